This is an optimization exercise on Yosys and OpenROAD, whose aim is small area, not a production implementation. At most, simulation tests tie the RTL to the original design; equivalence was not proved. Order is by start time. A run may have started before the one above it ended, and the first run may already hold edits. Not every run is shown, and edits may drop behaviour that the tests do not exercise. The RTL of run 14 was laid out without a check of its function. The clock port is modelled as an ideal driver; clocking choices that lean on that would not hold on a real chip. No activity file was given, so power comes from the tool's default toggle rates.

[flow/config.mk]
export PLATFORM = sky130hd
export DESIGN_NAME = mipsCore
export DESIGN_NICKNAME = mipsCore
export VERILOG_FILES = /design/flow/design.v
export SDC_FILE = /design/flow/constraint.sdc
export NUM_CORES = 4
export LEC_CHECK = 0
export CAP_MARGIN = 40
export CORE_MARGIN = 2
export CORE_UTILIZATION = 40
export PLACE_DENSITY = 0.6
export SLEW_MARGIN = 40
[flow/design.v]
`timescale 1ns/1ps
package mipsIsaPkg;
    typedef logic [4:0] regIdx_t;
    typedef struct packed {
        logic [5:0] opcode;
        regIdx_t    rs;
        regIdx_t    rt;
        regIdx_t    rd;
        logic [4:0] shamt;
        logic [5:0] funct;
    } instr_t;
    localparam logic [5:0] opRtype = 6'h00;
    localparam logic [5:0] opJ     = 6'h02;
    localparam logic [5:0] opBeq   = 6'h04;
    localparam logic [5:0] opBne   = 6'h05;
    localparam logic [5:0] opAddi  = 6'h08;
    localparam logic [5:0] opAndi  = 6'h0c;
    localparam logic [5:0] opOri   = 6'h0d;
    localparam logic [5:0] fnSll   = 6'h00;
    localparam logic [5:0] fnSrl   = 6'h02;
    localparam logic [5:0] fnAdd   = 6'h20;
    localparam logic [5:0] fnSub   = 6'h22;
    localparam logic [5:0] fnAnd   = 6'h24;
    localparam logic [5:0] fnOr    = 6'h25;
    localparam logic [5:0] fnXor   = 6'h26;
    localparam logic [5:0] fnSlt   = 6'h2a;
    typedef enum logic [2:0] {
        aluAdd, aluSub, aluAnd, aluOr, aluXor, aluSlt, aluSll, aluSrl
    } aluOp_t;
endpackage
`timescale 1ns/1ps
package mipsPipePkg;
    typedef struct packed {
        logic [2:0] aluOp;       
        logic   useImm;      
        logic   regWrite;
        logic   beq;
        logic   bne;
        logic   jump;
    } ctrl_t;
    typedef struct packed {
        logic                    valid;
        ctrl_t                   ctrl;
        logic [4:0]              rs;
        logic [4:0]              rt;
        logic [32-1:0] rsVal;
        logic [32-1:0] rtVal;
        logic [32-1:0] imm;       
        logic [4:0]              dest;
        logic [4:0]              shamt;
        logic [32-1:0] nextPc;    
        logic [25:0]             jumpIdx;
    } idEx_t;
    typedef struct packed {
        logic                    valid;
        logic [4:0]              dest;
        logic [32-1:0] data;
    } wbPort_t;
endpackage
`timescale 1ns/1ps
module fetchUnit (
    input  logic                    clk,
    input  logic                    rst_n,
    input  logic                    redirect,
    input  logic [32-1:0] redirectPc,
    input  mipsIsaPkg::instr_t      instr,
    output logic [32-1:0] instrAddr,
    output mipsIsaPkg::instr_t      ifInstr,
    output logic                    ifValid,
    output logic [32-1:0] ifNextPc
);
    logic [32-1:0] pc;
    logic [32-1:0] pcPlus4;
    assign pcPlus4   = pc + 32'(4);
    assign instrAddr = pc;
    always_ff @(posedge clk or negedge rst_n) begin
        if (!rst_n) begin
            pc      <= 32'h0000_0000;
            ifValid <= 1'b0;
        end else begin
            pc      <= redirect ? {redirectPc[32-1:2], 2'b00} : pcPlus4;
            ifValid <= !redirect;    
        end
    end
    always_ff @(posedge clk) begin
        ifInstr  <= instr;
        ifNextPc <= pcPlus4;
    end
endmodule
`timescale 1ns/1ps
module decodeUnit (
    input  logic                    clk,
    input  logic                    rst_n,
    input  mipsIsaPkg::instr_t      ifInstr,
    input  logic                    ifValid,
    input  logic [32-1:0] ifNextPc,
    input  logic                    redirect,
    output mipsIsaPkg::regIdx_t     rsAddr,
    output mipsIsaPkg::regIdx_t     rtAddr,
    input  logic [32-1:0] rsData,
    input  logic [32-1:0] rtData,
    output mipsPipePkg::idEx_t      idEx
);
    mipsPipePkg::ctrl_t                   ctrl;
    logic [15:0]             imm16;
    logic                    zeroExt;
    logic [32-1:0] immExt;
    mipsIsaPkg::regIdx_t                 dest;
    assign rsAddr = ifInstr.rs;
    assign rtAddr = ifInstr.rt;
    always_comb begin
        ctrl       = '0;     
        ctrl.aluOp = mipsIsaPkg::aluAdd;
        case (ifInstr.opcode)
            mipsIsaPkg::opRtype: begin
                ctrl.regWrite = 1'b1;
                case (ifInstr.funct)
                    mipsIsaPkg::fnAdd:   ctrl.aluOp = mipsIsaPkg::aluAdd;
                    mipsIsaPkg::fnSub:   ctrl.aluOp = mipsIsaPkg::aluSub;
                    mipsIsaPkg::fnAnd:   ctrl.aluOp = mipsIsaPkg::aluAnd;
                    mipsIsaPkg::fnOr:    ctrl.aluOp = mipsIsaPkg::aluOr;
                    mipsIsaPkg::fnXor:   ctrl.aluOp = mipsIsaPkg::aluXor;
                    mipsIsaPkg::fnSlt:   ctrl.aluOp = mipsIsaPkg::aluSlt;
                    mipsIsaPkg::fnSll:   ctrl.aluOp = mipsIsaPkg::aluSll;
                    mipsIsaPkg::fnSrl:   ctrl.aluOp = mipsIsaPkg::aluSrl;
                    default: ctrl.regWrite = 1'b0;
                endcase
            end
            mipsIsaPkg::opAddi: begin
                ctrl.useImm   = 1'b1;
                ctrl.regWrite = 1'b1;
            end
            mipsIsaPkg::opAndi: begin
                ctrl.aluOp    = mipsIsaPkg::aluAnd;
                ctrl.useImm   = 1'b1;
                ctrl.regWrite = 1'b1;
            end
            mipsIsaPkg::opOri: begin
                ctrl.aluOp    = mipsIsaPkg::aluOr;
                ctrl.useImm   = 1'b1;
                ctrl.regWrite = 1'b1;
            end
            mipsIsaPkg::opBeq:   ctrl.beq  = 1'b1;
            mipsIsaPkg::opBne:   ctrl.bne  = 1'b1;
            mipsIsaPkg::opJ:     ctrl.jump = 1'b1;
            default: ;
        endcase
    end
    assign imm16   = {ifInstr.rd, ifInstr.shamt, ifInstr.funct};
    assign zeroExt = (ifInstr.opcode == mipsIsaPkg::opAndi) || (ifInstr.opcode == mipsIsaPkg::opOri);
    assign immExt  = zeroExt ? {{(32-16){1'b0}}, imm16}
                             : {{(32-16){imm16[15]}}, imm16};
    assign dest    = (ifInstr.opcode == mipsIsaPkg::opRtype) ? ifInstr.rd : ifInstr.rt;
    always_ff @(posedge clk or negedge rst_n) begin
        if (!rst_n) begin
            idEx <= '0;
        end else begin
            idEx.valid   <= ifValid && !redirect;    
            idEx.ctrl    <= ctrl;
            idEx.rs      <= ifInstr.rs;
            idEx.rt      <= ifInstr.rt;
            idEx.rsVal   <= rsData;
            idEx.rtVal   <= rtData;
            idEx.imm     <= immExt;
            idEx.dest    <= dest;
            idEx.shamt   <= ifInstr.shamt;
            idEx.nextPc  <= ifNextPc;
            idEx.jumpIdx <= {ifInstr.rs, ifInstr.rt, ifInstr.rd, ifInstr.shamt, ifInstr.funct};
        end
    end
endmodule
`timescale 1ns/1ps
module regFile (
    input  logic                    clk,
    input  logic                    rst_n,
    input  mipsIsaPkg::regIdx_t     rsAddr,
    input  mipsIsaPkg::regIdx_t     rtAddr,
    output logic [32-1:0] rsData,
    output logic [32-1:0] rtData,
    input  mipsPipePkg::wbPort_t    wb
);
    logic [32-1:0] regs [32];
    assign rsData = (rsAddr == 5'd0)                    ? {32{1'b0}} :
                    (wb.valid && wb.dest == rsAddr)     ? wb.data : regs[rsAddr];
    assign rtData = (rtAddr == 5'd0)                    ? {32{1'b0}} :
                    (wb.valid && wb.dest == rtAddr)     ? wb.data : regs[rtAddr];
    always_ff @(posedge clk or negedge rst_n) begin
        if (!rst_n) begin
            for (int i = 0; i < 32; i++) begin
                regs[i] <= '0;
            end
        end else if (wb.valid && wb.dest != '0) begin
            regs[wb.dest] <= wb.data;
        end
    end
endmodule
`timescale 1ns/1ps
module executeUnit (
    input  logic                    clk,
    input  logic                    rst_n,
    input  mipsPipePkg::idEx_t      idEx,
    output mipsPipePkg::wbPort_t    wb,
    output logic                    redirect,
    output logic [32-1:0] redirectPc
);
    logic [32-1:0] opA;
    logic [32-1:0] opB;
    logic [32-1:0] aluB;
    logic [32-1:0] aluResult;
    logic                    operandsEq;
    logic                    taken;
    logic [32-1:0] branchTarget;
    logic [32-1:0] jumpTarget;
    assign opA  = (wb.valid && wb.dest == idEx.rs) ? wb.data : idEx.rsVal;
    assign opB  = (wb.valid && wb.dest == idEx.rt) ? wb.data : idEx.rtVal;
    assign aluB = idEx.ctrl.useImm ? idEx.imm : opB;
    always_comb begin
        case (idEx.ctrl.aluOp)
            mipsIsaPkg::aluAdd:  aluResult = opA + aluB;
            mipsIsaPkg::aluSub:  aluResult = opA - aluB;
            mipsIsaPkg::aluAnd:  aluResult = opA & aluB;
            mipsIsaPkg::aluOr:   aluResult = opA | aluB;
            mipsIsaPkg::aluXor:  aluResult = opA ^ aluB;
            mipsIsaPkg::aluSlt: begin
                aluResult = ($signed(opA) < $signed(aluB)) ? 32'(1) : '0;
            end
            mipsIsaPkg::aluSll:  aluResult = opB << idEx.shamt;    
            mipsIsaPkg::aluSrl:  aluResult = opB >> idEx.shamt;
            default: aluResult = '0;
        endcase
    end
    assign operandsEq = (opA == opB);
    assign taken      = idEx.valid && ((idEx.ctrl.beq && operandsEq) ||
                                       (idEx.ctrl.bne && !operandsEq) ||
                                       idEx.ctrl.jump);
    assign branchTarget = idEx.nextPc + {idEx.imm[32-3:0], 2'b00};
    assign jumpTarget   = {idEx.nextPc[32-1 -: 4], idEx.jumpIdx, 2'b00};
    assign redirect   = taken;    
    assign redirectPc = idEx.ctrl.jump ? jumpTarget : branchTarget;
    always_ff @(posedge clk or negedge rst_n) begin
        if (!rst_n) begin
            wb <= '0;
        end else begin
            wb.valid <= idEx.valid && idEx.ctrl.regWrite && (idEx.dest != '0);
            wb.dest  <= idEx.dest;
            wb.data  <= aluResult;
        end
    end
endmodule
`timescale 1ns/1ps
module mipsCore (
    input  logic                    clk,
    input  logic                    rst_n,
    input  logic [31:0]             instr,
    output logic [32-1:0] instrAddr,
    output logic                    wbValid,
    output logic [4:0]              wbDest,
    output logic [32-1:0] wbData
);
    mipsIsaPkg::instr_t                  ifInstr;
    logic                    ifValid;
    logic [32-1:0] ifNextPc;
    mipsIsaPkg::regIdx_t                 rsAddr;
    mipsIsaPkg::regIdx_t                 rtAddr;
    logic [32-1:0] rsData;
    logic [32-1:0] rtData;
    mipsPipePkg::idEx_t                   idEx;
    logic                    redirect;        
    logic [32-1:0] redirectPc;
    mipsPipePkg::wbPort_t                 wb;
    assign wbValid = wb.valid;
    assign wbDest  = wb.dest;
    assign wbData  = wb.data;
    fetchUnit i_fetch (
        .clk(clk), .rst_n(rst_n),
        .redirect(redirect), .redirectPc(redirectPc),
        .instr(instr), .instrAddr(instrAddr),
        .ifInstr(ifInstr), .ifValid(ifValid), .ifNextPc(ifNextPc)
    );
    decodeUnit i_decode (
        .clk(clk), .rst_n(rst_n),
        .ifInstr(ifInstr), .ifValid(ifValid), .ifNextPc(ifNextPc),
        .redirect(redirect),
        .rsAddr(rsAddr), .rtAddr(rtAddr), .rsData(rsData), .rtData(rtData),
        .idEx(idEx)
    );
    regFile i_regFile (
        .clk(clk), .rst_n(rst_n),
        .rsAddr(rsAddr), .rtAddr(rtAddr), .rsData(rsData), .rtData(rtData),
        .wb(wb)
    );
    executeUnit i_execute (
        .clk(clk), .rst_n(rst_n),
        .idEx(idEx), .wb(wb),
        .redirect(redirect), .redirectPc(redirectPc)
    );
endmodule
[flow/constraint.sdc]
create_clock -name core_clock -period 10.0 [get_ports {clk}]
set_input_delay 2.0000 -clock core_clock [delete_from_list [all_inputs] [get_ports {clk}]]
set_output_delay 2.0000 -clock core_clock [all_outputs]
set_load 0.01 [all_outputs]
[flow/run.sh]
#!/bin/bash
# synth_recipe.tcl (not shown) runs the flow's synth.tcl, then flattens the netlist and writes it again
# the make line also repeats each setting of config.mk as NAME=value (left out here)
make -C /OpenROAD-flow-scripts/flow DESIGN_CONFIG=/design/flow/config.mk WORK_HOME=/design/flow/orfs CLKGATE_MAP_FILE= SYNTH_SCRIPT=/design/flow/synth_recipe.tcl finish
==> flow_summary.toml, run 1 <==
[outcome]
status = "no timing/DRC/antenna violations"

[layout]
fin_nets = 6136
drive_gt1_share_pct = 28.0
layout_common_cells = "dfrtp_1, mux2_2, a22oi_1"
area.growth.synth_to_final_pct = 14.1
postLayoutCellArea_um2 = 77200
final_common_cell = "dfrtp_1"

[hold_path]
hp-class = "reg -> reg"

[route]
routed_via_density = 7.19
routedWlPerCell_um = 37.9
drt_wl_total_mm = 314
drc = 0
num_vias = 59700
drtIter0Drc = 9823
drtAntennaViolNets = 0
drtPass1Iterations = 13

[die]
die_w_um = 415
die_h_um = 415
die_area_um2 = 173000
row_count = 150
pin_count = 104
start_util_pct = 40.4
core_um2 = 168000

[cts]
cts_tree = "built"
cts_root_buffer = "clkbuf_16"
ctsResizeCount = 0
clock_tree.buffer_depth = 3
path_clk_slew_ns = 0.07
htree_levels = 4
cts_setup_buffers = 0
cts_inserted_buffers = 135
insertion_delay_ns = 0.82
clock-sinks = 1258
ctsHoldBuffers = 0

[grt]
grt_util_all_layers_pct = 35.5
grt_pass1_wl_mm = 441
overflow = 0
grt_pass1_vias = 57400
grt_max_degree = 145
met1_usage_pct = 44.2
met3_usage_pct = 14.3
antenna_found_initial = 16
grt_use_met2_pct = 50.4
busiest_layer = "met2"

[place]
dpl_cell_area_um2 = 71900
dp_hpwl_mm = 183
gp_congestion = 0.997
numPortBuffers = 101
place_worst_setup_slack_ns = 3.52

[critical_path]
critical_path_class = "reg -> reg"
required_ns = 10.70
critical_path.top_delay_family = "compound AO/OA/AOI/OAI gates"
max_stage_delay_ns = 0.73
crit_chain = "xor2_1, nor4_1, and3_2, buf_4, mux2i_1, inv_1, ha_1, inv_1, fa_1, nor2b_1, o21ai_0, a21o_1, a31oi_1, a21oi_1, o41ai_2, or2_2, a221o_1, a2111oi_0, or3_1, a211o_1"
cpMaxStageDelayCell = "dfrtp_1"
path_buf_inv = 3
critPathMaxFanout = 38
worstSetupStartpointType = "flop"
crit_arrival_ns = 6.92
end_kind = "flop"
cpMostUsedCell = "inv_1"

[synthesis]
synth-seq-cells = 1258
synth_comb_area_leader = "multiplexers"
synth-xor-area-share_pct = 1.73
synth_edf_count = 0
synth_top_flop_cell = "dfrtp_1"
ys_warn_count = 5
synth-compound-area-share_pct = 17.8
avgSynthCellArea_um2 = 11.1
ys_types = 76
postSynthCellCount = 6084
ys_seq_area_share_pct = 46.1
synthAdderAreaFrac_pct = 2.42
async_reset_ff_share_pct = 95.1
syn_area_um2 = 67700
synthMuxAreaShare_pct = 21.0
synthSimpleGateAreaFrac_pct = 7.04

[sta]
timing.final.crit_share_pct = 62.2
finClkSkew_ns = 0.0358
rsz0062_at_grt = "false"
hold_ws_ns = 0.312
slew_violations = 0
setup_tns_ns = 0
fin_ws_ns = 3.78
max-slew-margin-rel_pct = 30.3
final-hold-violation-count = 0
setup_viol = 0
clock.fmax_mhz = 161
tightest_slew_ns = 1.05
period_minus_slack_ns = 6.22

[flow_run]
maxCapViolations = 0

[pwr]
vdd_drop_max_uv = 187
p_total_mw = 13.0
p_leak_nw = 34.8
power_density_nw_per_um2 = 168
[final timing paths]
| kind | start | to | slack (ns) | depth (start not counted) |
|---|---|---|---|---|
| worst max-delay path | i_execute.wb[35] | i_execute.wb[28] | 3.78 | 20 |
| worst min-delay path | i_fetch.ifNextPc[29] | i_decode.idEx[55] | 0.31 | 0 |
| worst max register to register | i_execute.wb[35] | i_execute.wb[28] | 3.78 | 20 |
| worst min register to register | i_fetch.ifNextPc[29] | i_decode.idEx[55] | 0.31 | 0 |
| max in group asynchronous | rst_n | i_decode.idEx[74] | 6.51 | 5 |
| min in group asynchronous | rst_n | i_regFile.regs[28][30] | 1.04 | 1 |
[per-layer routing]
layer / vias to the layer above / wire length [um]
met5: - / 147
met4: 16 / 27300
met3: 1721 / 44600
met2: 5104 / 128000
met1: 29800 / 114000
li1: 23100 / -
[power breakdown]
group / switching (mW) / total (mW) / internal (mW)
clock network: 2.29 / 5.52 / 3.23
registers: 0.231 / 5.61 / 5.38
logic: 1.15 / 1.87 / 0.717
[logic make-up after synthesis]
group	Yosys count
AO/OA/AOI/OAI	1651
flip-flops	1258
multiplexers	1233
AND/OR/NAND/NOR	973
buffers and inverters	705
XOR/XNOR	134
adder cells (fa/ha/maj)	129
other	1
[flip-flops by register name (all words and copies together), names as in the netlist]
register,count
i_execute.wb,38
i_regFile.regs,992
i_fetch.ifNextPc,30
i_fetch.ifInstr,32
i_decode.idEx,135
i_fetch.pc,30
i_fetch.ifValid,1
[metrics by stage]
step | utilization [%] | instances
finish | 46.1 | 8299
CTS | 45.8 | 8274
floorplan | - | 6085
global route | 46.0 | 8285
detailed placement | 42.9 | 8030
global placement | 42.7 | 8021
[Yosys cell counts (all sizes together), types with 9 or more instances]
cell,number,area [um^2]
a211oi,24,180
a21o,32,240
a21oi,201,1010
a221oi,191,1670
a222oi,64,641
a22o,124,1090
a22oi,626,4700
a31oi,18,113
and3,20,125
buf,77,342
clkbuf,503,1890
dfrtp,1196,29900
dfxtp,62,1240
ha,126,1580
inv,124,465
mux2,1048,11800
mux2i,141,1410
mux4,44,991
nand2,176,661
nand2b,22,138
nand3,122,611
nand4,153,957
nor2,281,1050
nor2b,19,119
nor3,58,290
nor4,63,400
o211ai,16,120
o21a,11,82.6
o21ai,184,921
o21bai,20,150
o22ai,45,282
o31ai,15,113
or2,9,56.3
or3,18,113
xnor2,74,648
xor2,60,526
[area by class of cell]
| cell class | count | area (um^2) |
|---|---|---|
| multi-input combinational | 4122 | 34700 |
| tap | 2204 | 2760 |
| inverter | 125 | 469 |
| clock buffer | 196 | 4040 |
| fill | 15400 | 90400 |
| antenna | 15 | 37.5 |
| sequential | 1258 | 31200 |
| timing repair buffer | 331 | 3250 |
| clock inverter | 48 | 808 |
==> inputs of run 2 (changes only) <==
==> flow/design.v (replaced) <==
`timescale 1ns/1ps
package mipsIsaPkg;
    typedef logic [4:0] regIdx_t;
    typedef struct packed {
        logic [5:0] opcode;
        regIdx_t    rs;
        regIdx_t    rt;
        regIdx_t    rd;
        logic [4:0] shamt;
        logic [5:0] funct;
    } instr_t;
    localparam logic [5:0] opRtype = 6'h00;
    localparam logic [5:0] opJ     = 6'h02;
    localparam logic [5:0] opBeq   = 6'h04;
    localparam logic [5:0] opBne   = 6'h05;
    localparam logic [5:0] opAddi  = 6'h08;
    localparam logic [5:0] opAndi  = 6'h0c;
    localparam logic [5:0] opOri   = 6'h0d;
    localparam logic [5:0] fnSll   = 6'h00;
    localparam logic [5:0] fnSrl   = 6'h02;
    localparam logic [5:0] fnAdd   = 6'h20;
    localparam logic [5:0] fnSub   = 6'h22;
    localparam logic [5:0] fnAnd   = 6'h24;
    localparam logic [5:0] fnOr    = 6'h25;
    localparam logic [5:0] fnXor   = 6'h26;
    localparam logic [5:0] fnSlt   = 6'h2a;
    typedef enum logic [2:0] {
        aluAdd, aluSub, aluAnd, aluOr, aluXor, aluSlt, aluSll, aluSrl
    } aluOp_t;
endpackage
`timescale 1ns/1ps
package mipsPipePkg;
    typedef struct packed {
        logic [2:0] aluOp;       
        logic   useImm;      
        logic   regWrite;
        logic   beq;
        logic   bne;
        logic   jump;
    } ctrl_t;
    typedef struct packed {
        logic                    valid;
        ctrl_t                   ctrl;
        logic [4:0]              rs;
        logic [4:0]              rt;
        logic [32-1:0] rsVal;
        logic [32-1:0] rtVal;
        logic [32-1:0] imm;       
        logic [4:0]              dest;
        logic [4:0]              shamt;
        logic [32-1:0] nextPc;    
        logic [25:0]             jumpIdx;
    } idEx_t;
    typedef struct packed {
        logic                    valid;
        logic [4:0]              dest;
        logic [32-1:0] data;
    } wbPort_t;
endpackage
`timescale 1ns/1ps
module mipsCore (
    input  logic                    clk,
    input  logic                    rst_n,
    input  logic [31:0]             instr,
    output logic [32-1:0] instrAddr,
    output logic                    wbValid,
    output logic [4:0]              wbDest,
    output logic [32-1:0] wbData
);
    logic [4:0]  cnt;       
    logic        p2;        
    logic        clr;       
    logic        halt;      
    logic [9:0]  pc;        
    logic        c;         
    logic        eqa;       
    logic [31:0] W;         
    assign instrAddr = {20'd0, pc, 2'b00};
    assign wbData    = W;
    logic [5:0] op, fn;
    logic [4:0] rs, rt, rd, sh, dest;
    assign op = instr[31:26];
    assign rs = instr[25:21];
    assign rt = instr[20:16];
    assign rd = instr[15:11];
    assign sh = instr[10:6];
    assign fn = instr[5:0];
    logic isR, fAdd, fSub, fAnd, fOr, fXor, fSlt, fSll, fSrl;
    logic iAddi, iAndi, iOri, iBeq, iBne, iJ;
    assign isR   = (op == 6'h00);
    assign fAdd  = isR && fn == 6'h20;
    assign fSub  = isR && fn == 6'h22;
    assign fAnd  = isR && fn == 6'h24;
    assign fOr   = isR && fn == 6'h25;
    assign fXor  = isR && fn == 6'h26;
    assign fSlt  = isR && fn == 6'h2a;
    assign fSll  = isR && fn == 6'h00;
    assign fSrl  = isR && fn == 6'h02;
    assign iAddi = (op == 6'h08);
    assign iAndi = (op == 6'h0c);
    assign iOri  = (op == 6'h0d);
    assign iBeq  = (op == 6'h04);
    assign iBne  = (op == 6'h05);
    assign iJ    = (op == 6'h02);
    logic doAdd, doSub, doAnd, doOr, useImm, twoPass, wr;
    assign doAdd   = fAdd | iAddi;
    assign doSub   = fSub | fSlt;
    assign doAnd   = fAnd | iAndi;
    assign doOr    = fOr  | iOri;
    assign useImm  = iAddi | iAndi | iOri;
    assign twoPass = fSlt | fSll | fSrl;
    assign dest    = isR ? rd : rt;
    assign wr      = (fAdd | fSub | fAnd | fOr | fXor | fSlt | fSll | fSrl | useImm) && dest != 5'd0;
    logic [31:0] heads;      
    logic        d;          
    logic        wen;        
    logic [4:0]  bAddr;
    logic        aBit, bBit;
    assign heads[0] = 1'b0;
    genvar k;
    generate
        for (k = 1; k < 32; k++) begin : g_reg
            logic [31:0] r;
            assign heads[k] = r[0];
            always_ff @(posedge clk) begin
                r <= {(clr || (wen && dest == k)) ? d : r[0], r[31:1]};
            end
        end
    endgenerate
    assign bAddr = (p2 && fSll) ? rd : rt;    
    assign aBit  = heads[rs];
    assign bBit  = heads[bAddr];
    logic immBit, opB, bx, cin, sum, cout, lt, res;
    assign immBit = cnt[4] ? (iAddi & instr[15]) : instr[cnt[3:0]];
    assign opB    = useImm ? immBit : bBit;
    assign bx     = opB ^ doSub;
    assign cin    = (cnt == 5'd0) ? doSub : c;
    assign sum    = aBit ^ bx ^ cin;
    assign cout   = (aBit & bx) | (aBit & cin) | (bx & cin);
    assign lt     = (aBit ^ bBit) ? aBit : sum;
    always_comb begin
        if (doAdd | doSub)   res = sum;
        else if (doAnd)      res = aBit & opB;
        else if (doOr)       res = aBit | opB;
        else                 res = aBit ^ opB;
    end
    logic [31:0] V;
    logic [4:0]  tapSel, iCmp;
    logic        tap, mask;
    assign V      = {bBit, W[31:1]};
    assign tapSel = fSll ? ~sh : sh - 5'd1;
    assign iCmp   = fSll ? cnt : ~cnt;
    assign mask   = iCmp < sh;
    assign tap    = mask ? 1'b0 : V[tapSel];
    logic wPass, wFromB;
    always_comb begin
        if (clr)            d = 1'b0;
        else if (fSlt)      d = (cnt == 5'd0) & c;
        else if (fSll | fSrl) d = tap;
        else                d = res;
    end
    assign wPass  = twoPass ? (fSll ? !p2 : p2) : 1'b1;
    assign wen    = !halt && wr && wPass;
    assign wFromB = fSll | (fSrl & !p2);
    always_ff @(posedge clk) begin
        W      <= {wFromB ? bBit : d, W[31:1]};
        wbDest <= dest;
        c      <= (cnt == 5'd31) ? lt : cout;
        eqa    <= ((cnt == 5'd0) | eqa) & (aBit == bBit);
    end
    logic        lastPass, taken, eq;
    logic [16:0] tgt;
    logic [9:0]  npc;
    logic        nOut;
    assign lastPass = !twoPass || p2;
    assign eq       = ((cnt == 5'd0) | eqa) & (aBit == bBit);
    assign taken    = (iBeq & eq) | (iBne & !eq);
    assign tgt      = ({7'd0, pc, 1'b1} + {taken ? {{2{instr[15]}}, instr[14:0]} : 17'd0, 1'b1}) >> 1;
    always_comb begin
        if (iJ) begin
            npc  = instr[9:0];
            nOut = |instr[25:10];
        end else begin
            npc  = tgt[9:0];
            nOut = |tgt[16:10];
        end
    end
    always_ff @(posedge clk or negedge rst_n) begin
        if (!rst_n) begin
            cnt     <= 5'd0;
            p2      <= 1'b0;
            clr     <= 1'b1;
            halt    <= 1'b0;
            pc      <= 10'd0;
            wbValid <= 1'b0;
        end else begin
            cnt     <= cnt + 5'd1;
            wbValid <= 1'b0;
            if (cnt == 5'd31) begin
                clr <= 1'b0;
                if (!clr && !halt) begin
                    if (lastPass) begin
                        p2      <= 1'b0;
                        pc      <= npc;
                        halt    <= nOut;
                        wbValid <= wr;
                    end else begin
                        p2 <= 1'b1;
                    end
                end
            end
        end
    end
endmodule
==> run 2 against run 1 <==
Net effect: sequential share of layout area up 31 points; cell area down 61%; still clean on timing, DRC and antenna; critical endpoint is now halt; first-iteration DRC count down 95%.
==> flow_summary.toml, run 2 <==
[outcome]
status = "no timing/DRC/antenna violations"

[route]
drtPass1Iterations = 4
routed_via_density = 4.25
drtAntennaViolNets = 0
num_vias = 11200
routedWlPerCell_um = 15.0
drt_wl_total_mm = 39.8
drc = 0
drtIter0Drc = 499

[layout]
drive_gt1_share_pct = 11.9
largest_register_ffs = 992
fin_nets = 1794
area.growth.synth_to_final_pct = 19.3
largest_register = "g.r"
layout_common_cells = "dfxtp_1, clkbuf_16, clkdlybuf4s50_1"
top_regs = "g.r (992), W (32), pc (10)"
final_common_cell = "dfxtp_1"

[sta]
rsz0062_at_grt = "false"
timing.final.crit_share_pct = 85.4
max-slew-margin-rel_pct = 48.4
slew_violations = 0
clock.fmax_mhz = 117
setup_tns_ns = 0
period_minus_slack_ns = 8.54
tightest_slew_ns = 0.767
finClkSkew_ns = 0.0135
final-hold-violation-count = 0
setup_viol = 0

[die]
pin_count = 104
core_um2 = 61600
row_count = 91
die_area_um2 = 64300
die_w_um = 254
start_util_pct = 40.5
die_h_um = 254

[place]
dp_hpwl_mm = 26.2
numPortBuffers = 81
gp_congestion = 0.834

[grt]
overflow = 0
grt_pass1_vias = 11300
grt_pass1_wl_mm = 62.8
antenna_found_initial = 2
grt_util_all_layers_pct = 12.7
grt_max_degree = 33

[cts]
cts_root_buffer = "clkbuf_16"
cts_inserted_buffers = 94
cts_tree = "built"
insertion_delay_ns = 0.62
clock_tree.buffer_depth = 3
ctsResizeCount = 0
cts_setup_buffers = 0
htree_levels = 3
path_clk_slew_ns = 0.06
ctsHoldBuffers = 0
clock-sinks = 1050

[pwr]
power_density_nw_per_um2 = 263
p_total_mw = 7.82
vdd_drop_max_uv = 156
p_leak_nw = 11.9

[synthesis]
async_reset_ff_share_pct = 1.81
ys_seq_area_share_pct = 84.7
ys_types = 76
synth-seq-cells = 1050
yosysMostFrequentCell = "dfxtp_1"
synth_top_flop_cell = "dfxtp_1"
synth.area.top_cells = "dfxtp_1, dfrtp_1, mux2i_1"
postSynthCellCount = 1572
synth_common_cells = "dfxtp_1, nand2_1, mux2i_1, nor2_1, o21ai_0"
avgSynthCellArea_um2 = 15.9
synth_top_area_share_pct = 82.8
synth_edf_count = 0
synth.largest_area_cell = "dfxtp_1"
ys_warn_count = 1
syn_area_um2 = 24900

[hold_path]
min-delay-start = "g_reg[8].r[18]"
holdPathEnd = "g_reg[8].r[17]"
whs_path_depth = 0
hp-class = "reg -> reg"

[critical_path]
critical_path_class = "in -> reg"
end_kind = "flop"
worstReg2RegEnd = "halt"
cpMaxStageDelayCell = "or4_4"
required_ns = 10.55
max_stage_delay_ns = 0.64
crit_arrival_ns = 9.08
worstSetupStartpointType = "input pin"
critPathMaxFanout = 11
r2r_cells = 25
r2r_start = "p2"
rrSetupSlack_ns = 4.32

[flow_run]
maxCapViolations = 0
==> run 2: worst max path at each step <==
stage / startpoint / to / depth (start not counted) / slack (ns)
after CTS: instr[27] / halt / 29 / 1.50
after detailed placement: instr[27] / halt / 29 / 0.85
after global placement: instr[27] / halt / 29 / 0.91
final: instr[27] / halt / 29 / 1.46
after floorplan: instr[27] / halt / 29 / 1.70
after global routing: instr[27] / halt / 29 / 1.04
==> run 2: cells by family (layout without fill, tap and decap cells) <==
family,Yosys count,in the layout,share of synthesized area (%)
other,1,24,0.0150
xor gates and xnor gates,16,16,0.562
muxes,72,72,3.90
buffers and inverters,72,288,1.48
adders and majority gates,24,24,1.26
and+or+nand+nor,177,177,3.48
DFF,1050,1050,84.7
AOI/OAI and AO/OA,160,160,4.56
==> run 2: metal layers <==
metal | wire, um | track usage (%) | up-vias
met3 | 2040 | 3.27 | 88
met1 | 20100 | 17.6 | 5366
met5 | 13 | 0 | -
li1 | - | - | 5530
met2 | 16400 | 18.7 | 258
met4 | 1250 | 5.44 | 2
==> run 2: per-stage QoR <==
stage / cells / setup slack, ns / util [%] / instance area, um^2 / hold WS [ns]
6_report: 2648 / 1.46 / 48.3 / 29700 / 0.315
3_5_place_dp: 2478 / 0.849 / 43.3 / 26700 / 0.312
4_1_cts: 2646 / 1.50 / 48.3 / 29700 / 0.319
3_3_place_gp: 2477 / 0.914 / 43.3 / 26700 / 0.310
2_1_floorplan: 1593 / 1.70 / - / 25000 / 0.310
5_1_grt: 2646 / 1.04 / 48.3 / 29700 / 0.322
==> run 2: worst max-delay path: cells and delay by family <==
family	cells	cell delay, ns
and+or+nand+nor	6	1.58
AOI/OAI and AO/OA	9	1.69
xor gates and xnor gates	1	0.17
muxes	4	1.50
buffers and inverters	6	1.32
adders and majority gates	3	0.81
==> run 2: area by class of cell <==
class / instances / area, um^2
well taps: 837 / 1050
clock buffers: 134 / 2750
clock inverters: 34 / 303
diodes: 2 / 5.00
inverters: 26 / 97.6
fillers: 5218 / 31900
flip-flops and latches: 1050 / 21100
multi-input cells: 471 / 3520
repair buffers: 94 / 903
==> run 2: report_power, final <==
group	internal (mW)	switching, mW	total [mW]
Combinational	0.0753	0.0877	0.163
Sequential	4.21	0.0159	4.22
Clock	2.00	1.43	3.43
==> inputs of run 3 (changes only) <==
--- a/flow/config.mk
+++ b/flow/config.mk
@@ -7,6 +7,9 @@
 export LEC_CHECK = 0
 export CAP_MARGIN = 40
 export CORE_MARGIN = 2
-export CORE_UTILIZATION = 40
-export PLACE_DENSITY = 0.6
+export CORE_UTILIZATION = 60
+export CTS_BUF_LIST = sky130_fd_sc_hd__clkbuf_8
+export CTS_CLUSTER_DIAMETER = 80
+export CTS_CLUSTER_SIZE = 20
+export PLACE_DENSITY = 0.7
 export SLEW_MARGIN = 40
==> run 3 against run 2 <==
Net effect: clock skew increased by 0.0072 ns; first-iteration DRC count is 34% higher; utilization is 18 points higher; via count is 3.2% lower; critical path depth stayed put; area after synthesis is the same; non-clock buffer count decreased by 2; synthesized cell count stayed put; cell area is 8.4% lower; clock power is about 50% lower.
==> flow_summary.toml, run 3 <==
[synthesis]
async_reset_ff_share_pct = 1.81
ys_warn_count = 1
syn_area_um2 = 24900
synth_top_area_share_pct = 82.8
synth_common_cells = "dfxtp_1, nand2_1, mux2i_1, nor2_1, o21ai_0"
avgSynthCellArea_um2 = 15.9
postSynthCellCount = 1572
synth_top_flop_cell = "dfxtp_1"
synth.largest_area_cell = "dfxtp_1"
yosysMostFrequentCell = "dfxtp_1"
ys_seq_area_share_pct = 84.7
ys_types = 76
synth.area.top_cells = "dfxtp_1, dfrtp_1, mux2i_1"
synth-seq-cells = 1050
synth_edf_count = 0

[sta]
tightest_slew_ns = 0.692
max-slew-margin-rel_pct = 52.6
timing.final.crit_share_pct = 86.1
setup_viol = 0
period_minus_slack_ns = 8.61
clock.fmax_mhz = 116
rsz0062_at_grt = "false"
slew_violations = 0
fin_ws_ns = 1.39
setup_tns_ns = 0
final-hold-violation-count = 0
finClkSkew_ns = 0.0207

[critical_path]
required_ns = 10.62
r2r_cells = 25
critical_path_class = "in -> reg"
rrSetupSlack_ns = 4.28
path_buf_inv = 6
crit_arrival_ns = 9.23
critPathMaxFanout = 12
r2r_start = "p2"
worstSetupStartpointType = "input pin"
cpMaxStageDelayCell = "or4_4"
worstReg2RegEnd = "halt"
critical_path.top_delay_family = "compound AO/OA/AOI/OAI gates"
max_stage_delay_ns = 0.64
end_kind = "flop"

[layout]
top_regs = "g.r (992), W (32), pc (10)"
drive_gt1_share_pct = 7.78
finalNonFillerCells = 2242
num_antenna_cells = 0
largest_register_ffs = 992
largest_register = "g.r"
layout_common_cells = "dfxtp_1, clkdlybuf4s50_1, clkbuf_8"
area.growth.synth_to_final_pct = 9.25
final_common_cell = "dfxtp_1"
fin_nets = 1757

[place]
place_worst_setup_slack_ns = 0.790
numPortBuffers = 81
dp.cells = 2171
dp_hpwl_mm = 25.4
gp_congestion = 0.845

[die]
core_um2 = 40900
die_area_um2 = 43200
row_count = 74
die_w_um = 208
start_util_pct = 60.9
pin_count = 104
die_h_um = 208

[route]
drc = 0
drtPass1Iterations = 5
num_vias = 10900
routed_via_density = 4.85
drt_wl_total_mm = 38.3
drtIter0Drc = 670
routedWlPerCell_um = 17.1
drtAntennaViolNets = 0

[hold_path]
hp-class = "reg -> reg"
holdPathEnd = "g_reg[24].r[9]"
whs_path_depth = 0
min-delay-start = "g_reg[24].r[10]"

[pwr]
p_total_mw = 6.09
power_density_nw_per_um2 = 224
p_leak_nw = 10.8
vdd_drop_max_uv = 185

[grt]
grt_pass1_vias = 10800
grt_pass1_wl_mm = 60.3
grt_util_all_layers_pct = 17.9
overflow = 0
grt_max_degree = 34
antenna_found_initial = 2

[cts]
insertion_delay_ns = 0.68
ctsResizeCount = 0
clock-sinks = 1050
path_clk_slew_ns = 0.12
cts_inserted_buffers = 59
clock_tree.buffer_depth = 3
ctsHoldBuffers = 0
cts_tree = "built"
cts_root_buffer = "clkbuf_8"
cts_setup_buffers = 0
htree_levels = 2

[flow_run]
maxCapViolations = 0

[outcome]
status = "no timing/DRC/antenna violations"
run 3: changes by cell type in the layout (fill, tap and decap cells not counted), sizes merged, moves of 2 or more:
cell | previous run | this run
buf | 14 | 12
clkbuf | 134 | 60
bufinv | 3 | 1
diode | 2 | 0
clkinv | 21 | 0
run 3: how the worst max path moves through the flow:
| stage | depth (start not counted) | end | start | slack, ns |
|---|---|---|---|---|
| after floorplan | 29 | halt | instr[27] | 1.70 |
| after global placement | 29 | halt | instr[27] | 0.85 |
| after detailed placement | 29 | halt | instr[27] | 0.79 |
| after CTS | 29 | halt | instr[27] | 1.48 |
| after global routing | 29 | halt | instr[27] | 1.01 |
| final | 29 | halt | instr[27] | 1.39 |
run 3: worst reg2reg max path, stage by stage (launching register included):
cell       delay (ns)
dfrtp_1          0.44
ha_1             0.37
buf_4            0.25
mux2_2           0.43
mux4_2           0.31
a211oi_1         0.19
a211oi_1         0.08
a211oi_1         0.31
buf_4            0.22
mux2i_1          0.44
xnor2_1          0.17
buf_4            0.17
nor2_1           0.08
nand2_1          0.10
ha_1             0.19
inv_1            0.06
fa_1             0.40
a21o_1           0.19
a21oi_1          0.26
o211ai_1         0.19
a41o_1           0.31
nand4b_1         0.11
a21oi_1          0.05
mux2i_1          0.13
o2111ai_1        0.13
nand2_1          0.07
run 3: where the power goes:
group	internal, mW	switching (mW)
registers	4.20	0.0155
logic	0.0751	0.0853
clock network	0.581	1.13
run 3: metrics by stage:
stage / hold WS [ns] / instance area, um^2 / util, %
after floorplan: 0.310 / 25000 / -
after global placement: 0.310 / 26300 / 64.2
after detailed placement: 0.312 / 26300 / 64.2
after CTS: 0.324 / 27200 / 66.5
after global routing: 0.332 / 27200 / 66.5
final: 0.325 / 27200 / 66.5
run 3: final cells by class:
| cell class | count | area (um^2) |
|---|---|---|
| clock buffer | 60 | 826 |
| clock inverter | 11 | 105 |
| fill | 2886 | 13700 |
| inverter | 26 | 97.6 |
| multi-input combinational | 471 | 3520 |
| sequential | 1050 | 21100 |
| tap | 532 | 666 |
| timing repair buffer | 92 | 892 |
run 3: cell families after synthesis:
family | after synthesis | share of synthesized area (%)
xor gates and xnor gates | 16 | 0.562
buffers and inverters | 72 | 1.48
other | 1 | 0.0150
AOI/OAI and AO/OA | 160 | 4.56
and+or+nand+nor | 177 | 3.48
adders and majority gates | 24 | 1.26
muxes | 72 | 3.90
DFF | 1050 | 84.7
run 3: metal layers:
layer  global-route usage, %  vias to the layer above  routed length (um)
li1                        -                     5378                   -
met1                    27.0                     5169               19400
met2                    26.3                      253               16000
met3                    3.30                       80                1860
met4                    6.09                        2                1020
met5                       0                        -                  13
==> inputs of run 4 (changes only) <==
--- a/flow/config.mk
+++ b/flow/config.mk
@@ -8,8 +8,8 @@
 export CAP_MARGIN = 40
 export CORE_MARGIN = 2
 export CORE_UTILIZATION = 60
-export CTS_BUF_LIST = sky130_fd_sc_hd__clkbuf_8
-export CTS_CLUSTER_DIAMETER = 80
-export CTS_CLUSTER_SIZE = 20
+export CTS_BUF_LIST = sky130_fd_sc_hd__clkbuf_16
+export CTS_CLUSTER_DIAMETER = 100
+export CTS_CLUSTER_SIZE = 30
 export PLACE_DENSITY = 0.7
 export SLEW_MARGIN = 40
==> run 4 against run 3 <==
Net effect: sequential power is essentially flat; via count is 0.74% lower; total power increased by 3.4%; flip-flop and latch count stayed put; highest routed layer unchanged; fmax is 0.88% lower; still clean on timing, DRC and antenna; clock-buffer cell count is 18 lower; cell area up 0.73%; area after synthesis did not move; register-to-register slack gained 0.03 ns; combinational power hardly changed; critical path depth is the same.
==> flow_summary.toml, run 4 <==
[outcome]
status = "no timing/DRC/antenna violations"

[layout]
largest_register_ffs = 992
fin_nets = 1739
drive_gt1_share_pct = 6.63
ff_latch_area_um2 = 21100
final_common_cell = "dfxtp_1"
nFillCells = 2831
fin_util_pct = 67.0
largest_register = "g.r"
top_regs = "g.r (992), W (32), pc (10)"
postLayoutCellArea_um2 = 27400
layout_common_cells = "dfxtp_1, clkdlybuf4s50_1, nand2_1"
finalNonFillerCells = 2222
area.growth.synth_to_final_pct = 10.0
multiInputGateArea_um2 = 3520
num_antenna_cells = 0

[place]
dpl_cell_area_um2 = 26300
numPortBuffers = 81
dp_hpwl_mm = 25.4
gp_congestion = 0.845
dp.cells = 2171
place_worst_setup_slack_ns = 0.790

[synthesis]
ys_warn_count = 1
ys_seq_area_share_pct = 84.7
async_reset_ff_share_pct = 1.81
ys_types = 76
synth.largest_area_cell = "dfxtp_1"
synth_top_flop_cell = "dfxtp_1"
synth_edf_count = 0
synth_common_cells = "dfxtp_1, nand2_1, mux2i_1, nor2_1, o21ai_0"
synth-seq-cells = 1050
syn_area_um2 = 24900
postSynthCellCount = 1572
synth_top_area_share_pct = 82.8
avgSynthCellArea_um2 = 15.9
yosysMostFrequentCell = "dfxtp_1"
synth.area.top_cells = "dfxtp_1, dfrtp_1, mux2i_1"

[route]
drtAntennaViolNets = 0
drc = 0
drtIter0Drc = 684
num_vias = 10800
drt_wl_total_mm = 39.4
routed_via_density = 4.86
routedWlPerCell_um = 17.7
drtPass1Iterations = 5

[critical_path]
crit_arrival_ns = 9.21
worstSetupStartpointType = "input pin"
critPathMaxFanout = 12
max_stage_delay_ns = 0.64
required_ns = 10.52
critical_path_class = "in -> reg"
end_kind = "flop"
cpMaxStageDelayCell = "or4_4"

[grt]
grt_max_degree = 34
grt_util_all_layers_pct = 18.4
antenna_found_initial = 1
grt_pass1_vias = 10800
overflow = 0
grt_pass1_wl_mm = 61.4

[die]
row_count = 74
die_w_um = 208
start_util_pct = 60.9
die_h_um = 208
core_um2 = 40900
pin_count = 104
die_area_um2 = 43200

[pwr]
power_switching_mw = 1.25
seqPwrFrac_pct = 67.0
p_clk_share_pct = 30.5
power_density_nw_per_um2 = 230
power_frac_comb_pct = 2.5
swShare_pct = 19.8
p_int_mw = 5.05
p_leak_nw = 10.9
vdd_drop_max_uv = 214

[sta]
final-hold-violation-count = 0
fin_ws_ns = 1.32
clock.fmax_mhz = 115
timing.final.crit_share_pct = 86.8
slew_violations = 0
max-slew-margin-rel_pct = 47.9
period_minus_slack_ns = 8.68
tightest_slew_ns = 0.772
finClkSkew_ns = 0.0211
setup_viol = 0
setup_tns_ns = 0
rsz0062_at_grt = "false"

[cts]
path_clk_slew_ns = 0.11
ctsResizeCount = 0
cts_root_buffer = "clkbuf_16"
htree_levels = 2
insertion_delay_ns = 0.58
ctsHoldBuffers = 0
cts_tree = "built"
clock-sinks = 1050
cts_setup_buffers = 0
clock_tree.buffer_depth = 3
cts_inserted_buffers = 41

[flow_run]
maxCapViolations = 0

[hold_path]
hp-class = "reg -> reg"
==> run 4: power by group through the flow <==
stage	sequential, mW	combinational (mW)	clock (mW)
3_3_place_gp	4.31	0.160	0
6_report	4.22	0.161	1.92
2_1_floorplan	4.32	0.0757	0
3_5_place_dp	4.31	0.160	0
5_1_grt	4.22	0.173	2.11
4_1_cts	4.22	0.161	1.98
==> run 4: area by class of cell <==
class,count,share of cell area [%]
flip-flops and latches,1050,77.0
multi-input cells,471,12.8
clock buffers,42,3.83
repair buffers,92,3.25
well taps,532,2.43
inverters,26,0.356
clock inverters,9,0.283
==> run 4: logic make-up after synthesis <==
group,synth area share [%]
other,0.0150
buffers and inverters,1.48
muxes,3.90
adders and majority gates,1.26
AOI/OAI and AO/OA,4.56
and+or+nand+nor,3.48
DFF,84.7
xor gates and xnor gates,0.562
==> run 4: routing by layer <==
| layer | share of wire (%) | GRT usage [%] |
|---|---|---|
| met3 | 4.4 | 3.54 |
| met1 | 50 | 27.2 |
| met2 | 43 | 28.0 |
| met4 | 2.0 | 4.92 |
| met5 | 0.033 | 0 |
==> run 4: path summary, 6_finish.rpt <==
check                      slack (ns)         endpoint  depth (start not counted)            start
max                              1.32             halt                         29        instr[27]
min in group asynchronous        1.41          wbValid                          1            rst_n
min                              0.32  g_reg[13].r[30]                          0  g_reg[13].r[31]
max reg2reg                      4.31             halt                         25               p2
min reg2reg                      0.32  g_reg[13].r[30]                          0  g_reg[13].r[31]
max in group asynchronous        8.19            pc[8]                          1            rst_n
==> run 4: per-stage QoR <==
step	hold WS [ns]	power (mW)
after floorplan	0.310	4.39
after global placement	0.310	4.47
after detailed placement	0.312	4.47
after CTS	0.322	6.36
after global routing	0.335	6.51
final	0.323	6.30
==> run 4: worst max-delay path: cells and delay by family <==
family	cells	cell delay, ns
AO/OA/AOI/OAI	9	1.70
AND/OR/NAND/NOR	6	1.59
buffers and inverters	6	1.45
multiplexers	4	1.30
adder cells (fa/ha/maj)	3	0.97
XOR/XNOR	1	0.17
==> inputs of run 5 (changes only) <==
--- a/flow/design.v
+++ b/flow/design.v
@@ -70,13 +70,13 @@
     logic [4:0]  cnt;       
     logic        p2;        
     logic        clr;       
-    logic        halt;      
-    logic [9:0]  pc;        
+    logic [10:0] pc;        
     logic        c;         
-    logic        eqa;       
-    logic [31:0] W;         
-    assign instrAddr = {20'd0, pc, 2'b00};
-    assign wbData    = W;
+    logic [31:1] W;         
+    assign instrAddr = {19'd0, pc, 2'b00};
+    logic first, last;
+    assign first = (cnt == 5'd0);
+    assign last  = (cnt == 5'd31);
     logic [5:0] op, fn;
     logic [4:0] rs, rt, rd, sh, dest;
     assign op = instr[31:26];
@@ -102,12 +102,13 @@
     assign iBeq  = (op == 6'h04);
     assign iBne  = (op == 6'h05);
     assign iJ    = (op == 6'h02);
-    logic doAdd, doSub, doAnd, doOr, useImm, twoPass, wr;
-    assign doAdd   = fAdd | iAddi;
+    logic useImm, isBr, doSub, doAnd, doOr, doXor, twoPass, wr;
+    assign useImm  = iAddi | iAndi | iOri;
+    assign isBr    = iBeq | iBne;
     assign doSub   = fSub | fSlt;
     assign doAnd   = fAnd | iAndi;
     assign doOr    = fOr  | iOri;
-    assign useImm  = iAddi | iAndi | iOri;
+    assign doXor   = fXor;
     assign twoPass = fSlt | fSll | fSrl;
     assign dest    = isR ? rd : rt;
     assign wr      = (fAdd | fSub | fAnd | fOr | fXor | fSlt | fSll | fSrl | useImm) && dest != 5'd0;
@@ -130,80 +131,68 @@
     assign bAddr = (p2 && fSll) ? rd : rt;    
     assign aBit  = heads[rs];
     assign bBit  = heads[bAddr];
-    logic immBit, opB, bx, cin, sum, cout, lt, res;
+    logic immBit, opB, bx, cin, sum, cout, lt, eqn, res;
     assign immBit = cnt[4] ? (iAddi & instr[15]) : instr[cnt[3:0]];
     assign opB    = useImm ? immBit : bBit;
     assign bx     = opB ^ doSub;
-    assign cin    = (cnt == 5'd0) ? doSub : c;
+    assign cin    = first ? doSub : c;
     assign sum    = aBit ^ bx ^ cin;
     assign cout   = (aBit & bx) | (aBit & cin) | (bx & cin);
     assign lt     = (aBit ^ bBit) ? aBit : sum;
+    assign eqn    = (first | c) & (aBit == bBit);
     always_comb begin
-        if (doAdd | doSub)   res = sum;
-        else if (doAnd)      res = aBit & opB;
-        else if (doOr)       res = aBit | opB;
-        else                 res = aBit ^ opB;
+        if (doAnd)      res = aBit & opB;
+        else if (doOr)  res = aBit | opB;
+        else if (doXor) res = aBit ^ opB;
+        else            res = sum;
     end
     logic [31:0] V;
     logic [4:0]  tapSel, iCmp;
-    logic        tap, mask;
+    logic        tap;
     assign V      = {bBit, W[31:1]};
     assign tapSel = fSll ? ~sh : sh - 5'd1;
     assign iCmp   = fSll ? cnt : ~cnt;
-    assign mask   = iCmp < sh;
-    assign tap    = mask ? 1'b0 : V[tapSel];
-    logic wPass, wFromB;
+    assign tap    = (iCmp < sh) ? 1'b0 : V[tapSel];
+    logic wPass, lastPass, wFromB, win;
     always_comb begin
-        if (clr)            d = 1'b0;
-        else if (fSlt)      d = (cnt == 5'd0) & c;
-        else if (fSll | fSrl) d = tap;
-        else                d = res;
-    end
-    assign wPass  = twoPass ? (fSll ? !p2 : p2) : 1'b1;
-    assign wen    = !halt && wr && wPass;
-    assign wFromB = fSll | (fSrl & !p2);
+        if (clr)                d = 1'b0;
+        else if (fSlt)          d = first & c;
+        else if (fSll | fSrl)   d = tap;
+        else                    d = res;
+    end
+    assign lastPass = !twoPass || p2;
+    assign wPass    = twoPass ? (fSll ? !p2 : p2) : 1'b1;
+    assign wen      = wr && wPass;
+    assign wFromB   = fSll | (fSrl & !p2);
+    assign win      = wFromB ? bBit : d;
     always_ff @(posedge clk) begin
-        W      <= {wFromB ? bBit : d, W[31:1]};
-        wbDest <= dest;
-        c      <= (cnt == 5'd31) ? lt : cout;
-        eqa    <= ((cnt == 5'd0) | eqa) & (aBit == bBit);
-    end
-    logic        lastPass, taken, eq;
+        W <= {win, W[31:2]};
+        c <= isBr ? eqn : (last ? lt : cout);
+    end
+    assign wbValid = last && !clr && lastPass && wr;
+    assign wbDest  = dest;
+    assign wbData  = {win, W[31:1]};
+    logic        taken;
     logic [16:0] tgt;
-    logic [9:0]  npc;
-    logic        nOut;
-    assign lastPass = !twoPass || p2;
-    assign eq       = ((cnt == 5'd0) | eqa) & (aBit == bBit);
-    assign taken    = (iBeq & eq) | (iBne & !eq);
-    assign tgt      = ({7'd0, pc, 1'b1} + {taken ? {{2{instr[15]}}, instr[14:0]} : 17'd0, 1'b1}) >> 1;
-    always_comb begin
-        if (iJ) begin
-            npc  = instr[9:0];
-            nOut = |instr[25:10];
-        end else begin
-            npc  = tgt[9:0];
-            nOut = |tgt[16:10];
-        end
-    end
+    logic [10:0] npc;
+    assign taken = (iBeq & eqn) | (iBne & !eqn);
+    assign tgt   = ({7'd0, pc[9:0], 1'b1} + {taken ? {{2{instr[15]}}, instr[14:0]} : 17'd0, 1'b1}) >> 1;
+    assign npc   = iJ ? {pc[10] | (|instr[25:10]), instr[9:0]}
+                      : {pc[10] | (|tgt[16:10]), tgt[9:0]};
     always_ff @(posedge clk or negedge rst_n) begin
         if (!rst_n) begin
-            cnt     <= 5'd0;
-            p2      <= 1'b0;
-            clr     <= 1'b1;
-            halt    <= 1'b0;
-            pc      <= 10'd0;
-            wbValid <= 1'b0;
+            cnt <= 5'd0;
+            p2  <= 1'b0;
+            clr <= 1'b1;
+            pc  <= 11'd0;
         end else begin
-            cnt     <= cnt + 5'd1;
-            wbValid <= 1'b0;
-            if (cnt == 5'd31) begin
+            cnt <= cnt + 5'd1;
+            if (last) begin
                 clr <= 1'b0;
-                if (!clr && !halt) begin
+                if (!clr) begin
                     if (lastPass) begin
-                        p2      <= 1'b0;
-                        pc      <= npc;
-                        halt    <= nOut;
-                        wbValid <= wr;
+                        p2 <= 1'b0;
+                        pc <= npc;
                     end else begin
                         p2 <= 1'b1;
                     end
==> flow/flow/run.sh (new file) <==
#!/bin/bash
# Own layout flow: the standard ORFS flow, with port buffers of the
# smallest buffer cell and a clock tree without dummy loads and with
# larger sink clusters. Every tool's output goes to the ORFS logs under
# orfs/logs/; make's own output goes to flow_make.log here.
set -euo pipefail
HERE=$(cd "$(dirname "$0")" && pwd)
CTS=$(cat "$HERE/cts_args.txt")
bash standard.sh \
  BUFFER_PORTS_ARGS="-buffer_cell sky130_fd_sc_hd__buf_1" \
  CTS_ARGS="$CTS" \
  finish > flow_make.log 2>&1
==> flow/flow/cts_args.txt (new file) <==
-sink_clustering_enable -repair_clock_nets -dont_use_dummy_load -buf_list sky130_fd_sc_hd__clkbuf_8 -sink_clustering_size 20 -sink_clustering_max_diameter 60
==> flow/standard.sh (new file) <==
#!/bin/bash
# synth_recipe.tcl (not shown) runs the flow's synth.tcl, then flattens the netlist and writes it again
# the make line also repeats each setting of config.mk as NAME=value (left out here)
make -C /OpenROAD-flow-scripts/flow DESIGN_CONFIG=/design/flow/config.mk WORK_HOME=/design/flow/orfs CLKGATE_MAP_FILE= SYNTH_SCRIPT=/design/flow/synth_recipe.tcl "${@:-finish}"
==> flow/config.mk (replaced) <==
export PLATFORM = sky130hd
export DESIGN_NAME = mipsCore
export DESIGN_NICKNAME = mipsCore
export VERILOG_FILES = /design/flow/design.v
export SDC_FILE = /design/flow/constraint.sdc
export NUM_CORES = 4
export LEC_CHECK = 0
export CAP_MARGIN = 20
export CORE_MARGIN = 2
export CORE_UTILIZATION = 60
export PLACE_DENSITY = 0.7
export SLEW_MARGIN = 20
removed: flow/run.sh
==> run 5 against run 4 <==
Net effect: worst setup slack worse by 0.74 ns; total power down 3.6%; via count down 1.6%; fmax down 7.9%; largest power group unchanged.
==> flow_summary.toml, run 5 <==
[outcome]
status = "no timing/DRC/antenna violations"

[critical_path]
rrSetupSlack_ns = 4.20
critical_path_class = "in -> out"
path_buf_inv = 2
end_kind = "output pin"
crit_arrival_ns = 7.43
max_stage_delay_ns = 0.55
r2r_cells = 23
cpMaxStageDelayCell = "or4_4"
required_ns = 8.00
worstSetupStartpointType = "input pin"
cp-endpoint = "wbData[31]"
crit_chain = "buf_1, or4_4, nor3_2, and3_1, ha_2, mux2i_2, mux4_2, o21ai_0, o211ai_1, nor2_1, a21oi_1, xnor2_1, fa_1, mux2i_1, mux2i_1, nand2_1, a311oi_1, a31oi_1, o31a_2, a21oi_1, buf_1"
critical_path.top_delay_family = "simple AND/OR/NAND/NOR gates"
worstReg2RegEnd = "pc[10]"
crit_path_start = "instr[28]"
r2r_start = "p2"
cp.depth = 21
critPathMaxFanout = 15

[route]
drc = 0
routed_via_density = 4.78
num_vias = 10600
routedWlPerCell_um = 16.6
drtPass1Iterations = 5
drtIter0Drc = 680
drtAntennaViolNets = 0
drt_wl_total_mm = 37.0

[cts]
path_clk_slew_ns = 0.11
clock-sinks = 1042
cts_inserted_buffers = 66
clock_tree.buffer_depth = 3
htree_levels = 3
cts_root_buffer = "clkbuf_8"
cts_tree = "built"
cts_setup_buffers = 0
insertion_delay_ns = 0.65

[grt]
grt_util_all_layers_pct = 17.7
overflow = 0
grt_max_degree = 36
grt_pass1_vias = 10500
grt_pass1_wl_mm = 56.8
antenna_found_initial = 2

[synthesis]
synth_top_flop_cell = "dfxtp_1"
yosysMostFrequentCell = "dfxtp_1"
async_reset_ff_share_pct = 1.73
synth.largest_area_cell = "dfxtp_1"
avgSynthCellArea_um2 = 15.8
synth.area.top_cells = "dfxtp_1, mux4_2, mux2i_1"
synth_top_area_share_pct = 83.0
synth_common_cells = "dfxtp_1, nand2_1, mux2i_1"
ys_types = 64
ys_warn_count = 1
postSynthCellCount = 1561
ys_seq_area_share_pct = 84.8
synth-seq-cells = 1042
synth_edf_count = 0
syn_area_um2 = 24700

[layout]
area.growth.synth_to_final_pct = 6.92
nFillCells = 2887
drive_gt1_share_pct = 6.88
largest_register_ffs = 992
finalNonFillerCells = 2223
layout_common_cells = "dfxtp_1, buf_1, clkbuf_8"
final_common_cell = "dfxtp_1"
largest_register = "g.r"
fin_nets = 1744
top_regs = "g.r (992), W (31), pc (11)"
postLayoutCellArea_um2 = 26400

[sta]
slew_violations = 0
finClkSkew_ns = 0.118
clock.fmax_mhz = 106
final-hold-violation-count = 0
period_minus_slack_ns = 9.43
rsz0062_at_grt = "false"
hold_ws_ns = 0.287
setup_tns_ns = 0
timing.final.crit_share_pct = 94.3
max-slew-margin-rel_pct = 27.5
setup_viol = 0
tightest_slew_ns = 1.08

[die]
start_util_pct = 60.6
row_count = 74
die_w_um = 207
pin_count = 104
core_um2 = 40700
die_h_um = 207
die_area_um2 = 42800

[pwr]
vdd_drop_max_uv = 190
p_int_mw = 4.85
p_clk_share_pct = 27.7
p_leak_nw = 10.5
power_density_nw_per_um2 = 230
seqPwrFrac_pct = 69.4
power_frac_comb_pct = 2.9
power_switching_mw = 1.23
swShare_pct = 20.2

[place]
gp_congestion = 0.878
dpl_cell_area_um2 = 25500
numPortBuffers = 82
dp.cells = 2151
dp_hpwl_mm = 24.5

[flow_run]
maxCapViolations = 0

[hold_path]
hp-class = "reg -> reg"
[run 5: cell types whose count changed after synthesis, moves of 4 or more]
cell	change
dfxtp_1	-7
nand3_1	+4
mux4_2	+6
o211ai_1	-25
nand2_1	+13
o21ai_1	+15
nor2_1	-5
nand2b_1	+12
o21ai_0	-14
nor2b_1	+5
nand3b_1	+22
a31oi_1	-5
nor3_1	-9
[run 5: layer usage]
| layer | GRT usage (%) | share of wire (%) | vias up | wire length [um] |
|---|---|---|---|---|
| li1 | - | - | 5271 | - |
| met1 | 24.8 | 49 | 5034 | 18000 |
| met2 | 26.8 | 43 | 241 | 16100 |
| met3 | 3.88 | 4.8 | 80 | 1770 |
| met4 | 7.27 | 3.0 | 0 | 1130 |
| met5 | 0 | 0 | - | 0 |
[run 5: final cells by class]
cell class | instances | area (um^2) | area share [%]
sequential | 1042 | 21000 | 79.3
multi-input combinational | 464 | 3430 | 13.0
clock buffer | 66 | 908 | 3.44
tap | 532 | 666 | 2.52
timing repair buffer | 89 | 360 | 1.36
inverter | 24 | 90.1 | 0.341
antenna | 6 | 15.0 | 0.0568
[run 5: cell families after synthesis]
family                   count (synthesis)  share of synthesized area (%)
flip-flops                            1042                           84.8
AND/OR/NAND/NOR                        214                           4.43
AO/OA/AOI/OAI                          111                           2.76
multiplexers                            77                           4.39
buffers and inverters                   75                           1.66
adder cells (fa/ha/maj)                 24                           1.27
XOR/XNOR                                17                          0.679
other                                    1                         0.0152
[run 5: how the worst min path moves through the flow]
stage                     from               to  slack (ns)  cells after the start
3_5_place_dp   g_reg[18].r[31]  g_reg[18].r[30]        0.31                      0
6_report       g_reg[11].r[21]  g_reg[11].r[20]        0.29                      0
5_1_grt        g_reg[11].r[21]  g_reg[11].r[20]        0.28                      0
2_1_floorplan   g_reg[10].r[1]   g_reg[10].r[0]        0.31                      0
3_3_place_gp   g_reg[19].r[21]  g_reg[19].r[20]        0.31                      0
4_1_cts         g_reg[10].r[2]   g_reg[10].r[1]        0.29                      0
[run 5: repair_timing]
action,in CTS,in global routing
gates resized for setup,0,2
endpoints found under the hold margin,0,0
setup endpoints to repair,0,1
hold buffers,0,0
[run 5: power groups by stage]
stage          Clock, mW  Combinational, mW  Sequential (mW)
2_1_floorplan          0              0.102             4.32
3_3_place_gp           0              0.173             4.31
3_5_place_dp           0              0.173             4.31
4_1_cts             1.76              0.174             4.22
5_1_grt             1.90              0.190             4.23
6_report            1.69              0.173             4.22
[run 5: per-stage QoR]
step / utilization [%] / total power, mW / worst slack [ns]
6_report: 64.8 / 6.08 / 0.573
5_1_grt: 64.8 / 6.32 / 0.130
4_1_cts: 64.8 / 6.15 / 0.254
3_5_place_dp: 62.6 / 4.49 / 0.273
3_3_place_gp: 62.6 / 4.48 / 0.567
2_1_floorplan: - / 4.42 / 1.17
==> inputs of run 6 (changes only) <==
==> flow/flow/run.sh (replaced) <==
#!/bin/bash
# Own layout flow: the standard ORFS flow (standard.sh) with
#  - synthesis through flow/synth_area.tcl: the standard flow's synthesis script, except
#    that ABC maps the logic with flow/area.abc (area-oriented mapping);
#    flip-flops are mapped before ABC runs, so they are unchanged
#  - port buffers of the smallest buffer cell
#  - a clock tree without dummy loads, sink clusters from cts_args.txt
# Every tool's output goes to the ORFS logs under orfs/logs/; make's own
# output goes to flow_make.log in the folder this runs in.
set -euo pipefail
HERE=$(cd "$(dirname "$0")" && pwd)
CTS=$(cat "$HERE/cts_args.txt")
export FLOW_ABC_SCRIPT="$HERE/area.abc"
bash standard.sh \
  SYNTH_SCRIPT="$HERE/synth_area.tcl" \
  BUFFER_PORTS_ARGS="-buffer_cell sky130_fd_sc_hd__buf_1" \
  CTS_ARGS="$CTS" \
  finish > flow_make.log 2>&1
==> flow/flow/area.abc (new file) <==
strash; dch -f; map -a; topo; strash; dch -f; map -a; topo
==> flow/flow/synth_area.tcl (new file) <==
proc synth {args} { yosys synth -nofsm -noshare {*}$args }
# map the logic for area: replace the ABC script of ORFS's abc call
proc abc {args} {
  set i [lsearch -exact $args -script]
  if { $i >= 0 } { set args [lreplace $args $i [expr {$i + 1}]] }
  yosys abc -script $::env(FLOW_ABC_SCRIPT) {*}$args
}
source $::env(SCRIPTS_DIR)/synth.tcl
# left out here: clear keep_hierarchy, flatten, clean up, hide names made inside functions, write 1_2_yosys.v
==> run 6 against run 5 <==
Net effect: clock-buffer cell count decreased by 6; still clean; register-to-register slack got worse by 0.63 ns; critical endpoint unchanged; wire length grew 3.8%; total power increased by 0.52%; largest cell class unchanged; cell count increased by 5.3%.
==> flow_summary.toml, run 6 <==
[cts]
cts_inserted_buffers = 60
cts_root_buffer = "clkbuf_8"
clock_tree.buffer_depth = 3
clock-sinks = 1042
ctsHoldBuffers = 0
cts_setup_buffers = 0
path_clk_slew_ns = 0.11
cts_tree = "built"
insertion_delay_ns = 0.69
htree_levels = 2

[critical_path]
cpMaxStageDelayCell = "fa_1"
max_stage_delay_ns = 0.54
required_ns = 8.00
worstSetupStartpointType = "input pin"
r2r_start = "p2"
end_kind = "output pin"
critical_path_class = "in -> out"
crit_path_start = "instr[31]"
critPathMaxFanout = 10
path_buf_inv = 7
critical_path.top_delay_family = "compound AO/OA/AOI/OAI gates"
cpMostUsedCell = "nor2_1"
crit_arrival_ns = 7.45

[place]
place_worst_setup_slack_ns = -0.00499
gp_congestion = 0.872
dp_hpwl_mm = 25.4
numPortBuffers = 82
dp.cells = 2280
dpl_cell_area_um2 = 25100

[layout]
area.growth.synth_to_final_pct = 7.45
num_antenna_cells = 0
largest_register = "g.r"
drive_gt1_share_pct = 4.46
fin_nets = 1874
top_regs = "g.r (992), W (31), pc (11)"
postLayoutCellArea_um2 = 26000
largest_register_ffs = 992
layout_common_cells = "dfxtp_1, nor2_1, nand2_1"
final_common_cell = "dfxtp_1"
finalNonFillerCells = 2340

[sta]
clock.fmax_mhz = 106
tightest_slew_ns = 0.824
max-slew-margin-rel_pct = 44.9
fin_ws_ns = 0.554
rsz0062_at_grt = "false"
hold_ws_ns = 0.260
final-hold-violation-count = 0
setup_viol = 0
slew_violations = 0
finClkSkew_ns = 0.146
period_minus_slack_ns = 9.45
timing.final.crit_share_pct = 94.5
setup_tns_ns = 0

[route]
drtAntennaViolNets = 0
drc = 0
routedWlPerCell_um = 16.4
drtIter0Drc = 602
num_vias = 11100
drtPass1Iterations = 7
drt_wl_total_mm = 38.4
routed_via_density = 4.73

[synthesis]
synth-xor-area-share_pct = 0.362
avgSynthCellArea_um2 = 14.5
ys_types = 35
synth.area.top_cells = "dfxtp_1, a21oi_1, dfrtp_1"
synthAdderAreaFrac_pct = 1.25
synth_top_area_share_pct = 84.8
synth_common_cells = "dfxtp_1, nor2_1, nand2_1"
ys_seq_area_share_pct = 86.6
ys_warn_count = 1
synthMuxAreaShare_pct = 0
synthSimpleGateAreaFrac_pct = 4.19
synth-compound-area-share_pct = 5.57
synth-seq-cells = 1042
async_reset_ff_share_pct = 1.73
postSynthCellCount = 1664
synth_top_flop_cell = "dfxtp_1"
synth_comb_area_leader = "compound AO/OA/AOI/OAI gates"
yosysMostFrequentCell = "dfxtp_1"
syn_area_um2 = 24200
synth_edf_count = 0
synth.largest_area_cell = "dfxtp_1"

[pwr]
power_density_nw_per_um2 = 235
p_leak_nw = 10.2
vdd_drop_max_uv = 181

[grt]
grt_max_degree = 32
grt_pass1_vias = 10800
antenna_found_initial = 3
grt_pass1_wl_mm = 59.9
grt_util_all_layers_pct = 18.8
overflow = 0

[die]
pin_count = 104
die_w_um = 205
core_um2 = 39700
start_util_pct = 60.9
die_area_um2 = 41900
die_h_um = 205
row_count = 73

[hold_path]
hp-class = "reg -> reg"
min-delay-start = "g_reg[25].r[3]"

[outcome]
status = "no timing/DRC/antenna violations"

[flow_run]
maxCapViolations = 0
-- run 6: cell types whose count changed after synthesis, moves of 12 or more --
cell,change
nand2_1,+35
nand3b_1,-23
clkinv_1,+83
o21ai_0,+46
clkbuf_1,-19
nor3_1,-12
nand2b_1,-18
nor2_1,+72
mux4_2,-23
xnor2_1,-14
a21oi_1,+70
mux2i_1,-45
o21ai_1,-15
inv_1,-23
-- run 6: power breakdown --
| group | internal, mW | switching (mW) | total (mW) |
|---|---|---|---|
| sequential | 4.22 | 0.0488 | 4.27 |
| combinational | 0.0685 | 0.155 | 0.224 |
| clock | 0.539 | 1.08 | 1.62 |
| total | 4.83 | 1.28 | 6.11 |
-- run 6: worst paths after layout --
path | end | depth (start not counted) | slack [ns]
worst min register to register | g_reg[25].r[2] | 0 | 0.26
worst min-delay path | g_reg[25].r[2] | 0 | 0.26
worst max register to register | pc[10] | 35 | 3.57
min in group asynchronous | pc[2] | 2 | 1.31
max in group asynchronous | pc[9] | 2 | 8.34
worst max-delay path | wbData[31] | 30 | 0.55
-- run 6: area by class of cell --
type	count	area, um^2
multi-input cells	537	2830
fillers	2859	13700
well taps	525	657
flip-flops and latches	1042	21000
repair buffers	93	390
clock buffers	60	826
inverters	83	329
-- run 6: kinds of logic (layout without fill, tap and decap cells) --
logic type      Yosys count  count (layout)
simple gates            251             251
buf+inv                 105             236
flops                  1042            1042
fa+ha+maj                23              23
xor+xnor                 10              10
other cells               1              21
compound gates          232             232
-- run 6: stage by stage --
stage / utilization [%] / power (mW)
CTS: 65.4 / 6.18
global route: 65.4 / 6.34
finish: 65.4 / 6.11
floorplan: - / 4.48
detailed placement: 63.3 / 4.59
global placement: 63.3 / 4.58
-- run 6: worst register-to-register path: cells and delay by family, from the launching register on --
kind	cells	cell delay, ns
DFF	1	0.42
adders and majority gates	2	0.61
AOI/OAI and AO/OA	15	2.70
buffers and inverters	3	0.86
and+or+nand+nor	15	1.65
-- run 6: what timing repair did --
item | in CTS | in global routing
resized for setup | 1 | 4
setup endpoints to repair | 1 | 1
endpoints found under the hold margin | 0 | 0
cloned | 0 | 0
-- run 6: per-layer routing --
layer	GRT usage (%)	part of all wire [%]
met5	0	0.089
met3	3.48	5.1
met4	6.29	2.2
met2	28.5	43
met1	27.3	49
==> inputs of run 7 (changes only) <==
--- a/flow/design.v
+++ b/flow/design.v
@@ -102,14 +102,15 @@
     assign iBeq  = (op == 6'h04);
     assign iBne  = (op == 6'h05);
     assign iJ    = (op == 6'h02);
-    logic useImm, isBr, doSub, doAnd, doOr, doXor, twoPass, wr;
+    logic useImm, isBr, doSub, doAnd, doOr, doXor, twoPass, wr, pcMode, taken;
     assign useImm  = iAddi | iAndi | iOri;
     assign isBr    = iBeq | iBne;
     assign doSub   = fSub | fSlt;
     assign doAnd   = fAnd | iAndi;
     assign doOr    = fOr  | iOri;
     assign doXor   = fXor;
-    assign twoPass = fSlt | fSll | fSrl;
+    assign twoPass = fSlt | fSll | fSrl | (isBr & taken);
+    assign pcMode  = iJ | (isBr & p2);
     assign dest    = isR ? rd : rt;
     assign wr      = (fAdd | fSub | fAnd | fOr | fXor | fSlt | fSll | fSrl | useImm) && dest != 5'd0;
     logic [31:0] heads;      
@@ -131,13 +132,15 @@
     assign bAddr = (p2 && fSll) ? rd : rt;    
     assign aBit  = heads[rs];
     assign bBit  = heads[bAddr];
-    logic immBit, opB, bx, cin, sum, cout, lt, eqn, res;
-    assign immBit = cnt[4] ? (iAddi & instr[15]) : instr[cnt[3:0]];
-    assign opB    = useImm ? immBit : bBit;
+    logic immBit, pcBit, opA, opB, bx, cin, sum, cout, lt, eqn, res;
+    assign immBit = cnt[4] ? ((iAddi | isBr) & instr[15]) : instr[cnt[3:0]];
+    assign pcBit  = (cnt < 5'd10) && pc[cnt[3:0]];
+    assign opA    = pcMode ? (pcBit & !iJ) : aBit;
+    assign opB    = (useImm | pcMode) ? immBit : bBit;
     assign bx     = opB ^ doSub;
-    assign cin    = first ? doSub : c;
-    assign sum    = aBit ^ bx ^ cin;
-    assign cout   = (aBit & bx) | (aBit & cin) | (bx & cin);
+    assign cin    = first ? (pcMode ? !iJ : doSub) : c;
+    assign sum    = opA ^ bx ^ cin;
+    assign cout   = (opA & bx) | (opA & cin) | (bx & cin);
     assign lt     = (aBit ^ bBit) ? aBit : sum;
     assign eqn    = (first | c) & (aBit == bBit);
     always_comb begin
@@ -167,18 +170,21 @@
     assign win      = wFromB ? bBit : d;
     always_ff @(posedge clk) begin
         W <= {win, W[31:2]};
-        c <= isBr ? eqn : (last ? lt : cout);
+        c <= (isBr & !p2) ? eqn : (last ? lt : cout);
     end
     assign wbValid = last && !clr && lastPass && wr;
     assign wbDest  = dest;
     assign wbData  = {win, W[31:1]};
-    logic        taken;
-    logic [16:0] tgt;
-    logic [10:0] npc;
     assign taken = (iBeq & eqn) | (iBne & !eqn);
-    assign tgt   = ({7'd0, pc[9:0], 1'b1} + {taken ? {{2{instr[15]}}, instr[14:0]} : 17'd0, 1'b1}) >> 1;
-    assign npc   = iJ ? {pc[10] | (|instr[25:10]), instr[9:0]}
-                      : {pc[10] | (|tgt[16:10]), tgt[9:0]};
+    logic        pcUpd, tgtOut;
+    logic [10:0] pcNext;
+    assign pcUpd  = last && !clr && lastPass;
+    assign tgtOut = iJ ? (|instr[25:10]) : (|{win, W[31:11]});
+    always_comb begin
+        pcNext = {1'b0, pc[9:0]} + {10'd0, pcUpd && !pcMode};
+        pcNext[10] = pcNext[10] | pc[10];
+        if (pcUpd && pcMode) pcNext = {pc[10] | tgtOut, W[10:1]};
+    end
     always_ff @(posedge clk or negedge rst_n) begin
         if (!rst_n) begin
             cnt <= 5'd0;
@@ -187,12 +193,12 @@
             pc  <= 11'd0;
         end else begin
             cnt <= cnt + 5'd1;
+            pc  <= pcNext;
             if (last) begin
                 clr <= 1'b0;
                 if (!clr) begin
                     if (lastPass) begin
                         p2 <= 1'b0;
-                        pc <= npc;
                     end else begin
                         p2 <= 1'b1;
                     end
==> flow/flow/area.abc (replaced) <==
strash; dch -f; amap; topo; strash; dch -f; amap; topo
==> run 7 against run 6 <==
Net effect: critical path type unchanged; highest routed layer unchanged; critical path depth decreased by 3; worst hold slack improved by 0.019 ns; die area decreased by 0.98%; still clean; cell area decreased by 0.69%; utilization decreased by 0.15 points.
==> flow_summary.toml, run 7 <==
[flow_run]
maxCapViolations = 0

[sta]
timing.final.crit_share_pct = 94.7
finClkSkew_ns = 0.0799
final-hold-violation-count = 0
rsz0062_at_grt = "false"
slew_violations = 0
setup_viol = 0
period_minus_slack_ns = 9.47
fin_ws_ns = 0.528
tightest_slew_ns = 1.04
clock.fmax_mhz = 106
hold_ws_ns = 0.278
max-slew-margin-rel_pct = 29.5

[pwr]
power_frac_comb_pct = 4.1
vdd_drop_max_uv = 209
p_int_mw = 4.86
swShare_pct = 21.3
p_total_mw = 6.17
p_leak_nw = 9.97
power_density_nw_per_um2 = 239
power_switching_mw = 1.31
seqPwrFrac_pct = 69.5
p_clk_share_pct = 26.4

[route]
routedWlPerCell_um = 16.6
drtIter0Drc = 461
wl_met2_mm = 16.5
drt_wl_total_mm = 37.2
drtPass1Iterations = 7
route.met3.wl_mm = 1.32
drc = 0
routed_via_density = 4.81
highest_layer = "met5"
drt-met1-wl_mm = 18.4
drtAntennaViolNets = 0
num_vias = 10800

[critical_path]
critPathMaxFanout = 16
crit_arrival_ns = 7.47
end_kind = "output pin"
worstSetupStartpointType = "input pin"
critical_path_class = "in -> out"
required_ns = 8.00

[grt]
grt_max_degree = 32
overflow = 0
grt_util_all_layers_pct = 18.1
grt_pass1_vias = 10700
antenna_found_initial = 1
grt_pass1_wl_mm = 57.6

[synthesis]
synth-xor-area-share_pct = 0
synth_comb_area_leader = "compound AO/OA/AOI/OAI gates"
async_reset_ff_share_pct = 1.73
synth_top_area_share_pct = 85.6
synthSimpleGateAreaFrac_pct = 3.42
ys_seq_area_share_pct = 87.5
synthAdderAreaFrac_pct = 0.763
ys_types = 41
synth.largest_area_cell = "dfxtp_1"
synth_edf_count = 0
yosysMostFrequentCell = "dfxtp_1"
synth.area.top_cells = "dfxtp_1, dfrtp_1, o22ai_1"
postSynthCellCount = 1563
synth-seq-cells = 1042
ys_warn_count = 1
syn_area_um2 = 23900
synthMuxAreaShare_pct = 0
synth-compound-area-share_pct = 5.90
synth_top_flop_cell = "dfxtp_1"
synth_common_cells = "dfxtp_1, clkinv_1, o22ai_1"
avgSynthCellArea_um2 = 15.3

[cts]
insertion_delay_ns = 0.67
ctsHoldBuffers = 0
clock_tree.buffer_depth = 3
cts_inserted_buffers = 61
clock-sinks = 1042
htree_levels = 2
path_clk_slew_ns = 0.11
cts_tree = "built"
cts_root_buffer = "clkbuf_8"
cts_setup_buffers = 0

[place]
place_worst_setup_slack_ns = -0.0859
gp_congestion = 0.913
dp_hpwl_mm = 24.4
numPortBuffers = 82

[layout]
layout_common_cells = "dfxtp_1, clkinv_1, buf_1"
fin_nets = 1765
top_regs = "g.r (992), W (31), pc (11)"
largest_register_ffs = 992
nFillCells = 2710
final_common_cell = "dfxtp_1"
largest_register = "g.r"
drive_gt1_share_pct = 4.90
area.growth.synth_to_final_pct = 7.78
multiInputGateArea_um2 = 2550
ff_latch_area_um2 = 21000

[die]
die_area_um2 = 41500
pin_count = 104
die_h_um = 204
die_w_um = 204
start_util_pct = 60.5
row_count = 73
core_um2 = 39500

[hold_path]
hp-class = "reg -> reg"

[outcome]
status = "no timing/DRC/antenna violations"
## run 7: worst paths after layout
path                                 start              end  slack [ns]  cells after the start
setup / recovery                 instr[31]       wbData[31]        0.53                     27
hold / removal             g_reg[12].r[30]  g_reg[12].r[29]        0.28                      0
setup reg to reg            g_reg[21].r[0]           pc[10]        4.89                     21
hold reg to reg            g_reg[12].r[30]  g_reg[12].r[29]        0.28                      0
max in group asynchronous            rst_n              clr        8.30                      1
min in group asynchronous            rst_n           cnt[3]        1.30                      1
## run 7: critical path: stages
cell	delay (ns)
buf_1	0.07
or2_0	0.26
or3_1	0.40
nor2_2	0.14
clkinv_1	0.09
nor4_1	0.31
nand2_1	0.16
clkinv_1	0.10
ha_2	0.29
inv_2	0.11
o22ai_4	0.12
clkinv_2	0.23
a22oi_1	0.25
o22ai_1	0.11
o221a_1	0.26
a31oi_1	0.14
o22ai_1	0.14
a21oi_1	0.25
clkinv_1	0.15
o21ai_0	0.25
fa_1	0.47
o21ai_0	0.17
a21oi_1	0.10
o31ai_2	0.32
o221ai_4	0.16
a21oi_2	0.24
buf_1	0.18
## run 7: kinds of logic (layout without fill, tap and decap cells)
| group | count (synthesis) | after routing |
|---|---|---|
| AOI/OAI and AO/OA | 204 | 204 |
| adders and majority gates | 14 | 14 |
| buffers and inverters | 130 | 262 |
| DFF | 1042 | 1042 |
| other | 1 | 22 |
| and+or+nand+nor | 172 | 172 |
## run 7: metal layers
layer  track usage [%]  up-vias
li1                  -     5429
met1              25.8     5094
met2              27.8      181
met3              3.37       63
met4              6.62        2
met5                 0        -
## run 7: power groups by stage
stage	logic, mW	clock network (mW)	registers [mW]
floorplan	0.122	0	4.39
global placement	0.250	0	4.38
detailed placement	0.249	0	4.38
CTS	0.250	1.69	4.29
global route	0.272	1.83	4.30
finish	0.251	1.63	4.29
## run 7: stage by stage
step / std cells / setup TNS, ns / area (um^2) / utilization (%)
finish: 2241 / 0 / 25800 / 65.2
global route: 2240 / 0 / 25800 / 65.2
CTS: 2240 / 0 / 25800 / 65.2
detailed placement: 2179 / -0.0859 / 24900 / 63.1
global placement: 2179 / 0 / 24900 / 63.1
floorplan: 1583 / 0 / 24100 / -
## run 7: layout make-up
class,instances,share of cell area (%)
antenna,1,0.00970
clock buffer,61,3.25
inverter,108,1.58
multi-input combinational,411,9.89
sequential,1042,81.2
tap,525,2.55
timing repair buffer,93,1.52
## run 7: what timing repair did
item / 4_1_cts / 5_1_grt
pin swaps: 0 / 0
endpoints found under the setup margin: 1 / 1
resized for setup: 2 / 4
==> inputs of run 8 (changes only) <==
--- a/flow/flow/run.sh
+++ b/flow/flow/run.sh
@@ -15,4 +15,5 @@
   SYNTH_SCRIPT="$HERE/synth_area.tcl" \
   BUFFER_PORTS_ARGS="-buffer_cell sky130_fd_sc_hd__buf_1" \
   CTS_ARGS="$CTS" \
+  SKIP_REPAIR_TIE_FANOUT=1 \
   finish > flow_make.log 2>&1
--- a/flow/config.mk
+++ b/flow/config.mk
@@ -5,8 +5,8 @@
 export SDC_FILE = /design/flow/constraint.sdc
 export NUM_CORES = 4
 export LEC_CHECK = 0
-export CAP_MARGIN = 20
+export CAP_MARGIN = 5
 export CORE_MARGIN = 2
 export CORE_UTILIZATION = 60
 export PLACE_DENSITY = 0.7
-export SLEW_MARGIN = 20
+export SLEW_MARGIN = 5
==> run 8 against run 7 <==
Net effect: combinational power about the same; still clean; largest cell class unchanged; worst hold slack worse by 0.0080 ns; clock power about the same; die area unchanged; critical endpoint unchanged; total power about the same.
==> flow_summary.toml, run 8 <==
[sta]
slew_violations = 0
max-slew-margin-rel_pct = 24.3
period_minus_slack_ns = 9.48
setup_tns_ns = 0
final-hold-violation-count = 0
finClkSkew_ns = 0.0826
tightest_slew_ns = 1.12
rsz0062_at_grt = "false"
timing.final.crit_share_pct = 94.8
setup_viol = 0
clock.fmax_mhz = 105

[critical_path]
critPathMaxFanout = 16
end_kind = "output pin"
worstSetupStartpointType = "input pin"
required_ns = 8.00
critical_path_class = "in -> out"
crit_arrival_ns = 7.48

[cts]
htree_levels = 2
cts_root_buffer = "clkbuf_8"
cts_tree = "built"
cts_inserted_buffers = 61
path_clk_slew_ns = 0.11
clock_tree.buffer_depth = 3
insertion_delay_ns = 0.68
clock-sinks = 1042

[layout]
layout_common_cells = "dfxtp_1, clkinv_1, buf_1"
ff_latch_area_um2 = 21000
largest_register = "g.r"
nFillCells = 2870
area.growth.synth_to_final_pct = 7.53
multiInputGateArea_um2 = 2490
final_common_cell = "dfxtp_1"
fin_nets = 1745
top_regs = "g.r (992), W (31), pc (11)"
largest_register_ffs = 992
drive_gt1_share_pct = 5.01
fin_util_pct = 65.1

[place]
dp_hpwl_mm = 24.8
gp_congestion = 0.935
numPortBuffers = 82

[die]
die_h_um = 204
die_w_um = 204
die_area_um2 = 41500
pin_count = 104
row_count = 73
core_um2 = 39500
start_util_pct = 60.5

[synthesis]
ys_warn_count = 1
ys_types = 41
avgSynthCellArea_um2 = 15.3
synth_top_flop_cell = "dfxtp_1"
synth.area.top_cells = "dfxtp_1, dfrtp_1, o22ai_1"
async_reset_ff_share_pct = 1.73
synth_common_cells = "dfxtp_1, clkinv_1, o22ai_1"
synth_edf_count = 0
yosysMostFrequentCell = "dfxtp_1"
postSynthCellCount = 1563
ys_seq_area_share_pct = 87.5
syn_area_um2 = 23900
synth_top_area_share_pct = 85.6
synth.largest_area_cell = "dfxtp_1"
synth-seq-cells = 1042

[route]
routed_via_density = 4.89
num_vias = 10900
drt_wl_total_mm = 37.2
routedWlPerCell_um = 16.7
drtPass1Iterations = 5
drtIter0Drc = 638
drtAntennaViolNets = 0
drc = 0

[outcome]
status = "no timing/DRC/antenna violations"

[pwr]
vdd_drop_max_uv = 177
power_density_nw_per_um2 = 240
p_leak_nw = 9.90

[grt]
grt_pass1_wl_mm = 58.7
antenna_found_initial = 2
grt_pass1_vias = 10900
overflow = 0
grt_max_degree = 32
grt_util_all_layers_pct = 18.4

[hold_path]
hp-class = "reg -> reg"

[flow_run]
maxCapViolations = 0
run 8: cell count changes in the layout (fill, tap and decap cells not counted):
cell        change
conb_1         -20
buf_1           +1
clkbuf_2        -1
clkinvlp_4      +1
inv_2           -1
nor4_1          -1
nor4_2          +1
o21ai_0         -1
o21ai_1         +1
o22ai_1         -1
o22ai_2         +1
run 8: final cells by class:
class,count,area share [%]
Sequential cell,1042,81.4
Multi-Input combinational cell,391,9.67
Inverter,108,1.60
Tap cell,525,2.55
Clock buffer,61,3.26
Antenna cell,1,0.00972
Timing Repair Buffer,93,1.52
run 8: through the flow:
stage / instance area [um^2] / power, mW / cells / setup WS (ns) / hold slack, ns
5_1_grt: 25700 / 6.41 / 2221 / 0.0179 / 0.283
4_1_cts: 25700 / 6.24 / 2220 / 0.0908 / 0.273
3_3_place_gp: 24900 / 4.63 / 2159 / 0.0472 / 0.311
3_5_place_dp: 24900 / 4.63 / 2159 / -0.0583 / 0.312
6_report: 25700 / 6.17 / 2221 / 0.520 / 0.270
2_1_floorplan: 24000 / 4.51 / 1563 / 0.0384 / 0.310
run 8: path summary, 6_finish.rpt:
path,start,to,slack [ns],cells past startpoint
max in group asynchronous,rst_n,clr,8.37,2
worst min register to register,g_reg[17].r[31],g_reg[17].r[30],0.27,0
worst min-delay path,g_reg[17].r[31],g_reg[17].r[30],0.27,0
worst max register to register,p2,pc[10],4.88,25
worst max-delay path,instr[31],wbData[31],0.52,27
min in group asynchronous,rst_n,pc[2],1.30,2
run 8: per-layer routing:
metal  share of wire [%]  global-route usage, %  up-vias
met3                 3.5                   3.05       83
met4                 3.6                   9.02        2
met1                  49                   26.2     5163
met5               0.035                      0        -
li1                    -                      -     5400
met2                  43                   27.7      206
run 8: cells by family after synthesis:
family          count (synthesis)  synth area share (%)
simple gates                  172                  3.42
compound gates                204                  5.90
other cells                     1                0.0157
buf+inv                       130                  2.38
fa+ha+maj                      14                 0.763
flops                        1042                  87.5
run 8: report_power, final:
group	internal, mW	leakage, nW	switching (mW)	total, mW
logic	0.0873	0.954	0.166	0.253
clock network	0.548	0.439	1.07	1.62
registers	4.22	8.51	0.0688	4.29
total	4.86	9.90	1.31	6.17
run 8: timing repair:
item | in CTS | in global routing
endpoints found under the setup margin | 1 | 1
pin swaps | 0 | 0
setup buffers | 0 | 0
gates resized for setup | 2 | 7
hold buffers | 0 | 0
run 8: worst max-delay path, stage by stage:
cell and delay (ns):
buf_1 0.06, or2_0 0.24, or3_1 0.40, nor2_2 0.15, clkinv_1 0.11, nor4_2 0.19, nand2_1 0.14, clkinv_1 0.10
ha_2 0.32, clkinvlp_4 0.23, o22ai_4 0.16, clkinv_2 0.23, a22oi_1 0.25, o22ai_1 0.10, o221a_1 0.26, a31oi_1 0.15
o22ai_1 0.15, a21oi_1 0.25, clkinv_1 0.15, o21ai_1 0.21, fa_1 0.46, o21ai_0 0.17, a21oi_1 0.10, o31ai_2 0.32
o221ai_4 0.16, a21oi_2 0.23, buf_1 0.18
==> inputs of run 9 (changes only) <==
--- a/flow/config.mk
+++ b/flow/config.mk
@@ -8,5 +8,6 @@
 export CAP_MARGIN = 5
 export CORE_MARGIN = 2
 export CORE_UTILIZATION = 60
+export GPL_TIMING_DRIVEN = 0
 export PLACE_DENSITY = 0.7
 export SLEW_MARGIN = 5
==> run 9 against run 8 <==
Net effect: total power is 0.25% higher; register-to-register slack got worse by 0.21 ns; fmax down 1.4%; wire length shrank 0.48%; critical endpoint unchanged; largest cell class unchanged.
==> flow_summary.toml, run 9 <==
[sta]
finClkSkew_ns = 0.0687
hold_ws_ns = 0.270
timing.final.crit_share_pct = 96.2
setup_viol = 0
period_minus_slack_ns = 9.62
max-slew-margin-rel_pct = 16.8
slew_violations = 0
clock.fmax_mhz = 104
tightest_slew_ns = 1.23
final-hold-violation-count = 0

[critical_path]
worstReg2RegEnd = "pc[10]"
critPathMaxFanout = 11
worstSetupStartpointType = "input pin"
cpMaxStageDelayCell = "fa_1"
critical_path_class = "in -> out"
crit_arrival_ns = 7.62
max_stage_delay_ns = 0.47
rrSetupSlack_ns = 4.67
end_kind = "output pin"
r2r_start = "g_reg[19].r[0]"
path_buf_inv = 8
required_ns = 8.00
r2r_cells = 21
critical_path.top_delay_family = "compound AO/OA/AOI/OAI gates"

[synthesis]
synthAdderAreaFrac_pct = 0.763
synth_edf_count = 0
synth-xor-area-share_pct = 0
postSynthCellCount = 1563
synth-seq-cells = 1042
ys_types = 41
synth-compound-area-share_pct = 5.90
synth.largest_area_cell = "dfxtp_1"
synthSimpleGateAreaFrac_pct = 3.42
synthMuxAreaShare_pct = 0
synth_common_cells = "dfxtp_1, clkinv_1, o22ai_1"
ys_warn_count = 1
synth_top_flop_cell = "dfxtp_1"
synth_top_area_share_pct = 85.6
syn_area_um2 = 23900
synth.area.top_cells = "dfxtp_1, dfrtp_1, o22ai_1"
synth_comb_area_leader = "compound AO/OA/AOI/OAI gates"
yosysMostFrequentCell = "dfxtp_1"
avgSynthCellArea_um2 = 15.3
ys_seq_area_share_pct = 87.5
async_reset_ff_share_pct = 1.73

[pwr]
p_leak_nw = 10.0
power_density_nw_per_um2 = 238
vdd_drop_max_uv = 170

[layout]
area.growth.synth_to_final_pct = 8.42
fin_util_pct = 65.6
largest_register = "g.r"
postLayoutCellArea_um2 = 26000
multiInputGateArea_um2 = 2550
nFillCells = 2777
largest_register_ffs = 992
final_common_cell = "dfxtp_1"
drive_gt1_share_pct = 6.36
fin_nets = 1764
ff_latch_area_um2 = 21000
top_regs = "g.r (992), W (31), pc (11)"
layout_common_cells = "dfxtp_1, clkinv_1, buf_1"

[route]
num_vias = 11000
drtAntennaViolNets = 0
routedWlPerCell_um = 16.5
drtPass1Iterations = 5
drc = 0
routed_via_density = 4.91
drtIter0Drc = 632
drt_wl_total_mm = 37.0

[die]
die_h_um = 204
die_area_um2 = 41500
die_w_um = 204
start_util_pct = 60.5
row_count = 73
pin_count = 104
core_um2 = 39500

[cts]
insertion_delay_ns = 0.67
clock-sinks = 1042
cts_tree = "built"
path_clk_slew_ns = 0.10
ctsHoldBuffers = 0
clock_tree.buffer_depth = 3
cts_root_buffer = "clkbuf_8"
htree_levels = 2
cts_inserted_buffers = 60

[grt]
grt_pass1_wl_mm = 58.5
met1_usage_pct = 25.9
busiest_layer = "met2"
grt_max_degree = 30
overflow = 0
antenna_found_initial = 1
grt_pass1_vias = 10700
grt_use_met2_pct = 27.9
met3_usage_pct = 2.99
grt_util_all_layers_pct = 18.3

[place]
dp_hpwl_mm = 23.7
gp_congestion = 0.918
numPortBuffers = 82
dpl_cell_area_um2 = 24900

[hold_path]
min-delay-start = "g_reg[16].r[30]"
whs_path_depth = 0
holdPathEnd = "g_reg[16].r[29]"
hp-class = "reg -> reg"

[flow_run]
maxCapViolations = 0

[outcome]
status = "no timing/DRC/antenna violations"
## run 9: metrics by stage
step,setup slack (ns),cells,power (mW),setup TNS [ns]
5_1_grt,-0.0168,2240,6.42,-0.0168
3_3_place_gp,-2.22,2170,4.63,-4.68
4_1_cts,0.0825,2236,6.25,0
6_report,0.382,2241,6.18,0
2_1_floorplan,0.0384,1563,4.51,0
3_5_place_dp,-2.08,2170,4.63,-3.44
## run 9: cells by family after synthesis
family | count (synthesis)
AO/OA/AOI/OAI | 204
adder cells (fa/ha/maj) | 14
buffers and inverters | 130
flip-flops | 1042
other | 1
AND/OR/NAND/NOR | 172
## run 9: final cells by class
type,instances,share of cell area [%]
Clock buffer,60,3.18
Sequential cell,1042,80.7
Multi-Input combinational cell,392,9.83
Timing Repair Buffer,90,1.48
Buffer,22,0.636
Inverter,108,1.61
Antenna cell,2,0.0193
Tap cell,525,2.53
## run 9: worst max-delay path by stage
| stage | from | to | cells past startpoint |
|---|---|---|---|
| finish | instr[31] | wbData[31] | 28 |
| global route | instr[31] | wbData[31] | 29 |
| CTS | instr[31] | wbData[31] | 28 |
| detailed placement | instr[31] | wbData[31] | 28 |
| global placement | instr[31] | wbData[31] | 28 |
| floorplan | instr[31] | wbData[31] | 26 |
## run 9: where the power goes
group	switching, mW	total (mW)	internal, mW
logic	0.172	0.274	0.101
clock network	1.09	1.63	0.540
registers	0.0614	4.28	4.22
total	1.32	6.18	4.86
## run 9: worst register-to-register path, delay by kind of cell (launching register included)
| family | cells | cell delay, ns |
|---|---|---|
| AOI/OAI and AO/OA | 7 | 2.37 |
| adders and majority gates | 2 | 0.41 |
| buffers and inverters | 3 | 0.57 |
| DFF | 1 | 0.45 |
| and+or+nand+nor | 9 | 1.45 |
## run 9: repair_timing
item	CTS	global route
setup endpoints to repair	2	1
hold endpoints to repair	0	0
pin swaps	5	3
gates resized for setup	18	4
setup buffers	5	3
gates cloned	1	0
## run 9: routing by layer
metal  part of all wire (%)  wire [um]
met3                    4.0       1470
met1                     48      17700
met2                     44      16400
met5                      0          0
met4                    3.9       1430
==> inputs of run 10 (changes only) <==
==> flow/flow/area.abc (replaced) <==
strash; dc2; dch -f; amap; topo; strash; dch -f; amap; topo
--- a/flow/config.mk
+++ b/flow/config.mk
@@ -7,7 +7,6 @@
 export LEC_CHECK = 0
 export CAP_MARGIN = 5
 export CORE_MARGIN = 2
-export CORE_UTILIZATION = 60
-export GPL_TIMING_DRIVEN = 0
-export PLACE_DENSITY = 0.7
+export CORE_UTILIZATION = 50
+export PLACE_DENSITY = 0.6
 export SLEW_MARGIN = 5
==> run 10 against run 9 <==
Net effect: wire length fell by 0.46%; synthesized cell count down 3.3%; clock power increased by 4%; non-clock buffer count down 9; clock-buffer cell count rose by 6; utilization fell by 10 points; clock skew increased by 0.010 ns; worst setup slack better by 0.10 ns; via count shrank 2.2%; cell count up 1.2%; largest power group unchanged; combinational power down 6%; total power up 1.4%.
==> flow_summary.toml, run 10 <==
[route]
drtPass1Iterations = 5
drtIter0Drc = 525
routedWlPerCell_um = 16.2
drt_wl_total_mm = 36.8
drtAntennaViolNets = 0
routed_via_density = 4.75
drc = 0
num_vias = 10800

[synthesis]
avgSynthCellArea_um2 = 15.7
synth.largest_area_cell = "dfxtp_1"
ys_warn_count = 1
postSynthCellCount = 1512
async_reset_ff_share_pct = 1.73
synth_top_area_share_pct = 86.2
ys_seq_area_share_pct = 88.1
synth_edf_count = 0
synth-seq-cells = 1042
ys_types = 41
synth_top_flop_cell = "dfxtp_1"
syn_area_um2 = 23800
yosysMostFrequentCell = "dfxtp_1"
synth.area.top_cells = "dfxtp_1, dfrtp_1, o22ai_1"
synth_common_cells = "dfxtp_1, clkinv_1, o22ai_1"

[place]
numPortBuffers = 82
gp_congestion = 0.919
dp_hpwl_mm = 23.6
place_worst_setup_slack_ns = -0.0194

[grt]
antenna_found_initial = 3
grt_pass1_wl_mm = 57.7
grt_util_all_layers_pct = 15.1
overflow = 0
grt_pass1_vias = 10500
grt_max_degree = 34

[critical_path]
critical_path_class = "in -> out"
required_ns = 8.00
crit_arrival_ns = 7.51
max_stage_delay_ns = 0.45
worstSetupStartpointType = "input pin"
critPathMaxFanout = 16
end_kind = "output pin"
cpMaxStageDelayCell = "fa_1"

[sta]
tightest_slew_ns = 1.12
rsz0062_at_grt = "false"
timing.final.crit_share_pct = 95.1
slew_violations = 0
setup_tns_ns = 0
final-hold-violation-count = 0
setup_viol = 0
hold_ws_ns = 0.260
period_minus_slack_ns = 9.51
clock.fmax_mhz = 105
finClkSkew_ns = 0.0789
fin_ws_ns = 0.486
max-slew-margin-rel_pct = 25.3

[cts]
clock_tree.buffer_depth = 3
clock-sinks = 1042
htree_levels = 3
cts_tree = "built"
insertion_delay_ns = 0.65
cts_inserted_buffers = 66
path_clk_slew_ns = 0.11
cts_root_buffer = "clkbuf_8"
ctsHoldBuffers = 0

[layout]
drive_gt1_share_pct = 6.33
nFillCells = 3859
largest_register_ffs = 992
fin_nets = 1709
area.growth.synth_to_final_pct = 8.75
largest_register = "g.r"
top_regs = "g.r (992), W (31), pc (11)"
final_common_cell = "dfxtp_1"
layout_common_cells = "dfxtp_1, buf_1, clkbuf_8"

[pwr]
seqPwrFrac_pct = 68.8
p_total_mw = 6.27
swShare_pct = 21.7
power_switching_mw = 1.36
p_clk_share_pct = 27.1
p_int_mw = 4.91
vdd_drop_max_uv = 173
p_leak_nw = 9.86
power_density_nw_per_um2 = 242
power_frac_comb_pct = 4.1

[die]
die_w_um = 222
row_count = 79
die_h_um = 222
start_util_pct = 50.8
core_um2 = 46800
pin_count = 104
die_area_um2 = 49300

[hold_path]
hp-class = "reg -> reg"

[outcome]
status = "no timing/DRC/antenna violations"

[flow_run]
maxCapViolations = 0
-- run 10: cell count changes in the layout (fill, tap and decap cells not counted), sizes merged, moves of 5 or more --
cell	delta
a221oi	-5
a22oi	-11
buf	-9
clkbuf	+6
clkinv	-39
nand3	-5
nor2	-23
o21ai	+7
o221ai	+14
o31ai	+7
-- run 10: what timing repair did --
action / in CTS / in global routing
setup buffers: 1 / 4
pin swaps: 1 / 3
setup endpoints to repair: 1 / 1
gates resized for setup: 1 / 8
endpoints found under the hold margin: 0 / 0
-- run 10: logic make-up (layout without fill, tap and decap cells) --
| family | after synthesis | in the layout | share of synthesized area [%] |
|---|---|---|---|
| flops | 1042 | 1042 | 88.1 |
| simple gates | 140 | 140 | 2.85 |
| compound gates | 222 | 222 | 6.43 |
| buf+inv | 93 | 240 | 1.82 |
| other cells | 1 | 4 | 0.0158 |
| fa+ha+maj | 14 | 14 | 0.768 |
-- run 10: final cells by class --
type | instances | area, um^2 | share of cell area [%]
clock buffers | 66 | 908 | 3.51
well taps | 607 | 759 | 2.94
flip-flops and latches | 1042 | 21000 | 81.0
inverters | 71 | 278 | 1.07
repair buffers | 103 | 465 | 1.80
diodes | 3 | 7.51 | 0.0290
multi-input cells | 377 | 2480 | 9.61
-- run 10: final timing paths --
| check | from | endpoint | slack [ns] | cells past startpoint |
|---|---|---|---|---|
| hold reg to reg | g_reg[4].r[31] | g_reg[4].r[30] | 0.26 | 0 |
| max in group asynchronous | rst_n | p2 | 7.70 | 1 |
| hold / removal | g_reg[4].r[31] | g_reg[4].r[30] | 0.26 | 0 |
| min in group asynchronous | rst_n | pc[2] | 1.54 | 1 |
| setup reg to reg | p2 | pc[8] | 4.67 | 26 |
| setup / recovery | instr[31] | wbData[31] | 0.49 | 31 |
-- run 10: per-layer routing --
layer	vias up	global-route usage, %	part of all wire [%]	routed length (um)
met4	2	6.97	4.2	1530
met1	5148	21.9	51	18900
li1	5342	-	-	-
met2	182	21.2	40	14900
met5	-	0	0.022	8
met3	96	3.80	4.0	1480
-- run 10: critical path, delay by kind of cell --
family / cells / cell delay, ns
AND/OR/NAND/NOR: 10 / 1.64
adder cells (fa/ha/maj): 2 / 0.67
buffers and inverters: 6 / 0.90
AO/OA/AOI/OAI: 13 / 2.25
-- run 10: per-stage QoR --
step,instance area [um^2],utilization [%],instances
after CTS,25800,55.1,2262
after detailed placement,24900,53.2,2195
after global placement,24900,53.2,2195
after floorplan,23800,-,1512
final,25900,55.3,2269
after global routing,25800,55.3,2267
-- run 10: power groups by stage --
stage,combinational [mW],clock (mW),sequential [mW]
2_1_floorplan,0.113,0,4.40
3_3_place_gp,0.250,0,4.40
3_5_place_dp,0.249,0,4.41
4_1_cts,0.250,1.79,4.31
5_1_grt,0.276,1.92,4.32
6_report,0.258,1.70,4.31
==> inputs of run 11 (changes only) <==
--- a/flow/config.mk
+++ b/flow/config.mk
@@ -7,6 +7,6 @@
 export LEC_CHECK = 0
 export CAP_MARGIN = 5
 export CORE_MARGIN = 2
-export CORE_UTILIZATION = 50
-export PLACE_DENSITY = 0.6
+export CORE_UTILIZATION = 60
+export PLACE_DENSITY = 0.7
 export SLEW_MARGIN = 5
==> run 11 against run 10 <==
Net effect: clock skew grew 0.020 ns; sequential power hardly changed; total power is 1.5% lower; fmax grew 1.3%; cell area down 0.90%; largest power group unchanged; clock power down 5%; sequential share of layout area is 0.73 points higher; via count fell by 0.91%; combinational power down 4%; still clean; critical path type unchanged; synthesized cell count unchanged; clock-buffer cell count shrank 7; cell count decreased by 4.5%.
==> flow_summary.toml, run 11 <==
[outcome]
status = "no timing/DRC/antenna violations"

[cts]
insertion_delay_ns = 0.69
path_clk_slew_ns = 0.11
cts_tree = "built"
htree_levels = 2
clock-sinks = 1042
cts_root_buffer = "clkbuf_8"
ctsHoldBuffers = 0
cts_inserted_buffers = 59
clock_tree.buffer_depth = 3

[synthesis]
synth_top_area_share_pct = 86.2
synth.area.top_cells = "dfxtp_1, dfrtp_1, o22ai_1"
synth-seq-cells = 1042
syn_area_um2 = 23800
synthMuxAreaShare_pct = 0
synth_comb_area_leader = "compound AO/OA/AOI/OAI gates"
synth-xor-area-share_pct = 0
ys_seq_area_share_pct = 88.1
synth_common_cells = "dfxtp_1, clkinv_1, o22ai_1"
ys_types = 41
yosysMostFrequentCell = "dfxtp_1"
synth_edf_count = 0
avgSynthCellArea_um2 = 15.7
synth.largest_area_cell = "dfxtp_1"
synth_top_flop_cell = "dfxtp_1"
synthSimpleGateAreaFrac_pct = 2.85
async_reset_ff_share_pct = 1.73
synthAdderAreaFrac_pct = 0.768
postSynthCellCount = 1512
synth-compound-area-share_pct = 6.43
ys_warn_count = 1

[route]
drtIter0Drc = 663
routed_via_density = 4.92
drtPass1Iterations = 5
drc = 0
drtAntennaViolNets = 0
drt_wl_total_mm = 37.0
routedWlPerCell_um = 17.1
num_vias = 10700

[critical_path]
critPathMaxFanout = 15
worstSetupStartpointType = "input pin"
path_buf_inv = 8
max_stage_delay_ns = 0.46
critical_path_class = "in -> out"
required_ns = 8.00
critical_path.top_delay_family = "compound AO/OA/AOI/OAI gates"
crit_arrival_ns = 7.39
cpMaxStageDelayCell = "fa_1"
crit_path_start = "instr[31]"
end_kind = "output pin"
r2r_start = "p2"

[die]
die_w_um = 203
die_area_um2 = 41200
start_util_pct = 61.1
row_count = 72
die_h_um = 203
pin_count = 104
core_um2 = 38900

[grt]
grt_pass1_wl_mm = 57.4
antenna_found_initial = 2
overflow = 0
grt_max_degree = 34
grt_pass1_vias = 10500
grt_util_all_layers_pct = 18.2

[sta]
slew_violations = 0
final-hold-violation-count = 0
rsz0062_at_grt = "false"
max-slew-margin-rel_pct = 27.7
timing.final.crit_share_pct = 93.9
fin_ws_ns = 0.608
clock.fmax_mhz = 106
period_minus_slack_ns = 9.39
finClkSkew_ns = 0.0989
setup_viol = 0
tightest_slew_ns = 1.08
setup_tns_ns = 0

[place]
gp_congestion = 0.903
dp_hpwl_mm = 24.0
place_worst_setup_slack_ns = 0.0473
numPortBuffers = 82

[pwr]
power_frac_comb_pct = 4.0
swShare_pct = 21.6
p_clk_share_pct = 26.1
p_leak_nw = 9.79
seqPwrFrac_pct = 69.8
vdd_drop_max_uv = 200
p_int_mw = 4.84
power_switching_mw = 1.34
power_density_nw_per_um2 = 241

[flow_run]
maxCapViolations = 0

[hold_path]
min-delay-start = "g_reg[1].r[15]"
hp-class = "reg -> reg"

[layout]
largest_register = "g.r"
largest_register_ffs = 992
area.growth.synth_to_final_pct = 7.78
final_common_cell = "dfxtp_1"
fin_nets = 1697
top_regs = "g.r (992), W (31), pc (11)"
nFillCells = 2774
layout_common_cells = "dfxtp_1, buf_1, clkinv_1"
drive_gt1_share_pct = 5.59
[run 11: cell counts after synthesis]
Identical to the previous run, type by type.
[run 11: what timing repair did]
action | CTS | global route
setup endpoints to repair | 0 | 1
setup buffers | 0 | 3
resized for setup | 0 | 9
[run 11: final cells by class]
class	instances	area (um^2)	share of cell area [%]
Inverter	71	280	1.09
Timing Repair Buffer	98	428	1.67
Clock buffer	59	812	3.17
Sequential cell	1042	21000	81.8
Tap cell	518	648	2.53
Multi-Input combinational cell	377	2500	9.74
Antenna cell	3	7.51	0.0293
[run 11: layer usage]
metal | vias up | track usage (%) | share of wire (%)
li1 | 5304 | - | -
met1 | 5088 | 26.6 | 50
met2 | 202 | 26.4 | 42
met4 | 0 | 6.33 | 2.8
met5 | - | 0 | 0
met3 | 78 | 4.72 | 5.1
[run 11: cell families (layout without fill, tap and decap cells)]
logic type               Yosys count  count (layout)
flip-flops                      1042            1042
AO/OA/AOI/OAI                    222             222
AND/OR/NAND/NOR                  140             140
buffers and inverters             93             228
adder cells (fa/ha/maj)           14              14
other                              1               4
[run 11: final timing paths]
path / endpoint / slack [ns] / cells after the start
hold / removal: g_reg[1].r[14] / 0.30 / 0
hold reg to reg: g_reg[1].r[14] / 0.30 / 0
setup reg to reg: pc[8] / 4.70 / 26
setup / recovery: wbData[31] / 0.61 / 33
min in group asynchronous: pc[2] / 1.49 / 1
max in group asynchronous: p2 / 7.76 / 1
[run 11: power by group through the flow]
stage                     logic (mW)  registers [mW]  clock network, mW
after CTS                      0.243            4.31               1.68
final                          0.247            4.31               1.61
after detailed placement       0.243            4.41                  0
after global placement         0.243            4.40                  0
after floorplan                0.113            4.40                  0
after global routing           0.268            4.32               1.82
[run 11: stage by stage]
step	utilization [%]	cell area [um^2]	hold slack, ns	total power [mW]	cells
after CTS	65.6	25500	0.303	6.23	2162
after detailed placement	63.5	24700	0.312	4.65	2103
after global routing	65.8	25600	0.306	6.41	2167
after global placement	63.5	24700	0.310	4.64	2103
final	65.8	25600	0.304	6.17	2168
after floorplan	-	23800	0.310	4.51	1512
[run 11: worst reg2reg max path, delay by kind of cell, from the launching register on]
kind,cells,cell delay [ns]
buf+inv,4,0.68
flops,1,0.48
compound gates,11,2.00
fa+ha+maj,3,0.69
simple gates,8,1.39
==> inputs of run 12 (changes only) <==
--- a/flow/config.mk
+++ b/flow/config.mk
@@ -7,6 +7,6 @@
 export LEC_CHECK = 0
 export CAP_MARGIN = 5
 export CORE_MARGIN = 2
-export CORE_UTILIZATION = 60
-export PLACE_DENSITY = 0.7
+export CORE_UTILIZATION = 65
+export PLACE_DENSITY = 0.75
 export SLEW_MARGIN = 5
==> run 12 against run 11 <==
Net effect: still clean on timing, DRC and antenna; total power increased by 0.27%; clock skew decreased by 0.041 ns; sequential share of layout area increased by 0.16 points; combinational power increased by 2%; clock-buffer cell count increased by 1; non-clock buffer count increased by 1; critical endpoint unchanged; largest cell class unchanged.
==> flow_summary.toml, run 12 <==
[outcome]
status = "no timing/DRC/antenna violations"

[layout]
num_antenna_cells = 0
finalNonFillerCells = 2117
largest_register = "g.r"
final_common_cell = "dfxtp_1"
area.growth.synth_to_final_pct = 7.56
fin_util_pct = 70.4
drive_gt1_share_pct = 5.70
largest_register_ffs = 992
top_regs = "g.r (992), W (31), pc (11)"
fin_nets = 1699
layout_common_cells = "dfxtp_1, buf_1, clkinv_1"

[pwr]
seqPwrFrac_pct = 69.7
p_int_mw = 4.85
swShare_pct = 21.7
power_density_nw_per_um2 = 242
p_leak_nw = 9.80
power_frac_comb_pct = 4.1
power_switching_mw = 1.34
p_clk_share_pct = 26.3
vdd_drop_max_uv = 185

[die]
die_w_um = 195
row_count = 70
core_um2 = 36300
pin_count = 104
die_area_um2 = 38100
start_util_pct = 65.4
die_h_um = 195

[cts]
cts_tree = "built"
cts_inserted_buffers = 60
clock-sinks = 1042
cts_root_buffer = "clkbuf_8"
insertion_delay_ns = 0.67
htree_levels = 2
path_clk_slew_ns = 0.11
clock_tree.buffer_depth = 3

[synthesis]
ys_seq_area_share_pct = 88.1
synth_edf_count = 0
syn_area_um2 = 23800
ys_types = 41
synth_top_area_share_pct = 86.2
avgSynthCellArea_um2 = 15.7
postSynthCellCount = 1512
ys_warn_count = 1
synth_top_flop_cell = "dfxtp_1"
synth.largest_area_cell = "dfxtp_1"
synth-seq-cells = 1042
async_reset_ff_share_pct = 1.73
synth.area.top_cells = "dfxtp_1, dfrtp_1, o22ai_1"
yosysMostFrequentCell = "dfxtp_1"
synth_common_cells = "dfxtp_1, clkinv_1, o22ai_1"

[critical_path]
critical_path_class = "in -> out"
max_stage_delay_ns = 0.45
worstSetupStartpointType = "input pin"
crit_arrival_ns = 7.45
required_ns = 8.00
end_kind = "output pin"
critPathMaxFanout = 9
cpMaxStageDelayCell = "fa_1"
cpMostUsedCell = "a21oi_1"

[sta]
finClkSkew_ns = 0.0577
clock.fmax_mhz = 106
period_minus_slack_ns = 9.45
tightest_slew_ns = 1.08
rsz0062_at_grt = "false"
setup_viol = 0
final-hold-violation-count = 0
max-slew-margin-rel_pct = 28.0
timing.final.crit_share_pct = 94.5
slew_violations = 0

[place]
dp_hpwl_mm = 25.2
gp_congestion = 0.957
dp.cells = 2056
numPortBuffers = 82

[grt]
overflow = 0
antenna_found_initial = 0
grt_util_all_layers_pct = 20.6
grt_pass1_wl_mm = 59.9
grt_pass1_vias = 10700
grt_max_degree = 34

[route]
drtAntennaViolNets = 0
drtPass1Iterations = 5
num_vias = 10800
routed_via_density = 5.10
drtIter0Drc = 589
routedWlPerCell_um = 18.1
drt_wl_total_mm = 38.4
drc = 0

[flow_run]
maxCapViolations = 0

[hold_path]
hp-class = "reg -> reg"
[run 12: power by group through the flow]
stage	logic [mW]	registers, mW	clock network [mW]
after detailed placement	0.247	4.40	0
final	0.252	4.31	1.63
after floorplan	0.113	4.40	0
after global placement	0.248	4.40	0
after CTS	0.249	4.31	1.68
after global routing	0.273	4.32	1.80
[run 12: path summary, 6_finish.rpt]
| check | start | to | slack (ns) | depth (start not counted) |
|---|---|---|---|---|
| max in group asynchronous | rst_n | pc[8] | 7.83 | 1 |
| max | instr[31] | wbData[31] | 0.55 | 32 |
| min in group asynchronous | rst_n | pc[6] | 1.49 | 1 |
| min | g_reg[1].r[13] | g_reg[1].r[12] | 0.27 | 0 |
| max reg2reg | p2 | pc[8] | 4.70 | 26 |
| min reg2reg | g_reg[1].r[13] | g_reg[1].r[12] | 0.27 | 0 |
[run 12: cell type report]
type	instances	area [um^2]
Multi-Input combinational cell	377	2500
Fill cell	2287	10800
Tap cell	468	586
Clock buffer	60	826
Inverter	71	278
Timing Repair Buffer	99	435
Sequential cell	1042	21000
[run 12: repair_timing]
| item | in CTS | in global routing |
|---|---|---|
| resized for setup | 1 | 8 |
| hold buffers | 0 | 0 |
| setup buffers | 0 | 1 |
| endpoints found under the setup margin | 1 | 1 |
| pin swaps | 0 | 1 |
[run 12: metal layers]
metal / vias to the layer above / global-route usage [%] / share of wire [%]
met5: - / 0 / 0
met4: 0 / 8.59 / 3.2
met3: 88 / 3.97 / 4.3
met2: 228 / 31.5 / 45
met1: 5176 / 29.2 / 48
li1: 5309 / - / -
[run 12: kinds of logic after synthesis]
family | Yosys count | synth area share [%]
flip-flops | 1042 | 88.1
buffers and inverters | 93 | 1.82
adder cells (fa/ha/maj) | 14 | 0.768
AND/OR/NAND/NOR | 140 | 2.85
other | 1 | 0.0158
AO/OA/AOI/OAI | 222 | 6.43
[run 12: per-stage QoR]
| stage | total power [mW] | setup TNS, ns | hold WS [ns] | instance area, um^2 | setup WS [ns] |
|---|---|---|---|---|---|
| 2_1_floorplan | 4.51 | 0 | 0.310 | 23800 | 0.0160 |
| 3_3_place_gp | 4.65 | -0.00338 | 0.310 | 24700 | -0.00338 |
| 3_5_place_dp | 4.65 | -0.0836 | 0.312 | 24700 | -0.0836 |
| 4_1_cts | 6.24 | 0 | 0.258 | 25500 | 0.0693 |
| 5_1_grt | 6.40 | 0 | 0.262 | 25600 | 0.0196 |
| 6_report | 6.19 | 0 | 0.273 | 25600 | 0.550 |
[run 12: worst max-delay path: cells and delay by family]
family                     cells  cell delay, ns
and+or+nand+nor                9            1.53
AOI/OAI and AO/OA             13            2.07
buffers and inverters          8            1.16
adders and majority gates      2            0.68
==> inputs of run 13 (changes only) <==
--- a/flow/flow/run.sh
+++ b/flow/flow/run.sh
@@ -4,7 +4,8 @@
 #    that ABC maps the logic with flow/area.abc (area-oriented mapping);
 #    flip-flops are mapped before ABC runs, so they are unchanged
 #  - port buffers of the smallest buffer cell
-#  - a clock tree without dummy loads, sink clusters from cts_args.txt
+#  - a clock tree without dummy loads, sink clusters from cts_args.txt,
+#    then clock buffers stepped down while clock pin slews allow (cts_down.tcl)
 # Every tool's output goes to the ORFS logs under orfs/logs/; make's own
 # output goes to flow_make.log in the folder this runs in.
 set -euo pipefail
@@ -15,5 +16,6 @@
   SYNTH_SCRIPT="$HERE/synth_area.tcl" \
   BUFFER_PORTS_ARGS="-buffer_cell sky130_fd_sc_hd__buf_1" \
   CTS_ARGS="$CTS" \
+  POST_CTS_TCL="$HERE/cts_down.tcl" \
   SKIP_REPAIR_TIE_FANOUT=1 \
   finish > flow_make.log 2>&1
==> flow/flow/cts_args.txt (replaced) <==
-sink_clustering_enable -repair_clock_nets -dont_use_dummy_load -buf_list sky130_fd_sc_hd__clkbuf_16 -sink_clustering_size 12 -sink_clustering_max_diameter 60
==> flow/flow/cts_down.tcl (new file) <==
# Run after ORFS's clock tree synthesis (POST_CTS_TCL): step clock buffers
# down one size at a time, keeping a step only while every flip-flop clock
# pin stays under the target slew with placement parasitics.
proc my_clk_max_slew {} {
  set mx 0
  foreach p [get_pins -hierarchical */CLK] {
    foreach k {slew_max_rise slew_max_fall} {
      set s [get_property $p $k]
      if {$s > $mx} { set mx $s }
    }
  }
  return $mx
}
proc my_cts_downsize { target } {
  set sizes {sky130_fd_sc_hd__clkbuf_1 sky130_fd_sc_hd__clkbuf_2 sky130_fd_sc_hd__clkbuf_4 sky130_fd_sc_hd__clkbuf_8 sky130_fd_sc_hd__clkbuf_16}
  estimate_parasitics -placement
  set n 0
  for {set pass 0} {$pass < 3} {incr pass} {
    set changed 0
    foreach inst [get_cells -hierarchical *] {
      set m [get_property $inst ref_name]
      set i [lsearch -exact $sizes $m]
      if {$i <= 0} { continue }
      set name [get_full_name $inst]
      replace_cell $name [lindex $sizes [expr {$i - 1}]]
      estimate_parasitics -placement
      if {[my_clk_max_slew] > $target} {
        replace_cell $name $m
      } else {
        incr n
        incr changed
      }
    }
    if {$changed == 0} { break }
  }
  estimate_parasitics -placement
  puts "my_cts_downsize: $n steps, largest clock pin slew [my_clk_max_slew]"
}
my_cts_downsize 0.118
detailed_placement
--- a/flow/config.mk
+++ b/flow/config.mk
@@ -7,6 +7,6 @@
 export LEC_CHECK = 0
 export CAP_MARGIN = 5
 export CORE_MARGIN = 2
-export CORE_UTILIZATION = 65
-export PLACE_DENSITY = 0.75
+export CORE_UTILIZATION = 60
+export PLACE_DENSITY = 0.7
 export SLEW_MARGIN = 5
==> run 13 against run 12 <==
Net effect: flip-flop and latch count unchanged; critical endpoint unchanged; clock power rose by 13%; clock skew is 0.16 ns higher; highest routed layer unchanged; combinational power fell by 2%; cell count rose by 4.3%; total power rose by 3.6%; cell area increased by 1.1%.
==> flow_summary.toml, run 13 <==
[grt]
grt_pass1_vias = 11600
antenna_found_initial = 3
grt_util_all_layers_pct = 21.1
overflow = 0
grt_max_degree = 34
grt_pass1_wl_mm = 66.0

[die]
die_h_um = 203
die_area_um2 = 41200
row_count = 72
die_w_um = 203
start_util_pct = 61.1
pin_count = 104
core_um2 = 38900

[sta]
slew_violations = 0
clock.fmax_mhz = 106
setup_viol = 0
timing.final.crit_share_pct = 94.0
tightest_slew_ns = 1.09
period_minus_slack_ns = 9.40
hold_ws_ns = 0.126
finClkSkew_ns = 0.214
max-slew-margin-rel_pct = 27.1
final-hold-violation-count = 0
setup_tns_ns = 0
rsz0062_at_grt = "false"

[hold_path]
hp-class = "reg -> reg"

[pwr]
swShare_pct = 22.6
seqPwrFrac_pct = 67.3
power_frac_comb_pct = 3.9
power_switching_mw = 1.45
p_clk_share_pct = 28.9
power_density_nw_per_um2 = 248
p_leak_nw = 9.94
vdd_drop_max_uv = 164
p_int_mw = 4.97
p_total_mw = 6.41

[layout]
layout_common_cells = "dfxtp_1, buf_1, clkinv_1"
fin_nets = 1735
area.growth.synth_to_final_pct = 8.76
nFillCells = 2706
final_common_cell = "dfxtp_1"
largest_register = "g.r"
largest_register_ffs = 992
postLayoutCellArea_um2 = 25900
top_regs = "g.r (992), W (31), pc (11)"
drive_gt1_share_pct = 7.72
finalNonFillerCells = 2207

[synthesis]
synth_top_flop_cell = "dfxtp_1"
synth_common_cells = "dfxtp_1, clkinv_1, o22ai_1"
synth.area.top_cells = "dfxtp_1, dfrtp_1, o22ai_1"
synth.largest_area_cell = "dfxtp_1"
synthSimpleGateAreaFrac_pct = 2.85
avgSynthCellArea_um2 = 15.7
async_reset_ff_share_pct = 1.73
ys_seq_area_share_pct = 88.1
syn_area_um2 = 23800
ys_warn_count = 1
yosysMostFrequentCell = "dfxtp_1"
synth-seq-cells = 1042
ys_types = 41
synthMuxAreaShare_pct = 0
synth_edf_count = 0
synth_comb_area_leader = "compound AO/OA/AOI/OAI gates"
synth-xor-area-share_pct = 0
synth_top_area_share_pct = 86.2
synth-compound-area-share_pct = 6.43
synthAdderAreaFrac_pct = 0.768
postSynthCellCount = 1512

[cts]
path_clk_slew_ns = 0.11
insertion_delay_ns = 1.07
clock-sinks = 1042
cts_tree = "built"

[critical_path]
critPathMaxFanout = 15
critical_path_class = "in -> out"
max_stage_delay_ns = 0.45
critical_path.top_delay_family = "compound AO/OA/AOI/OAI gates"
required_ns = 8.00
path_buf_inv = 8
worstSetupStartpointType = "input pin"
cpMaxStageDelayCell = "fa_1"
crit_arrival_ns = 7.40
end_kind = "output pin"

[place]
numPortBuffers = 82
dpl_cell_area_um2 = 24700
dp.cells = 2103
dp_hpwl_mm = 24.0
gp_congestion = 0.903

[route]
routedWlPerCell_um = 19.1
drtAntennaViolNets = 0
num_vias = 11200
routed_via_density = 5.05
drc = 0
drtIter0Drc = 749
drt_wl_total_mm = 42.2
drtPass1Iterations = 5

[outcome]
status = "no timing/DRC/antenna violations"

[flow_run]
maxCapViolations = 0
==> run 13: cell counts after synthesis <==
Identical to the previous run, type by type.
==> run 13: through the flow <==
| stage | worst slack, ns | util, % |
|---|---|---|
| global placement | 0.150 | 63.5 |
| detailed placement | 0.0473 | 63.5 |
| floorplan | 0.0160 | - |
| finish | 0.596 | 66.4 |
| global route | 0.0153 | 66.4 |
==> run 13: final cells by class <==
type	instances	area [um^2]	area share, %
Clock buffer	97	1040	4.04
Sequential cell	1042	21000	81.0
Tap cell	518	648	2.51
Inverter	71	280	1.08
Timing Repair Buffer	98	428	1.65
Antenna cell	4	10.0	0.0387
Multi-Input combinational cell	377	2500	9.65
==> run 13: final timing paths <==
kind	from	slack, ns	cells past startpoint	to
max	instr[31]	0.60	33	wbData[31]
min	g_reg[2].r[21]	0.13	0	g_reg[2].r[20]
max reg2reg	p2	4.60	26	pc[8]
min reg2reg	g_reg[2].r[21]	0.13	0	g_reg[2].r[20]
max in group asynchronous	rst_n	8.03	1	cnt[1]
min in group asynchronous	rst_n	1.11	1	pc[4]
==> run 13: routing by layer <==
metal  vias to the layer above  track usage (%)  wire length, um
li1                       5395                -                -
met1                      5411             28.8            19300
met2                       263             33.9            20100
met3                        83             4.70             1910
met4                         0             6.83              976
met5                         -                0                0
==> run 13: cell families after synthesis <==
family,Yosys count
buffers and inverters,93
other,1
and+or+nand+nor,140
adders and majority gates,14
AOI/OAI and AO/OA,222
DFF,1042
==> run 13: power by group through the flow <==
stage / clock network [mW] / logic (mW) / registers [mW]
floorplan: 0 / 0.113 / 4.40
global placement: 0 / 0.243 / 4.40
detailed placement: 0 / 0.243 / 4.41
global route: 2.08 / 0.268 / 4.32
finish: 1.85 / 0.248 / 4.31
==> inputs of run 14 (changes only) <==
--- a/flow/design.v
+++ b/flow/design.v
@@ -72,7 +72,7 @@
     logic        clr;       
     logic [10:0] pc;        
     logic        c;         
-    logic [31:1] W;         
+    logic [31:0] W;         
     assign instrAddr = {19'd0, pc, 2'b00};
     logic first, last;
     assign first = (cnt == 5'd0);
@@ -119,13 +119,19 @@
     logic [4:0]  bAddr;
     logic        aBit, bBit;
     assign heads[0] = 1'b0;
+    logic [3:0] weLo;
+    logic [7:0] weHi;
+    always_comb begin
+        for (int j = 0; j < 4; j++) weLo[j] = clr || (wen && dest[1:0] == j);
+        for (int j = 0; j < 8; j++) weHi[j] = clr || (dest[4:2] == j);
+    end
     genvar k;
     generate
         for (k = 1; k < 32; k++) begin : g_reg
             logic [31:0] r;
             assign heads[k] = r[0];
             always_ff @(posedge clk) begin
-                r <= {(clr || (wen && dest == k)) ? d : r[0], r[31:1]};
+                r <= {(weLo[k % 4] && weHi[k / 4]) ? d : r[0], r[31:1]};
             end
         end
     endgenerate
@@ -169,12 +175,11 @@
     assign wFromB   = fSll | (fSrl & !p2);
     assign win      = wFromB ? bBit : d;
     always_ff @(posedge clk) begin
-        W <= {win, W[31:2]};
+        W      <= {win, W[31:1]};
+        wbDest <= dest;
         c <= (isBr & !p2) ? eqn : (last ? lt : cout);
     end
-    assign wbValid = last && !clr && lastPass && wr;
-    assign wbDest  = dest;
-    assign wbData  = {win, W[31:1]};
+    assign wbData  = W;
     assign taken = (iBeq & eqn) | (iBne & !eqn);
     logic        pcUpd, tgtOut;
     logic [10:0] pcNext;
@@ -191,7 +196,9 @@
             p2  <= 1'b0;
             clr <= 1'b1;
             pc  <= 11'd0;
+            wbValid <= 1'b0;
         end else begin
+            wbValid <= last && !clr && lastPass && wr;
             cnt <= cnt + 5'd1;
             pc  <= pcNext;
             if (last) begin
==> flow/flow/run.sh (replaced) <==
#!/bin/bash
# Own layout flow: the standard ORFS flow (standard.sh) with
#  - synthesis through flow/synth_multi.tcl: the standard flow's synthesis script, except
#    that ABC maps the logic once with each area-oriented script
#    flow/abc_*.script and keeps the smallest mapping; flip-flops are mapped
#    before ABC runs, so they are the same as in the standard synthesis
#  - port buffers of the smallest buffer cell
#  - a clock tree without dummy loads, sink clusters from cts_args.txt
#  - one tie cell for the constant outputs (SKIP_REPAIR_TIE_FANOUT)
# Every tool's output goes to the ORFS logs under orfs/logs/; make's own
# output goes to flow_make.log in the folder this runs in.
set -euo pipefail
HERE=$(cd "$(dirname "$0")" && pwd)
CTS=$(cat "$HERE/cts_args.txt")
FLOW_ABC_SCRIPTS=""
for f in "$HERE"/abc_*.script; do FLOW_ABC_SCRIPTS="$FLOW_ABC_SCRIPTS $f"; done
export FLOW_ABC_SCRIPTS
bash standard.sh \
  SYNTH_SCRIPT="$HERE/synth_multi.tcl" \
  BUFFER_PORTS_ARGS="-buffer_cell sky130_fd_sc_hd__buf_1" \
  CTS_ARGS="$CTS" \
  SKIP_REPAIR_TIE_FANOUT=1 \
  finish > flow_make.log 2>&1
==> flow/flow/abc_s3.script (new file) <==
strash; dch -f; map -a; topo; strash; dch -f; map -a; topo
==> flow/flow/abc_t2.script (new file) <==
strash; dch -f; amap; topo
==> flow/flow/abc_t7.script (new file) <==
strash; dch -f; amap; topo; strash; dch -f; amap; topo
==> flow/flow/abc_u2.script (new file) <==
strash; dc2; dch -f; amap; topo; strash; dch -f; amap; topo
==> flow/flow/abc_u3.script (new file) <==
strash; dch -f; amap -F 5 -A 5; topo; strash; dch -f; amap; topo
==> flow/flow/abc_w3.script (new file) <==
strash; dc2; dc2; dch -f; amap; topo; strash; dch -f; amap; topo
==> flow/flow/cts_args.txt (replaced) <==
-sink_clustering_enable -repair_clock_nets -dont_use_dummy_load -buf_list sky130_fd_sc_hd__clkbuf_8 -sink_clustering_size 20 -sink_clustering_max_diameter 60
==> flow/flow/synth_multi.tcl (new file) <==
proc synth {args} { yosys synth -nofsm -noshare {*}$args }
# ABC maps the logic once per script in FLOW_ABC_SCRIPTS (area-oriented
# scripts instead of ORFS's speed script); the smallest mapping is kept.
# Flip-flops are mapped before ABC runs, so they are the same either way.
proc my_mapped_area {} {
  set libs {}
  foreach lib $::env(LIB_FILES) { lappend libs -liberty $lib }
  set out [tee -q -s result.string stat {*}$libs]
  if {[regexp {Chip area for module '[^']*':\s+([0-9.]+)} $out -> a]} { return $a }
  return 1e18
}
proc abc {args} {
  set i [lsearch -exact $args -script]
  if { $i >= 0 } { set args [lreplace $args $i [expr {$i + 1}]] }
  yosys design -save my_pre_abc
  set best ""
  set best_area 1e18
  foreach script $::env(FLOW_ABC_SCRIPTS) {
    yosys design -load my_pre_abc
    yosys abc -script $script {*}$args
    set a [my_mapped_area]
    puts "bench abc: [file tail $script] area $a"
    if { $a < $best_area } { set best $script; set best_area $a }
  }
  yosys design -load my_pre_abc
  puts "bench abc: using [file tail $best]"
  yosys abc -script $best {*}$args
}
source $::env(SCRIPTS_DIR)/synth.tcl
# left out here: clear keep_hierarchy, flatten, clean up, hide names made inside functions, write 1_2_yosys.v
removed: flow/flow/area.abc
removed: flow/flow/cts_down.tcl
removed: flow/flow/synth_area.tcl
==> run 14 against run 13 <==
Net effect: via count is 4.1% lower; still clean; cell count is 1.6% lower; clock skew is 0.12 ns lower; fmax is 7.8% higher.
==> flow_summary.toml, run 14 <==
[layout]
top_regs = "g.r (992), W (32), pc (11)"
drive_gt1_share_pct = 4.56
num_antenna_cells = 0
largest_register = "g.r"
area.growth.synth_to_final_pct = 7.44
fin_nets = 1696
layout_common_cells = "dfxtp_1, buf_1, nor2_1"
final_common_cell = "dfxtp_1"
largest_register_ffs = 992

[grt]
grt_pass1_vias = 10500
grt_pass1_wl_mm = 58.2
grt_max_degree = 33
antenna_found_initial = 1
grt_util_all_layers_pct = 18.5
overflow = 0

[cts]
htree_levels = 3
insertion_delay_ns = 0.63
clock-sinks = 1049
clock_tree.buffer_depth = 3
cts_root_buffer = "clkbuf_8"
cts_setup_buffers = 0
ctsHoldBuffers = 0
cts_inserted_buffers = 66
ctsResizeCount = 0
cts_tree = "built"
path_clk_slew_ns = 0.11

[die]
pin_count = 104
die_w_um = 203
die_area_um2 = 41400
start_util_pct = 60.5
row_count = 73
core_um2 = 39500
die_h_um = 203

[sta]
period_minus_slack_ns = 8.73
tightest_slew_ns = 1.22
rsz0062_at_grt = "false"
setup_tns_ns = 0
timing.final.crit_share_pct = 87.3
final-hold-violation-count = 0
slew_violations = 0
finClkSkew_ns = 0.0920
max-slew-margin-rel_pct = 18.3
clock.fmax_mhz = 115
hold_ws_ns = 0.258
setup_viol = 0

[hold_path]
hp-class = "reg -> reg"

[place]
dp_hpwl_mm = 23.7
numPortBuffers = 82
gp_congestion = 0.888

[critical_path]
critical_path.top_delay_family = "compound AO/OA/AOI/OAI gates"
critPathMaxFanout = 32
crit_arrival_ns = 9.23
critical_path_class = "in -> reg"
path_buf_inv = 9
cpMaxStageDelayCell = "o31ai_1"
required_ns = 10.50
end_kind = "flop"
max_stage_delay_ns = 0.59
worstSetupStartpointType = "input pin"

[synthesis]
syn_area_um2 = 23900
yosysMostFrequentCell = "dfxtp_1"
postSynthCellCount = 1511
synth_top_area_share_pct = 86.4
synth.area.top_cells = "dfxtp_1, dfrtp_1, o22ai_1"
ys_types = 42
synth_edf_count = 0
async_reset_ff_share_pct = 1.81
ys_warn_count = 1
synth.largest_area_cell = "dfxtp_1"
synth-seq-cells = 1049
ys_seq_area_share_pct = 88.4
synth_top_flop_cell = "dfxtp_1"
avgSynthCellArea_um2 = 15.8
synth_common_cells = "dfxtp_1, nor2_1, clkinv_1"

[route]
routedWlPerCell_um = 17.1
routed_via_density = 4.93
drtIter0Drc = 516
drc = 0
drtPass1Iterations = 4
num_vias = 10700
drt_wl_total_mm = 37.1
drtAntennaViolNets = 0

[pwr]
vdd_drop_max_uv = 183
p_leak_nw = 9.89
power_density_nw_per_um2 = 245

[flow_run]
maxCapViolations = 0

[outcome]
status = "no timing/DRC/antenna violations"
[run 14: metal layers]
metal	GRT usage (%)	vias up	wire length [um]
li1	-	5289	-
met1	26.7	5056	18100
met2	27.6	276	16100
met3	4.12	77	1850
met4	6.73	0	1060
met5	0	-	0
[run 14: kinds of logic after synthesis]
family / after synthesis / synth area share, %
adder cells (fa/ha/maj): 14 / 0.766
other: 1 / 0.0157
flip-flops: 1049 / 88.4
AO/OA/AOI/OAI: 208 / 6.30
buffers and inverters: 85 / 1.67
AND/OR/NAND/NOR: 154 / 2.83
[run 14: final timing paths]
check | start | cells past startpoint | slack (ns) | to
setup / recovery | instr[31] | 34 | 1.27 | pc[10]
hold / removal | g_reg[19].r[31] | 0 | 0.26 | g_reg[19].r[30]
setup reg to reg | p2 | 26 | 3.64 | pc[10]
hold reg to reg | g_reg[19].r[31] | 0 | 0.26 | g_reg[19].r[30]
max in group asynchronous | rst_n | 2 | 8.33 | clr
min in group asynchronous | rst_n | 2 | 1.35 | cnt[2]
[run 14: final cells by class]
type,count,area (um^2)
Sequential cell,1049,21100
Timing Repair Buffer,90,368
Inverter,64,240
Clock buffer,66,908
Tap cell,525,657
Fill cell,2829,13800
Multi-Input combinational cell,377,2360
[run 14: through the flow]
step | util (%) | instances | power [mW] | setup slack, ns | area [um^2]
floorplan | - | 1511 | 4.54 | 0.747 | 23900
global placement | 62.7 | 2105 | 4.66 | 1.14 | 24700
detailed placement | 62.7 | 2105 | 4.66 | 0.837 | 24700
CTS | 65.0 | 2171 | 6.34 | 1.42 | 25600
global route | 65.0 | 2171 | 6.52 | 0.529 | 25600
finish | 65.0 | 2171 | 6.27 | 1.27 | 25600
[run 14: report_power, final]
part | switching [mW] | total [mW] | internal [mW]
registers | 0.0769 | 4.33 | 4.25
clock network | 1.11 | 1.71 | 0.598
logic | 0.159 | 0.235 | 0.0757
total | 1.34 | 6.27 | 4.93
==> inputs of run 15 (changes only) <==
--- a/flow/design.v
+++ b/flow/design.v
@@ -72,7 +72,7 @@
     logic        clr;       
     logic [10:0] pc;        
     logic        c;         
-    logic [31:0] W;         
+    logic [31:1] W;         
     assign instrAddr = {19'd0, pc, 2'b00};
     logic first, last;
     assign first = (cnt == 5'd0);
@@ -175,11 +175,12 @@
     assign wFromB   = fSll | (fSrl & !p2);
     assign win      = wFromB ? bBit : d;
     always_ff @(posedge clk) begin
-        W      <= {win, W[31:1]};
-        wbDest <= dest;
+        W <= {win, W[31:2]};
         c <= (isBr & !p2) ? eqn : (last ? lt : cout);
     end
-    assign wbData  = W;
+    assign wbValid = last && !clr && lastPass && wr;
+    assign wbDest  = dest;
+    assign wbData  = {win, W[31:1]};
     assign taken = (iBeq & eqn) | (iBne & !eqn);
     logic        pcUpd, tgtOut;
     logic [10:0] pcNext;
@@ -196,9 +197,7 @@
             p2  <= 1'b0;
             clr <= 1'b1;
             pc  <= 11'd0;
-            wbValid <= 1'b0;
         end else begin
-            wbValid <= last && !clr && lastPass && wr;
             cnt <= cnt + 5'd1;
             pc  <= pcNext;
             if (last) begin
==> run 15 against run 14 <==
Net effect: cell area decreased by 0.81%; critical path depth fell by 6; clock skew grew 0.011 ns; flip-flop and latch count is 7 lower; global-route usage is 0.55 points lower; sequential share of layout area increased by 0.11 points; area after synthesis decreased by 0.58%; first-iteration DRC count down 1.2%; fmax is 7.8% lower; still clean; critical endpoint is now wbData[31]; via count shrank 0.72%; die area shrank 0.56%; largest cell class unchanged; sequential power about the same.
==> flow_summary.toml, run 15 <==
[route]
drtPass1Iterations = 7
drtAntennaViolNets = 0
num_vias = 10600
drtIter0Drc = 510
drt_wl_total_mm = 35.9
drc = 0
routedWlPerCell_um = 16.7
routed_via_density = 4.94

[pwr]
vdd_drop_max_uv = 183
p_leak_nw = 9.78
power_density_nw_per_um2 = 241
p_total_mw = 6.14

[critical_path]
r2r_start = "p2"
worstReg2RegEnd = "pc[10]"
critPathMaxFanout = 16
end_kind = "output pin"
critical_path_class = "in -> out"
required_ns = 8.00
worstSetupStartpointType = "input pin"
r2r_cells = 26
rrSetupSlack_ns = 4.37
crit_arrival_ns = 7.47

[cts]
clock_tree.buffer_depth = 3
cts_setup_buffers = 0
insertion_delay_ns = 0.70
cts_root_buffer = "clkbuf_8"
clock-sinks = 1042
cts_tree = "built"
cts_inserted_buffers = 59
htree_levels = 2
path_clk_slew_ns = 0.11

[synthesis]
synth_edf_count = 0
synth_top_area_share_pct = 86.4
synth.largest_area_cell = "dfxtp_1"
postSynthCellCount = 1505
synth-seq-cells = 1042
synth_common_cells = "dfxtp_1, nor2_1, clkinv_1"
yosysMostFrequentCell = "dfxtp_1"
synth_top_flop_cell = "dfxtp_1"
ys_warn_count = 1
avgSynthCellArea_um2 = 15.8
ys_seq_area_share_pct = 88.3
syn_area_um2 = 23700
async_reset_ff_share_pct = 1.73
ys_types = 42
synth.area.top_cells = "dfxtp_1, dfrtp_1, o22ai_1"

[layout]
fin_util_pct = 65.5
largest_register = "g.r"
fin_nets = 1683
area.growth.synth_to_final_pct = 7.18
largest_register_ffs = 992
top_regs = "g.r (992), W (31), pc (11)"
drive_gt1_share_pct = 4.84
layout_common_cells = "dfxtp_1, buf_1, nor2_1"
nFillCells = 2747
final_common_cell = "dfxtp_1"

[sta]
slew_violations = 0
clock.fmax_mhz = 106
setup_viol = 0
fin_ws_ns = 0.533
period_minus_slack_ns = 9.47
finClkSkew_ns = 0.103
setup_tns_ns = 0
rsz0062_at_grt = "false"
tightest_slew_ns = 1.18
max-slew-margin-rel_pct = 21.6
final-hold-violation-count = 0
timing.final.crit_share_pct = 94.7

[grt]
grt_util_all_layers_pct = 17.9
grt_pass1_vias = 10500
antenna_found_initial = 1
overflow = 0
grt_pass1_wl_mm = 57.0
grt_max_degree = 32

[hold_path]
hp-class = "reg -> reg"
holdPathEnd = "g_reg[29].r[2]"
whs_path_depth = 0
min-delay-start = "g_reg[29].r[3]"

[place]
place_worst_setup_slack_ns = 0.132
gp_congestion = 0.938
dp_hpwl_mm = 23.5
numPortBuffers = 82

[die]
die_w_um = 203
pin_count = 104
core_um2 = 38800
start_util_pct = 61.1
row_count = 72
die_h_um = 203
die_area_um2 = 41100

[flow_run]
maxCapViolations = 0

[outcome]
status = "no timing/DRC/antenna violations"
-- run 15: cells by family after synthesis --
kind of cell | share of synthesized area [%]
other | 0.0158
AOI/OAI and AO/OA | 6.34
adders and majority gates | 0.770
DFF | 88.3
buffers and inverters | 1.71
and+or+nand+nor | 2.84
-- run 15: worst max-delay path: stages --
cell and delay, ns:
buf_1 0.08, nor2_2 0.21, nand3_1 0.15, nor3_2 0.17, nand3_1 0.14, nor2_2 0.16
ha_2 0.28, clkinv_1 0.18, o22ai_2 0.20, buf_4 0.26, o22ai_1 0.10, a221oi_1 0.35
a311oi_1 0.10, o31ai_2 0.31, clkinv_1 0.19, a21oi_1 0.22, clkinv_1 0.14, o21ai_0 0.26
fa_1 0.49, nor2_1 0.12, a21oi_1 0.05, a221oi_1 0.30, a21oi_1 0.07, o21ai_0 0.16
o221a_2 0.23, nor2_1 0.05, a21oi_2 0.26, buf_1 0.22
-- run 15: timing repair --
| item | CTS | global route |
|---|---|---|
| gates resized for setup | 0 | 6 |
| hold buffers | 0 | 0 |
| endpoints found under the setup margin | 0 | 1 |
-- run 15: metrics by stage --
stage          hold slack (ns)  std cells  instance area (um^2)
3_5_place_dp             0.312       2092                 24600
5_1_grt                  0.279       2151                 25400
4_1_cts                  0.272       2151                 25400
3_3_place_gp             0.310       2092                 24600
6_report                 0.277       2152                 25400
2_1_floorplan            0.310       1505                 23700
-- run 15: how the worst max path moves through the flow --
stage | from | to | slack, ns | cells past startpoint
final | instr[31] | wbData[31] | 0.53 | 28
after global routing | instr[31] | wbData[31] | 0.01 | 28
after CTS | instr[31] | wbData[31] | 0.08 | 29
after global placement | instr[31] | wbData[31] | 0.36 | 29
after floorplan | instr[31] | wbData[31] | 0.05 | 27
after detailed placement | instr[31] | wbData[31] | 0.13 | 28
-- run 15: routing by layer --
metal	global-route usage [%]	wire length, um
met1	26.5	18100
met2	26.4	14900
met3	3.60	1870
met4	6.49	984
met5	0	0
-- run 15: cell type report --
class	instances	area, um^2	area share (%)
tap	518	648	2.55
sequential	1042	21000	82.4
multi-input combinational	377	2390	9.40
timing repair buffer	91	375	1.48
antenna	1	2.50	0.00984
inverter	64	244	0.960
clock buffer	59	812	3.19
-- run 15: where the power goes --
group	total [mW]	leakage, nW	internal (mW)	switching [mW]
sequential	4.30	8.47	4.22	0.0779
clock	1.60	0.424	0.531	1.07
combinational	0.236	0.885	0.0770	0.159
==> inputs of run 16 (changes only) <==
--- a/flow/design.v
+++ b/flow/design.v
@@ -185,11 +185,11 @@
     logic        pcUpd, tgtOut;
     logic [10:0] pcNext;
     assign pcUpd  = last && !clr && lastPass;
-    assign tgtOut = iJ ? (|instr[25:10]) : (|{win, W[31:11]});
+    assign tgtOut = (iJ & (|instr[25:16])) | (|W[16:11]);
     always_comb begin
         pcNext = {1'b0, pc[9:0]} + {10'd0, pcUpd && !pcMode};
         pcNext[10] = pcNext[10] | pc[10];
-        if (pcUpd && pcMode) pcNext = {pc[10] | tgtOut, W[10:1]};
+        if (pcUpd && pcMode) pcNext = win ? 11'd0 : {pc[10] | tgtOut, W[10:1]};
     end
     always_ff @(posedge clk or negedge rst_n) begin
         if (!rst_n) begin
==> run 16 against run 15 <==
Net effect: sequential power about the same; cell area down 0.23%; still clean on timing, DRC and antenna; fmax up 2.1%; critical endpoint unchanged; clock power about the same; synthesized cell count up 1.7%.
==> flow_summary.toml, run 16 <==
[sta]
setup_tns_ns = 0
setup_viol = 0
finClkSkew_ns = 0.108
slew_violations = 0
fin_ws_ns = 0.730
timing.final.crit_share_pct = 92.7
hold_ws_ns = 0.278
max-slew-margin-rel_pct = 16.7
tightest_slew_ns = 1.23
clock.fmax_mhz = 108
rsz0062_at_grt = "false"
period_minus_slack_ns = 9.27
final-hold-violation-count = 0

[synthesis]
synth.area.top_cells = "dfxtp_1, o22ai_1, nor2_1"
async_reset_ff_share_pct = 1.73
ys_warn_count = 1
synth_common_cells = "dfxtp_1, nor2_1, o22ai_1"
syn_area_um2 = 23700
synth_top_flop_cell = "dfxtp_1"
synth-seq-cells = 1042
ys_seq_area_share_pct = 88.6
synth_top_area_share_pct = 86.7
postSynthCellCount = 1531
ys_types = 42
synth.largest_area_cell = "dfxtp_1"
synth_edf_count = 0
avgSynthCellArea_um2 = 15.4
yosysMostFrequentCell = "dfxtp_1"

[critical_path]
crit_arrival_ns = 7.27
required_ns = 8.00
crit_path_start = "instr[31]"
r2r_start = "p2"
end_kind = "output pin"
critPathMaxFanout = 16
worstSetupStartpointType = "input pin"
critical_path_class = "in -> out"

[die]
die_h_um = 203
die_w_um = 203
core_um2 = 38700
die_area_um2 = 41000
pin_count = 104
row_count = 72
start_util_pct = 61.1

[cts]
clock-sinks = 1042
path_clk_slew_ns = 0.11
cts_root_buffer = "clkbuf_8"
clock_tree.buffer_depth = 3
cts_inserted_buffers = 60
cts_setup_buffers = 0
cts_tree = "built"
insertion_delay_ns = 0.69
htree_levels = 2

[hold_path]
min-delay-start = "g_reg[3].r[2]"
hp-class = "reg -> reg"

[layout]
largest_register = "g.r"
fin_nets = 1708
fin_util_pct = 65.5
final_common_cell = "dfxtp_1"
multiInputGateArea_um2 = 2370
layout_common_cells = "dfxtp_1, nor2_1, buf_1"
postLayoutCellArea_um2 = 25400
nFillCells = 2745
area.growth.synth_to_final_pct = 7.25
drive_gt1_share_pct = 4.40
largest_register_ffs = 992
ff_latch_area_um2 = 21000
top_regs = "g.r (992), W (31), pc (11)"

[pwr]
vdd_drop_max_uv = 170
power_density_nw_per_um2 = 242
p_leak_nw = 9.82

[grt]
grt_pass1_wl_mm = 55.2
overflow = 0
grt_max_degree = 32
grt_pass1_vias = 10300
antenna_found_initial = 7
grt_util_all_layers_pct = 17.4

[route]
routed_via_density = 4.87
drtAntennaViolNets = 0
drc = 0
routedWlPerCell_um = 16.0
num_vias = 10600
drt_wl_total_mm = 34.8
drtPass1Iterations = 4
drtIter0Drc = 534

[place]
numPortBuffers = 82
gp_congestion = 0.905
place_worst_setup_slack_ns = 0.294
dp_hpwl_mm = 23.1
dpl_cell_area_um2 = 24500

[outcome]
status = "no timing/DRC/antenna violations"

[flow_run]
maxCapViolations = 0
run 16: changes by cell type in the layout (fill, tap and decap cells not counted), sizes merged, moves of 4 or more:
cell    previous run  this run
o221ai            18         8
nor3              17        12
o22ai             60        75
a21oi             22        45
a22o               2         6
clkinv            62        55
o22a               7         2
nor4               9         3
o32a              27         0
nor2              70       114
a22oi              9         4
run 16: area by class of cell:
cell class              instances  area share [%]
flip-flops and latches       1042            82.6
multi-input cells             412            9.35
clock buffers                  60            3.26
well taps                     518            2.56
repair buffers                 89            1.42
inverters                      55           0.814
diodes                          1         0.00986
run 16: worst paths after layout:
check,to,slack (ns),depth (start not counted)
min,g_reg[3].r[1],0.28,0
max in group asynchronous,p2,7.76,1
min in group asynchronous,pc[6],1.53,1
min reg2reg,g_reg[3].r[1],0.28,0
max reg2reg,pc[10],4.30,26
max,wbData[31],0.73,27
run 16: metrics by stage:
step | cells | total power [mW]
detailed placement | 2116 | 4.61
CTS | 2176 | 6.21
finish | 2177 | 6.13
floorplan | 1531 | 4.50
global placement | 2116 | 4.61
global route | 2176 | 6.37
run 16: cells by family (layout without fill, tap and decap cells):
kind of cell / Yosys count / count (layout) / synth area share (%)
AO/OA/AOI/OAI: 211 / 211 / 5.75
other: 1 / 2 / 0.0159
AND/OR/NAND/NOR: 186 / 186 / 3.31
buffers and inverters: 77 / 204 / 1.57
adder cells (fa/ha/maj): 14 / 14 / 0.772
flip-flops: 1042 / 1042 / 88.6
run 16: critical path: stages:
cell and delay (ns):
buf_1 0.08, or2_0 0.25, or3_1 0.33, nor2_1 0.16, nand3_1 0.11, nor2_1 0.20
ha_2 0.31, clkinv_1 0.20, o22ai_4 0.26, clkinv_1 0.41, o22ai_1 0.29, o22ai_1 0.10
o22a_1 0.20, a211oi_1 0.28, a31oi_2 0.12, clkinv_1 0.09, a21oi_1 0.10, o22ai_1 0.21
fa_1 0.45, clkinv_1 0.07, o21ai_0 0.08, a21oi_1 0.14, o221ai_1 0.14, nand2_1 0.14
o221ai_4 0.11, o21ai_2 0.23, buf_1 0.20
run 16: power by group:
group          internal [mW]  total (mW)  switching, mW
Sequential              4.22        4.29         0.0679
Combinational         0.0754       0.230          0.155
Clock                  0.539        1.61           1.07
Total                   4.84        6.13           1.29
run 16: repair_timing:
item / in CTS / in global routing
resized for setup: 0 / 5
endpoints found under the setup margin: 0 / 1
hold buffers: 0 / 0
run 16: routing by layer:
layer | routed length, um | GRT usage, % | vias up
met5 | 62 | 0 | -
met4 | 968 | 6.96 | 8
met3 | 1920 | 3.58 | 71
met2 | 14900 | 26.1 | 262
met1 | 16900 | 25.0 | 5015
li1 | - | - | 5254
==> inputs of run 17 (changes only) <==
==> flow/flow/cts_args.txt (replaced) <==
-sink_clustering_enable -repair_clock_nets -dont_use_dummy_load -buf_list sky130_fd_sc_hd__clkbuf_8 -sink_clustering_size 22 -sink_clustering_max_diameter 80
==> run 17 against run 16 <==
Net effect: largest power group unchanged; flip-flop and latch count stayed put; critical path depth stayed put; still clean; area after synthesis stayed put; highest routed layer unchanged; fmax is 0.24% lower; critical endpoint unchanged; wire length is 0.30% higher; cell area is 0.37% lower; via count is 0.93% lower; combinational power hardly changed; sequential power hardly changed; register-to-register slack worse by 0.12 ns; die area stayed put.
==> flow_summary.toml, run 17 <==
[synthesis]
ys_warn_count = 1
postSynthCellCount = 1531
async_reset_ff_share_pct = 1.73
ys_types = 42
synth_common_cells = "dfxtp_1, nor2_1, o22ai_1"
synth-seq-cells = 1042
syn_area_um2 = 23700
synth_edf_count = 0
ys_seq_area_share_pct = 88.6
avgSynthCellArea_um2 = 15.4
synth.area.top_cells = "dfxtp_1, o22ai_1, nor2_1"
synth_top_area_share_pct = 86.7
yosysMostFrequentCell = "dfxtp_1"
synth_top_flop_cell = "dfxtp_1"
synth.largest_area_cell = "dfxtp_1"

[sta]
final-hold-violation-count = 0
period_minus_slack_ns = 9.29
clock.fmax_mhz = 108
tightest_slew_ns = 1.25
timing.final.crit_share_pct = 92.9
finClkSkew_ns = 0.0945
setup_viol = 0
slew_violations = 0
fin_ws_ns = 0.708
rsz0062_at_grt = "false"
setup_tns_ns = 0
max-slew-margin-rel_pct = 15.7

[die]
die_h_um = 203
die_area_um2 = 41000
die_w_um = 203
row_count = 72
pin_count = 104
core_um2 = 38700
start_util_pct = 61.1

[pwr]
swShare_pct = 21.2
power_density_nw_per_um2 = 240
power_frac_comb_pct = 3.8
p_int_mw = 4.78
p_leak_nw = 9.77
seqPwrFrac_pct = 70.8
vdd_drop_max_uv = 175
p_clk_share_pct = 25.4
power_switching_mw = 1.29

[route]
routed_via_density = 4.84
drc = 0
drt_wl_total_mm = 34.9
drtAntennaViolNets = 0
routedWlPerCell_um = 16.1
drtIter0Drc = 506
num_vias = 10500
drtPass1Iterations = 5

[layout]
largest_register = "g.r"
postLayoutCellArea_um2 = 25300
final_common_cell = "dfxtp_1"
top_regs = "g.r (992), W (31), pc (11)"
largest_register_ffs = 992
layout_common_cells = "dfxtp_1, nor2_1, buf_1"
drive_gt1_share_pct = 4.00
fin_nets = 1701
nFillCells = 2749
finalNonFillerCells = 2171
area.growth.synth_to_final_pct = 6.86

[cts]
cts_root_buffer = "clkbuf_8"
insertion_delay_ns = 0.69
cts_tree = "built"
htree_levels = 2
cts_inserted_buffers = 53
clock_tree.buffer_depth = 3
path_clk_slew_ns = 0.12
cts_setup_buffers = 0
clock-sinks = 1042

[critical_path]
end_kind = "output pin"
worstSetupStartpointType = "input pin"
crit_arrival_ns = 7.29
critical_path_class = "in -> out"
required_ns = 8.00
critPathMaxFanout = 16

[grt]
met3_usage_pct = 3.43
met1_usage_pct = 25.4
grt_pass1_wl_mm = 55.4
overflow = 0
antenna_found_initial = 7
busiest_layer = "met2"
grt_pass1_vias = 10300
grt_util_all_layers_pct = 17.5
grt_max_degree = 32
grt_use_met2_pct = 25.7

[flow_run]
maxCapViolations = 0

[hold_path]
hp-class = "reg -> reg"

[outcome]
status = "no timing/DRC/antenna violations"

[place]
dp_hpwl_mm = 23.1
place_worst_setup_slack_ns = 0.294
dp.cells = 2116
dpl_cell_area_um2 = 24500
numPortBuffers = 82
gp_congestion = 0.905
-- run 17: cell counts after synthesis --
No cell type changed its count.
-- run 17: power by group through the flow --
stage                     registers (mW)  logic (mW)  clock network (mW)
after detailed placement            4.39       0.228                   0
after floorplan                     4.39       0.106                   0
after CTS                           4.29       0.229                1.61
after global routing                4.30       0.249                1.75
final                               4.29       0.230                1.54
after global placement              4.39       0.228                   0
-- run 17: final timing paths --
path                                     start              to  slack (ns)  cells after the start
min in group asynchronous                rst_n           pc[7]        1.55                      1
worst max register to register              p2          pc[10]        4.18                     26
worst min register to register  g_reg[20].r[2]  g_reg[20].r[1]        0.27                      0
worst max-delay path                 instr[31]      wbData[31]        0.71                     27
max in group asynchronous                rst_n           pc[0]        7.78                      1
worst min-delay path            g_reg[20].r[2]  g_reg[20].r[1]        0.27                      0
-- run 17: cell families after synthesis --
| family | count (synthesis) | share of synthesized area (%) |
|---|---|---|
| AOI/OAI and AO/OA | 211 | 5.75 |
| adders and majority gates | 14 | 0.772 |
| buffers and inverters | 77 | 1.57 |
| DFF | 1042 | 88.6 |
| other | 1 | 0.0159 |
| and+or+nand+nor | 186 | 3.31 |
-- run 17: per-layer routing --
metal  up-vias  share of wire (%)
met1      4941                 49
li1       5236                  -
met2       247                 42
met3        81                4.8
met4         6                3.3
met5         -              0.097
-- run 17: worst max-delay path, cell delays in order --
cell,delay [ns]
buf_1,0.08
or2_0,0.25
or3_1,0.33
nor2_1,0.16
nand3_1,0.11
nor2_1,0.21
ha_2,0.31
clkinv_1,0.20
o22ai_4,0.26
clkinv_1,0.41
o22ai_1,0.29
o22ai_1,0.10
o22a_1,0.20
a211oi_1,0.28
a31oi_2,0.12
clkinv_1,0.09
a21oi_1,0.10
o22ai_1,0.21
fa_1,0.45
clkinv_1,0.07
o21ai_0,0.08
a21oi_1,0.14
o221ai_1,0.14
nand2_1,0.14
o221ai_4,0.11
o21ai_2,0.24
buf_1,0.20
-- run 17: stage by stage --
| step | power [mW] | utilization, % | hold slack [ns] |
|---|---|---|---|
| 6_report | 6.06 | 65.2 | 0.267 |
| 4_1_cts | 6.13 | 65.2 | 0.268 |
| 5_1_grt | 6.31 | 65.2 | 0.274 |
| 2_1_floorplan | 4.50 | - | 0.310 |
| 3_5_place_dp | 4.61 | 63.3 | 0.312 |
| 3_3_place_gp | 4.61 | 63.3 | 0.310 |
-- run 17: timing repair --
action | in CTS | in global routing
hold buffers | 0 | 0
endpoints found under the setup margin | 0 | 1
gates resized for setup | 0 | 5
-- run 17: cell type report --
| type | instances | area (um^2) | share of cell area [%] |
|---|---|---|---|
| timing repair buffer | 89 | 360 | 1.43 |
| clock buffer | 53 | 729 | 2.89 |
| antenna | 2 | 5.00 | 0.0198 |
| multi-input combinational | 412 | 2370 | 9.39 |
| inverter | 55 | 206 | 0.817 |
| tap | 518 | 648 | 2.56 |
| sequential | 1042 | 21000 | 82.9 |
==> inputs of run 18 (changes only) <==
--- a/flow/design.v
+++ b/flow/design.v
@@ -119,11 +119,12 @@
     logic [4:0]  bAddr;
     logic        aBit, bBit;
     assign heads[0] = 1'b0;
-    logic [3:0] weLo;
+    logic [3:0] weLo, dLo;
     logic [7:0] weHi;
     always_comb begin
         for (int j = 0; j < 4; j++) weLo[j] = clr || (wen && dest[1:0] == j);
         for (int j = 0; j < 8; j++) weHi[j] = clr || (dest[4:2] == j);
+        for (int j = 0; j < 4; j++) dLo[j] = weLo[j] & d;
     end
     genvar k;
     generate
@@ -131,7 +132,7 @@
             logic [31:0] r;
             assign heads[k] = r[0];
             always_ff @(posedge clk) begin
-                r <= {(weLo[k % 4] && weHi[k / 4]) ? d : r[0], r[31:1]};
+                r <= {(dLo[k % 4] & weHi[k / 4]) | (r[0] & !(weLo[k % 4] & weHi[k / 4])), r[31:1]};
             end
         end
     endgenerate
==> flow/flow/cts_args.txt (replaced) <==
-sink_clustering_enable -repair_clock_nets -dont_use_dummy_load -buf_list sky130_fd_sc_hd__clkbuf_8 -sink_clustering_size 21 -sink_clustering_max_diameter 70
==> run 18 against run 17 <==
Net effect: worst setup slack got worse by 0.28 ns; largest cell class unchanged; largest power group unchanged; global-route usage decreased by 0.37 points; total power increased by 0.11%; combinational power decreased by 7%; critical endpoint unchanged; area after synthesis decreased by 0.13%; critical path depth decreased by 1; still clean on timing, DRC and antenna.
==> flow_summary.toml, run 18 <==
[place]
numPortBuffers = 82
gp_congestion = 0.849
place_worst_setup_slack_ns = 0.0971
dpl_cell_area_um2 = 24500
dp.cells = 2085
dp_hpwl_mm = 22.6

[sta]
setup_tns_ns = 0
finClkSkew_ns = 0.0923
rsz0062_at_grt = "false"
timing.final.crit_share_pct = 95.7
clock.fmax_mhz = 105
fin_ws_ns = 0.431
setup_viol = 0
final-hold-violation-count = 0
max-slew-margin-rel_pct = 27.1
slew_violations = 0
period_minus_slack_ns = 9.57
tightest_slew_ns = 1.09

[cts]
ctsHoldBuffers = 0
cts_root_buffer = "clkbuf_8"
path_clk_slew_ns = 0.11
clock-sinks = 1042
insertion_delay_ns = 0.67
cts_tree = "built"
htree_levels = 2
clock_tree.buffer_depth = 3
cts_inserted_buffers = 56

[hold_path]
hp-class = "reg -> reg"
min-delay-start = "g_reg[13].r[5]"
whs_path_depth = 0
holdPathEnd = "g_reg[13].r[4]"

[critical_path]
critical_path_class = "in -> out"
critPathMaxFanout = 8
max_stage_delay_ns = 0.46
worstSetupStartpointType = "input pin"
worstReg2RegEnd = "g_reg[13].r[31]"
cpMaxStageDelayCell = "fa_1"
critical_path.top_delay_family = "compound AO/OA/AOI/OAI gates"
end_kind = "output pin"
crit_arrival_ns = 7.57
required_ns = 8.00
r2r_cells = 20
r2r_start = "p2"
cp.depth = 26
path_buf_inv = 6
cpMostUsedCell = "o22ai_1"
rrSetupSlack_ns = 4.43

[route]
drtAntennaViolNets = 0
drtPass1Iterations = 5
num_vias = 10500
drtIter0Drc = 588
routed_via_density = 4.90
drt_wl_total_mm = 34.4
drc = 0
routedWlPerCell_um = 16.0

[synthesis]
synth-seq-cells = 1042
synthSimpleGateAreaFrac_pct = 2.40
synthMuxAreaShare_pct = 0
synth.largest_area_cell = "dfxtp_1"
ys_types = 44
ys_warn_count = 1
syn_area_um2 = 23600
synth_common_cells = "dfxtp_1, o21ai_0, o22ai_1"
synth-compound-area-share_pct = 6.43
synth_comb_area_leader = "compound AO/OA/AOI/OAI gates"
synth_edf_count = 0
yosysMostFrequentCell = "dfxtp_1"
synth-xor-area-share_pct = 0
postSynthCellCount = 1501
avgSynthCellArea_um2 = 15.7
async_reset_ff_share_pct = 1.73
synth_top_flop_cell = "dfxtp_1"
synthAdderAreaFrac_pct = 0.773
synth_top_area_share_pct = 86.8
synth.area.top_cells = "dfxtp_1, o22ai_1, dfrtp_1"
ys_seq_area_share_pct = 88.7

[grt]
grt_pass1_vias = 10100
grt_max_degree = 22
grt_pass1_wl_mm = 54.2
antenna_found_initial = 5
overflow = 0
grt_util_all_layers_pct = 17.1

[pwr]
power_density_nw_per_um2 = 240
power_switching_mw = 1.27
power_frac_comb_pct = 3.5
vdd_drop_max_uv = 172
swShare_pct = 20.8
p_int_mw = 4.80
seqPwrFrac_pct = 70.6
p_leak_nw = 9.76
p_clk_share_pct = 25.9

[die]
die_w_um = 202
pin_count = 104
die_area_um2 = 41000
core_um2 = 38700
row_count = 72
start_util_pct = 61.0
die_h_um = 202

[layout]
finalNonFillerCells = 2148
largest_register_ffs = 992
area.growth.synth_to_final_pct = 7.08
postLayoutCellArea_um2 = 25300
fin_nets = 1676
top_regs = "g.r (992), W (31), pc (11)"
largest_register = "g.r"
drive_gt1_share_pct = 4.43
final_common_cell = "dfxtp_1"
layout_common_cells = "dfxtp_1, buf_1, o21ai_0"

[outcome]
status = "no timing/DRC/antenna violations"

[flow_run]
maxCapViolations = 0
## run 18: cell count changes in the layout (fill, tap and decap cells not counted), moves of 5 or more
cell | before | now
a21oi_1 | 45 | 9
a31oi_1 | 14 | 19
clkinv_1 | 55 | 61
nand2_1 | 32 | 26
nor2_1 | 114 | 47
o21ai_0 | 21 | 76
o22a_1 | 2 | 9
## run 18: cell type report
cell class                 count  area [um^2]
sequential                  1042        21000
fill                        2747        13400
multi-input combinational    375         2300
clock buffer                  56          771
tap                          518          648
timing repair buffer          90          368
inverter                      62          236
antenna                        4         10.0
timing repair inverter         1         7.51
## run 18: metrics by stage
step	power [mW]	utilization, %	hold WS, ns
global route	6.30	65.3	0.303
CTS	6.13	65.1	0.296
detailed placement	4.59	63.1	0.312
finish	6.07	65.3	0.304
global placement	4.58	63.1	0.310
floorplan	4.49	-	0.310
## run 18: routing by layer
metal | global-route usage, % | wire length [um]
met1 | 24.9 | 16800
met2 | 24.8 | 14500
met3 | 3.51 | 2090
met4 | 7.98 | 1090
met5 | 0 | 9
## run 18: worst reg2reg max path, cell delays in order, from the launching register on
cell	delay (ns)
dfrtp_1	0.51
ha_2	0.33
clkinv_1	0.22
o22ai_4	0.25
clkinvlp_4	0.24
o22ai_1	0.20
o22ai_1	0.10
o22a_1	0.22
a211oi_1	0.23
a31oi_1	0.06
buf_4	0.17
a21oi_1	0.25
clkinv_1	0.14
o22ai_1	0.21
fa_1	0.46
o21ai_0	0.17
a21oi_1	0.09
o31ai_1	0.25
o221ai_1	0.28
or2_0	0.49
o21ai_0	0.59
## run 18: what timing repair did
action / 4_1_cts / 5_1_grt
gates resized for setup: 0 / 8
setup buffers: 0 / 2
endpoints found under the setup margin: 0 / 1
## run 18: worst max-delay path by stage
stage | startpoint | endpoint | slack [ns]
global route | instr[31] | wbData[31] | 0.03
global placement | instr[31] | wbData[31] | 0.26
floorplan | instr[31] | wbData[31] | 0.27
finish | instr[31] | wbData[31] | 0.43
CTS | instr[31] | wbData[31] | 0.06
detailed placement | instr[31] | wbData[31] | 0.1
## run 18: logic make-up (layout without fill, tap and decap cells)
kind of cell,count (synthesis),in the layout
and+or+nand+nor,122,122
DFF,1042,1042
buffers and inverters,84,209
AOI/OAI and AO/OA,238,238
adders and majority gates,14,14
other,1,5
## run 18: power by group through the flow
stage / clock network (mW) / registers (mW) / logic, mW
after floorplan: 0 / 4.39 / 0.102
after global placement: 0 / 4.38 / 0.208
after detailed placement: 0 / 4.38 / 0.209
after CTS: 1.64 / 4.28 / 0.209
after global routing: 1.78 / 4.30 / 0.231
final: 1.57 / 4.28 / 0.213
==> inputs of run 19 (changes only) <==
==> flow/flow/cts_args.txt (replaced) <==
-sink_clustering_enable -repair_clock_nets -dont_use_dummy_load -buf_list sky130_fd_sc_hd__clkbuf_8 -sink_clustering_size 20 -sink_clustering_max_diameter 60
==> run 19 against run 18 <==
Net effect: cell area is 0.15% higher; die area stayed put; utilization is 0.10 points higher; sequential share of layout area is 0.13 points lower; register-to-register slack worse by 0.08 ns; first-iteration DRC count is 9.0% higher; wire length is 0.82% higher; critical path depth stayed put; worst hold slack worse by 0.038 ns; combinational power hardly changed.
==> flow_summary.toml, run 19 <==
[outcome]
status = "no timing/DRC/antenna violations"

[layout]
largest_register = "g.r"
area.growth.synth_to_final_pct = 7.24
layout_common_cells = "dfxtp_1, buf_1, o21ai_0"
top_regs = "g.r (992), W (31), pc (11)"
drive_gt1_share_pct = 4.60
nFillCells = 2756
largest_register_ffs = 992
final_common_cell = "dfxtp_1"
fin_nets = 1679

[die]
die_w_um = 202
row_count = 72
die_area_um2 = 41000
die_h_um = 202
start_util_pct = 61.0
pin_count = 104
core_um2 = 38700

[synthesis]
synth.largest_area_cell = "dfxtp_1"
synthMuxAreaShare_pct = 0
syn_area_um2 = 23600
synth.area.top_cells = "dfxtp_1, o22ai_1, dfrtp_1"
synthAdderAreaFrac_pct = 0.773
ys_warn_count = 1
ys_types = 44
synth_comb_area_leader = "compound AO/OA/AOI/OAI gates"
ys_seq_area_share_pct = 88.7
synth_edf_count = 0
synth_top_area_share_pct = 86.8
yosysMostFrequentCell = "dfxtp_1"
synth_common_cells = "dfxtp_1, o21ai_0, o22ai_1"
synth_top_flop_cell = "dfxtp_1"
synth-seq-cells = 1042
synthSimpleGateAreaFrac_pct = 2.40
postSynthCellCount = 1501
synth-xor-area-share_pct = 0
async_reset_ff_share_pct = 1.73
synth-compound-area-share_pct = 6.43
avgSynthCellArea_um2 = 15.7

[critical_path]
critPathMaxFanout = 8
cpMostUsedCell = "o22ai_1"
rrSetupSlack_ns = 4.35
cpMaxStageDelayCell = "fa_1"
critical_path_class = "in -> out"
worstSetupStartpointType = "input pin"
required_ns = 8.00
crit_arrival_ns = 7.61
end_kind = "output pin"
max_stage_delay_ns = 0.46

[hold_path]
hp-class = "reg -> reg"

[grt]
antenna_found_initial = 4
grt_max_degree = 22
grt_pass1_wl_mm = 54.6
overflow = 0
grt_util_all_layers_pct = 17.3
grt_pass1_vias = 10200

[sta]
final-hold-violation-count = 0
setup_viol = 0
slew_violations = 0
rsz0062_at_grt = "false"
setup_tns_ns = 0
clock.fmax_mhz = 104
finClkSkew_ns = 0.122
timing.final.crit_share_pct = 96.1
period_minus_slack_ns = 9.61
max-slew-margin-rel_pct = 27.8
tightest_slew_ns = 1.08

[route]
routedWlPerCell_um = 16.1
drtPass1Iterations = 5
routed_via_density = 4.91
drtIter0Drc = 641
drt_wl_total_mm = 34.7
num_vias = 10600
drtAntennaViolNets = 0
drc = 0

[cts]
path_clk_slew_ns = 0.11
cts_tree = "built"
cts_root_buffer = "clkbuf_8"
cts_inserted_buffers = 59
ctsHoldBuffers = 0
clock_tree.buffer_depth = 3
insertion_delay_ns = 0.69
clock-sinks = 1042
htree_levels = 2

[place]
gp_congestion = 0.849
dp_hpwl_mm = 22.6
numPortBuffers = 82

[pwr]
power_density_nw_per_um2 = 241
vdd_drop_max_uv = 172
p_total_mw = 6.10
p_leak_nw = 9.78

[flow_run]
maxCapViolations = 0
==> run 19: logic make-up (layout without fill, tap and decap cells) <==
family                     Yosys count  after routing
other                                1              4
adders and majority gates           14             14
AOI/OAI and AO/OA                  238            238
and+or+nand+nor                    122            122
DFF                               1042           1042
buffers and inverters               84            212
==> run 19: final timing paths <==
kind                       cells past startpoint         endpoint          start
max                                           26       wbData[31]      instr[31]
max reg2reg                                   20  g_reg[27].r[31]             p2
max in group asynchronous                      1           cnt[4]          rst_n
min                                            0    g_reg[6].r[1]  g_reg[6].r[2]
min reg2reg                                    0    g_reg[6].r[1]  g_reg[6].r[2]
min in group asynchronous                      1           cnt[1]          rst_n
==> run 19: layer usage <==
| metal | track usage, % | routed length (um) | share of wire, % |
|---|---|---|---|
| met1 | 24.8 | 16700 | 48 |
| met2 | 25.2 | 14700 | 42 |
| met3 | 3.76 | 2030 | 5.8 |
| met4 | 8.34 | 1200 | 3.5 |
| met5 | 0 | 9 | 0.026 |
==> run 19: metrics by stage <==
stage | std cells | hold WS (ns) | setup slack (ns) | utilization, % | instance area [um^2]
floorplan | 1501 | 0.310 | 0.267 | - | 23600
global placement | 2085 | 0.310 | 0.264 | 63.1 | 24500
detailed placement | 2085 | 0.312 | 0.0971 | 63.1 | 24500
CTS | 2144 | 0.260 | 0.0770 | 65.2 | 25300
global route | 2148 | 0.273 | 0.0393 | 65.4 | 25300
finish | 2150 | 0.266 | 0.393 | 65.4 | 25300
==> run 19: cell type report <==
class	instances	area, um^2	share of cell area (%)
Tap cell	518	648	2.56
Inverter	62	236	0.934
Multi-Input combinational cell	375	2300	9.08
Sequential cell	1042	21000	82.7
Clock buffer	59	812	3.21
Timing Repair Buffer	90	368	1.45
Timing Repair inverter	1	7.51	0.0296
Antenna cell	3	7.51	0.0296
==> run 19: report_power, final <==
| group | internal (mW) | leakage (nW) | switching (mW) |
|---|---|---|---|
| combinational | 0.0787 | 0.879 | 0.134 |
| clock | 0.531 | 0.424 | 1.07 |
| sequential | 4.22 | 8.48 | 0.0642 |
| total | 4.83 | 9.78 | 1.27 |
==> run 19: timing repair <==
| item | CTS | global route |
|---|---|---|
| hold endpoints to repair | 0 | 0 |
| endpoints found under the setup margin | 0 | 1 |
| setup buffers | 0 | 2 |
| gates resized for setup | 0 | 8 |
==> run 19: worst max-delay path: cells and delay by family <==
kind | cells | cell delay (ns)
buf+inv | 6 | 1.02
fa+ha+maj | 2 | 0.76
simple gates | 5 | 1.18
compound gates | 13 | 2.63
==> inputs of run 20 (changes only) <==
--- a/flow/config.mk
+++ b/flow/config.mk
@@ -8,5 +8,5 @@
 export CAP_MARGIN = 5
 export CORE_MARGIN = 2
 export CORE_UTILIZATION = 60
-export PLACE_DENSITY = 0.7
+export PLACE_DENSITY = 0.85
 export SLEW_MARGIN = 5
==> run 20 against run 19 <==
Net effect: still clean on timing, DRC and antenna; register-to-register slack better by 0.09 ns; combinational power about the same; clock-buffer cell count up 2; critical endpoint unchanged; largest power group unchanged.
==> flow_summary.toml, run 20 <==
[outcome]
status = "no timing/DRC/antenna violations"

[hold_path]
min-delay-start = "g_reg[5].r[18]"
hp-class = "reg -> reg"

[grt]
met1_usage_pct = 26.2
busiest_layer = "met2"
met3_usage_pct = 3.37
grt_pass1_vias = 10800
overflow = 0
grt_pass1_wl_mm = 59.2
grt_max_degree = 22
grt_use_met2_pct = 29.9
antenna_found_initial = 3
grt_util_all_layers_pct = 18.8

[synthesis]
synth.largest_area_cell = "dfxtp_1"
synth_common_cells = "dfxtp_1, o21ai_0, o22ai_1"
postSynthCellCount = 1501
ys_types = 44
synth_top_flop_cell = "dfxtp_1"
synth_edf_count = 0
avgSynthCellArea_um2 = 15.7
ys_seq_area_share_pct = 88.7
syn_area_um2 = 23600
synth.area.top_cells = "dfxtp_1, o22ai_1, dfrtp_1"
synth-seq-cells = 1042
synth_top_area_share_pct = 86.8
async_reset_ff_share_pct = 1.73
yosysMostFrequentCell = "dfxtp_1"
ys_warn_count = 1

[sta]
max-slew-margin-rel_pct = 29.6
slew_violations = 0
tightest_slew_ns = 1.05
setup_tns_ns = 0
clock.fmax_mhz = 105
final-hold-violation-count = 0
finClkSkew_ns = 0.105
setup_viol = 0
rsz0062_at_grt = "false"
period_minus_slack_ns = 9.53
timing.final.crit_share_pct = 95.3

[route]
drtAntennaViolNets = 0
drt_wl_total_mm = 37.3
drc = 0
routed_via_density = 4.92
routedWlPerCell_um = 17.4
num_vias = 10600
drtPass1Iterations = 5
drtIter0Drc = 828

[critical_path]
rrSetupSlack_ns = 4.44
worstSetupStartpointType = "input pin"
end_kind = "output pin"
max_stage_delay_ns = 0.47
cpMostUsedCell = "o22ai_1"
r2r_cells = 17
critPathMaxFanout = 9
required_ns = 8.00
crit_arrival_ns = 7.53
r2r_start = "cnt[0]"
cp-endpoint = "wbData[31]"
worstReg2RegEnd = "g_reg[8].r[31]"
cpMaxStageDelayCell = "fa_1"
critical_path_class = "in -> out"
crit_path_start = "instr[31]"

[layout]
largest_register_ffs = 992
drive_gt1_share_pct = 4.72
postLayoutCellArea_um2 = 25300
area.growth.synth_to_final_pct = 7.30
top_regs = "g.r (992), W (31), pc (11)"
multiInputGateArea_um2 = 2290
final_common_cell = "dfxtp_1"
largest_register = "g.r"
layout_common_cells = "dfxtp_1, buf_1, o21ai_0"
fin_nets = 1681
ff_latch_area_um2 = 21000
nFillCells = 2662

[pwr]
p_total_mw = 6.14
power_density_nw_per_um2 = 242
vdd_drop_max_uv = 177
p_leak_nw = 9.80

[place]
dp_hpwl_mm = 25.1
numPortBuffers = 82
gp_congestion = 0.946
dpl_cell_area_um2 = 24500

[die]
die_area_um2 = 41000
core_um2 = 38700
pin_count = 104
die_h_um = 202
row_count = 72
start_util_pct = 61.0
die_w_um = 202

[cts]
insertion_delay_ns = 0.70
path_clk_slew_ns = 0.10
clock-sinks = 1042
htree_levels = 2
cts_root_buffer = "clkbuf_8"
clock_tree.buffer_depth = 3
cts_inserted_buffers = 61
cts_tree = "built"

[flow_run]
maxCapViolations = 0
==> run 20: cell counts after synthesis <==
Identical to the previous run, type by type.
==> run 20: critical path: cells and delay by family <==
family	cells	cell delay, ns
simple gates	5	1.27
buf+inv	7	1.11
compound gates	13	2.40
fa+ha+maj	2	0.73
==> run 20: worst min path at each step <==
stage	endpoint	slack (ns)	cells past startpoint
after floorplan	g_reg[10].r[0]	0.31	0
after global placement	g_reg[17].r[0]	0.31	0
after detailed placement	g_reg[10].r[27]	0.31	0
after CTS	g_reg[5].r[17]	0.27	0
after global routing	g_reg[5].r[17]	0.27	0
final	g_reg[5].r[17]	0.27	0
==> run 20: cells by family (layout without fill, tap and decap cells) <==
kind of cell,Yosys count,after routing,synth area share [%]
fa+ha+maj,14,14,0.773
other cells,1,2,0.0159
flops,1042,1042,88.7
buf+inv,84,214,1.68
compound gates,238,238,6.43
simple gates,122,122,2.40
==> run 20: through the flow <==
stage	setup WS [ns]	hold WS, ns	std cells	util [%]
after CTS	0.102	0.271	2147	65.3
after global routing	0.00327	0.274	2149	65.4
after floorplan	0.267	0.310	1501	-
after detailed placement	0.0140	0.312	2086	63.2
final	0.475	0.272	2150	65.4
after global placement	0.236	0.310	2086	63.2
==> run 20: power by group <==
part | switching (mW) | leakage (nW) | total, mW | internal [mW]
Combinational | 0.135 | 0.881 | 0.215 | 0.0794
Clock | 1.09 | 0.439 | 1.63 | 0.547
Sequential | 0.0674 | 8.48 | 4.29 | 4.22
==> run 20: layout make-up <==
type / instances / share of cell area, %
diodes: 1 / 0.00987
inverters: 62 / 0.933
clock buffers: 61 / 3.31
well taps: 518 / 2.56
flip-flops and latches: 1042 / 82.7
repair buffers: 91 / 1.48
multi-input cells: 375 / 9.04
==> run 20: repair_timing <==
item,in CTS,in global routing
hold buffers,0,0
setup endpoints to repair,1,1
resized for setup,1,5
setup buffers,0,2
==> run 20: layer usage <==
layer	routed length (um)	share of wire (%)
met3	2180	5.8
met1	17400	47
met5	0	0
met4	1040	2.8
met2	16700	45
==> inputs of run 21 (changes only) <==
==> flow/config.mk (replaced) <==
export PLATFORM = sky130hd
export DESIGN_NAME = mipsCore
export DESIGN_NICKNAME = mipsCore
export VERILOG_FILES = /design/flow/design.v
export SDC_FILE = /design/flow/constraint.sdc
export NUM_CORES = 4
export LEC_CHECK = 0
export CAP_MARGIN = 0
export CORE_MARGIN = 2
export CORE_UTILIZATION = 60
export PLACE_DENSITY = 0.7
export SLEW_MARGIN = 0
==> run 21 against run 20 <==
Net effect: worst setup slack lost 0.081 ns; via count shrank 0.12%; register-to-register slack lost 0.09 ns; total power shrank 0.54%; clock-buffer cell count shrank 2; cell count is the same; area after synthesis is the same; wire length shrank 7.0%; cell area is essentially flat; clock power is essentially flat; flip-flop and latch count is the same; sequential share of layout area is essentially flat; highest routed layer is now met5.
==> flow_summary.toml, run 21 <==
[die]
core_um2 = 38700
die_h_um = 202
die_w_um = 202
pin_count = 104
start_util_pct = 61.0
die_area_um2 = 41000
row_count = 72

[layout]
fin_nets = 1679
layout_common_cells = "dfxtp_1, buf_1, o21ai_0"
largest_register = "g.r"
fin_util_pct = 65.4
top_regs = "g.r (992), W (31), pc (11)"
largest_register_ffs = 992
area.growth.synth_to_final_pct = 7.24
finalNonFillerCells = 2150
drive_gt1_share_pct = 4.60
final_common_cell = "dfxtp_1"

[route]
drtAntennaViolNets = 0
drc = 0
routed_via_density = 4.91
routedWlPerCell_um = 16.1
num_vias = 10600
drtIter0Drc = 641
drt_wl_total_mm = 34.7
drtPass1Iterations = 5

[cts]
htree_levels = 2
clock-sinks = 1042
cts_inserted_buffers = 59
cts_root_buffer = "clkbuf_8"
insertion_delay_ns = 0.69
cts_tree = "built"
path_clk_slew_ns = 0.11
clock_tree.buffer_depth = 3

[synthesis]
ys_types = 44
synth_edf_count = 0
yosysMostFrequentCell = "dfxtp_1"
synthMuxAreaShare_pct = 0
async_reset_ff_share_pct = 1.73
synth_common_cells = "dfxtp_1, o21ai_0, o22ai_1"
synthAdderAreaFrac_pct = 0.773
synth.area.top_cells = "dfxtp_1, o22ai_1, dfrtp_1"
synth_top_flop_cell = "dfxtp_1"
synth-seq-cells = 1042
syn_area_um2 = 23600
postSynthCellCount = 1501
synthSimpleGateAreaFrac_pct = 2.40
synth.largest_area_cell = "dfxtp_1"
synth-xor-area-share_pct = 0
synth-compound-area-share_pct = 6.43
ys_seq_area_share_pct = 88.7
synth_top_area_share_pct = 86.8
avgSynthCellArea_um2 = 15.7
ys_warn_count = 1
synth_comb_area_leader = "compound AO/OA/AOI/OAI gates"

[grt]
grt_max_degree = 22
overflow = 0
grt_pass1_wl_mm = 54.6
antenna_found_initial = 4
grt_util_all_layers_pct = 17.3
grt_pass1_vias = 10200

[critical_path]
end_kind = "output pin"
critical_path_class = "in -> out"
crit_arrival_ns = 7.61
required_ns = 8.00
critPathMaxFanout = 8
worstSetupStartpointType = "input pin"

[sta]
clock.fmax_mhz = 104
tightest_slew_ns = 1.08
finClkSkew_ns = 0.122
rsz0062_at_grt = "false"
timing.final.crit_share_pct = 96.1
setup_viol = 0
final-hold-violation-count = 0
period_minus_slack_ns = 9.61
slew_violations = 0
setup_tns_ns = 0
max-slew-margin-rel_pct = 27.8

[hold_path]
hp-class = "reg -> reg"

[pwr]
power_frac_comb_pct = 3.5
power_density_nw_per_um2 = 241
p_leak_nw = 9.78
p_int_mw = 4.83
vdd_drop_max_uv = 172
power_switching_mw = 1.27
swShare_pct = 20.9
p_clk_share_pct = 26.3
seqPwrFrac_pct = 70.2

[place]
dp_hpwl_mm = 22.6
numPortBuffers = 82
gp_congestion = 0.849
dp.cells = 2085

[outcome]
status = "no timing/DRC/antenna violations"

[flow_run]
maxCapViolations = 0
[run 21: cell count changes in the layout (fill, tap and decap cells not counted), sizes merged]
cell | before | now
clkbuf | 61 | 59
diode | 1 | 3
buf | 91 | 90
clkinvlp | 1 | 2
[run 21: worst paths after layout]
check | cells after the start | slack, ns | from | to
min reg2reg | 0 | 0.27 | g_reg[6].r[2] | g_reg[6].r[1]
min in group asynchronous | 1 | 1.56 | rst_n | cnt[1]
max in group asynchronous | 1 | 7.74 | rst_n | cnt[4]
min | 0 | 0.27 | g_reg[6].r[2] | g_reg[6].r[1]
max | 26 | 0.39 | instr[31] | wbData[31]
max reg2reg | 20 | 4.35 | p2 | g_reg[27].r[31]
[run 21: cell type report]
cell class | count | area (um^2)
antenna | 3 | 7.51
clock buffer | 59 | 812
fill | 2756 | 13400
inverter | 62 | 236
multi-input combinational | 375 | 2300
sequential | 1042 | 21000
tap | 518 | 648
timing repair buffer | 90 | 368
timing repair inverter | 1 | 7.51
[run 21: worst max-delay path: stages]
cell	delay, ns
buf_1	0.06
or2_0	0.24
or3_1	0.35
nor2_2	0.27
nand3_1	0.14
nor2_1	0.18
ha_2	0.30
clkinv_1	0.23
o22ai_4	0.25
clkinvlp_4	0.24
o22ai_1	0.22
o22ai_1	0.11
o22a_1	0.22
a211oi_1	0.23
a31oi_1	0.06
buf_4	0.17
a21oi_1	0.24
clkinv_1	0.14
o22ai_1	0.21
fa_1	0.46
o21ai_0	0.17
a21oi_1	0.09
o31ai_1	0.25
o221ai_1	0.29
o21ai_2	0.29
buf_1	0.18
[run 21: power groups by stage]
stage               clock (mW)  combinational, mW  sequential [mW]
floorplan                    0              0.102             4.39
global placement             0              0.208             4.38
detailed placement           0              0.209             4.38
CTS                       1.67              0.209             4.28
global route              1.81              0.231             4.29
finish                    1.61              0.213             4.28
[run 21: kinds of logic after synthesis]
family          after synthesis
other cells                   1
simple gates                122
buf+inv                      84
fa+ha+maj                    14
compound gates              238
flops                      1042
[run 21: through the flow]
stage	hold WS (ns)	instance area (um^2)	setup WS [ns]	total power, mW
floorplan	0.310	23600	0.267	4.49
global placement	0.310	24500	0.264	4.58
detailed placement	0.312	24500	0.0971	4.59
CTS	0.260	25300	0.0770	6.17
global route	0.273	25300	0.0393	6.34
finish	0.266	25300	0.393	6.10
[run 21: metal layers]
metal / up-vias / track usage [%] / part of all wire, %
li1: 5185 / - / -
met1: 4956 / 24.8 / 48
met2: 332 / 25.2 / 42
met3: 80 / 3.76 / 5.8
met4: 2 / 8.34 / 3.5
met5: - / 0 / 0.026
[run 21: timing repair]
| action | CTS | global route |
|---|---|---|
| hold buffers | 0 | 0 |
| resized for setup | 0 | 8 |
| setup buffers | 0 | 2 |
| endpoints found under the setup margin | 0 | 1 |

[separate check: timing with driven ports]
No port has a modelled driver above. Below, the same layouts with a new extraction and two added sets of constraints. Step 1 sets driving cells, clkbuf_16 on the clock port and buf_2 on the other inputs (assumed; they add their load-dependent delay and slew). Step 2 also shifts input and output timing later by t, the mid clock arrival at the registers, as if the neighbouring blocks saw the same clock. Three values: no drivers, after step 1, after step 2; two values: the first two.
run	shift t [ns]	setup slack, ns	hold slack, ns	worst slew at a driven data input, ns
run 1	0.879	3.777 / 3.777 / 3.777	0.312 / 0.312 / 0.312	0.10
run 2	0.663	1.464 / 1.491 / 0.828	0.315 / 0.315 / 0.315	0.10
run 3	0.720	1.392 / 1.417 / 0.696	0.325 / 0.325 / 0.325	0.10
run 4	0.627	1.316 / 1.343 / 0.716	0.323 / 0.323 / 0.323	0.09
run 5	0.641	0.573 / 0.544 / 0.544	0.287 / 0.287 / 0.287	0.10
run 6	0.670	0.554 / 0.534 / 0.534	0.260 / 0.260 / 0.260	0.09
run 7	0.685	0.528 / 0.504 / 0.504	0.278 / 0.278 / 0.278	0.07
run 8	0.688	0.520 / 0.500 / 0.500	0.270 / 0.270 / 0.270	0.08
run 9	0.685	0.382 / 0.361 / 0.361	0.270 / 0.270 / 0.270	0.08
run 10	0.659	0.486 / 0.466 / 0.466	0.260 / 0.260 / 0.260	0.09
run 11	0.692	0.608 / 0.588 / 0.588	0.304 / 0.304 / 0.304	0.10
run 12	0.693	0.550 / 0.530 / 0.530	0.273 / 0.273 / 0.273	0.07
run 13	1.008	0.596 / 0.576 / 0.576	0.126 / 0.126 / 0.126	0.11
run 14	0.644	1.275 / 1.301 / 0.657	0.258 / 0.258 / 0.258	0.09
run 15	0.696	0.533 / 0.513 / 0.513	0.277 / 0.277 / 0.277	0.13
run 16	0.680	0.730 / 0.708 / 0.708	0.278 / 0.278 / 0.278	0.08
run 17	0.685	0.708 / 0.685 / 0.685	0.267 / 0.267 / 0.267	0.09
run 18	0.668	0.431 / 0.408 / 0.408	0.304 / 0.304 / 0.304	0.10
run 19	0.672	0.393 / 0.370 / 0.370	0.266 / 0.266 / 0.266	0.10
run 20	0.696	0.475 / 0.453 / 0.453	0.272 / 0.272 / 0.272	0.11
run 21	0.672	0.393 / 0.370 / 0.370	0.266 / 0.266 / 0.266	0.10
After both steps every run listed still meets setup and hold. For run 3, which loses most, drivers alone change the setup slack by +0.025 ns; drivers and shift together by -0.696 ns.
